What follows belongs to an exercise in optimizing a design on an open flow for a short achievable clock period and few clock cycles per item; a production flow would make more cautious choices.
Where RTL was checked, it was by simulation tests only, not by an equivalence proof against the original.
The runs stand in the order in which they began. Some may have run side by side, so a run need not build on the results above it, and the first need not be the original design.
Not every run is shown, and edits may drop behaviour that the tests do not exercise.
Only the layout flow was run in run 3; the RTL was not checked for function there.
Power figures rest on the tool's default switching activity, not on a simulated workload.

**flow/design.v**
```verilog
`default_nettype none
package zmips_pkg;
    localparam int XLEN     = 32;    
    localparam int REG_AW   = 5;     
    localparam int NUM_REGS = 32;
    localparam int IMM_W    = 26;    
    localparam int PC_STEP  = 4;     
    localparam logic [1:0] FMT_I = 2'b10;
    localparam logic [1:0] FMT_J = 2'b11;
    localparam logic [1:0] CC_Z      = 2'd0;
    localparam logic [1:0] CC_C      = 2'd1;
    localparam logic [1:0] CC_N      = 2'd2;
    localparam logic [1:0] CC_ALWAYS = 2'd3;
    localparam logic [XLEN-1:0] NOP_WORD = '0;
    typedef logic [3:0] alu_op_t;
    localparam alu_op_t ALU_PASS = 4'b0000;
    localparam alu_op_t ALU_AND  = 4'b0001;
    localparam alu_op_t ALU_OR   = 4'b0010;
    localparam alu_op_t ALU_XOR  = 4'b0011;
    localparam alu_op_t ALU_ADD  = 4'b0100;
    localparam alu_op_t ALU_SUB  = 4'b0101;
    localparam alu_op_t ALU_SLL  = 4'b1000;
    localparam alu_op_t ALU_SRL  = 4'b1010;
    localparam alu_op_t ALU_SRA  = 4'b1011;
    typedef union packed {
        struct packed {
            logic [5:0]        op;       
            logic [REG_AW-1:0] rs;
            logic [REG_AW-1:0] rt;
            logic [REG_AW-1:0] rd;
            logic [REG_AW-1:0] shamt;
            logic [5:0]        funct;    
        } r_fmt;
        struct packed {
            logic [3:0]       op;        
            logic [1:0]       cc;
            logic [IMM_W-1:0] imm;
        } i_fmt;
        struct packed {
            logic [1:0]      op;
            logic [XLEN-3:0] addr;       
        } j_fmt;
    } instr_u;
endpackage
`default_nettype wire
`default_nettype none
import zmips_pkg::*;
module zmips_fetch
(
    input  logic            clk,
    input  logic            rst,
    input  logic            redirect,       
    input  logic [XLEN-1:0] redirect_pc,
    input  logic            squash,         
    input  logic [XLEN-1:0] i_data,
    output logic [XLEN-1:0] i_addr,
    output zmips_pkg::instr_u          id_instr,
    output logic [XLEN-1:0] id_pc
);
    logic [XLEN-1:0] pc;
    logic [XLEN-1:0] pc_next;
    assign pc_next = redirect ? redirect_pc : pc + XLEN'(PC_STEP);
    assign i_addr  = pc;                     
    always_ff @(posedge clk)
    begin
        if (rst)
        begin
            pc       <= '0;
            id_instr <= NOP_WORD;
        end
        else
        begin
            pc       <= pc_next;
            id_instr <= squash ? NOP_WORD : i_data;     
        end
    end
    always_ff @(posedge clk)
    begin
        id_pc <= pc;
    end
endmodule
`default_nettype wire
`default_nettype none
import zmips_pkg::*;
module zmips_control
(
    input  logic            clk,
    input  logic            rst,
    input  zmips_pkg::instr_u          id_instr,
    input  logic [XLEN-1:0] id_pc,
    input  logic            flag_z,
    input  logic            flag_c,
    input  logic            flag_n,
    input  logic            ex_z,           
    input  logic            ex_c,
    input  logic            ex_n,
    output logic            redirect,
    output logic [XLEN-1:0] redirect_pc,
    output logic            squash,
    output zmips_pkg::alu_op_t         ex_alu_op,
    output logic            ex_use_imm,
    output logic            ex_wr_reg,
    output logic            ex_store,
    output logic            ex_wr_z,
    output logic            ex_wr_c,
    output logic            ex_wr_n
);
    logic            is_r, is_i, is_j;
    logic            imm_load;
    logic            fz, fc, fn;            
    logic            take;
    logic [XLEN-1:0] seq_pc;
    logic [XLEN-1:0] imm_se;
    logic [XLEN-1:0] br_pc;
    assign is_i     = (id_instr.j_fmt.op == FMT_I);
    assign is_j     = (id_instr.j_fmt.op == FMT_J);
    assign is_r     = ~id_instr.j_fmt.op[1];
    assign imm_load = is_r & id_instr.r_fmt.op[4];     
    assign fz = ex_wr_z ? ex_z : flag_z;
    assign fc = ex_wr_c ? ex_c : flag_c;
    assign fn = ex_wr_n ? ex_n : flag_n;
    always_comb
    begin
        case (id_instr.i_fmt.cc)
            CC_Z:    take = (fz == id_instr.i_fmt.op[1]);      
            CC_C:    take = (fc == id_instr.i_fmt.op[1]);
            CC_N:    take = (fn == id_instr.i_fmt.op[1]);
            default: take = 1'b1;                              
        endcase
    end
    assign imm_se = {{(XLEN-IMM_W){id_instr.i_fmt.imm[IMM_W-1]}}, id_instr.i_fmt.imm};
    assign seq_pc = id_pc + XLEN'(PC_STEP);
    assign br_pc  = take ? seq_pc + {imm_se[XLEN-3:0], 2'b00} : seq_pc;
    assign redirect    = is_i | is_j;
    assign redirect_pc = is_j ? {id_instr.j_fmt.addr, 2'b00} : br_pc;
    assign squash      = redirect;        
    always_ff @(posedge clk)
    begin
        if (rst || !is_r)                 
        begin
            ex_alu_op  <= ALU_PASS;
            ex_use_imm <= 1'b0;
            ex_wr_reg  <= 1'b0;
            ex_store   <= 1'b0;
            ex_wr_z    <= 1'b0;
            ex_wr_c    <= 1'b0;
            ex_wr_n    <= 1'b0;
        end
        else
        begin
            ex_alu_op  <= imm_load ? ALU_PASS
                                   : {id_instr.r_fmt.op[0], id_instr.r_fmt.funct[5:3]};
            ex_use_imm <= imm_load;
            ex_wr_reg  <= id_instr.r_fmt.op[2];                            
            ex_store   <= id_instr.r_fmt.op[3] & ~id_instr.r_fmt.op[2];    
            ex_wr_z    <= id_instr.r_fmt.funct[0];
            ex_wr_c    <= id_instr.r_fmt.funct[1];
            ex_wr_n    <= id_instr.r_fmt.funct[2];
        end
    end
endmodule
`default_nettype wire
`default_nettype none
import zmips_pkg::*;
module zmips_regfile
(
    input  logic              clk,
    input  logic [REG_AW-1:0] rs_addr,
    input  logic [REG_AW-1:0] rt_addr,
    input  logic [REG_AW-1:0] wr_addr,
    input  logic [XLEN-1:0]   wr_data,
    input  logic              wr,
    output logic [XLEN-1:0]   rs_data,
    output logic [XLEN-1:0]   rt_data
);
    logic [XLEN-1:0] regs [NUM_REGS];    
    always_ff @(posedge clk)
    begin
        if (wr)
        begin
            regs[wr_addr] <= wr_data;
        end
    end
    assign rs_data = (wr && wr_addr == rs_addr) ? wr_data : regs[rs_addr];
    assign rt_data = (wr && wr_addr == rt_addr) ? wr_data : regs[rt_addr];
endmodule
`default_nettype wire
`default_nettype none
import zmips_pkg::*;
module zmips_alu
(
    input  logic [XLEN-1:0]   a,
    input  logic [XLEN-1:0]   b,
    input  zmips_pkg::alu_op_t           op,
    input  logic [REG_AW-1:0] shamt,
    input  logic              cin,
    output logic [XLEN-1:0]   y,
    output logic              zero,
    output logic              cout
);
    logic            is_sub;
    logic [XLEN-1:0] b_eff;
    logic [XLEN:0]   sum;           
    assign is_sub = (op == ALU_SUB);
    assign b_eff  = is_sub ? ~b : b;
    assign sum    = {1'b0, a} + {1'b0, b_eff} + {{XLEN{1'b0}}, cin};
    always_comb
    begin
        case (op)
            ALU_PASS: y = a;
            ALU_AND:  y = a & b;
            ALU_OR:   y = a | b;
            ALU_XOR:  y = a ^ b;
            ALU_ADD,
            ALU_SUB:  y = sum[XLEN-1:0];
            ALU_SLL:  y = a << shamt;
            ALU_SRL:  y = a >> shamt;
            ALU_SRA:  y = $signed(a) >>> shamt;      
            default:  y = a;                         
        endcase
    end
    assign zero = (y == '0);
    assign cout = (op == ALU_ADD || is_sub) ? sum[XLEN] : 1'b0;     
endmodule
`default_nettype wire
`default_nettype none
import zmips_pkg::*;
module zmips_execute
(
    input  logic              clk,
    input  logic              rst,
    input  zmips_pkg::instr_u            id_instr,
    input  logic [XLEN-1:0]   rs_data,
    input  logic [XLEN-1:0]   rt_data,
    input  zmips_pkg::alu_op_t           alu_op,        
    input  logic              use_imm,
    input  logic              wr_reg,
    input  logic              store,
    input  logic              wr_z,
    input  logic              wr_c,
    input  logic              wr_n,
    output logic              flag_z,
    output logic              flag_c,
    output logic              flag_n,
    output logic              ex_z,
    output logic              ex_c,
    output logic              ex_n,
    output logic [REG_AW-1:0] wb_addr,
    output logic [XLEN-1:0]   wb_data,
    output logic              wb_wr,
    output logic [XLEN-1:0]   d_addr,
    output logic [XLEN-1:0]   d_wdata,
    output logic              d_wr
);
    logic [XLEN-1:0]   ex_rs_val, ex_rt_val, ex_imm;
    logic [REG_AW-1:0] ex_rs, ex_rt, ex_rd, ex_shamt;
    logic [XLEN-1:0]   alu_a, alu_b, alu_y;
    logic [REG_AW-1:0] ex_dest;
    logic              alu_cin;
    logic [XLEN-1:0]   mem_res, mem_data;    
    logic [REG_AW-1:0] mem_dest;
    logic              mem_wr, mem_store;
    function automatic logic [XLEN-1:0] fwd(input logic [REG_AW-1:0] idx,
                                            input logic [XLEN-1:0]   id_val);
        if (mem_wr && mem_dest == idx)
            fwd = mem_res;
        else if (wb_wr && wb_addr == idx)
            fwd = wb_data;
        else
            fwd = id_val;
    endfunction
    always_ff @(posedge clk)
    begin
        ex_rs_val <= rs_data;
        ex_rt_val <= rt_data;
        ex_rs     <= id_instr.r_fmt.rs;
        ex_rt     <= id_instr.r_fmt.rt;
        ex_rd     <= id_instr.r_fmt.rd;
        ex_shamt  <= id_instr.r_fmt.shamt;
        ex_imm    <= {{(XLEN-IMM_W){id_instr.i_fmt.imm[IMM_W-1]}}, id_instr.i_fmt.imm};
    end
    assign alu_a   = use_imm ? ex_imm : fwd(ex_rs, ex_rs_val);
    assign alu_b   = fwd(ex_rt, ex_rt_val);        
    assign ex_dest = use_imm ? '0 : ex_rd;         
    assign alu_cin = (alu_op == ALU_SUB && !wr_reg) ? 1'b1 : flag_c;
    zmips_alu u_alu (
        .a     (alu_a),
        .b     (alu_b),
        .op    (alu_op),
        .shamt (ex_shamt),
        .cin   (alu_cin),
        .y     (alu_y),
        .zero  (ex_z),
        .cout  (ex_c)
    );
    assign ex_n = alu_y[XLEN-1];
    always_ff @(posedge clk)
    begin
        if (rst)
        begin
            flag_z <= 1'b0;
            flag_c <= 1'b0;
            flag_n <= 1'b0;
        end
        else
        begin
            if (wr_z) flag_z <= ex_z;
            if (wr_c) flag_c <= ex_c;
            if (wr_n) flag_n <= ex_n;
        end
    end
    always_ff @(posedge clk)
    begin
        mem_res  <= alu_y;
        mem_data <= alu_b;
        mem_dest <= ex_dest;
        wb_data  <= mem_res;                 
        wb_addr  <= mem_dest;
    end
    always_ff @(posedge clk)
    begin
        if (rst)
        begin
            mem_wr    <= 1'b0;
            mem_store <= 1'b0;
            wb_wr     <= 1'b0;
        end
        else
        begin
            mem_wr    <= wr_reg;
            mem_store <= store;
            wb_wr     <= mem_wr;
        end
    end
    assign d_addr  = mem_res;
    assign d_wdata = mem_data;
    assign d_wr    = mem_store;
endmodule
`default_nettype wire
`default_nettype none
import zmips_pkg::*;
module zmips_top
(
    input  logic            clk,
    input  logic            rst,
    input  logic [XLEN-1:0] i_data,
    output logic [XLEN-1:0] i_addr,
    output logic [XLEN-1:0] d_addr,
    output logic [XLEN-1:0] d_wdata,
    output logic            d_wr
);
    zmips_pkg::instr_u            id_instr;
    logic [XLEN-1:0]   id_pc;
    logic              redirect, squash;
    logic [XLEN-1:0]   redirect_pc;
    logic [XLEN-1:0]   rs_data, rt_data;
    zmips_pkg::alu_op_t           ex_alu_op;
    logic              ex_use_imm, ex_wr_reg, ex_store;
    logic              ex_wr_z, ex_wr_c, ex_wr_n;
    logic              flag_z, flag_c, flag_n;
    logic              ex_z, ex_c, ex_n;          
    logic [REG_AW-1:0] wb_addr;
    logic [XLEN-1:0]   wb_data;
    logic              wb_wr;
    zmips_fetch u_fetch (
        .clk, .rst, .redirect, .redirect_pc, .squash,
        .i_data, .i_addr, .id_instr, .id_pc
    );
    zmips_control u_control (
        .clk, .rst, .id_instr, .id_pc,
        .flag_z, .flag_c, .flag_n, .ex_z, .ex_c, .ex_n,
        .redirect, .redirect_pc, .squash,
        .ex_alu_op, .ex_use_imm, .ex_wr_reg, .ex_store,
        .ex_wr_z, .ex_wr_c, .ex_wr_n
    );
    zmips_regfile u_regfile (
        .clk,
        .rs_addr (id_instr.r_fmt.rs),
        .rt_addr (id_instr.r_fmt.rt),
        .wr_addr (wb_addr),
        .wr_data (wb_data),
        .wr      (wb_wr),
        .rs_data, .rt_data
    );
    zmips_execute u_execute (
        .clk, .rst, .id_instr, .rs_data, .rt_data,
        .alu_op (ex_alu_op), .use_imm (ex_use_imm), .wr_reg (ex_wr_reg),
        .store (ex_store), .wr_z (ex_wr_z), .wr_c (ex_wr_c), .wr_n (ex_wr_n),
        .flag_z, .flag_c, .flag_n, .ex_z, .ex_c, .ex_n,
        .wb_addr, .wb_data, .wb_wr, .d_addr, .d_wdata, .d_wr
    );
endmodule
`default_nettype wire
```
**flow/run.sh**
```bash
#!/bin/bash
# synth_recipe.tcl (not shown) runs the flow's synth.tcl, then flattens the netlist and writes it again
# the make line also repeats each setting of config.mk as NAME=value (left out here)
make -C /OpenROAD-flow-scripts/flow DESIGN_CONFIG=/design/flow/config.mk WORK_HOME=/design/flow/orfs CLKGATE_MAP_FILE= SYNTH_SCRIPT=/design/flow/synth_recipe.tcl finish
```
**flow/config.mk**
```make
export PLATFORM = sky130hd
export DESIGN_NAME = zmips_top
export DESIGN_NICKNAME = zmips_top
export VERILOG_FILES = /design/flow/design.v
export SDC_FILE = /design/flow/constraint.sdc
export NUM_CORES = 4
export LEC_CHECK = 0
export CAP_MARGIN = 20
export CORE_MARGIN = 2
export CORE_UTILIZATION = 40
export SLEW_MARGIN = 20
```
**flow/constraint.sdc**
```tcl
create_clock -name core_clock -period 10.5 [get_ports {clk}]
set_input_delay 2.1000 -clock core_clock [delete_from_list [all_inputs] [get_ports {clk}]]
set_output_delay 2.1000 -clock core_clock [all_outputs]
set_load 0.01 [all_outputs]
```
==> results.txt, run 1 <==
1st-pass router iterations 6; Placer Congestion 1.04; endpoint class of the critical path register; register area share after synthesis a little over half; Final TNS setup 0 ns; Ys Warns 5; Tcrit/Tclk final 93.2%; clock period minus worst slack around 9.8 ns; total number of vias 48092; Clk pin slew, worst setup/hold paths 0.06 ns; gr usage total 31.6%; crit start category register; vias in the first global route around 47000; row cnt 149; TritonCTS clock tree built; core area ~160000 um^2; Worst path slowest cell dfxtp_4; initial core utilization around two fifths; Placed Area 71300 um^2; outcome timing/DRC/antenna clean; max reg flops about 1000; synthesis-stage register bit count 1268; top-area cell type share of the netlist area 46.3%; cell area after synthesis 66400 um^2; largest register by flop count u_regfile.regs; Post-DRT Antenna Nets 0; Die W 411 um; worst r2r src u_execute.ex_imm[16]$_DFF_P_; CP top delay family compound AO/OA/AOI/OAI gates; clk sink count roughly 1300; fmax 102 MHz; WP data required 11.22 ns; ys async rst share 0%; Area growth syn-to-layout 14.2%; drt wl/cell 37.6 um; clk buf depth 3; H-Tree Depth 4; post-synthesis mux area share 22.2%; Worst Hold Class register to register; CP startpoint u_execute.ex_imm[16]$_DFF_P_; pwr/cell area between 150 and 200 nW/um^2; relative slew slack 12.2%; storage element area 35700 um^2; post-CTS setup buffer count 0; largest family of logic cells by synthesized area multiplexers; RSZ-0062 raised after global routing false; maximum vdd drop 0.151 mV; CP Class register to register; first-pass GRT wire length 375 mm; Fin. Hold Viols 0; io pins 131; biggest cell delay along the critical path between 0.7 and 0.8 ns; Die ar. 169000 um^2; CP arrival 10.50 ns; post-synthesis simple-gate area fraction 6.44%; Layout Utilization approximately 46%; top post-synthesis cells by area edfxtp_1, mux4_2, dfxtp_1; Skew-Pair Late Insertion Delay around 0.81 ns; CTS root buffer clkbuf_16; commonest cells in the netlist edfxtp_1, mux4_2, mux2i_1; Compound-Gate Fraction of Synth Area just over 10%; fraction of layout cells with a size suffix above 1 22.7%; Fillers around 15000; initial antenna violation count 17; Final Instance Area 75800 um^2; Post-synth EDFFs 1024; largest net degree at the start of global routing 80; measured slew at the worst slew-check pin 1.31 ns; DRC viols 0; Crit Path Max Fanout 31; PortBufs 130; CTS Buf Count 141; setup violators final 0; top-count cell post-synth edfxtp_1; adder-cell area share of the yosys netlist 2.52%; Synth area leader edfxtp_1; maxcap violations 0; hold wc startpoint u_fetch.id_instr[19]$_SDFF_PP0_; GRT overflow 0; Post-Syn Area per Cell 14.1 um^2; post-synth cell types slightly below 100; Worst Clk Skew 0.0373 ns; cells after synthesis 4704; area of the multi-input gates around 29000 um^2; xor-xnor portion of the synthesized cell area approximately 2.1%; dominant synthesized flop cell edfxtp_1; die extent in y 411 um; Leak Pwr 24.6 nW; vias per cell around 6.7; fin nets roughly 5100; WP buf/inv 4; DP HPWL 181 mm; Final Routed Wirelength 271 mm; WHS 0.372 ns; DR iter-0 viols 7405; Slew Limit Fails 0
## worst paths after layout
kind	endpoint	slack [ns]	depth (start not counted)
max	u_fetch.pc[21]$_SDFF_PP0_	0.72	30
min	u_execute.ex_imm[19]$_DFF_P_	0.37	0
max reg2reg	u_fetch.pc[21]$_SDFF_PP0_	0.72	30
min reg2reg	u_execute.ex_imm[19]$_DFF_P_	0.37	0
## per-layer routing
| metal | vias up | global-route usage, % | part of all wire (%) |
|---|---|---|---|
| li1 | 19337 | - | - |
| met1 | 24930 | 43.2 | 39 |
| met2 | 3135 | 47.6 | 44 |
| met3 | 676 | 7.53 | 11 |
| met4 | 14 | 15.1 | 5.5 |
| met5 | - | 0 | 0.031 |
## layout make-up
class                   count  share of cell area [%]
repair buffers            382                    4.34
clock inverters            86                    1.10
clock buffers             171                    4.86
inverters                 106                   0.525
multi-input cells        2993                    38.5
diodes                      5                  0.0165
well taps                2189                    3.61
flip-flops and latches   1268                    47.1
## cells in the final DEF, fill, tap and decap left out, types with 19 or more instances in the layout
| master | n |
|---|---|
| clkinv_1 | 35 |
| a221oi_1 | 19 |
| a211oi_1 | 57 |
| and3_1 | 22 |
| nor2_1 | 238 |
| buf_4 | 244 |
| o22ai_1 | 46 |
| clkdlybuf4s50_1 | 130 |
| clkbuf_16 | 142 |
| mux2i_1 | 296 |
| ha_1 | 129 |
| nand3_1 | 78 |
| clkinv_2 | 23 |
| o211ai_1 | 39 |
| a41oi_1 | 21 |
| nor2_4 | 36 |
| nor3_1 | 58 |
| a21oi_1 | 239 |
| mux2_2 | 32 |
| dfxtp_1 | 215 |
| a22oi_1 | 155 |
| and2_1 | 71 |
| nor2b_1 | 30 |
| a31oi_1 | 26 |
| dfxtp_2 | 21 |
| inv_1 | 91 |
| o21ai_0 | 128 |
| xor2_1 | 37 |
| xnor2_1 | 120 |
| o21a_1 | 22 |
| mux4_2 | 504 |
| nand2_1 | 194 |
| edfxtp_1 | 1024 |
| clkbuf_1 | 25 |
| nand2b_1 | 19 |
| nor4_1 | 22 |
| a32oi_1 | 19 |
## what timing repair did
item                       4_1_cts  5_1_grt
setup endpoints to repair        0        3
hold buffers                     0        0
resized for setup                0        1
## stage by stage
step / power [mW] / setup slack, ns / instances
6_report: 13.5 / 0.717 / 7200
3_5_place_dp: 8.57 / 0.730 / 6938
4_1_cts: 13.4 / 0.688 / 7195
2_1_floorplan: 7.35 / 2.03 / 4704
3_3_place_gp: 8.58 / 0.667 / 6938
5_1_grt: 13.8 / 0.281 / 7195
## kinds of logic after synthesis
kind of cell / count (synthesis)
DFF: 1268
AOI/OAI and AO/OA: 991
buffers and inverters: 443
xor gates and xnor gates: 157
and+or+nand+nor: 877
muxes: 836
adders and majority gates: 132
## report_power, final
| part | leakage, nW | internal, mW | total [mW] | switching [mW] |
|---|---|---|---|---|
| combinational | 11.2 | 0.876 | 2.44 | 1.57 |
| sequential | 11.2 | 5.77 | 6.11 | 0.342 |
| clock | 2.20 | 2.75 | 4.89 | 2.14 |
Testbench counts, summed over its fixed seeds: cycles 47,932, instrs 37,437.
==> inputs of run 2 (changes only) <==
==> flow/design.v (replaced) <==
`default_nettype none
package zmips_pkg;
    localparam int XLEN   = 32;    
    localparam int REG_AW = 5;     
    localparam int PCW    = 30;    
    localparam logic [1:0] FMT_I = 2'b10;
    localparam logic [1:0] FMT_J = 2'b11;
endpackage
`default_nettype wire
`default_nettype none
import zmips_pkg::*;
module zmips_fetch
(
    input  logic            clk,
    input  logic            rst,
    input  logic            mispredict,     
    input  logic [PCW-1:0]  alt_pc,
    input  logic [XLEN-1:0] i_data,
    output logic [XLEN-1:0] i_addr,
    output logic [XLEN-1:0] id_instr,
    output logic            id_valid,
    output logic            id_pred,        
    output logic [PCW-1:0]  id_alt          
);
    logic [PCW-1:0] pc, pc_inc, br_tgt, f_next;
    logic           is_j, is_b, pred;
    assign i_addr = {pc, 2'b00};
    assign pc_inc = pc + 1'b1;
    assign is_j   = (i_data[31:30] == FMT_J);
    assign is_b   = (i_data[31:30] == FMT_I);
    assign pred   = (i_data[27:26] == 2'd3) | i_data[25] | (i_data[27:26] == 2'd0 & ~i_data[29]);
    assign br_tgt = pc_inc + {{(PCW-26){i_data[25]}}, i_data[25:0]};
    always_comb
    begin
        if (is_j)
            f_next = i_data[29:0];
        else if (is_b && pred)
            f_next = br_tgt;
        else
            f_next = pc_inc;
    end
    always_ff @(posedge clk)
    begin
        if (rst)
        begin
            pc       <= '0;
            id_valid <= 1'b0;
        end
        else
        begin
            pc       <= mispredict ? alt_pc : f_next;
            id_valid <= ~mispredict;
        end
    end
    always_ff @(posedge clk)
    begin
        id_instr <= i_data;
        id_pred  <= pred;
        id_alt   <= pred ? pc_inc : br_tgt;
    end
endmodule
`default_nettype wire
`default_nettype none
import zmips_pkg::*;
module zmips_control
(
    input  logic              clk,
    input  logic              rst,
    input  logic [XLEN-1:0]   id_instr,
    input  logic              id_valid,
    input  logic              id_pred,
    input  logic [PCW-1:0]    id_alt,
    input  logic              flag_z,
    input  logic              flag_c,
    input  logic              flag_n,
    input  logic              ex_z,
    input  logic              ex_c,
    input  logic              ex_n,
    input  logic [XLEN-1:0]   rs_data,
    input  logic [XLEN-1:0]   rt_data,
    input  logic [XLEN-1:0]   ex_y,
    output logic [REG_AW-1:0] rs_addr,
    output logic [REG_AW-1:0] rt_addr,
    output logic              mispredict,
    output logic [PCW-1:0]    alt_pc,
    output logic [XLEN-1:0]   ex_a,
    output logic [XLEN-1:0]   ex_b,
    output logic              ex_op_pass,
    output logic              ex_op_and,
    output logic              ex_op_or,
    output logic              ex_op_xor,
    output logic              ex_op_add,
    output logic              ex_op_sub,
    output logic              ex_op_sll,
    output logic              ex_op_srl,
    output logic              ex_op_sra,
    output logic [4:0]        ex_shamt,
    output logic              ex_cin_one,
    output logic [REG_AW-1:0] ex_dest,
    output logic              ex_wr_reg,
    output logic              ex_store,
    output logic              ex_wr_z,
    output logic              ex_wr_c,
    output logic              ex_wr_n
);
    logic            is_r, is_imm, is_b;
    logic [3:0]      code;
    logic [1:0]      cc;
    logic            use_live, use_reg, flag, k;
    logic            fwd_a, fwd_b;
    logic [XLEN-1:0] a_val;
    logic [REG_AW-1:0] dest;
    assign is_r   = id_valid & ~id_instr[31];
    assign is_imm = id_instr[30];
    assign is_b   = id_valid & (id_instr[31:30] == FMT_I);
    assign code   = is_imm ? 4'b0000 : {id_instr[26], id_instr[5:3]};
    assign dest   = is_imm ? 5'd0 : id_instr[15:11];
    assign rs_addr = id_instr[25:21];
    assign rt_addr = id_instr[20:16];
    assign cc = id_instr[27:26];
    always_comb
    begin
        case (cc)
            2'd0:    flag = ex_wr_z ? ex_z : flag_z;
            2'd1:    flag = ex_wr_c ? ex_c : flag_c;
            default: flag = ex_wr_n ? ex_n : flag_n;
        endcase
    end
    assign k          = ~(id_instr[29] ^ id_pred);
    assign mispredict = is_b & (cc != 2'd3) & (flag ^ k);
    assign alt_pc     = id_alt;
    assign a_val = is_imm ? {{6{id_instr[25]}}, id_instr[25:0]} : rs_data;
    assign fwd_a = ~is_imm & ex_wr_reg & (ex_dest == rs_addr);
    assign fwd_b = ex_wr_reg & (ex_dest == rt_addr);
    always_ff @(posedge clk)
    begin
        ex_a     <= fwd_a ? ex_y : a_val;
        ex_b     <= fwd_b ? ex_y : rt_data;
        ex_shamt <= id_instr[10:6];
        ex_dest  <= dest;
        ex_op_and <= (code == 4'b0001);
        ex_op_or  <= (code == 4'b0010);
        ex_op_xor <= (code == 4'b0011);
        ex_op_add <= (code == 4'b0100);
        ex_op_sub <= (code == 4'b0101);
        ex_op_sll <= (code == 4'b1000);
        ex_op_srl <= (code == 4'b1010);
        ex_op_sra <= (code == 4'b1011);
        ex_op_pass <= ~((code[3:2] == 2'b00 & code[1:0] != 2'b00) | code == 4'b0100
                        | code == 4'b0101 | code == 4'b1000 | code == 4'b1010
                        | code == 4'b1011);
        ex_cin_one <= (code == 4'b0101) & ~id_instr[28];
    end
    always_ff @(posedge clk)
    begin
        if (rst)
        begin
            ex_wr_reg <= 1'b0;
            ex_store  <= 1'b0;
            ex_wr_z   <= 1'b0;
            ex_wr_c   <= 1'b0;
            ex_wr_n   <= 1'b0;
        end
        else
        begin
            ex_wr_reg <= is_r & id_instr[28];
            ex_store  <= is_r & id_instr[29] & ~id_instr[28];
            ex_wr_z   <= is_r & id_instr[0];
            ex_wr_c   <= is_r & id_instr[1];
            ex_wr_n   <= is_r & id_instr[2];
        end
    end
endmodule
`default_nettype wire
`default_nettype none
import zmips_pkg::*;
module zmips_regfile
(
    input  logic              clk,
    input  logic [REG_AW-1:0] rs_addr,
    input  logic [REG_AW-1:0] rt_addr,
    input  logic [REG_AW-1:0] wr_addr,
    input  logic [XLEN-1:0]   wr_data,
    input  logic              wr,
    output logic [XLEN-1:0]   rs_data,
    output logic [XLEN-1:0]   rt_data
);
    logic [31:0][XLEN-1:0] regs;
    always_ff @(posedge clk)
    begin
        for (int i = 0; i < 32; i++)
            if (wr && wr_addr == 5'(i))
                regs[i] <= wr_data;
    end
    assign rs_data = regs[rs_addr];
    assign rt_data = regs[rt_addr];
endmodule
`default_nettype wire
`default_nettype none
import zmips_pkg::*;
module zmips_alu
(
    input  logic [XLEN-1:0] a,
    input  logic [XLEN-1:0] b,
    input  logic            op_pass,    
    input  logic            op_and,
    input  logic            op_or,
    input  logic            op_xor,
    input  logic            op_add,
    input  logic            op_sub,
    input  logic            op_sll,
    input  logic            op_srl,
    input  logic            op_sra,
    input  logic [4:0]      shamt,
    input  logic            cin,
    output logic [XLEN-1:0] y,
    output logic            zero,
    output logic            cout,
    output logic            neg
);
    logic [XLEN-1:0] b_eff, y_and, y_or, y_xor, y_sum, y_sll, y_sr;
    logic [XLEN:0]   sum;
    logic [XLEN-1:0] m_sll, m_sr;
    logic            is_arith;
    logic            z_sum, z_and, z_or, z_xor, z_a, z_sll, z_sr;
    assign is_arith = op_add | op_sub;
    assign b_eff    = op_sub ? ~b : b;
    assign sum      = {1'b0, a} + {1'b0, b_eff} + {{XLEN{1'b0}}, cin};
    assign y_sum    = sum[XLEN-1:0];
    assign y_and = a & b;
    assign y_or  = a | b;
    assign y_xor = a ^ b;
    assign y_sll = a << shamt;
    assign y_sr  = $signed({op_sra & a[XLEN-1], a}) >>> shamt;
    always_comb
    begin
        y = '0;
        if (op_pass) y = y | a;
        if (op_and)  y = y | y_and;
        if (op_or)   y = y | y_or;
        if (op_xor)  y = y | y_xor;
        if (is_arith) y = y | y_sum;
        if (op_sll)  y = y | y_sll;
        if (op_srl | op_sra) y = y | y_sr;
    end
    assign z_sum = &((a ^ b_eff) ~^ {a[XLEN-2:0] | b_eff[XLEN-2:0], cin});
    assign z_and = ~|y_and;
    assign z_or  = ~|y_or;
    assign z_xor = ~|y_xor;
    assign z_a   = ~|a;
    assign m_sll = {XLEN{1'b1}} >> shamt;
    assign m_sr  = {XLEN{1'b1}} << shamt;
    assign z_sll = ~|(a & m_sll);
    assign z_sr  = ~|(a & m_sr);
    assign zero = (op_pass & z_a) | (op_and & z_and) | (op_or & z_or) | (op_xor & z_xor)
                | (is_arith & z_sum) | (op_sll & z_sll) | ((op_srl | op_sra) & z_sr);
    assign cout = is_arith & sum[XLEN];
    assign neg  = (op_pass & a[XLEN-1]) | (op_and & y_and[XLEN-1]) | (op_or & y_or[XLEN-1])
                | (op_xor & y_xor[XLEN-1]) | (is_arith & sum[XLEN-1])
                | (op_sll & y_sll[XLEN-1]) | (op_srl & (shamt == 5'd0) & a[XLEN-1])
                | (op_sra & a[XLEN-1]);
endmodule
`default_nettype wire
`default_nettype none
import zmips_pkg::*;
module zmips_execute
(
    input  logic              clk,
    input  logic              rst,
    input  logic [XLEN-1:0]   ex_a,
    input  logic [XLEN-1:0]   ex_b,
    input  logic              ex_op_pass,
    input  logic              ex_op_and,
    input  logic              ex_op_or,
    input  logic              ex_op_xor,
    input  logic              ex_op_add,
    input  logic              ex_op_sub,
    input  logic              ex_op_sll,
    input  logic              ex_op_srl,
    input  logic              ex_op_sra,
    input  logic [4:0]        ex_shamt,
    input  logic              ex_cin_one,
    input  logic              ex_store,
    input  logic              ex_wr_z,
    input  logic              ex_wr_c,
    input  logic              ex_wr_n,
    output logic [XLEN-1:0]   ex_y,
    output logic              ex_z,
    output logic              ex_c,
    output logic              ex_n,
    output logic              flag_z,
    output logic              flag_c,
    output logic              flag_n,
    output logic [XLEN-1:0]   d_addr,
    output logic [XLEN-1:0]   d_wdata,
    output logic              d_wr
);
    zmips_alu u_alu (
        .a       (ex_a),
        .b       (ex_b),
        .op_pass (ex_op_pass),
        .op_and  (ex_op_and),
        .op_or   (ex_op_or),
        .op_xor  (ex_op_xor),
        .op_add  (ex_op_add),
        .op_sub  (ex_op_sub),
        .op_sll  (ex_op_sll),
        .op_srl  (ex_op_srl),
        .op_sra  (ex_op_sra),
        .shamt   (ex_shamt),
        .cin     (ex_cin_one | flag_c),
        .y       (ex_y),
        .zero    (ex_z),
        .cout    (ex_c),
        .neg     (ex_n)
    );
    always_ff @(posedge clk)
    begin
        if (rst)
        begin
            flag_z <= 1'b0;
            flag_c <= 1'b0;
            flag_n <= 1'b0;
        end
        else
        begin
            if (ex_wr_z) flag_z <= ex_z;
            if (ex_wr_c) flag_c <= ex_c;
            if (ex_wr_n) flag_n <= ex_n;
        end
    end
    always_ff @(posedge clk)
    begin
        if (rst)
            d_wr <= 1'b0;
        else
            d_wr <= ex_store;
    end
    always_ff @(posedge clk)
    begin
        d_addr  <= ex_y;
        d_wdata <= ex_b;
    end
endmodule
`default_nettype wire
`default_nettype none
import zmips_pkg::*;
module zmips_top
(
    input  logic            clk,
    input  logic            rst,
    input  logic [XLEN-1:0] i_data,
    output logic [XLEN-1:0] i_addr,
    output logic [XLEN-1:0] d_addr,
    output logic [XLEN-1:0] d_wdata,
    output logic            d_wr
);
    logic [XLEN-1:0]   id_instr;
    logic              id_valid, id_pred;
    logic [PCW-1:0]    id_alt, alt_pc;
    logic              mispredict;
    logic [REG_AW-1:0] rs_addr, rt_addr;
    logic [XLEN-1:0]   rs_data, rt_data;
    logic [XLEN-1:0]   ex_a, ex_b, ex_y;
    logic              ex_op_pass, ex_op_and, ex_op_or, ex_op_xor, ex_op_add, ex_op_sub;
    logic              ex_op_sll, ex_op_srl, ex_op_sra;
    logic [4:0]        ex_shamt;
    logic              ex_cin_one;
    logic [REG_AW-1:0] ex_dest;
    logic              ex_wr_reg, ex_store, ex_wr_z, ex_wr_c, ex_wr_n;
    logic              ex_z, ex_c, ex_n;
    logic              flag_z, flag_c, flag_n;
    zmips_fetch u_fetch (
        .clk, .rst, .mispredict, .alt_pc, .i_data, .i_addr,
        .id_instr, .id_valid, .id_pred, .id_alt
    );
    zmips_control u_control (
        .clk, .rst, .id_instr, .id_valid, .id_pred, .id_alt,
        .flag_z, .flag_c, .flag_n, .ex_z, .ex_c, .ex_n,
        .rs_data, .rt_data, .ex_y, .rs_addr, .rt_addr,
        .mispredict, .alt_pc,
        .ex_a, .ex_b, .ex_op_pass, .ex_op_and, .ex_op_or, .ex_op_xor,
        .ex_op_add, .ex_op_sub, .ex_op_sll, .ex_op_srl, .ex_op_sra,
        .ex_shamt, .ex_cin_one, .ex_dest, .ex_wr_reg, .ex_store,
        .ex_wr_z, .ex_wr_c, .ex_wr_n
    );
    zmips_regfile u_regfile (
        .clk, .rs_addr, .rt_addr,
        .wr_addr (ex_dest),
        .wr_data (ex_y),
        .wr      (ex_wr_reg),
        .rs_data, .rt_data
    );
    zmips_execute u_execute (
        .clk, .rst, .ex_a, .ex_b,
        .ex_op_pass, .ex_op_and, .ex_op_or, .ex_op_xor, .ex_op_add, .ex_op_sub,
        .ex_op_sll, .ex_op_srl, .ex_op_sra, .ex_shamt, .ex_cin_one,
        .ex_store, .ex_wr_z, .ex_wr_c, .ex_wr_n,
        .ex_y, .ex_z, .ex_c, .ex_n, .flag_z, .flag_c, .flag_n,
        .d_addr, .d_wdata, .d_wr
    );
endmodule
`default_nettype wire
--- a/flow/config.mk
+++ b/flow/config.mk
@@ -8,4 +8,5 @@
 export CAP_MARGIN = 20
 export CORE_MARGIN = 2
 export CORE_UTILIZATION = 40
+export SETUP_SLACK_MARGIN = 5
 export SLEW_MARGIN = 20
==> results.txt, run 2 <==
DRC viols 0 (unchanged); TritonCTS clock tree built; top-area cell type share of the netlist area 46.4% (+0.13 points); cell area after synthesis 66200 um^2 (-0.27%); Combinational Power Share 16.9% (-1.3 points); Placer Congestion 0.993 (-4.3%); CTS Buf Count 142 (+0.71%); H-Tree Depth 4 (unchanged); Die ar. 169000 um^2 (-0.27%); Final Routed Wirelength 224 mm (-17%); core area 165000 um^2 (-0.11%); largest net degree at the start of global routing 104 (+30%); Die W 411 um (-0.14%); setup violators final 0 (unchanged); cells after synthesis 4369 (-7.1%); drt wl/cell 33.1 um (-12%); initial antenna violation count 7 (-10); switch share 27.8% (-2.3 points); Worst Hold Class register to register; post-CTS setup buffer count 0 (unchanged); top post-synthesis cells by area edfxtp_1, mux4_2, dfxtp_1; GRT overflow 0 (unchanged); maximum vdd drop 0.152 mV (+0.54%); Tot Pwr 13.0 mW (-3.0%); met3 layer usage reported by global route 4.50% (-3.0 points); first-pass GRT wire length 318 mm (-15%); commonest cells in the netlist edfxtp_1, mux4_2, dfxtp_1; DR iter-0 viols 5545 (-25%); post-synth cell types 85 (-13%); largest register by flop count u_regfile.regs; Synth area leader edfxtp_1; crit start category register; gr busiest metal met2; CP cell instances buf_4 -> xor2_1 -> inv_1 -> ha_1 -> a211oi_1 -> o21ai_0 -> and4_1 -> nor2_1 -> o31ai_1 -> a211oi_1 -> mux2i_1 -> a221oi_1 -> inv_1; ys async rst share 0% (unchanged); clk buf depth 3 (unchanged); RSZ-0062 raised after global routing true; Final TNS setup 0 ns (unchanged); max reg flops 1024 (unchanged); Slew Limit Fails 0 (unchanged); PortBufs 128 (-1.5%); Clock power frac 37.6% (+1.2 points); Post-DRT Antenna Nets 0 (unchanged); total number of vias 43337 (-9.9%); Leak Pwr 25.3 nW (+2.6%); Post-Syn Area per Cell 15.2 um^2 (+7.4%); met1 Use GR 36.6% (-6.6 points); WP data required 10.82 ns (-0.40 ns); Crit Path Max Fanout 34 (+9.7%); vias per cell 6.42 (-3.9%); M2 GR Usage 42.1% (-5.5 points); synthesis-stage register bit count 1275 (+0.55%); DP HPWL 137 mm (-24%); measured slew at the worst slew-check pin 1.24 ns (-0.0703 ns); Tcrit/Tclk final 52.0% (-41 points); internal power 9.41 mW (+0.17%); switching power 3.63 mW (-10%); Ys Warns 5 (unchanged); top-count cell post-synth edfxtp_1; Worst Clk Skew 0.0357 ns (-0.00153 ns); CP Class register to register; relative slew slack 17.2% (+5.0 points); Post-synth EDFFs 1024 (unchanged); dominant synthesized flop cell edfxtp_1; pwr/cell area 174 nW/um^2 (-2.0%); register area share after synthesis 54.0% (+0.36 points); clock period minus worst slack 5.46 ns (-4.32 ns); Area growth syn-to-layout 13.3%; Fin. Hold Viols 0 (unchanged); Worst path slowest cell a221oi_1; endpoint class of the critical path register; outcome timing/DRC/antenna clean; fin nets 4638 (-8.3%); maxcap violations 0 (unchanged); fraction of layout cells with a size suffix above 1 25.5% (+2.8 points); gr usage total 26.3% (-5.3 points); vias in the first global route 42413 (-9.4%); clk sink count 1275 (+0.55%); Clk pin slew, worst setup/hold paths 0.06 ns (about the same); initial core utilization 40.2% (-0.065 points); CTS root buffer clkbuf_16; most frequent cells in the layout edfxtp_1, mux4_2, dfxtp_1; fmax 183 MHz (+79%); CP arrival 5.78 ns (-4.72 ns); Skew-Pair Late Insertion Delay 0.80 ns (about the same); biggest cell delay along the critical path 0.77 ns (about the same); commonest non-fill, non-tap cell in the layout edfxtp_1; io pins 131 (unchanged); hold buffers post-CTS 0 (unchanged); row cnt 149 (unchanged); die extent in y 411 um (-0.14%); 1st-pass router iterations 6 (unchanged); Sequential Power Share 45.5% (about the same)
[run 2: cell count changes after synthesis, moves of 32 or more]
| cell | previous run | this run |
|---|---|---|
| mux4_2 | 504 | 695 |
| mux2i_1 | 296 | 108 |
| a22oi_1 | 155 | 24 |
| a21oi_1 | 241 | 147 |
| xnor2_1 | 120 | 43 |
| inv_1 | 93 | 165 |
| xor2_1 | 37 | 101 |
| and2_1 | 72 | 11 |
| o21ai_0 | 128 | 182 |
| clkbuf_1 | 184 | 233 |
| nand3_1 | 78 | 38 |
| nand2_1 | 194 | 232 |
| buf_2 | 56 | 24 |
[run 2: kinds of logic (layout without fill, tap and decap cells)]
kind of cell | after synthesis | after routing | share of synthesized area, %
muxes | 837 | 837 | 25.9
adders and majority gates | 161 | 161 | 3.07
other | 1 | 4 | 0.00566
and+or+nand+nor | 786 | 786 | 5.55
DFF | 1275 | 1275 | 54.0
xor gates and xnor gates | 144 | 144 | 1.91
buffers and inverters | 501 | 692 | 2.98
AOI/OAI and AO/OA | 664 | 664 | 6.56
[run 2: power groups by stage]
stage | clock network, mW | registers [mW] | logic (mW)
after floorplan | 0 | 5.93 | 1.38
after global placement | 0 | 6.05 | 2.15
after detailed placement | 0 | 6.05 | 2.15
after CTS | 4.98 | 5.94 | 2.17
after global routing | 5.18 | 5.95 | 2.36
final | 4.90 | 5.94 | 2.21
[run 2: routing by layer]
metal  vias to the layer above  share of wire [%]
li1                      17727                  -
met1                     22805                 40
met2                      2351                 47
met3                       450                8.6
met4                         4                3.7
met5                         -              0.012
[run 2: area by class of cell]
class | count | area [um^2]
inverter | 168 | 638
sequential | 1275 | 35800
fill | 14278 | 89600
antenna | 2 | 5.00
multi-input combinational | 2594 | 28800
clock buffer | 191 | 3900
timing repair buffer | 262 | 2390
clock inverter | 69 | 648
tap | 2189 | 2740
timing repair inverter | 2 | 15.0
[run 2: worst paths after layout]
check	slack, ns	start	end	cells after the start
worst max register to register	5.04	u_control.ex_op_sub$_DFF_P_	u_regfile.regs[665]$_DFFE_PP_	13
worst min-delay path	0.43	u_fetch.id_instr[10]$_DFF_P_	u_control.ex_shamt[4]$_DFF_P_	0
worst max-delay path	5.04	u_control.ex_op_sub$_DFF_P_	u_regfile.regs[665]$_DFFE_PP_	13
worst min register to register	0.43	u_fetch.id_instr[10]$_DFF_P_	u_control.ex_shamt[4]$_DFF_P_	0
[run 2: worst max-delay path: cells and delay by family, from the launching register on]
| family | cells | cell delay, ns |
|---|---|---|
| xor gates and xnor gates | 1 | 0.35 |
| muxes | 1 | 0.15 |
| DFF | 1 | 0.31 |
| adders and majority gates | 1 | 0.33 |
| buffers and inverters | 3 | 1.25 |
| and+or+nand+nor | 2 | 0.53 |
| AOI/OAI and AO/OA | 5 | 2.05 |
[run 2: per-stage QoR]
stage | instance area, um^2 | hold slack (ns) | cells | util, % | setup slack (ns)
2_1_floorplan | 66200 | 0.331 | 4370 | - | 5.30
3_3_place_gp | 70300 | 0.399 | 6485 | 42.7 | 4.33
3_5_place_dp | 70300 | 0.402 | 6486 | 42.7 | 4.38
4_1_cts | 74900 | 0.432 | 6747 | 45.5 | 5.02
5_1_grt | 75000 | 0.426 | 6750 | 45.6 | 4.86
6_report | 75000 | 0.432 | 6752 | 45.6 | 5.04
[run 2: timing repair]
item	4_1_cts	5_1_grt
resized for setup	5	8
gates cloned	1	1
setup endpoints to repair	66	168
pin swaps	0	0
Testbench counts for the RTL of run 2, summed over its fixed seeds: cycles 39,707, instrs 37,437.
==> inputs of run 3 (changes only) <==
--- a/flow/design.v
+++ b/flow/design.v
@@ -79,6 +79,9 @@
     input  logic [XLEN-1:0]   rs_data,
     input  logic [XLEN-1:0]   rt_data,
     input  logic [XLEN-1:0]   ex_y,
+    input  logic [XLEN-1:0]   wb_data,
+    input  logic [REG_AW-1:0] wb_addr,
+    input  logic              wb_wr,
     output logic [REG_AW-1:0] rs_addr,
     output logic [REG_AW-1:0] rt_addr,
     output logic              mispredict,
@@ -108,7 +111,7 @@
     logic [1:0]      cc;
     logic            use_live, use_reg, flag, k;
     logic            fwd_a, fwd_b;
-    logic [XLEN-1:0] a_val;
+    logic [XLEN-1:0] a_val, rs_val, rt_val;
     logic [REG_AW-1:0] dest;
     assign is_r   = id_valid & ~id_instr[31];
     assign is_imm = id_instr[30];
@@ -129,13 +132,15 @@
     assign k          = ~(id_instr[29] ^ id_pred);
     assign mispredict = is_b & (cc != 2'd3) & (flag ^ k);
     assign alt_pc     = id_alt;
-    assign a_val = is_imm ? {{6{id_instr[25]}}, id_instr[25:0]} : rs_data;
+    assign rs_val = (wb_wr && wb_addr == rs_addr) ? wb_data : rs_data;
+    assign rt_val = (wb_wr && wb_addr == rt_addr) ? wb_data : rt_data;
+    assign a_val  = is_imm ? {{6{id_instr[25]}}, id_instr[25:0]} : rs_val;
     assign fwd_a = ~is_imm & ex_wr_reg & (ex_dest == rs_addr);
     assign fwd_b = ex_wr_reg & (ex_dest == rt_addr);
     always_ff @(posedge clk)
     begin
         ex_a     <= fwd_a ? ex_y : a_val;
-        ex_b     <= fwd_b ? ex_y : rt_data;
+        ex_b     <= fwd_b ? ex_y : rt_val;
         ex_shamt <= id_instr[10:6];
         ex_dest  <= dest;
         ex_op_and <= (code == 4'b0001);
@@ -281,6 +286,8 @@
     input  logic [4:0]        ex_shamt,
     input  logic              ex_cin_one,
     input  logic              ex_store,
+    input  logic [REG_AW-1:0] ex_dest,
+    input  logic              ex_wr_reg,
     input  logic              ex_wr_z,
     input  logic              ex_wr_c,
     input  logic              ex_wr_n,
@@ -291,6 +298,9 @@
     output logic              flag_z,
     output logic              flag_c,
     output logic              flag_n,
+    output logic [XLEN-1:0]   wb_data,
+    output logic [REG_AW-1:0] wb_addr,
+    output logic              wb_wr,
     output logic [XLEN-1:0]   d_addr,
     output logic [XLEN-1:0]   d_wdata,
     output logic              d_wr
@@ -338,8 +348,23 @@
     end
     always_ff @(posedge clk)
     begin
-        d_addr  <= ex_y;
-        d_wdata <= ex_b;
+        if (ex_store)
+        begin
+            d_addr  <= ex_y;
+            d_wdata <= ex_b;
+        end
+    end
+    always_ff @(posedge clk)
+    begin
+        if (rst)
+            wb_wr <= 1'b0;
+        else
+            wb_wr <= ex_wr_reg;
+    end
+    always_ff @(posedge clk)
+    begin
+        wb_data <= ex_y;
+        wb_addr <= ex_dest;
     end
 endmodule
 `default_nettype wire
@@ -370,6 +395,9 @@
     logic              ex_wr_reg, ex_store, ex_wr_z, ex_wr_c, ex_wr_n;
     logic              ex_z, ex_c, ex_n;
     logic              flag_z, flag_c, flag_n;
+    logic [XLEN-1:0]   wb_data;
+    logic [REG_AW-1:0] wb_addr;
+    logic              wb_wr;
     zmips_fetch u_fetch (
         .clk, .rst, .mispredict, .alt_pc, .i_data, .i_addr,
         .id_instr, .id_valid, .id_pred, .id_alt
@@ -377,7 +405,7 @@
     zmips_control u_control (
         .clk, .rst, .id_instr, .id_valid, .id_pred, .id_alt,
         .flag_z, .flag_c, .flag_n, .ex_z, .ex_c, .ex_n,
-        .rs_data, .rt_data, .ex_y, .rs_addr, .rt_addr,
+        .rs_data, .rt_data, .ex_y, .wb_data, .wb_addr, .wb_wr, .rs_addr, .rt_addr,
         .mispredict, .alt_pc,
         .ex_a, .ex_b, .ex_op_pass, .ex_op_and, .ex_op_or, .ex_op_xor,
         .ex_op_add, .ex_op_sub, .ex_op_sll, .ex_op_srl, .ex_op_sra,
@@ -386,17 +414,18 @@
     );
     zmips_regfile u_regfile (
         .clk, .rs_addr, .rt_addr,
-        .wr_addr (ex_dest),
-        .wr_data (ex_y),
-        .wr      (ex_wr_reg),
+        .wr_addr (wb_addr),
+        .wr_data (wb_data),
+        .wr      (wb_wr),
         .rs_data, .rt_data
     );
     zmips_execute u_execute (
         .clk, .rst, .ex_a, .ex_b,
         .ex_op_pass, .ex_op_and, .ex_op_or, .ex_op_xor, .ex_op_add, .ex_op_sub,
         .ex_op_sll, .ex_op_srl, .ex_op_sra, .ex_shamt, .ex_cin_one,
-        .ex_store, .ex_wr_z, .ex_wr_c, .ex_wr_n,
+        .ex_store, .ex_dest, .ex_wr_reg, .ex_wr_z, .ex_wr_c, .ex_wr_n,
         .ex_y, .ex_z, .ex_c, .ex_n, .flag_z, .flag_c, .flag_n,
+        .wb_data, .wb_addr, .wb_wr,
         .d_addr, .d_wdata, .d_wr
     );
 endmodule
==> flow/flow/run.sh (new file) <==
#!/bin/bash
cp standard.sh standard_sh.copy.txt
export SETUP_SLACK_MARGIN=6.5
bash standard.sh > standard.log 2>&1
==> flow/standard.sh (new file) <==
#!/bin/bash
# synth_recipe.tcl (not shown) runs the flow's synth.tcl, then flattens the netlist and writes it again
# the make line also repeats each setting of config.mk as NAME=value (left out here)
make -C /OpenROAD-flow-scripts/flow DESIGN_CONFIG=/design/flow/config.mk WORK_HOME=/design/flow/orfs CLKGATE_MAP_FILE= SYNTH_SCRIPT=/design/flow/synth_recipe.tcl "${@:-finish}"
--- a/flow/config.mk
+++ b/flow/config.mk
@@ -8,5 +8,4 @@
 export CAP_MARGIN = 20
 export CORE_MARGIN = 2
 export CORE_UTILIZATION = 40
-export SETUP_SLACK_MARGIN = 5
 export SLEW_MARGIN = 20
removed: flow/run.sh
==> results.txt, run 3 <==
Worst Hold Class register to register; commonest cells in the netlist edfxtp_1, mux4_2, nor2_1; cells after synthesis 4561 (+4.4%); Placed Area 71900 um^2 (+2.2%); GRT overflow 0 (unchanged); Area growth syn-to-layout 15.8%; vias per cell 6.31 (-1.8%); Ys Warns 5 (unchanged); first-pass GRT wire length 326 mm (+2.6%); Die ar. 173000 um^2 (+2.3%); endpoint class of the critical path register; maxcap violations 0 (unchanged); initial core utilization 40.1% (-0.074 points); H-Tree Depth 4 (unchanged); Clk pin slew, worst setup/hold paths 0.06 ns (about the same); core area 169000 um^2 (+2.5%); Post-DRT Antenna Nets 0 (unchanged); Leak Pwr 26.6 nW (+5.2%); met3 layer usage reported by global route 4.58% (+0.084 points); gr usage total 26.3% (-0.031 points); Placer Congestion 1.00 (+0.94%); fraction of layout cells with a size suffix above 1 28.6% (+3.1 points); Post-Syn Area per Cell 14.8 um^2 (-2.0%); most frequent cells in the layout edfxtp_1, mux4_2, nor2_1; commonest non-fill, non-tap cell in the layout edfxtp_1; ys async rst share 0% (unchanged); Synth area leader edfxtp_1; total number of vias 44297 (+2.2%); Post-synth EDFFs 1088 (+6.3%); fin nets 4881 (+5.2%); DP HPWL 143 mm (+3.9%); relative slew slack 26.6% (+9.4 points); die extent in y 415 um (+1.1%); Final Instance Area 78400 um^2 (+4.6%); M2 GR Usage 42.7% (+0.65 points); clock period minus worst slack 4.25 ns (-1.21 ns); Skew-Pair Late Insertion Delay 0.80 ns (about the same); Clock power frac 36.6% (-1.0 points); vias in the first global route 43507 (+2.6%); gr busiest metal met2; drt wl/cell 32.8 um (-0.79%); synthesis-stage register bit count 1313 (+3.0%); CTS Buf Count 140 (-1.4%); hold buffers post-CTS 0 (unchanged); Crit Path Max Fanout 6 (-82%); crit start category register; WP data required 11.16 ns (+0.34 ns); DR iter-0 viols 5908 (+6.5%); top-area cell type share of the netlist area 48.2% (+1.8 points); max reg flops 1024 (unchanged); Combinational Power Share 16.1% (-0.8 points); io pins 131 (unchanged); TritonCTS clock tree built; post-synth cell types 97 (+14%); largest net degree at the start of global routing 99 (-4.8%); CTS root buffer clkbuf_16; CP Class register to register; dominant synthesized flop cell edfxtp_1; DRC viols 0 (unchanged); cell area after synthesis 67700 um^2 (+2.3%); switching power 3.72 mW (+2.5%); clk sink count 1313 (+3.0%); internal power 9.54 mW (+1.3%); Sequential Power Share 47.3% (+1.8 points); largest register by flop count u_regfile.regs; 1st-pass router iterations 8 (+2); setup violators final 0 (unchanged); Tcrit/Tclk final 40.5% (-12 points); Fillers 14524 (+1.7%); RSZ-0062 raised after global routing true; register area share after synthesis 54.9% (+0.85 points); CP arrival 4.91 ns (-0.87 ns); initial antenna violation count 3 (-4); row cnt 151 (+1.3%); Final TNS setup 0 ns (unchanged); clk buf depth 3 (unchanged); fmax 235 MHz (+28%); top-count cell post-synth edfxtp_1; pwr/cell area 169 nW/um^2 (-2.8%); measured slew at the worst slew-check pin 1.10 ns (-0.137 ns); Die W 415 um (+1.1%); Worst Clk Skew 0.0249 ns (-0.0109 ns); met1 Use GR 34.7% (-1.9 points); Slew Limit Fails 0 (unchanged); maximum vdd drop 0.131 mV (-13%); Final Routed Wirelength 231 mm (+3.2%); Fin. Hold Viols 0 (unchanged); switch share 28.0% (+0.22 points); outcome timing/DRC/antenna clean; top post-synthesis cells by area edfxtp_1, mux4_2, dfxtp_1; PortBufs 128 (unchanged)
==> run 3: cell families after synthesis <==
group | count (synthesis) | share of synthesized area [%]
adders and majority gates | 161 | 3.00
buffers and inverters | 507 | 2.97
DFF | 1313 | 54.9
muxes | 819 | 24.2
other | 1 | 0.00554
and+or+nand+nor | 797 | 5.34
AOI/OAI and AO/OA | 801 | 7.46
xor gates and xnor gates | 162 | 2.09
==> run 3: power by group through the flow <==
stage / clock, mW / sequential, mW / combinational [mW]
after floorplan: 0 / 6.19 / 1.30
after global placement: 0 / 6.37 / 1.92
after detailed placement: 0 / 6.37 / 1.91
after CTS: 4.93 / 6.27 / 2.02
after global routing: 5.13 / 6.29 / 2.26
final: 4.86 / 6.27 / 2.13
==> run 3: routing by layer <==
layer / wire length (um) / up-vias
met2: 111000 / 2313
li1: - / 18475
met5: 0 / -
met3: 19100 / 427
met4: 11100 / 0
met1: 89200 / 23082
==> run 3: repair_timing <==
action,CTS,global route
setup buffers,34,33
gates resized for setup,223,128
hold endpoints to repair,0,0
pin swaps,74,63
cloned,7,2
setup endpoints to repair,151,78
==> run 3: metrics by stage <==
stage | worst slack (ns) | hold WS [ns] | total power [mW] | cells | utilization [%]
after global routing | 6.18 | 0.414 | 13.7 | 7023 | 46.5
after floorplan | 5.92 | 0.331 | 7.49 | 4562 | -
after global placement | 4.85 | 0.391 | 8.28 | 6688 | 42.6
after CTS | 6.24 | 0.399 | 13.2 | 6987 | 46.0
final | 6.25 | 0.398 | 13.3 | 7025 | 46.5
after detailed placement | 4.73 | 0.387 | 8.28 | 6688 | 42.6
==> run 3: final timing paths <==
path	start	end	slack, ns	cells past startpoint
worst max-delay path	u_control.ex_b[29]$_DFF_P_	u_fetch.pc[10]$_SDFF_PP0_	6.25	15
worst min-delay path	u_control.ex_dest[0]$_SDFF_PP0_	u_execute.wb_addr[0]$_DFF_P_	0.40	0
worst max register to register	u_control.ex_b[29]$_DFF_P_	u_fetch.pc[10]$_SDFF_PP0_	6.25	15
worst min register to register	u_control.ex_dest[0]$_SDFF_PP0_	u_execute.wb_addr[0]$_DFF_P_	0.40	0
==> run 3: worst max-delay path, stage by stage (launching register included) <==
cell and delay [ns]:
dfxtp_1 0.70, xor2_1 0.25, inv_1 0.06, ha_1 0.39
xor2_1 0.23, nand4_1 0.15, nor4_2 0.07, a31oi_2 0.30
a31oi_1 0.16, a211oi_2 0.34, nor3_1 0.08, a311o_2 0.42
or4_4 0.54, buf_12 0.18, nand2_8 0.15, o31ai_2 0.07
==> run 3: final cells by class <==
class | instances | area, um^2 | area share, %
flip-flops and latches | 1313 | 37300 | 47.6
well taps | 2218 | 2780 | 3.54
multi-input cells | 2747 | 30200 | 38.5
repair buffers | 322 | 3080 | 3.93
diodes | 3 | 7.51 | 0.00957
clock inverters | 68 | 601 | 0.766
clock buffers | 190 | 3860 | 4.92
inverters | 164 | 616 | 0.785
==> inputs of run 4 (changes only) <==
--- a/flow/design.v
+++ b/flow/design.v
@@ -3,6 +3,7 @@
     localparam int XLEN   = 32;    
     localparam int REG_AW = 5;     
     localparam int PCW    = 30;    
+    localparam int NEAR_W = 12;    
     localparam logic [1:0] FMT_I = 2'b10;
     localparam logic [1:0] FMT_J = 2'b11;
 endpackage
@@ -20,22 +21,36 @@
     output logic [XLEN-1:0] id_instr,
     output logic            id_valid,
     output logic            id_pred,        
-    output logic [PCW-1:0]  id_alt          
+    output logic [PCW-1:0]  id_pc_inc       
 );
-    logic [PCW-1:0] pc, pc_inc, br_tgt, f_next;
-    logic           is_j, is_b, pred;
+    localparam int NW = NEAR_W;
+    logic [PCW-1:0]    pc, pc_inc, near_tgt, f_next;
+    logic [PCW-NW-1:0] hi_inc, hi_dec;
+    logic [NW:0]       lo_sum;
+    logic              is_j, is_b, pred, near;
+    logic              s_inc, s_dec, s_same;
     assign i_addr = {pc, 2'b00};
     assign pc_inc = pc + 1'b1;
-    assign is_j   = (i_data[31:30] == FMT_J);
-    assign is_b   = (i_data[31:30] == FMT_I);
-    assign pred   = (i_data[27:26] == 2'd3) | i_data[25] | (i_data[27:26] == 2'd0 & ~i_data[29]);
-    assign br_tgt = pc_inc + {{(PCW-26){i_data[25]}}, i_data[25:0]};
+    assign hi_inc = pc[PCW-1:NW] + 1'b1;
+    assign hi_dec = pc[PCW-1:NW] - 1'b1;
+    assign is_j = (i_data[31:30] == FMT_J);
+    assign is_b = (i_data[31:30] == FMT_I);
+    assign near = (i_data[25:NW-1] == '0) | (i_data[25:NW-1] == '1);
+    assign pred = near & ((i_data[27:26] == 2'd3) | i_data[25]
+                          | (i_data[27:26] == 2'd0 & ~i_data[29]));
+    assign lo_sum = {1'b0, pc[NW-1:0]} + {1'b0, i_data[NW-1:0]} + 1'b1;
+    assign s_inc  = lo_sum[NW] & ~i_data[NW-1];
+    assign s_dec  = ~lo_sum[NW] & i_data[NW-1];
+    assign s_same = ~(s_inc | s_dec);
+    assign near_tgt = {({(PCW-NW){s_inc}} & hi_inc) | ({(PCW-NW){s_dec}} & hi_dec)
+                       | ({(PCW-NW){s_same}} & pc[PCW-1:NW]),
+                       lo_sum[NW-1:0]};
     always_comb
     begin
         if (is_j)
             f_next = i_data[29:0];
         else if (is_b && pred)
-            f_next = br_tgt;
+            f_next = near_tgt;
         else
             f_next = pc_inc;
     end
@@ -54,9 +69,9 @@
     end
     always_ff @(posedge clk)
     begin
-        id_instr <= i_data;
-        id_pred  <= pred;
-        id_alt   <= pred ? pc_inc : br_tgt;
+        id_instr  <= i_data;
+        id_pred   <= pred;
+        id_pc_inc <= pc_inc;
     end
 endmodule
 `default_nettype wire
@@ -69,7 +84,7 @@
     input  logic [XLEN-1:0]   id_instr,
     input  logic              id_valid,
     input  logic              id_pred,
-    input  logic [PCW-1:0]    id_alt,
+    input  logic [PCW-1:0]    id_pc_inc,
     input  logic              flag_z,
     input  logic              flag_c,
     input  logic              flag_n,
@@ -109,7 +124,8 @@
     logic            is_r, is_imm, is_b;
     logic [3:0]      code;
     logic [1:0]      cc;
-    logic            use_live, use_reg, flag, k;
+    logic            flag, k;
+    logic [PCW-1:0]  br_tgt;
     logic            fwd_a, fwd_b;
     logic [XLEN-1:0] a_val, rs_val, rt_val;
     logic [REG_AW-1:0] dest;
@@ -130,8 +146,9 @@
         endcase
     end
     assign k          = ~(id_instr[29] ^ id_pred);
-    assign mispredict = is_b & (cc != 2'd3) & (flag ^ k);
-    assign alt_pc     = id_alt;
+    assign mispredict = is_b & ((cc == 2'd3) ? ~id_pred : (flag ^ k));
+    assign br_tgt     = id_pc_inc + {{(PCW-26){id_instr[25]}}, id_instr[25:0]};
+    assign alt_pc     = id_pred ? id_pc_inc : br_tgt;
     assign rs_val = (wb_wr && wb_addr == rs_addr) ? wb_data : rs_data;
     assign rt_val = (wb_wr && wb_addr == rt_addr) ? wb_data : rt_data;
     assign a_val  = is_imm ? {{6{id_instr[25]}}, id_instr[25:0]} : rs_val;
@@ -382,7 +399,7 @@
 );
     logic [XLEN-1:0]   id_instr;
     logic              id_valid, id_pred;
-    logic [PCW-1:0]    id_alt, alt_pc;
+    logic [PCW-1:0]    id_pc_inc, alt_pc;
     logic              mispredict;
     logic [REG_AW-1:0] rs_addr, rt_addr;
     logic [XLEN-1:0]   rs_data, rt_data;
@@ -400,10 +417,10 @@
     logic              wb_wr;
     zmips_fetch u_fetch (
         .clk, .rst, .mispredict, .alt_pc, .i_data, .i_addr,
-        .id_instr, .id_valid, .id_pred, .id_alt
+        .id_instr, .id_valid, .id_pred, .id_pc_inc
     );
     zmips_control u_control (
-        .clk, .rst, .id_instr, .id_valid, .id_pred, .id_alt,
+        .clk, .rst, .id_instr, .id_valid, .id_pred, .id_pc_inc,
         .flag_z, .flag_c, .flag_n, .ex_z, .ex_c, .ex_n,
         .rs_data, .rt_data, .ex_y, .wb_data, .wb_addr, .wb_wr, .rs_addr, .rt_addr,
         .mispredict, .alt_pc,
==> results.txt, run 4 <==
storage element area 37300 um^2 (about the same); CP Class input port to register; gr usage total 26.7% (+0.41 points); largest register by flop count u_regfile.regs; Final TNS setup 0 ns (unchanged); Clk pin slew, worst setup/hold paths 0.06 ns (about the same); Placer Congestion 0.972 (-3.1%); Slew Limit Fails 0 (unchanged); vias in the first global route 45148 (+3.8%); dominant synthesized flop cell edfxtp_1; most frequent cells in the layout edfxtp_1, mux4_2, nor2_1; Final Routed Wirelength 237 mm (+2.6%); Synth area leader edfxtp_1; Skew-Pair Late Insertion Delay 0.83 ns (+0.03 ns); fmax 202 MHz (-14%); TritonCTS clock tree built; Post-synth EDFFs 1088 (unchanged); synthesis-stage register bit count 1313 (unchanged); Fin. Hold Viols 0 (unchanged); first-pass GRT wire length 336 mm (+2.8%); core area 171000 um^2 (+1.6%); measured slew at the worst slew-check pin 1.16 ns (+0.0621 ns); relative slew slack 22.5% (-4.1 points); RSZ-0062 raised after global routing true; clk buf depth 3 (unchanged); DP Cell Count 6901 (+3.2%); cell area after synthesis 68900 um^2 (+1.8%); dpl ws 3.51 ns (-1.22 ns); GRT overflow 0 (unchanged); register area share after synthesis 53.9% (-0.96 points); top post-synthesis cells by area edfxtp_1, mux4_2, dfxtp_1; Area growth syn-to-layout 16.4%; fin nets 5044 (+3.3%); initial core utilization 40.2% (+0.084 points); total number of vias 45984 (+3.8%); endpoint class of the critical path register; Leak Pwr 27.2 nW (+2.3%); WHS 0.403 ns (+0.00504 ns); commonest cells in the netlist edfxtp_1, mux4_2, nor2_1; Die W 419 um (+0.88%); DR iter-0 viols 6105 (+3.3%); Worst Clk Skew 0.0364 ns (+0.0116 ns); CTS Buf Count 144 (+2.9%); fraction of layout cells with a size suffix above 1 28.9% (+0.33 points); crit start category input port; row cnt 152 (+0.66%); pwr/cell area 169 nW/um^2 (about the same); Die ar. 176000 um^2 (+1.8%); Crit Path Max Fanout 6 (unchanged); top-area cell type share of the netlist area 47.4% (-0.84 points); DRC viols 0 (unchanged); WP data required 11.19 ns (+0.03 ns); Fillers 14780 (+1.8%); post-synth cell types 94 (-3.1%); Worst Hold Class register to register; max reg flops 1024 (unchanged); Tcrit/Tclk final 47.2% (+6.7 points); setup violators final 0 (unchanged); PortBufs 128 (unchanged); cells after synthesis 4694 (+2.9%); DP HPWL 149 mm (+4.4%); clock period minus worst slack 4.95 ns (+0.701 ns); largest net degree at the start of global routing 122 (+23%); Final Non-Filler Cells 7258 (+3.3%); H-Tree Depth 4 (unchanged); CTS root buffer clkbuf_16; top-count cell post-synth edfxtp_1; maxcap violations 0 (unchanged); CP arrival 5.64 ns (+0.73 ns); vias per cell 6.34 (+0.48%); commonest non-fill, non-tap cell in the layout edfxtp_1; Layout Utilization 46.8% (+0.32 points); initial antenna violation count 9 (+6); maximum vdd drop 0.160 mV (+22%); hold buffers post-CTS 0 (unchanged); final worst setup slack 5.55 ns (-0.701 ns); drt wl/cell 32.6 um (-0.69%); ys async rst share 0% (unchanged); die extent in y 419 um (+0.88%); io pins 131 (unchanged); 1st-pass router iterations 6 (-2); outcome timing/DRC/antenna clean; Post-Syn Area per Cell 14.7 um^2 (-1.1%); Post-DRT Antenna Nets 0 (unchanged); area of the multi-input gates 31200 um^2 (+3.3%); clk sink count 1313 (unchanged); Ys Warns 5 (unchanged)
-- run 4: worst paths after layout --
check                                       start                      endpoint  slack [ns]  cells past startpoint
setup / recovery                        i_data[0]     u_fetch.pc[27]$_SDFF_PP0_        5.55                     23
setup reg to reg      u_control.ex_op_sub$_DFF_P_     u_fetch.pc[19]$_SDFF_PP0_        5.93                     21
hold reg to reg   u_control.ex_dest[0]$_SDFF_PP0_  u_execute.wb_addr[0]$_DFF_P_        0.40                      0
hold / removal    u_control.ex_dest[0]$_SDFF_PP0_  u_execute.wb_addr[0]$_DFF_P_        0.40                      0
-- run 4: layer usage --
layer / up-vias / part of all wire (%) / wire length, um / global-route usage, %
met4: 4 / 4.7 / 11200 / 11.8
li1: 19016 / - / - / -
met5: - / 0.011 / 26 / 0
met2: 2414 / 48 / 113000 / 42.8
met3: 487 / 8.1 / 19200 / 4.29
met1: 24063 / 39 / 93200 / 36.0
-- run 4: power by group --
part | internal (mW) | switching (mW) | total [mW] | leakage (nW)
sequential | 5.90 | 0.353 | 6.25 | 11.7
combinational | 0.952 | 1.28 | 2.24 | 13.2
clock | 2.88 | 2.18 | 5.06 | 2.26
total | 9.73 | 3.81 | 13.5 | 27.2
-- run 4: layout make-up --
class	instances	share of cell area (%)
Timing Repair inverter	1	0.00780
Sequential cell	1313	46.5
Multi-Input combinational cell	2857	38.9
Timing Repair Buffer	355	4.33
Clock buffer	181	4.77
Inverter	162	0.786
Clock inverter	78	1.05
Tap cell	2310	3.60
Antenna cell	1	0.00312
-- run 4: critical path, stage by stage --
cell      delay [ns]
buf_12          0.12
inv_12          0.04
ha_4            0.12
inv_2           0.03
fa_2            0.35
a21o_1          0.25
a21oi_2         0.16
o21bai_1        0.09
a21oi_2         0.14
o21bai_1        0.09
a21oi_2         0.15
nand2b_4        0.14
a21boi_2        0.06
o21ai_2         0.18
nand2b_1        0.08
a21o_1          0.20
ha_4            0.30
buf_6           0.15
a21oi_2         0.11
o22ai_1         0.10
a221oi_2        0.28
a211oi_1        0.10
mux2_4          0.29
-- run 4: kinds of logic (layout without fill, tap and decap cells) --
kind of cell               Yosys count  count (layout)  share of synthesized area (%)
xor gates and xnor gates           169             169                           2.15
and+or+nand+nor                    850             850                           5.72
DFF                               1313            1313                           53.9
adders and majority gates          177             177                           3.25
muxes                              857             857                           24.6
buffers and inverters              525             777                           2.95
AOI/OAI and AO/OA                  802             802                           7.38
other                                1               3                        0.00544
-- run 4: repair_timing --
item	CTS	global route
setup buffers	56	35
setup endpoints to repair	152	67
resized for setup	213	135
cloned	4	2
pin swaps	41	67
-- run 4: per-stage QoR --
stage / power (mW) / area, um^2
after floorplan: 7.50 / 69100
after global placement: 8.30 / 73200
after detailed placement: 8.30 / 73200
after CTS: 13.5 / 79300
after global routing: 14.0 / 80200
final: 13.5 / 80200
Testbench counts for the RTL of run 4, summed over its fixed seeds: cycles 39,848, instrs 37,437.
==> inputs of run 5 (changes only) <==
==> flow/design.v (replaced) <==
`default_nettype none
package zmips_pkg;
    localparam int XLEN   = 32;    
    localparam int REG_AW = 5;     
    localparam int PCW    = 30;    
    localparam int NEAR_W = 12;    
    localparam logic [1:0] FMT_I = 2'b10;
    localparam logic [1:0] FMT_J = 2'b11;
endpackage
`default_nettype wire
`default_nettype none
import zmips_pkg::*;
module zmips_fetch
(
    input  logic            clk,
    input  logic            rst,
    input  logic            mis_d,          
    input  logic [PCW-1:0]  alt_d,
    input  logic            mis_e,          
    input  logic [PCW-1:0]  alt_e,
    input  logic [XLEN-1:0] i_data,
    output logic [XLEN-1:0] i_addr,
    output logic [XLEN-1:0] id_instr,
    output logic            id_valid,
    output logic            id_pred,        
    output logic [PCW-1:0]  id_pc_inc       
);
    localparam int NW = NEAR_W;
    logic [PCW-1:0]    pc, pc_inc, near_tgt, f_next, d_next;
    logic [PCW-NW-1:0] hi_inc, hi_dec;
    logic [NW:0]       lo_sum;
    logic              is_j, is_b, pred, near;
    logic              s_inc, s_dec, s_same;
    assign i_addr = {pc, 2'b00};
    assign pc_inc = pc + 1'b1;
    assign hi_inc = pc[PCW-1:NW] + 1'b1;
    assign hi_dec = pc[PCW-1:NW] - 1'b1;
    assign is_j = (i_data[31:30] == FMT_J);
    assign is_b = (i_data[31:30] == FMT_I);
    assign near = (i_data[25:NW-1] == '0) | (i_data[25:NW-1] == '1);
    assign pred = near & ((i_data[27:26] == 2'd3) | i_data[25]
                          | (i_data[27:26] == 2'd0 & ~i_data[29]));
    assign lo_sum = {1'b0, pc[NW-1:0]} + {1'b0, i_data[NW-1:0]} + 1'b1;
    assign s_inc  = lo_sum[NW] & ~i_data[NW-1];
    assign s_dec  = ~lo_sum[NW] & i_data[NW-1];
    assign s_same = ~(s_inc | s_dec);
    assign near_tgt = {({(PCW-NW){s_inc}} & hi_inc) | ({(PCW-NW){s_dec}} & hi_dec)
                       | ({(PCW-NW){s_same}} & pc[PCW-1:NW]),
                       lo_sum[NW-1:0]};
    always_comb
    begin
        if (is_j)
            f_next = i_data[29:0];
        else if (is_b && pred)
            f_next = near_tgt;
        else
            f_next = pc_inc;
    end
    assign d_next = mis_e ? alt_e : alt_d;
    always_ff @(posedge clk)
    begin
        if (rst)
        begin
            pc       <= '0;
            id_valid <= 1'b0;
        end
        else
        begin
            pc       <= (mis_e | mis_d) ? d_next : f_next;
            id_valid <= ~(mis_e | mis_d);
        end
    end
    always_ff @(posedge clk)
    begin
        id_instr  <= i_data;
        id_pred   <= pred;
        id_pc_inc <= pc_inc;
    end
endmodule
`default_nettype wire
`default_nettype none
import zmips_pkg::*;
module zmips_control
(
    input  logic              clk,
    input  logic              rst,
    input  logic [XLEN-1:0]   id_instr,
    input  logic              id_valid,
    input  logic              id_pred,
    input  logic [PCW-1:0]    id_pc_inc,
    input  logic              flag_z,
    input  logic              flag_c,
    input  logic              flag_n,
    input  logic              ex_zsum,
    input  logic              mis_e,          
    input  logic [XLEN-1:0]   rs_data,
    input  logic [XLEN-1:0]   rt_data,
    input  logic [XLEN-1:0]   ex_y,
    input  logic [XLEN-1:0]   wb_data,
    input  logic [REG_AW-1:0] wb_addr,
    input  logic              wb_wr,
    output logic [REG_AW-1:0] rs_addr,
    output logic [REG_AW-1:0] rt_addr,
    output logic              mis_d,
    output logic [PCW-1:0]    alt_d,
    output logic [XLEN-1:0]   ex_a,
    output logic [XLEN-1:0]   ex_b,           
    output logic [XLEN-1:0]   ex_bx,          
    output logic              ex_op_pass,
    output logic              ex_op_and,
    output logic              ex_op_or,
    output logic              ex_op_xor,
    output logic              ex_op_arith,
    output logic              ex_op_sll,
    output logic              ex_op_srl,
    output logic              ex_op_sra,
    output logic [4:0]        ex_shamt,
    output logic              ex_cin_one,
    output logic [REG_AW-1:0] ex_dest,
    output logic              ex_wr_reg,
    output logic              ex_store,
    output logic              ex_wr_z,
    output logic              ex_wr_c,
    output logic              ex_wr_n,
    output logic              ex_br,          
    output logic [1:0]        ex_br_cc,
    output logic              ex_br_k,
    output logic [PCW-1:0]    ex_br_alt
);
    logic              valid, is_r, is_imm, is_b, is_cond;
    logic [3:0]        code;
    logic [1:0]        cc;
    logic              wr_f, fr, k, use_reg, use_live, defer;
    logic              m_reg, m_live;
    logic [PCW-1:0]    br_tgt;
    logic              fwd_a, fwd_b, sub;
    logic [XLEN-1:0]   a_val, rs_val, rt_val, b_next;
    logic [REG_AW-1:0] dest;
    assign valid   = id_valid & ~mis_e;
    assign is_r    = valid & ~id_instr[31];
    assign is_imm  = id_instr[30];
    assign is_b    = valid & (id_instr[31:30] == FMT_I);
    assign cc      = id_instr[27:26];
    assign is_cond = is_b & (cc != 2'd3);
    assign code    = is_imm ? 4'b0000 : {id_instr[26], id_instr[5:3]};
    assign dest    = is_imm ? 5'd0 : id_instr[15:11];
    assign sub     = (code == 4'b0101);
    assign rs_addr = id_instr[25:21];
    assign rt_addr = id_instr[20:16];
    always_comb
    begin
        case (cc)
            2'd0:    begin wr_f = ex_wr_z; fr = flag_z; end
            2'd1:    begin wr_f = ex_wr_c; fr = flag_c; end
            default: begin wr_f = ex_wr_n; fr = flag_n; end
        endcase
    end
    assign k        = ~(id_instr[29] ^ id_pred);
    assign use_reg  = ~wr_f;
    assign use_live = wr_f & (cc == 2'd0) & ex_op_arith;
    assign defer    = wr_f & ~use_live;
    assign m_reg    = (is_b & (cc == 2'd3) & ~id_pred) | (is_cond & use_reg & (fr ^ k));
    assign m_live   = is_cond & use_live;
    assign mis_d    = m_reg | (m_live & (ex_zsum ^ k));
    assign br_tgt   = id_pc_inc + {{(PCW-26){id_instr[25]}}, id_instr[25:0]};
    assign alt_d    = id_pred ? id_pc_inc : br_tgt;
    assign rs_val = (wb_wr && wb_addr == rs_addr) ? wb_data : rs_data;
    assign rt_val = (wb_wr && wb_addr == rt_addr) ? wb_data : rt_data;
    assign a_val  = is_imm ? {{6{id_instr[25]}}, id_instr[25:0]} : rs_val;
    assign fwd_a  = ~is_imm & ex_wr_reg & (ex_dest == rs_addr);
    assign fwd_b  = ex_wr_reg & (ex_dest == rt_addr);
    assign b_next = fwd_b ? ex_y : rt_val;
    always_ff @(posedge clk)
    begin
        ex_a      <= fwd_a ? ex_y : a_val;
        ex_b      <= b_next;
        ex_bx     <= b_next ^ {XLEN{sub}};
        ex_shamt  <= id_instr[10:6];
        ex_dest   <= dest;
        ex_op_and <= (code == 4'b0001);
        ex_op_or  <= (code == 4'b0010);
        ex_op_xor <= (code == 4'b0011);
        ex_op_arith <= (code == 4'b0100) | sub;
        ex_op_sll <= (code == 4'b1000);
        ex_op_srl <= (code == 4'b1010);
        ex_op_sra <= (code == 4'b1011);
        ex_op_pass <= ~((code[3:2] == 2'b00 & code[1:0] != 2'b00) | code == 4'b0100
                        | code == 4'b0101 | code == 4'b1000 | code == 4'b1010
                        | code == 4'b1011);
        ex_cin_one <= sub & ~id_instr[28];
        ex_br_cc  <= cc;
        ex_br_k   <= k;
        ex_br_alt <= alt_d;
    end
    always_ff @(posedge clk)
    begin
        if (rst)
        begin
            ex_wr_reg <= 1'b0;
            ex_store  <= 1'b0;
            ex_wr_z   <= 1'b0;
            ex_wr_c   <= 1'b0;
            ex_wr_n   <= 1'b0;
            ex_br     <= 1'b0;
        end
        else
        begin
            ex_wr_reg <= is_r & id_instr[28];
            ex_store  <= is_r & id_instr[29] & ~id_instr[28];
            ex_wr_z   <= is_r & id_instr[0];
            ex_wr_c   <= is_r & id_instr[1];
            ex_wr_n   <= is_r & id_instr[2];
            ex_br     <= is_cond & defer;
        end
    end
endmodule
`default_nettype wire
`default_nettype none
import zmips_pkg::*;
module zmips_regfile
(
    input  logic              clk,
    input  logic [REG_AW-1:0] rs_addr,
    input  logic [REG_AW-1:0] rt_addr,
    input  logic [REG_AW-1:0] wr_addr,
    input  logic [XLEN-1:0]   wr_data,
    input  logic              wr,
    output logic [XLEN-1:0]   rs_data,
    output logic [XLEN-1:0]   rt_data
);
    logic [31:0][XLEN-1:0] regs;
    always_ff @(posedge clk)
    begin
        for (int i = 0; i < 32; i++)
            if (wr && wr_addr == 5'(i))
                regs[i] <= wr_data;
    end
    assign rs_data = regs[rs_addr];
    assign rt_data = regs[rt_addr];
endmodule
`default_nettype wire
`default_nettype none
import zmips_pkg::*;
module zmips_alu
(
    input  logic [XLEN-1:0] a,
    input  logic [XLEN-1:0] bx,         
    input  logic            op_pass,    
    input  logic            op_and,
    input  logic            op_or,
    input  logic            op_xor,
    input  logic            op_arith,   
    input  logic            op_sll,
    input  logic            op_srl,
    input  logic            op_sra,
    input  logic [4:0]      shamt,
    input  logic            cin,
    output logic [XLEN-1:0] y,
    output logic            zero,
    output logic            zsum,       
    output logic            cout,
    output logic            neg
);
    logic [XLEN-1:0] y_and, y_or, y_xor, y_sll, y_sr;
    logic [XLEN:0]   sum;
    logic [XLEN-1:0] m_sll, m_sr;
    logic            z_and, z_or, z_xor, z_a, z_sll, z_sr;
    assign sum   = {1'b0, a} + {1'b0, bx} + {{XLEN{1'b0}}, cin};
    assign y_and = a & bx;
    assign y_or  = a | bx;
    assign y_xor = a ^ bx;
    assign y_sll = a << shamt;
    assign y_sr  = $signed({op_sra & a[XLEN-1], a}) >>> shamt;
    assign y = ({XLEN{op_pass}} & a) | ({XLEN{op_and}} & y_and) | ({XLEN{op_or}} & y_or)
             | ({XLEN{op_xor}} & y_xor) | ({XLEN{op_arith}} & sum[XLEN-1:0])
             | ({XLEN{op_sll}} & y_sll) | ({XLEN{op_srl | op_sra}} & y_sr);
    assign zsum  = &((a ^ bx) ~^ {a[XLEN-2:0] | bx[XLEN-2:0], cin});
    assign z_and = ~|y_and;
    assign z_or  = ~|y_or;
    assign z_xor = ~|y_xor;
    assign z_a   = ~|a;
    assign m_sll = {XLEN{1'b1}} >> shamt;
    assign m_sr  = {XLEN{1'b1}} << shamt;
    assign z_sll = ~|(a & m_sll);
    assign z_sr  = ~|(a & m_sr);
    assign zero = (op_pass & z_a) | (op_and & z_and) | (op_or & z_or) | (op_xor & z_xor)
                | (op_arith & zsum) | (op_sll & z_sll) | ((op_srl | op_sra) & z_sr);
    assign cout = op_arith & sum[XLEN];
    assign neg  = (op_pass & a[XLEN-1]) | (op_and & y_and[XLEN-1]) | (op_or & y_or[XLEN-1])
                | (op_xor & y_xor[XLEN-1]) | (op_arith & sum[XLEN-1])
                | (op_sll & y_sll[XLEN-1]) | (op_srl & (shamt == 5'd0) & a[XLEN-1])
                | (op_sra & a[XLEN-1]);
endmodule
`default_nettype wire
`default_nettype none
import zmips_pkg::*;
module zmips_execute
(
    input  logic              clk,
    input  logic              rst,
    input  logic [XLEN-1:0]   ex_a,
    input  logic [XLEN-1:0]   ex_b,
    input  logic [XLEN-1:0]   ex_bx,
    input  logic              ex_op_pass,
    input  logic              ex_op_and,
    input  logic              ex_op_or,
    input  logic              ex_op_xor,
    input  logic              ex_op_arith,
    input  logic              ex_op_sll,
    input  logic              ex_op_srl,
    input  logic              ex_op_sra,
    input  logic [4:0]        ex_shamt,
    input  logic              ex_cin_one,
    input  logic [REG_AW-1:0] ex_dest,
    input  logic              ex_wr_reg,
    input  logic              ex_store,
    input  logic              ex_wr_z,
    input  logic              ex_wr_c,
    input  logic              ex_wr_n,
    input  logic              ex_br,
    input  logic [1:0]        ex_br_cc,
    input  logic              ex_br_k,
    input  logic [PCW-1:0]    ex_br_alt,
    output logic [XLEN-1:0]   ex_y,
    output logic              ex_zsum,
    output logic              flag_z,
    output logic              flag_c,
    output logic              flag_n,
    output logic              mis_e,
    output logic [PCW-1:0]    alt_e,
    output logic [XLEN-1:0]   wb_data,
    output logic [REG_AW-1:0] wb_addr,
    output logic              wb_wr,
    output logic [XLEN-1:0]   d_addr,
    output logic [XLEN-1:0]   d_wdata,
    output logic              d_wr
);
    logic ex_z, ex_c, ex_n, fsel;
    zmips_alu u_alu (
        .a        (ex_a),
        .bx       (ex_bx),
        .op_pass  (ex_op_pass),
        .op_and   (ex_op_and),
        .op_or    (ex_op_or),
        .op_xor   (ex_op_xor),
        .op_arith (ex_op_arith),
        .op_sll   (ex_op_sll),
        .op_srl   (ex_op_srl),
        .op_sra   (ex_op_sra),
        .shamt    (ex_shamt),
        .cin      (ex_cin_one | flag_c),
        .y        (ex_y),
        .zero     (ex_z),
        .zsum     (ex_zsum),
        .cout     (ex_c),
        .neg      (ex_n)
    );
    always_comb
    begin
        case (ex_br_cc)
            2'd0:    fsel = flag_z;
            2'd1:    fsel = flag_c;
            default: fsel = flag_n;
        endcase
    end
    assign mis_e = ex_br & (fsel ^ ex_br_k);
    assign alt_e = ex_br_alt;
    always_ff @(posedge clk)
    begin
        if (rst)
        begin
            flag_z <= 1'b0;
            flag_c <= 1'b0;
            flag_n <= 1'b0;
        end
        else
        begin
            if (ex_wr_z) flag_z <= ex_z;
            if (ex_wr_c) flag_c <= ex_c;
            if (ex_wr_n) flag_n <= ex_n;
        end
    end
    always_ff @(posedge clk)
    begin
        if (rst)
            d_wr <= 1'b0;
        else
            d_wr <= ex_store;
    end
    always_ff @(posedge clk)
    begin
        d_addr  <= ex_y & {XLEN{ex_store}};
        d_wdata <= ex_b & {XLEN{ex_store}};
    end
    always_ff @(posedge clk)
    begin
        if (rst)
            wb_wr <= 1'b0;
        else
            wb_wr <= ex_wr_reg;
    end
    always_ff @(posedge clk)
    begin
        wb_data <= ex_y;
        wb_addr <= ex_dest;
    end
endmodule
`default_nettype wire
`default_nettype none
import zmips_pkg::*;
module zmips_top
(
    input  logic            clk,
    input  logic            rst,
    input  logic [XLEN-1:0] i_data,
    output logic [XLEN-1:0] i_addr,
    output logic [XLEN-1:0] d_addr,
    output logic [XLEN-1:0] d_wdata,
    output logic            d_wr
);
    logic [XLEN-1:0]   id_instr;
    logic              id_valid, id_pred;
    logic [PCW-1:0]    id_pc_inc, alt_d, alt_e;
    logic              mis_d, mis_e;
    logic [REG_AW-1:0] rs_addr, rt_addr;
    logic [XLEN-1:0]   rs_data, rt_data;
    logic [XLEN-1:0]   ex_a, ex_b, ex_bx, ex_y;
    logic              ex_op_pass, ex_op_and, ex_op_or, ex_op_xor, ex_op_arith;
    logic              ex_op_sll, ex_op_srl, ex_op_sra;
    logic [4:0]        ex_shamt;
    logic              ex_cin_one;
    logic [REG_AW-1:0] ex_dest;
    logic              ex_wr_reg, ex_store, ex_wr_z, ex_wr_c, ex_wr_n;
    logic              ex_br, ex_br_k;
    logic [1:0]        ex_br_cc;
    logic [PCW-1:0]    ex_br_alt;
    logic              ex_zsum;
    logic              flag_z, flag_c, flag_n;
    logic [XLEN-1:0]   wb_data;
    logic [REG_AW-1:0] wb_addr;
    logic              wb_wr;
    zmips_fetch u_fetch (
        .clk, .rst, .mis_d, .alt_d, .mis_e, .alt_e, .i_data, .i_addr,
        .id_instr, .id_valid, .id_pred, .id_pc_inc
    );
    zmips_control u_control (
        .clk, .rst, .id_instr, .id_valid, .id_pred, .id_pc_inc,
        .flag_z, .flag_c, .flag_n, .ex_zsum, .mis_e,
        .rs_data, .rt_data, .ex_y, .wb_data, .wb_addr, .wb_wr, .rs_addr, .rt_addr,
        .mis_d, .alt_d,
        .ex_a, .ex_b, .ex_bx, .ex_op_pass, .ex_op_and, .ex_op_or, .ex_op_xor,
        .ex_op_arith, .ex_op_sll, .ex_op_srl, .ex_op_sra,
        .ex_shamt, .ex_cin_one, .ex_dest, .ex_wr_reg, .ex_store,
        .ex_wr_z, .ex_wr_c, .ex_wr_n, .ex_br, .ex_br_cc, .ex_br_k, .ex_br_alt
    );
    zmips_regfile u_regfile (
        .clk, .rs_addr, .rt_addr,
        .wr_addr (wb_addr),
        .wr_data (wb_data),
        .wr      (wb_wr),
        .rs_data, .rt_data
    );
    zmips_execute u_execute (
        .clk, .rst, .ex_a, .ex_b, .ex_bx,
        .ex_op_pass, .ex_op_and, .ex_op_or, .ex_op_xor, .ex_op_arith,
        .ex_op_sll, .ex_op_srl, .ex_op_sra, .ex_shamt, .ex_cin_one,
        .ex_dest, .ex_wr_reg, .ex_store, .ex_wr_z, .ex_wr_c, .ex_wr_n,
        .ex_br, .ex_br_cc, .ex_br_k, .ex_br_alt,
        .ex_y, .ex_zsum, .flag_z, .flag_c, .flag_n, .mis_e, .alt_e,
        .wb_data, .wb_addr, .wb_wr, .d_addr, .d_wdata, .d_wr
    );
endmodule
`default_nettype wire
==> flow/flow/run.sh (replaced) <==
#!/bin/bash
export ADDER_MAP_FILE=
export SETUP_SLACK_MARGIN=7.0
export BUFFER_PORTS_ARGS="-buffer_cell sky130_fd_sc_hd__buf_4"
bash standard.sh > standard.log 2>&1
==> results.txt, run 5 <==
post-synth cell types 97 (+3.2%); hold buffers post-CTS 0 (unchanged); CP startpoint i_data[1]; RSZ-0062 raised after global routing true; measured slew at the worst slew-check pin 1.04 ns (-0.121 ns); fraction of layout cells with a size suffix above 1 31.5% (+2.6 points); final worst setup slack 6.66 ns (+1.11 ns); DRC viols 0 (unchanged); Post-synth EDFFs 1024 (-5.9%); initial antenna violation count 6 (-3); Worst path slowest cell maj3_2; adder-cell area share of the yosys netlist 0.607% (-2.6 points); clk buf depth 3 (unchanged); largest register by flop count u_regfile.regs; CP cell instances buf_12 -> a211oi_4 -> o21ai_2 -> maj3_2 -> a2bb2oi_4 -> buf_6 -> a2bb2oi_4 -> or2_4 -> buf_6 -> buf_6 -> o32ai_2 -> xor2_1 -> a221oi_1 -> o22ai_1; setup violators final 0 (unchanged); gr usage total 26.8% (+0.070 points); DR iter-0 viols 7514 (+23%); pwr/cell area 172 nW/um^2 (+1.8%); maximum vdd drop 0.107 mV (-33%); register area share after synthesis 54.3% (+0.33 points); most frequent cells in the layout edfxtp_1, mux4_2, nor2_1; clock period minus worst slack 3.84 ns (-1.11 ns); Skew-Pair Late Insertion Delay 0.80 ns (-0.03 ns); switching power 3.87 mW (+1.4%); largest family of logic cells by synthesized area multiplexers; top post-synthesis cells by area edfxtp_1, mux4_2, dfxtp_1; r2r setup slk 6.73 ns (+0.80 ns); vias in the first global route 47100 (+4.3%); fmax 260 MHz (+29%); Die W 422 um (+0.57%); WP buf/inv 4 (unchanged); crit path capture u_fetch.pc[17]$_SDFF_PP0_; outcome timing/DRC/antenna clean; Area growth syn-to-layout 16.1%; GRT overflow 0 (unchanged); CP Class input port to register; vias per cell 6.47 (+2.1%); synthesis-stage register bit count 1378 (+5.0%); Post-DRT Antenna Nets 0 (unchanged); dpl ws 5.46 ns (+1.95 ns); row cnt 153 (+0.66%); die extent in y 422 um (+0.57%); ys async rst share 0% (unchanged); Tot Pwr 13.9 mW (+2.7%); clk sink count 1378 (+5.0%); drt wl/cell 32.7 um (+0.25%); top-area cell type share of the netlist area 44.1% (-3.3 points); WP data required 11.16 ns (-0.03 ns); commonest cells in the netlist edfxtp_1, mux4_2, nor2_1; max reg flops 1024 (unchanged); Combinational Power Share 15.5% (-1.0 points); Fin. Hold Viols 0 (unchanged); Fillers 15093 (+2.1%); largest net degree at the start of global routing 76 (-38%); Leak Pwr 27.0 nW (-0.83%); maxcap violations 0 (unchanged); R2R cell count 13 (-38%); RR Endpoint u_fetch.pc[25]$_SDFF_PP0_; Die ar. 178000 um^2 (+1.1%); Sequential Power Share 47.0% (+0.9 points); Crit Path Max Fanout 6 (unchanged); TritonCTS clock tree built; io pins 131 (unchanged); relative slew slack 30.6% (+8.1 points); fin nets 5038 (-0.12%); post-synthesis mux area share 23.9% (-0.72 points); DP HPWL 145 mm (-2.5%); CTS root buffer clkbuf_16; Slew Limit Fails 0 (unchanged); worst r2r src u_control.ex_a[20]$_DFF_P_; H-Tree Depth 4 (unchanged); Hold Path Depth 0 (unchanged); total number of vias 48210 (+4.8%); post-synthesis simple-gate area fraction 7.29% (+1.6 points); initial core utilization 40.2% (about the same); Ys Warns 4 (-1); cell area after synthesis 69700 um^2 (+1.2%); Worst Hold Class register to register; Layout Utilization 46.7% (-0.14 points); Clk pin slew, worst setup/hold paths 0.06 ns (about the same); Clock power frac 37.5% (about the same); crit start category input port; PortBufs 128 (unchanged); first-pass GRT wire length 346 mm (+3.0%); Placer Congestion 1.00 (+3.1%); cell count along the critical path 14 (-39%); xor-xnor portion of the synthesized cell area 3.11% (+0.96 points); cells after synthesis 4935 (+5.1%); Tcrit/Tclk final 36.6% (-11 points); dominant cell type by count on the critical path buf_6; Final TNS setup 0 ns (unchanged); biggest cell delay along the critical path 0.36 ns (about the same); Worst Clk Skew 0.0306 ns (-0.00586 ns); dominant synthesized flop cell edfxtp_1; commonest non-fill, non-tap cell in the layout edfxtp_1; CP arrival 4.50 ns (-1.14 ns); CTS Buf Count 143 (-0.69%); internal power 10.1 mW (+3.3%); core area 173000 um^2 (+1.2%); Final Routed Wirelength 244 mm (+2.9%); 1st-pass router iterations 5 (-1); CP top delay family compound AO/OA/AOI/OAI gates; top-count cell post-synth edfxtp_1; Compound-Gate Fraction of Synth Area 7.90% (+0.52 points); Post-Syn Area per Cell 14.1 um^2 (-3.8%); endpoint class of the critical path register; switch share 27.8% (-0.38 points); Synth area leader edfxtp_1
[run 5: cell types whose count changed in the layout (fill, tap and decap cells not counted), sizes merged, moves of 32 or more]
| cell | previous run | this run |
|---|---|---|
| clkdlybuf4s50 | 110 | 0 |
| nor2 | 343 | 375 |
| xnor2 | 69 | 145 |
| edfxtp | 1088 | 1024 |
| nand2 | 193 | 295 |
| o22ai | 16 | 52 |
| inv | 169 | 77 |
| and2 | 11 | 65 |
| maj3 | 1 | 42 |
| dfxtp | 225 | 354 |
| buf | 227 | 357 |
| ha | 172 | 0 |
| mux2i | 166 | 111 |
| o22a | 1 | 46 |
[run 5: logic make-up after synthesis]
kind of cell,Yosys count
AND/OR/NAND/NOR,1086
flip-flops,1378
adder cells (fa/ha/maj),42
XOR/XNOR,246
other,1
AO/OA/AOI/OAI,856
buffers and inverters,520
multiplexers,806
[run 5: metrics by stage]
step / instance area [um^2] / hold WS (ns) / std cells
after global routing: 80900 / 0.405 / 7449
after floorplan: 69900 / 0.329 / 4936
after global placement: 73300 / 0.387 / 7072
after detailed placement: 73300 / 0.382 / 7072
after CTS: 80000 / 0.393 / 7403
final: 80900 / 0.393 / 7450
[run 5: power groups by stage]
| stage | Combinational, mW | Sequential (mW) | Clock [mW] |
|---|---|---|---|
| floorplan | 1.33 | 6.46 | 0 |
| detailed placement | 1.90 | 6.65 | 0 |
| global route | 2.28 | 6.56 | 5.49 |
| finish | 2.16 | 6.54 | 5.22 |
| CTS | 2.06 | 6.53 | 5.28 |
| global placement | 1.90 | 6.64 | 0 |
[run 5: routing by layer]
layer | routed length, um | track usage [%] | vias up
met5 | 0 | 0 | -
met4 | 12200 | 12.3 | 0
met3 | 23600 | 5.02 | 529
met2 | 114000 | 42.1 | 3010
met1 | 94200 | 36.2 | 24984
li1 | - | - | 19687
[run 5: area by class of cell]
| class | count | area, um^2 | area share [%] |
|---|---|---|---|
| Clock buffer | 184 | 3930 | 4.86 |
| Inverter | 72 | 278 | 0.343 |
| Multi-Input combinational cell | 3041 | 31400 | 38.8 |
| Tap cell | 2325 | 2910 | 3.59 |
| Sequential cell | 1378 | 38100 | 47.0 |
| Antenna cell | 6 | 15.0 | 0.0185 |
| Timing Repair Buffer | 368 | 3540 | 4.38 |
| Clock inverter | 76 | 828 | 1.02 |
[run 5: worst min path at each step]
stage	endpoint	from	slack (ns)
after global placement	u_execute.wb_addr[3]$_DFF_P_	u_control.ex_dest[3]$_SDFF_PP0_	0.39
final	u_execute.wb_addr[3]$_DFF_P_	u_control.ex_dest[3]$_SDFF_PP0_	0.39
after CTS	u_execute.wb_addr[3]$_DFF_P_	u_control.ex_dest[3]$_SDFF_PP0_	0.39
after detailed placement	u_execute.wb_addr[3]$_DFF_P_	u_control.ex_dest[3]$_SDFF_PP0_	0.38
after floorplan	u_control.ex_br_cc[0]$_DFF_P_	u_fetch.id_instr[26]$_DFF_P_	0.33
after global routing	u_execute.wb_addr[1]$_DFF_P_	u_control.ex_dest[1]$_SDFF_PP0_	0.41
[run 5: what timing repair did]
action                     4_1_cts  5_1_grt
setup buffers                   62       36
setup endpoints to repair      227      124
pin swaps                       47       41
gates cloned                     9        5
resized for setup              285      102
Testbench counts for the RTL of run 5, summed over its fixed seeds: cycles 40,522, instrs 37,437.
==> inputs of run 6 (changes only) <==
--- a/flow/design.v
+++ b/flow/design.v
@@ -3,7 +3,8 @@
     localparam int XLEN   = 32;    
     localparam int REG_AW = 5;     
     localparam int PCW    = 30;    
-    localparam int NEAR_W = 12;    
+    localparam int BTB_AW = 3;     
+    localparam int BTB_N  = 8;     
     localparam logic [1:0] FMT_I = 2'b10;
     localparam logic [1:0] FMT_J = 2'b11;
 endpackage
@@ -18,41 +19,46 @@
     input  logic [PCW-1:0]  alt_d,
     input  logic            mis_e,          
     input  logic [PCW-1:0]  alt_e,
+    input  logic            btb_wr,         
+    input  logic [PCW-1:0]  btb_wr_pc,
+    input  logic [PCW-1:0]  btb_wr_tgt,
     input  logic [XLEN-1:0] i_data,
     output logic [XLEN-1:0] i_addr,
     output logic [XLEN-1:0] id_instr,
     output logic            id_valid,
     output logic            id_pred,        
-    output logic [PCW-1:0]  id_pc_inc       
+    output logic [PCW-1:0]  id_pc,          
+    output logic [PCW-1:0]  id_pc_inc,      
+    output logic [31:0]     id_rs_oh,       
+    output logic [31:0]     id_rt_oh
 );
-    localparam int NW = NEAR_W;
-    logic [PCW-1:0]    pc, pc_inc, near_tgt, f_next, d_next;
-    logic [PCW-NW-1:0] hi_inc, hi_dec;
-    logic [NW:0]       lo_sum;
-    logic              is_j, is_b, pred, near;
-    logic              s_inc, s_dec, s_same;
+    localparam int NB = BTB_N;
+    logic [PCW-1:0]         pc, pc_inc, f_next, d_next, btb_tgt;
+    logic [NB-1:0]          btb_v, hit;
+    logic [NB-1:0][PCW-1:0] btb_pc, btb_to;
+    logic [BTB_AW-1:0]      btb_ptr;
+    logic                   is_j, btb_hit;
+    logic                   fill;
+    logic [PCW-1:0]         fill_pc, fill_tgt;
     assign i_addr = {pc, 2'b00};
     assign pc_inc = pc + 1'b1;
-    assign hi_inc = pc[PCW-1:NW] + 1'b1;
-    assign hi_dec = pc[PCW-1:NW] - 1'b1;
+    always_comb
+    begin
+        btb_tgt = '0;
+        for (int i = 0; i < NB; i++)
+        begin
+            hit[i]  = btb_v[i] & (btb_pc[i] == pc);
+            btb_tgt = btb_tgt | (btb_to[i] & {PCW{hit[i]}});
+        end
+    end
+    assign btb_hit = |hit;
     assign is_j = (i_data[31:30] == FMT_J);
-    assign is_b = (i_data[31:30] == FMT_I);
-    assign near = (i_data[25:NW-1] == '0) | (i_data[25:NW-1] == '1);
-    assign pred = near & ((i_data[27:26] == 2'd3) | i_data[25]
-                          | (i_data[27:26] == 2'd0 & ~i_data[29]));
-    assign lo_sum = {1'b0, pc[NW-1:0]} + {1'b0, i_data[NW-1:0]} + 1'b1;
-    assign s_inc  = lo_sum[NW] & ~i_data[NW-1];
-    assign s_dec  = ~lo_sum[NW] & i_data[NW-1];
-    assign s_same = ~(s_inc | s_dec);
-    assign near_tgt = {({(PCW-NW){s_inc}} & hi_inc) | ({(PCW-NW){s_dec}} & hi_dec)
-                       | ({(PCW-NW){s_same}} & pc[PCW-1:NW]),
-                       lo_sum[NW-1:0]};
     always_comb
     begin
         if (is_j)
             f_next = i_data[29:0];
-        else if (is_b && pred)
-            f_next = near_tgt;
+        else if (btb_hit)
+            f_next = btb_tgt;
         else
             f_next = pc_inc;
     end
@@ -73,8 +79,42 @@
     always_ff @(posedge clk)
     begin
         id_instr  <= i_data;
-        id_pred   <= pred;
+        id_pred   <= btb_hit & ~is_j;
+        id_pc     <= pc;
         id_pc_inc <= pc_inc;
+        id_rs_oh  <= 32'd1 << i_data[25:21];
+        id_rt_oh  <= 32'd1 << i_data[20:16];
+    end
+    always_ff @(posedge clk)
+    begin
+        if (rst)
+        begin
+            fill    <= 1'b0;
+            btb_v   <= '0;
+            btb_ptr <= '0;
+        end
+        else
+        begin
+            fill <= btb_wr;
+            if (fill)
+            begin
+                for (int i = 0; i < NB; i++)
+                    if (btb_ptr == i)
+                        btb_v[i] <= 1'b1;
+                btb_ptr <= btb_ptr + 1'b1;
+            end
+        end
+    end
+    always_ff @(posedge clk)
+    begin
+        fill_pc  <= btb_wr_pc;
+        fill_tgt <= btb_wr_tgt;
+        for (int i = 0; i < NB; i++)
+            if (fill && btb_ptr == i)
+            begin
+                btb_pc[i] <= fill_pc;
+                btb_to[i] <= fill_tgt;
+            end
     end
 endmodule
 `default_nettype wire
@@ -87,6 +127,7 @@
     input  logic [XLEN-1:0]   id_instr,
     input  logic              id_valid,
     input  logic              id_pred,
+    input  logic [PCW-1:0]    id_pc,
     input  logic [PCW-1:0]    id_pc_inc,
     input  logic              flag_z,
     input  logic              flag_c,
@@ -103,6 +144,9 @@
     output logic [REG_AW-1:0] rt_addr,
     output logic              mis_d,
     output logic [PCW-1:0]    alt_d,
+    output logic              btb_wr,
+    output logic [PCW-1:0]    btb_wr_pc,
+    output logic [PCW-1:0]    btb_wr_tgt,
     output logic [XLEN-1:0]   ex_a,
     output logic [XLEN-1:0]   ex_b,           
     output logic [XLEN-1:0]   ex_bx,          
@@ -130,7 +174,7 @@
     logic              valid, is_r, is_imm, is_b, is_cond;
     logic [3:0]        code;
     logic [1:0]        cc;
-    logic              wr_f, fr, k, use_reg, use_live, defer;
+    logic              wr_f, fr, k, st, use_reg, use_live, defer;
     logic              m_reg, m_live;
     logic [PCW-1:0]    br_tgt;
     logic              fwd_a, fwd_b, sub;
@@ -156,14 +200,19 @@
         endcase
     end
     assign k        = ~(id_instr[29] ^ id_pred);
+    assign st       = (cc == 2'd3) | id_instr[25] | (cc == 2'd0 & ~id_instr[29]);
     assign use_reg  = ~wr_f;
     assign use_live = wr_f & (cc == 2'd0) & ex_op_arith;
     assign defer    = wr_f & ~use_live;
-    assign m_reg    = (is_b & (cc == 2'd3) & ~id_pred) | (is_cond & use_reg & (fr ^ k));
+    assign m_reg    = (is_b & (cc == 2'd3) & ~id_pred) | (is_cond & use_reg & (fr ^ k))
+                    | (is_cond & defer & st & ~id_pred);
     assign m_live   = is_cond & use_live;
     assign mis_d    = m_reg | (m_live & (ex_zsum ^ k));
     assign br_tgt   = id_pc_inc + {{(PCW-26){id_instr[25]}}, id_instr[25:0]};
     assign alt_d    = id_pred ? id_pc_inc : br_tgt;
+    assign btb_wr     = is_b & st & ~id_pred;
+    assign btb_wr_pc  = id_pc;
+    assign btb_wr_tgt = br_tgt;
     assign rs_val = (wb_wr && wb_addr == rs_addr) ? wb_data : rs_data;
     assign rt_val = (wb_wr && wb_addr == rt_addr) ? wb_data : rt_data;
     assign a_val  = is_imm ? {{6{id_instr[25]}}, id_instr[25:0]} : rs_val;
@@ -189,8 +238,8 @@
                         | code == 4'b1011);
         ex_cin_one <= sub & ~id_instr[28];
         ex_br_cc  <= cc;
-        ex_br_k   <= k;
-        ex_br_alt <= alt_d;
+        ex_br_k   <= ~(id_instr[29] ^ st);       
+        ex_br_alt <= st ? id_pc_inc : br_tgt;
     end
     always_ff @(posedge clk)
     begin
@@ -220,8 +269,8 @@
 module zmips_regfile
 (
     input  logic              clk,
-    input  logic [REG_AW-1:0] rs_addr,
-    input  logic [REG_AW-1:0] rt_addr,
+    input  logic [31:0]       rs_oh,      
+    input  logic [31:0]       rt_oh,
     input  logic [REG_AW-1:0] wr_addr,
     input  logic [XLEN-1:0]   wr_data,
     input  logic              wr,
@@ -235,8 +284,16 @@
             if (wr && wr_addr == 5'(i))
                 regs[i] <= wr_data;
     end
-    assign rs_data = regs[rs_addr];
-    assign rt_data = regs[rt_addr];
+    always_comb
+    begin
+        rs_data = '0;
+        rt_data = '0;
+        for (int i = 0; i < 32; i++)
+        begin
+            rs_data = rs_data | (regs[i] & {XLEN{rs_oh[i]}});
+            rt_data = rt_data | (regs[i] & {XLEN{rt_oh[i]}});
+        end
+    end
 endmodule
 `default_nettype wire
 `default_nettype none
@@ -420,9 +477,12 @@
 );
     logic [XLEN-1:0]   id_instr;
     logic              id_valid, id_pred;
-    logic [PCW-1:0]    id_pc_inc, alt_d, alt_e;
+    logic [PCW-1:0]    id_pc, id_pc_inc, alt_d, alt_e;
+    logic              btb_wr;
+    logic [PCW-1:0]    btb_wr_pc, btb_wr_tgt;
     logic              mis_d, mis_e;
     logic [REG_AW-1:0] rs_addr, rt_addr;
+    logic [31:0]       id_rs_oh, id_rt_oh;
     logic [XLEN-1:0]   rs_data, rt_data;
     logic [XLEN-1:0]   ex_a, ex_b, ex_bx, ex_y;
     logic              ex_op_pass, ex_op_and, ex_op_or, ex_op_xor, ex_op_arith;
@@ -440,21 +500,24 @@
     logic [REG_AW-1:0] wb_addr;
     logic              wb_wr;
     zmips_fetch u_fetch (
-        .clk, .rst, .mis_d, .alt_d, .mis_e, .alt_e, .i_data, .i_addr,
-        .id_instr, .id_valid, .id_pred, .id_pc_inc
+        .clk, .rst, .mis_d, .alt_d, .mis_e, .alt_e,
+        .btb_wr, .btb_wr_pc, .btb_wr_tgt, .i_data, .i_addr,
+        .id_instr, .id_valid, .id_pred, .id_pc, .id_pc_inc, .id_rs_oh, .id_rt_oh
     );
     zmips_control u_control (
-        .clk, .rst, .id_instr, .id_valid, .id_pred, .id_pc_inc,
+        .clk, .rst, .id_instr, .id_valid, .id_pred, .id_pc, .id_pc_inc,
         .flag_z, .flag_c, .flag_n, .ex_zsum, .mis_e,
         .rs_data, .rt_data, .ex_y, .wb_data, .wb_addr, .wb_wr, .rs_addr, .rt_addr,
-        .mis_d, .alt_d,
+        .mis_d, .alt_d, .btb_wr, .btb_wr_pc, .btb_wr_tgt,
         .ex_a, .ex_b, .ex_bx, .ex_op_pass, .ex_op_and, .ex_op_or, .ex_op_xor,
         .ex_op_arith, .ex_op_sll, .ex_op_srl, .ex_op_sra,
         .ex_shamt, .ex_cin_one, .ex_dest, .ex_wr_reg, .ex_store,
         .ex_wr_z, .ex_wr_c, .ex_wr_n, .ex_br, .ex_br_cc, .ex_br_k, .ex_br_alt
     );
     zmips_regfile u_regfile (
-        .clk, .rs_addr, .rt_addr,
+        .clk,
+        .rs_oh   (id_rs_oh),
+        .rt_oh   (id_rt_oh),
         .wr_addr (wb_addr),
         .wr_data (wb_data),
         .wr      (wb_wr),
==> results.txt, run 6 <==
outcome timing/DRC/antenna clean; Final Routed Wirelength 399 mm (+64%); maxcap violations 0 (unchanged); largest register by flop count u_regfile.regs; gr busiest metal met2; clock period minus worst slack 3.67 ns (-0.167 ns); Post-Syn Area per Cell 12.7 um^2 (-10%); Area growth syn-to-layout 18.4%; Synth area leader edfxtp_1; die extent in y 468 um (+11%); 1st-pass router iterations 13 (+8); CP arrival 4.31 ns (-0.19 ns); Post-DRT Antenna Nets 0 (unchanged); post-synthesis simple-gate area fraction 9.33% (+2.0 points); met3 layer usage reported by global route 14.1% (+9.1 points); Crit Path Max Fanout 17 (+11); top-count cell post-synth edfxtp_1; post-synthesis mux area share 1.67% (-22 points); CTS Buf Count 203 (+42%); io pins 131 (unchanged); fmax 272 MHz (+4.6%); Ys Warns 4 (unchanged); GRT overflow 0 (unchanged); Worst Clk Skew 0.0708 ns (+0.0403 ns); vias per cell 7.10 (+9.7%); cells after synthesis 6771 (+37%); initial core utilization 40.2% (about the same); H-Tree Depth 4 (unchanged); xor-xnor portion of the synthesized cell area 4.96% (+1.9 points); initial antenna violation count 34 (+28); largest registers u_regfile.regs: 1024 flops, u_fetch.btb_pc: 240 flops, u_fetch.btb_to: 240 flops; relative slew slack 15.2% (-15 points); Die W 468 um (+11%); max reg flops 1024 (unchanged); largest family of logic cells by synthesized area compound AO/OA/AOI/OAI gates; fraction of layout cells with a size suffix above 1 19.1% (-12 points); CTS root buffer clkbuf_16; WP data required 11.14 ns (-0.02 ns); Leak Pwr 34.1 nW (+26%); measured slew at the worst slew-check pin 1.26 ns (+0.221 ns); core area 214000 um^2 (+23%); DR iter-0 viols 15721 (+110%); synthesis-stage register bit count 2024 (+47%); Compound-Gate Fraction of Synth Area 16.5% (+8.6 points); Hold Path Depth 0 (unchanged); vias in the first global route 65912 (+40%); maximum vdd drop 0.139 mV (+30%); DRC viols 0 (unchanged); cell area after synthesis 86100 um^2 (+23%); Clk pin slew, worst setup/hold paths 0.06 ns (about the same); Worst Hold Class register to register; Post-synth EDFFs 1504 (+47%); CP Class register to register; Final Instance Area 102000 um^2 (+26%); commonest non-fill, non-tap cell in the layout edfxtp_1; total number of vias 71266 (+48%); register area share after synthesis 64.6% (+10 points); TritonCTS clock tree built; top post-synthesis cells by area edfxtp_1, dfxtp_1, a22oi_1; ys async rst share 0% (unchanged); met1 Use GR 44.0% (+7.8 points); dominant synthesized flop cell edfxtp_1; Slew Limit Fails 0 (unchanged); Placer Congestion 1.01 (+0.58%); commonest cells in the netlist edfxtp_1, a22oi_1, dfxtp_1; Fin. Hold Viols 0 (unchanged); clk sink count 2024 (+47%); RSZ-0062 raised after global routing true; Final TNS setup 0 ns (unchanged); post-synth cell types 95 (-2.1%); clk buf depth 3 (unchanged); drt wl/cell 39.8 um (+22%); Placed Area 91000 um^2 (+24%); first-pass GRT wire length 533 mm (+54%); row cnt 170 (+11%); Skew-Pair Late Insertion Delay 0.90 ns (+0.10 ns); PortBufs 128 (unchanged); largest net degree at the start of global routing 72 (-5.3%); endpoint class of the critical path register; setup violators final 0 (unchanged); top-area cell type share of the netlist area 52.5% (+8.4 points); most frequent cells in the layout edfxtp_1, a22oi_1, buf_4; gr usage total 34.9% (+8.1 points); R2R cell count 7 (-6); DP HPWL 230 mm (+58%); fin nets 7031 (+40%); pwr/cell area 191 nW/um^2 (+11%); Tcrit/Tclk final 35.0% (-1.6 points); adder-cell area share of the yosys netlist 0.314% (-0.29 points); M2 GR Usage 49.6% (+7.5 points); crit start category register; Die ar. 219000 um^2 (+23%)
run 6: cell count changes in the layout (fill, tap and decap cells not counted), sizes merged, moves of 106 or more:
cell    before   now
nand4       41   278
a22o         2   165
xnor2      145   348
buf        357   524
dfxtp      354   520
a22oi        8   815
edfxtp    1024  1504
clkbuf     190   296
mux4       686    10
a221oi      16   180
run 6: path summary, 6_finish.rpt:
path | from | endpoint | slack, ns
setup / recovery | u_fetch.id_rs_oh[10]$_SDFF_PP0_ | u_control.ex_a[0]$_DFF_P_ | 6.83
hold / removal | u_fetch.id_pc[23]$_DFF_P_ | u_fetch.fill_pc[23]$_DFF_P_ | 0.32
setup reg to reg | u_fetch.id_rs_oh[10]$_SDFF_PP0_ | u_control.ex_a[0]$_DFF_P_ | 6.83
hold reg to reg | u_fetch.id_pc[23]$_DFF_P_ | u_fetch.fill_pc[23]$_DFF_P_ | 0.32
run 6: logic make-up after synthesis:
| logic type | count (synthesis) |
|---|---|
| compound gates | 1957 |
| flops | 2024 |
| buf+inv | 578 |
| other cells | 1 |
| simple gates | 1568 |
| xor+xnor | 487 |
| mux | 129 |
| fa+ha+maj | 27 |
run 6: what timing repair did:
item / CTS / global route
hold buffers: 0 / 0
gates resized for setup: 366 / 201
setup buffers: 101 / 54
endpoints found under the setup margin: 229 / 112
gates cloned: 3 / 10
pin swaps: 11 / 52
run 6: area by class of cell:
class | instances | area (um^2)
antenna | 21 | 52.6
clock buffer | 286 | 5760
inverter | 59 | 245
sequential | 2024 | 56000
fill | 18579 | 112000
timing repair buffer | 535 | 4950
multi-input combinational | 4170 | 30200
clock inverter | 98 | 1180
tap | 2838 | 3550
timing repair inverter | 4 | 45.0
run 6: critical path: stages, from the launching register on:
cell	delay [ns]
dfxtp_2	1.08
buf_4	0.60
a22oi_1	0.18
nand4_1	0.19
nor4_1	0.09
a211oi_1	0.58
a21oi_1	0.09
o21ai_0	0.66
run 6: per-layer routing:
metal / vias up / part of all wire [%] / routed length [um]
met5: - / 0.083 / 333
met4: 24 / 8.2 / 32900
met3: 1981 / 16 / 63200
met2: 7140 / 41 / 163000
met1: 34955 / 35 / 139000
li1: 27166 / - / -
run 6: metrics by stage:
step | utilization (%) | power [mW] | hold slack [ns] | std cells | setup slack, ns
5_1_grt | 47.6 | 19.9 | 0.328 | 10020 | 6.89
4_1_cts | 46.8 | 19.3 | 0.325 | 9947 | 6.86
2_1_floorplan | - | 10.7 | 0.310 | 6772 | 6.89
6_report | 47.6 | 19.5 | 0.325 | 10035 | 6.83
3_3_place_gp | 42.5 | 11.7 | 0.310 | 9459 | 5.87
3_5_place_dp | 42.5 | 11.7 | 0.312 | 9459 | 5.88
run 6: power by group:
group	switching [mW]	total [mW]	leakage, nW	internal [mW]
Sequential	0.581	9.65	18.1	9.07
Clock	3.25	7.55	3.36	4.30
Combinational	1.49	2.28	12.6	0.797
Testbench counts for the RTL of run 6, summed over its fixed seeds: cycles 41,146, instrs 37,437.
==> inputs of run 7 (changes only) <==
--- a/flow/design.v
+++ b/flow/design.v
@@ -5,6 +5,8 @@
     localparam int PCW    = 30;    
     localparam int BTB_AW = 3;     
     localparam int BTB_N  = 8;     
+    localparam int BTB_TW = 8;     
+    localparam int LP_W   = 4;     
     localparam logic [1:0] FMT_I = 2'b10;
     localparam logic [1:0] FMT_J = 2'b11;
 endpackage
@@ -28,27 +30,40 @@
     output logic            id_valid,
     output logic            id_pred,        
     output logic [PCW-1:0]  id_pc,          
+    output logic [PCW-1:0]  id_btb_pc,      
+    output logic            id_lp,          
+    output logic [BTB_N-1:0] id_hit_oh,     
+    input  logic            lp_upd,         
+    input  logic            lp_fill_res,    
+    input  logic            lp_taken,
+    input  logic [BTB_N-1:0] lp_oh,
     output logic [PCW-1:0]  id_pc_inc,      
     output logic [31:0]     id_rs_oh,       
     output logic [31:0]     id_rt_oh
 );
     localparam int NB = BTB_N;
-    logic [PCW-1:0]         pc, pc_inc, f_next, d_next, btb_tgt;
-    logic [NB-1:0]          btb_v, hit;
+    logic [PCW-1:0]         pc, pc_inc, f_next, d_next, btb_tgt, hit_pc;
+    logic [NB-1:0]          btb_v, hit, thit, lexit;
+    logic [NB-1:0][LP_W-1:0] lp_cnt, lp_trip;
     logic [NB-1:0][PCW-1:0] btb_pc, btb_to;
     logic [BTB_AW-1:0]      btb_ptr;
     logic                   is_j, btb_hit;
     logic                   fill;
     logic [PCW-1:0]         fill_pc, fill_tgt;
-    assign i_addr = {pc, 2'b00};
+    logic [PCW-1:0] pc_port_n;
+    assign i_addr = {~pc_port_n, 2'b00};
     assign pc_inc = pc + 1'b1;
     always_comb
     begin
         btb_tgt = '0;
+        hit_pc  = '0;
         for (int i = 0; i < NB; i++)
         begin
-            hit[i]  = btb_v[i] & (btb_pc[i] == pc);
-            btb_tgt = btb_tgt | (btb_to[i] & {PCW{hit[i]}});
+            lexit[i] = (lp_trip[i] != '0) & (lp_cnt[i] + 1'b1 == lp_trip[i]);
+            thit[i]  = btb_v[i] & (btb_pc[i][BTB_TW-1:0] == pc[BTB_TW-1:0]);
+            hit[i]   = thit[i] & ~lexit[i];
+            btb_tgt  = btb_tgt | (btb_to[i] & {PCW{hit[i]}});
+            hit_pc   = hit_pc | (btb_pc[i] & {PCW{thit[i]}});
         end
     end
     assign btb_hit = |hit;
@@ -67,13 +82,15 @@
     begin
         if (rst)
         begin
-            pc       <= '0;
-            id_valid <= 1'b0;
+            pc        <= '0;
+            pc_port_n <= '1;
+            id_valid  <= 1'b0;
         end
         else
         begin
-            pc       <= (mis_e | mis_d) ? d_next : f_next;
-            id_valid <= ~(mis_e | mis_d);
+            pc        <= (mis_e | mis_d) ? d_next : f_next;
+            pc_port_n <= ~((mis_e | mis_d) ? d_next : f_next);
+            id_valid  <= ~(mis_e | mis_d);
         end
     end
     always_ff @(posedge clk)
@@ -81,6 +98,9 @@
         id_instr  <= i_data;
         id_pred   <= btb_hit & ~is_j;
         id_pc     <= pc;
+        id_btb_pc <= hit_pc;
+        id_lp     <= |(thit & lexit) & ~is_j;
+        id_hit_oh <= thit;
         id_pc_inc <= pc_inc;
         id_rs_oh  <= 32'd1 << i_data[25:21];
         id_rt_oh  <= 32'd1 << i_data[20:16];
@@ -101,6 +121,8 @@
                 for (int i = 0; i < NB; i++)
                     if (btb_ptr == i)
                         btb_v[i] <= 1'b1;
+                    else if (btb_pc[i][BTB_TW-1:0] == fill_pc[BTB_TW-1:0])
+                        btb_v[i] <= 1'b0;
                 btb_ptr <= btb_ptr + 1'b1;
             end
         end
@@ -116,6 +138,36 @@
                 btb_to[i] <= fill_tgt;
             end
     end
+    always_ff @(posedge clk)
+    begin
+        if (rst)
+        begin
+            lp_cnt  <= '0;
+            lp_trip <= '0;
+        end
+        else
+        begin
+            for (int i = 0; i < NB; i++)
+                if (fill && btb_ptr == i)
+                begin
+                    lp_cnt[i]  <= LP_W'(lp_fill_res & lp_taken);
+                    lp_trip[i] <= LP_W'(lp_fill_res & ~lp_taken);
+                end
+                else if (lp_upd && lp_oh[i])
+                begin
+                    if (lp_taken)
+                    begin
+                        if (lp_cnt[i] != '1)
+                            lp_cnt[i] <= lp_cnt[i] + 1'b1;
+                    end
+                    else
+                    begin
+                        lp_trip[i] <= (lp_cnt[i] == '1) ? '0 : lp_cnt[i] + 1'b1;
+                        lp_cnt[i]  <= '0;
+                    end
+                end
+        end
+    end
 endmodule
 `default_nettype wire
 `default_nettype none
@@ -128,6 +180,9 @@
     input  logic              id_valid,
     input  logic              id_pred,
     input  logic [PCW-1:0]    id_pc,
+    input  logic [PCW-1:0]    id_btb_pc,
+    input  logic              id_lp,
+    input  logic [BTB_N-1:0]  id_hit_oh,
     input  logic [PCW-1:0]    id_pc_inc,
     input  logic              flag_z,
     input  logic              flag_c,
@@ -144,6 +199,10 @@
     output logic [REG_AW-1:0] rt_addr,
     output logic              mis_d,
     output logic [PCW-1:0]    alt_d,
+    output logic              lp_upd,
+    output logic              lp_fill_res,    
+    output logic              lp_taken,
+    output logic [BTB_N-1:0]  lp_oh,
     output logic              btb_wr,
     output logic [PCW-1:0]    btb_wr_pc,
     output logic [PCW-1:0]    btb_wr_tgt,
@@ -169,12 +228,13 @@
     output logic              ex_br,          
     output logic [1:0]        ex_br_cc,
     output logic              ex_br_k,
+    output logic              ex_br_always,   
     output logic [PCW-1:0]    ex_br_alt
 );
     logic              valid, is_r, is_imm, is_b, is_cond;
     logic [3:0]        code;
     logic [1:0]        cc;
-    logic              wr_f, fr, k, st, use_reg, use_live, defer;
+    logic              wr_f, fr, k, st, st_raw, use_reg, use_live, defer, bogus, full;
     logic              m_reg, m_live;
     logic [PCW-1:0]    br_tgt;
     logic              fwd_a, fwd_b, sub;
@@ -199,18 +259,36 @@
             default: begin wr_f = ex_wr_n; fr = flag_n; end
         endcase
     end
+    assign full     = (id_btb_pc == id_pc);
+    assign bogus    = valid & id_pred & ~full;
     assign k        = ~(id_instr[29] ^ id_pred);
-    assign st       = (cc == 2'd3) | id_instr[25] | (cc == 2'd0 & ~id_instr[29]);
+    assign st_raw   = (cc == 2'd3) | id_instr[25] | (cc == 2'd0 & ~id_instr[29]);
+    assign st       = st_raw & ~(id_lp & full);
     assign use_reg  = ~wr_f;
     assign use_live = wr_f & (cc == 2'd0) & ex_op_arith;
     assign defer    = wr_f & ~use_live;
     assign m_reg    = (is_b & (cc == 2'd3) & ~id_pred) | (is_cond & use_reg & (fr ^ k))
                     | (is_cond & defer & st & ~id_pred);
     assign m_live   = is_cond & use_live;
-    assign mis_d    = m_reg | (m_live & (ex_zsum ^ k));
+    assign mis_d    = bogus | m_reg | (m_live & (ex_zsum ^ k));
     assign br_tgt   = id_pc_inc + {{(PCW-26){id_instr[25]}}, id_instr[25:0]};
     assign alt_d    = id_pred ? id_pc_inc : br_tgt;
-    assign btb_wr     = is_b & st & ~id_pred;
+    assign btb_wr     = is_b & st & (~id_pred | bogus);
+    always_ff @(posedge clk)
+    begin
+        if (rst)
+        begin
+            lp_upd      <= 1'b0;
+            lp_fill_res <= 1'b0;
+        end
+        else
+        begin
+            lp_upd      <= is_cond & (id_pred | id_lp) & full & (use_reg | use_live);
+            lp_fill_res <= is_cond & (use_reg | use_live);
+        end
+        lp_taken <= ~((use_live ? ex_zsum : fr) ^ id_instr[29]);
+        lp_oh    <= id_hit_oh;
+    end
     assign btb_wr_pc  = id_pc;
     assign btb_wr_tgt = br_tgt;
     assign rs_val = (wb_wr && wb_addr == rs_addr) ? wb_data : rs_data;
@@ -238,8 +316,9 @@
                         | code == 4'b1011);
         ex_cin_one <= sub & ~id_instr[28];
         ex_br_cc  <= cc;
-        ex_br_k   <= ~(id_instr[29] ^ st);       
-        ex_br_alt <= st ? id_pc_inc : br_tgt;
+        ex_br_k      <= ~(id_instr[29] ^ (st & ~bogus));
+        ex_br_always <= bogus & (cc == 2'd3);
+        ex_br_alt    <= (st & ~bogus) ? id_pc_inc : br_tgt;
     end
     always_ff @(posedge clk)
     begin
@@ -259,7 +338,7 @@
             ex_wr_z   <= is_r & id_instr[0];
             ex_wr_c   <= is_r & id_instr[1];
             ex_wr_n   <= is_r & id_instr[2];
-            ex_br     <= is_cond & defer;
+            ex_br     <= (is_cond & defer) | (is_b & bogus);
         end
     end
 endmodule
@@ -377,6 +456,7 @@
     input  logic              ex_br,
     input  logic [1:0]        ex_br_cc,
     input  logic              ex_br_k,
+    input  logic              ex_br_always,
     input  logic [PCW-1:0]    ex_br_alt,
     output logic [XLEN-1:0]   ex_y,
     output logic              ex_zsum,
@@ -420,7 +500,7 @@
             default: fsel = flag_n;
         endcase
     end
-    assign mis_e = ex_br & (fsel ^ ex_br_k);
+    assign mis_e = ex_br & (ex_br_always | (fsel ^ ex_br_k));
     assign alt_e = ex_br_alt;
     always_ff @(posedge clk)
     begin
@@ -477,8 +557,10 @@
 );
     logic [XLEN-1:0]   id_instr;
     logic              id_valid, id_pred;
-    logic [PCW-1:0]    id_pc, id_pc_inc, alt_d, alt_e;
+    logic [PCW-1:0]    id_pc, id_btb_pc, id_pc_inc, alt_d, alt_e;
     logic              btb_wr;
+    logic              id_lp, lp_upd, lp_fill_res, lp_taken;
+    logic [BTB_N-1:0]  id_hit_oh, lp_oh;
     logic [PCW-1:0]    btb_wr_pc, btb_wr_tgt;
     logic              mis_d, mis_e;
     logic [REG_AW-1:0] rs_addr, rt_addr;
@@ -491,7 +573,7 @@
     logic              ex_cin_one;
     logic [REG_AW-1:0] ex_dest;
     logic              ex_wr_reg, ex_store, ex_wr_z, ex_wr_c, ex_wr_n;
-    logic              ex_br, ex_br_k;
+    logic              ex_br, ex_br_k, ex_br_always;
     logic [1:0]        ex_br_cc;
     logic [PCW-1:0]    ex_br_alt;
     logic              ex_zsum;
@@ -502,17 +584,19 @@
     zmips_fetch u_fetch (
         .clk, .rst, .mis_d, .alt_d, .mis_e, .alt_e,
         .btb_wr, .btb_wr_pc, .btb_wr_tgt, .i_data, .i_addr,
-        .id_instr, .id_valid, .id_pred, .id_pc, .id_pc_inc, .id_rs_oh, .id_rt_oh
+        .id_instr, .id_valid, .id_pred, .id_pc, .id_btb_pc, .id_pc_inc, .id_rs_oh, .id_rt_oh,
+        .id_lp, .id_hit_oh, .lp_upd, .lp_fill_res, .lp_taken, .lp_oh
     );
     zmips_control u_control (
-        .clk, .rst, .id_instr, .id_valid, .id_pred, .id_pc, .id_pc_inc,
+        .clk, .rst, .id_instr, .id_valid, .id_pred, .id_pc, .id_btb_pc, .id_pc_inc,
+        .id_lp, .id_hit_oh, .lp_upd, .lp_fill_res, .lp_taken, .lp_oh,
         .flag_z, .flag_c, .flag_n, .ex_zsum, .mis_e,
         .rs_data, .rt_data, .ex_y, .wb_data, .wb_addr, .wb_wr, .rs_addr, .rt_addr,
         .mis_d, .alt_d, .btb_wr, .btb_wr_pc, .btb_wr_tgt,
         .ex_a, .ex_b, .ex_bx, .ex_op_pass, .ex_op_and, .ex_op_or, .ex_op_xor,
         .ex_op_arith, .ex_op_sll, .ex_op_srl, .ex_op_sra,
         .ex_shamt, .ex_cin_one, .ex_dest, .ex_wr_reg, .ex_store,
-        .ex_wr_z, .ex_wr_c, .ex_wr_n, .ex_br, .ex_br_cc, .ex_br_k, .ex_br_alt
+        .ex_wr_z, .ex_wr_c, .ex_wr_n, .ex_br, .ex_br_cc, .ex_br_k, .ex_br_always, .ex_br_alt
     );
     zmips_regfile u_regfile (
         .clk,
@@ -528,7 +612,7 @@
         .ex_op_pass, .ex_op_and, .ex_op_or, .ex_op_xor, .ex_op_arith,
         .ex_op_sll, .ex_op_srl, .ex_op_sra, .ex_shamt, .ex_cin_one,
         .ex_dest, .ex_wr_reg, .ex_store, .ex_wr_z, .ex_wr_c, .ex_wr_n,
-        .ex_br, .ex_br_cc, .ex_br_k, .ex_br_alt,
+        .ex_br, .ex_br_cc, .ex_br_k, .ex_br_always, .ex_br_alt,
         .ex_y, .ex_zsum, .flag_z, .flag_c, .flag_n, .mis_e, .alt_e,
         .wb_data, .wb_addr, .wb_wr, .d_addr, .d_wdata, .d_wr
     );
==> results.txt, run 7 <==
DRC viols 0 (unchanged); Post-DRT Antenna Nets 0 (unchanged); max reg flops 1024 (unchanged); RR Endpoint u_control.ex_bx[9]$_DFF_P_; CP Class register to register; Post-Syn Area per Cell 12.3 um^2 (-2.9%); cell area after synthesis 91500 um^2 (+6.3%); outcome timing/DRC/antenna clean; maximum vdd drop 0.154 mV (+11%); H-Tree Depth 4 (unchanged); Tcrit/Tclk final 34.5% (-0.49 points); top post-synthesis cells by area edfxtp_1, dfxtp_1, a22oi_1; io pins 131 (unchanged); largest register by flop count u_regfile.regs; synthesis-stage register bit count 2169 (+7.2%); initial antenna violation count 31 (-8.8%); fraction of layout cells with a size suffix above 1 16.3% (-2.8 points); core area 227000 um^2 (+6.2%); Die W 482 um (+3.1%); Worst Clk Skew 0.0389 ns (-0.0319 ns); endpoint class of the critical path register; fmax 276 MHz (+1.4%); pwr/cell area 191 nW/um^2 (about the same); drt wl/cell 38.3 um (-3.7%); top-count cell post-synth edfxtp_1; largest registers u_regfile.regs: 1024 flops, u_fetch.btb_pc: 240 flops, u_fetch.btb_to: 240 flops; dominant synthesized flop cell edfxtp_1; row cnt 175 (+2.9%); Die ar. 233000 um^2 (+6.3%); R2R cell count 9 (+2); initial core utilization 40.2% (+0.050 points); GRT overflow 0 (unchanged); Crit Path Max Fanout 32 (+15); commonest non-fill, non-tap cell in the layout edfxtp_1; clk sink count 2169 (+7.2%); r2r setup slk 6.88 ns (+0.05 ns); first-pass GRT wire length 551 mm (+3.4%); Ys Warns 4 (unchanged); TritonCTS clock tree built; Clk pin slew, worst setup/hold paths 0.06 ns (about the same); Hold Path Depth 0 (unchanged); clk buf depth 3 (unchanged); clock period minus worst slack 3.62 ns (-0.0515 ns); Leak Pwr 35.4 nW (+4.0%); crit start category register; 1st-pass router iterations 13 (unchanged); most frequent cells in the layout edfxtp_1, a22oi_1, dfxtp_1; register area share after synthesis 63.9% (-0.68 points); Area growth syn-to-layout 15.4%; maxcap violations 0 (unchanged); commonest cells in the netlist edfxtp_1, a22oi_1, dfxtp_1; Final TNS setup 0 ns (unchanged); worst r2r src u_fetch.id_rt_oh[16]$_SDFF_PN0_; Post-synth EDFFs 1504 (unchanged); total number of vias 74560 (+4.6%); Worst Hold Class register to register; largest net degree at the start of global routing 91 (+26%); ys async rst share 0% (unchanged); relative slew slack 20.6% (+5.4 points); top-area cell type share of the netlist area 49.3% (-3.1 points); Skew-Pair Late Insertion Delay 0.92 ns (+0.02 ns); Layout Utilization 46.4% (-1.1 points); hold buffers post-CTS 0 (unchanged); cells after synthesis 7416 (+9.5%); CP arrival 4.40 ns (+0.09 ns); CTS Buf Count 212 (+4.4%); CTS root buffer clkbuf_16; hold wc startpoint u_fetch.id_hit_oh[6]$_DFF_P_; Synth area leader edfxtp_1; vias per cell 7.00 (-1.5%); WP data required 11.28 ns (+0.14 ns); RSZ-0062 raised after global routing true; setup violators final 0 (unchanged); post-synth cell types 90 (-5.3%); fin nets 7477 (+6.3%); vias in the first global route 69060 (+4.8%); Fin. Hold Viols 0 (unchanged); Slew Limit Fails 0 (unchanged); DR iter-0 viols 16092 (+2.4%); DP HPWL 233 mm (+1.4%); Placer Congestion 1.01 (about the same); Hold Path Sink u_control.lp_oh[6]$_DFF_P_; gr usage total 33.7% (-1.2 points); measured slew at the worst slew-check pin 1.18 ns (-0.0818 ns); Final Routed Wirelength 408 mm (+2.2%); PortBufs 128 (unchanged); die extent in y 482 um (+3.1%)
## run 7: cell count changes in the layout (fill, tap and decap cells not counted), moves of 55 or more
cell	delta
dfxtp_1	+157
buf_4	-110
a21oi_1	+87
nand3_1	+72
nand4_1	-64
nor2_1	+62
xnor2_1	-62
nor3_1	+56
a22oi_1	+55
## run 7: cells by family (layout without fill, tap and decap cells)
logic type | after synthesis | count (layout) | synth area share [%]
AO/OA/AOI/OAI | 2191 | 2191 | 17.2
multiplexers | 162 | 162 | 2.13
AND/OR/NAND/NOR | 1749 | 1750 | 9.41
other | 1 | 16 | 0.00410
flip-flops | 2169 | 2169 | 63.9
adder cells (fa/ha/maj) | 35 | 35 | 0.390
buffers and inverters | 682 | 895 | 2.86
XOR/XNOR | 427 | 427 | 4.09
## run 7: how the worst max path moves through the flow
stage	start	to	cells after the start
floorplan	u_fetch.btb_ptr[0]$_SDFFE_PP0P_	u_fetch.lp_cnt[21]$_SDFFE_PP0P_	6
global placement	u_control.ex_a[9]$_DFF_P_	u_fetch.pc[18]$_SDFF_PP0_	13
detailed placement	u_control.ex_a[9]$_DFF_P_	u_fetch.pc_port_n[23]$_SDFF_PP1_	13
CTS	u_fetch.pc_port_n[1]$_SDFF_PP1_	i_addr[3]	2
global route	u_fetch.id_pc_inc[1]$_DFF_P_	u_fetch.pc_port_n[27]$_SDFF_PP1_	12
finish	u_fetch.id_rt_oh[16]$_SDFF_PN0_	u_control.ex_bx[9]$_DFF_P_	9
## run 7: cell type report
cell class	count	area, um^2
Antenna cell	14	35.0
Tap cell	3009	3760
Timing Repair Buffer	379	3340
Multi-Input combinational cell	4567	32000
Sequential cell	2169	58900
Inverter	114	445
Clock inverter	127	1400
Clock buffer	275	5790
Fill cell	20065	122000
## run 7: worst max-delay path, cell delays in order (launching register included)
cell      delay (ns)
dfxtp_2         0.31
buf_4           0.45
a22o_1          0.36
a221oi_1        0.26
nand3_1         0.13
nor4_1          0.83
nand2_1         0.13
o211ai_1        0.39
o21ai_0         0.34
xnor2_1         0.31
## run 7: power breakdown
| part | total, mW | leakage (nW) | switching (mW) | internal (mW) |
|---|---|---|---|---|
| clock network | 7.94 | 3.51 | 3.47 | 4.48 |
| logic | 1.98 | 12.7 | 1.26 | 0.716 |
| registers | 10.3 | 19.2 | 0.675 | 9.63 |
## run 7: routing by layer
metal / track usage [%] / routed length [um] / up-vias
met5: 0.163 / 322 / -
met4: 20.7 / 32300 / 24
met3: 12.2 / 62100 / 2001
met2: 48.4 / 168000 / 7229
met1: 43.2 / 145000 / 36301
li1: - / - / 29005
## run 7: timing repair
item	in CTS	in global routing
gates cloned	2	3
endpoints found under the setup margin	268	187
gates resized for setup	293	164
setup buffers	19	39
pin swaps	11	35
## run 7: through the flow
step / setup slack, ns / total power [mW] / hold slack, ns / instance area, um^2 / instances
CTS: 6.93 / 20.0 / 0.326 / 105000 / 10597
floorplan: 6.89 / 11.2 / 0.310 / 91600 / 7417
detailed placement: 5.77 / 12.1 / 0.312 / 96200 / 10174
global placement: 5.81 / 12.1 / 0.310 / 96100 / 10172
finish: 6.88 / 20.2 / 0.326 / 106000 / 10654
global route: 6.91 / 20.6 / 0.330 / 106000 / 10644
Testbench counts for the RTL of run 7, summed over its fixed seeds: cycles 40,823, instrs 37,437.
==> inputs of run 8 (changes only) <==
--- a/flow/design.v
+++ b/flow/design.v
@@ -38,8 +38,19 @@
     input  logic            lp_taken,
     input  logic [BTB_N-1:0] lp_oh,
     output logic [PCW-1:0]  id_pc_inc,      
-    output logic [31:0]     id_rs_oh,       
-    output logic [31:0]     id_rt_oh
+    input  logic            d_wr_next,      
+    input  logic [REG_AW-1:0] d_dest,
+    input  logic            ex_wr_reg,      
+    input  logic [REG_AW-1:0] ex_dest,
+    output logic [31:0]     id_sa_reg,      
+    output logic [31:0]     id_sa_reg_n,    
+    output logic            id_sa_w,        
+    output logic            id_sa_e,        
+    output logic            id_sa_imm,      
+    output logic [31:0]     id_sb_reg,
+    output logic [31:0]     id_sb_reg_n,
+    output logic            id_sb_w,
+    output logic            id_sb_e
 );
     localparam int NB = BTB_N;
     logic [PCW-1:0]         pc, pc_inc, f_next, d_next, btb_tgt, hit_pc;
@@ -68,6 +79,14 @@
     end
     assign btb_hit = |hit;
     assign is_j = (i_data[31:30] == FMT_J);
+    logic [31:0] sa_reg, sb_reg;
+    logic        sa_w, sa_e, sb_w, sb_e;
+    assign sa_e   = ~i_data[30] & d_wr_next & (d_dest == i_data[25:21]);
+    assign sa_w   = ~i_data[30] & ~sa_e & ex_wr_reg & (ex_dest == i_data[25:21]);
+    assign sa_reg = (i_data[30] | sa_e | sa_w) ? 32'd0 : 32'd1 << i_data[25:21];
+    assign sb_e   = d_wr_next & (d_dest == i_data[20:16]);
+    assign sb_w   = ~sb_e & ex_wr_reg & (ex_dest == i_data[20:16]);
+    assign sb_reg = (sb_e | sb_w) ? 32'd0 : 32'd1 << i_data[20:16];
     always_comb
     begin
         if (is_j)
@@ -102,8 +121,15 @@
         id_lp     <= |(thit & lexit) & ~is_j;
         id_hit_oh <= thit;
         id_pc_inc <= pc_inc;
-        id_rs_oh  <= 32'd1 << i_data[25:21];
-        id_rt_oh  <= 32'd1 << i_data[20:16];
+        id_sa_reg   <= sa_reg;
+        id_sa_reg_n <= ~sa_reg;
+        id_sa_w     <= sa_w;
+        id_sa_e     <= sa_e;
+        id_sa_imm   <= i_data[30];
+        id_sb_reg   <= sb_reg;
+        id_sb_reg_n <= ~sb_reg;
+        id_sb_w     <= sb_w;
+        id_sb_e     <= sb_e;
     end
     always_ff @(posedge clk)
     begin
@@ -189,14 +215,20 @@
     input  logic              flag_n,
     input  logic              ex_zsum,
     input  logic              mis_e,          
-    input  logic [XLEN-1:0]   rs_data,
-    input  logic [XLEN-1:0]   rt_data,
+    input  logic [31:0][XLEN-1:0] regs,
     input  logic [XLEN-1:0]   ex_y,
     input  logic [XLEN-1:0]   wb_data,
-    input  logic [REG_AW-1:0] wb_addr,
-    input  logic              wb_wr,
-    output logic [REG_AW-1:0] rs_addr,
-    output logic [REG_AW-1:0] rt_addr,
+    input  logic [31:0]       id_sa_reg,
+    input  logic [31:0]       id_sa_reg_n,
+    input  logic              id_sa_w,
+    input  logic              id_sa_e,
+    input  logic              id_sa_imm,
+    input  logic [31:0]       id_sb_reg,
+    input  logic [31:0]       id_sb_reg_n,
+    input  logic              id_sb_w,
+    input  logic              id_sb_e,
+    output logic              d_wr_next,
+    output logic [REG_AW-1:0] d_dest,
     output logic              mis_d,
     output logic [PCW-1:0]    alt_d,
     output logic              lp_upd,
@@ -237,8 +269,8 @@
     logic              wr_f, fr, k, st, st_raw, use_reg, use_live, defer, bogus, full;
     logic              m_reg, m_live;
     logic [PCW-1:0]    br_tgt;
-    logic              fwd_a, fwd_b, sub;
-    logic [XLEN-1:0]   a_val, rs_val, rt_val, b_next;
+    logic              sub;
+    logic [XLEN-1:0]   a_reg, b_reg, a_next, b_next;
     logic [REG_AW-1:0] dest;
     assign valid   = id_valid & ~mis_e;
     assign is_r    = valid & ~id_instr[31];
@@ -249,8 +281,8 @@
     assign code    = is_imm ? 4'b0000 : {id_instr[26], id_instr[5:3]};
     assign dest    = is_imm ? 5'd0 : id_instr[15:11];
     assign sub     = (code == 4'b0101);
-    assign rs_addr = id_instr[25:21];
-    assign rt_addr = id_instr[20:16];
+    assign d_wr_next = is_r & id_instr[28];
+    assign d_dest    = dest;
     always_comb
     begin
         case (cc)
@@ -291,15 +323,24 @@
     end
     assign btb_wr_pc  = id_pc;
     assign btb_wr_tgt = br_tgt;
-    assign rs_val = (wb_wr && wb_addr == rs_addr) ? wb_data : rs_data;
-    assign rt_val = (wb_wr && wb_addr == rt_addr) ? wb_data : rt_data;
-    assign a_val  = is_imm ? {{6{id_instr[25]}}, id_instr[25:0]} : rs_val;
-    assign fwd_a  = ~is_imm & ex_wr_reg & (ex_dest == rs_addr);
-    assign fwd_b  = ex_wr_reg & (ex_dest == rt_addr);
-    assign b_next = fwd_b ? ex_y : rt_val;
+    always_comb
+    begin
+        a_reg = '0;
+        b_reg = '0;
+        for (int i = 0; i < 32; i++)
+        begin
+            a_reg[15:0]  = a_reg[15:0]  | (regs[i][15:0]  & {16{id_sa_reg[i]}});
+            a_reg[31:16] = a_reg[31:16] | (regs[i][31:16] & {16{~id_sa_reg_n[i]}});
+            b_reg[15:0]  = b_reg[15:0]  | (regs[i][15:0]  & {16{id_sb_reg[i]}});
+            b_reg[31:16] = b_reg[31:16] | (regs[i][31:16] & {16{~id_sb_reg_n[i]}});
+        end
+    end
+    assign a_next = a_reg | (wb_data & {XLEN{id_sa_w}}) | (ex_y & {XLEN{id_sa_e}})
+                  | ({{6{id_instr[25]}}, id_instr[25:0]} & {XLEN{id_sa_imm}});
+    assign b_next = b_reg | (wb_data & {XLEN{id_sb_w}}) | (ex_y & {XLEN{id_sb_e}});
     always_ff @(posedge clk)
     begin
-        ex_a      <= fwd_a ? ex_y : a_val;
+        ex_a      <= a_next;
         ex_b      <= b_next;
         ex_bx     <= b_next ^ {XLEN{sub}};
         ex_shamt  <= id_instr[10:6];
@@ -347,32 +388,18 @@
 import zmips_pkg::*;
 module zmips_regfile
 (
-    input  logic              clk,
-    input  logic [31:0]       rs_oh,      
-    input  logic [31:0]       rt_oh,
-    input  logic [REG_AW-1:0] wr_addr,
-    input  logic [XLEN-1:0]   wr_data,
-    input  logic              wr,
-    output logic [XLEN-1:0]   rs_data,
-    output logic [XLEN-1:0]   rt_data
+    input  logic                  clk,
+    input  logic [REG_AW-1:0]     wr_addr,
+    input  logic [XLEN-1:0]       wr_data,
+    input  logic                  wr,
+    output logic [31:0][XLEN-1:0] regs       
 );
-    logic [31:0][XLEN-1:0] regs;
     always_ff @(posedge clk)
     begin
         for (int i = 0; i < 32; i++)
             if (wr && wr_addr == 5'(i))
                 regs[i] <= wr_data;
     end
-    always_comb
-    begin
-        rs_data = '0;
-        rt_data = '0;
-        for (int i = 0; i < 32; i++)
-        begin
-            rs_data = rs_data | (regs[i] & {XLEN{rs_oh[i]}});
-            rt_data = rt_data | (regs[i] & {XLEN{rt_oh[i]}});
-        end
-    end
 endmodule
 `default_nettype wire
 `default_nettype none
@@ -563,9 +590,11 @@
     logic [BTB_N-1:0]  id_hit_oh, lp_oh;
     logic [PCW-1:0]    btb_wr_pc, btb_wr_tgt;
     logic              mis_d, mis_e;
-    logic [REG_AW-1:0] rs_addr, rt_addr;
-    logic [31:0]       id_rs_oh, id_rt_oh;
-    logic [XLEN-1:0]   rs_data, rt_data;
+    logic [31:0][XLEN-1:0] regs;
+    logic [31:0]       id_sa_reg, id_sa_reg_n, id_sb_reg, id_sb_reg_n;
+    logic              id_sa_w, id_sa_e, id_sa_imm, id_sb_w, id_sb_e;
+    logic              d_wr_next;
+    logic [REG_AW-1:0] d_dest;
     logic [XLEN-1:0]   ex_a, ex_b, ex_bx, ex_y;
     logic              ex_op_pass, ex_op_and, ex_op_or, ex_op_xor, ex_op_arith;
     logic              ex_op_sll, ex_op_srl, ex_op_sra;
@@ -584,14 +613,19 @@
     zmips_fetch u_fetch (
         .clk, .rst, .mis_d, .alt_d, .mis_e, .alt_e,
         .btb_wr, .btb_wr_pc, .btb_wr_tgt, .i_data, .i_addr,
-        .id_instr, .id_valid, .id_pred, .id_pc, .id_btb_pc, .id_pc_inc, .id_rs_oh, .id_rt_oh,
+        .id_instr, .id_valid, .id_pred, .id_pc, .id_btb_pc, .id_pc_inc,
+        .d_wr_next, .d_dest, .ex_wr_reg, .ex_dest,
+        .id_sa_reg, .id_sa_reg_n, .id_sa_w, .id_sa_e, .id_sa_imm,
+        .id_sb_reg, .id_sb_reg_n, .id_sb_w, .id_sb_e,
         .id_lp, .id_hit_oh, .lp_upd, .lp_fill_res, .lp_taken, .lp_oh
     );
     zmips_control u_control (
         .clk, .rst, .id_instr, .id_valid, .id_pred, .id_pc, .id_btb_pc, .id_pc_inc,
         .id_lp, .id_hit_oh, .lp_upd, .lp_fill_res, .lp_taken, .lp_oh,
         .flag_z, .flag_c, .flag_n, .ex_zsum, .mis_e,
-        .rs_data, .rt_data, .ex_y, .wb_data, .wb_addr, .wb_wr, .rs_addr, .rt_addr,
+        .regs, .ex_y, .wb_data,
+        .id_sa_reg, .id_sa_reg_n, .id_sa_w, .id_sa_e, .id_sa_imm,
+        .id_sb_reg, .id_sb_reg_n, .id_sb_w, .id_sb_e, .d_wr_next, .d_dest,
         .mis_d, .alt_d, .btb_wr, .btb_wr_pc, .btb_wr_tgt,
         .ex_a, .ex_b, .ex_bx, .ex_op_pass, .ex_op_and, .ex_op_or, .ex_op_xor,
         .ex_op_arith, .ex_op_sll, .ex_op_srl, .ex_op_sra,
@@ -600,12 +634,10 @@
     );
     zmips_regfile u_regfile (
         .clk,
-        .rs_oh   (id_rs_oh),
-        .rt_oh   (id_rt_oh),
         .wr_addr (wb_addr),
         .wr_data (wb_data),
         .wr      (wb_wr),
-        .rs_data, .rt_data
+        .regs
     );
     zmips_execute u_execute (
         .clk, .rst, .ex_a, .ex_b, .ex_bx,
==> results.txt, run 8 <==
CP top delay family simple AND/OR/NAND/NOR gates; endpoint class of the critical path register; core area 235000 um^2 (+3.4%); drt wl/cell 38.5 um (+0.63%); clk buf depth 3 (unchanged); Post-DRT Antenna Nets 0 (unchanged); PortBufs 128 (unchanged); largest registers u_regfile.regs: 1024 flops, u_fetch.btb_pc: 240 flops, u_fetch.btb_to: 240 flops; worst r2r src u_control.ex_bx[23]$_DFF_P_; largest net degree at the start of global routing 85 (-6.6%); outcome timing/DRC/antenna clean; largest register by flop count u_regfile.regs; die extent in y 490 um (+1.6%); CP cell instances or4_4 -> or4_4 -> a211o_4 -> nor4_4 -> buf_6 -> xnor2_4 -> o221ai_4 -> buf_12 -> nand2_8 -> buf_8 -> buf_8 -> a2111o_1; Synth area leader edfxtp_1; gr usage total 33.7% (about the same); total number of vias 76915 (+3.2%); commonest non-fill, non-tap cell in the layout edfxtp_1; vias per cell 6.95 (-0.73%); Placer Congestion 1.04 (+3.7%); top-area cell type share of the netlist area 47.7% (-1.6 points); measured slew at the worst slew-check pin 1.36 ns (+0.179 ns); Die ar. 240000 um^2 (+3.3%); DP HPWL 254 mm (+8.9%); Skew-Pair Late Insertion Delay 0.92 ns (about the same); Worst Clk Skew 0.0824 ns (+0.0434 ns); io pins 131 (unchanged); Final TNS setup 0 ns (unchanged); initial core utilization 40.2% (about the same); TritonCTS clock tree built; WP buf/inv 4 (+3); Crit Path Max Fanout 8 (-75%); Clk pin slew, worst setup/hold paths 0.06 ns (about the same); Area growth syn-to-layout 16.7%; CP arrival 4.40 ns (about the same); top post-synthesis cells by area edfxtp_1, dfxtp_1, a22oi_1; synthesis-stage register bit count 2237 (+3.1%); fin nets 7733 (+3.4%); max reg flops 1024 (unchanged); fraction of layout cells with a size suffix above 1 17.6% (+1.3 points); Worst Hold Class register to register; Fin. Hold Viols 0 (unchanged); clock period minus worst slack 3.63 ns (+0.00757 ns); CP Class register to register; CP startpoint u_control.ex_bx[23]$_DFF_P_; Final Routed Wirelength 426 mm (+4.6%); dominant synthesized flop cell edfxtp_1; most frequent cells in the layout edfxtp_1, dfxtp_1, a22oi_1; clk sink count 2237 (+3.1%); WP data required 11.27 ns (about the same); Worst path slowest cell or4_4; Tcrit/Tclk final 34.6% (+0.072 points); Post-synth EDFFs 1504 (unchanged); Tot Pwr 21.1 mW (+4.1%); Slew Limit Fails 0 (unchanged); Post-Syn Area per Cell 12.5 um^2 (+1.3%); CTS root buffer clkbuf_16; CTS Buf Count 221 (+4.2%); maxcap violations 0 (unchanged); Ys Warns 4 (unchanged); top-count cell post-synth edfxtp_1; H-Tree Depth 4 (unchanged); maximum vdd drop 0.192 mV (+25%); hold wc startpoint u_fetch.id_hit_oh[5]$_DFF_P_; fmax 276 MHz (-0.21%); post-synth cell types 105 (+17%); setup violators final 0 (unchanged); GRT overflow 0 (unchanged); cell area after synthesis 94600 um^2 (+3.3%); Leak Pwr 38.3 nW (+8.0%); commonest cells in the netlist edfxtp_1, dfxtp_1, a22oi_1; first-pass GRT wire length 572 mm (+3.8%); initial antenna violation count 37 (+19%); ys async rst share 0% (unchanged); biggest cell delay along the critical path 0.55 ns (-0.28 ns); row cnt 178 (+1.7%); crit start category register; hold buffers post-CTS 0 (unchanged); Fillers 20795 (+3.6%); vias in the first global route 70854 (+2.6%); cells after synthesis 7565 (+2.0%); DRC viols 0 (unchanged); RSZ-0062 raised after global routing true; DR iter-0 viols 14883 (-7.5%); Die W 490 um (+1.6%); register area share after synthesis 63.3% (-0.62 points); 1st-pass router iterations 13 (unchanged); relative slew slack 9.41% (-11 points); pwr/cell area 191 nW/um^2 (-0.34%)
run 8: cell types whose count changed in the layout (fill, tap and decap cells not counted), sizes merged, moves of 44 or more:
cell    previous run  this run
a21oi            295       236
a221oi           220       313
a22o             209       357
a22oi            870       535
buf              376       474
dfxtp            665       733
inv              124       295
mux2i            113        69
nand3            249       153
nor2             508       427
o21ai            218       145
o22ai             53       100
run 8: metrics by stage:
| step | std cells | utilization [%] | area, um^2 | setup slack (ns) | hold slack [ns] |
|---|---|---|---|---|---|
| global placement | 10517 | 42.3 | 99600 | 5.25 | 0.314 |
| floorplan | 7566 | - | 94600 | 6.89 | 0.310 |
| detailed placement | 10517 | 42.3 | 99600 | 5.19 | 0.312 |
| global route | 11053 | 46.9 | 110000 | 6.80 | 0.330 |
| CTS | 10971 | 46.2 | 109000 | 6.89 | 0.326 |
| finish | 11071 | 46.9 | 110000 | 6.87 | 0.326 |
run 8: worst paths after layout:
| kind | slack, ns | to | cells past startpoint |
|---|---|---|---|
| max | 6.87 | u_fetch.pc_port_n[25]$_SDFF_PP1_ | 12 |
| max reg2reg | 6.87 | u_fetch.pc_port_n[25]$_SDFF_PP1_ | 12 |
| min reg2reg | 0.33 | u_control.lp_oh[5]$_DFF_P_ | 0 |
| min | 0.33 | u_control.lp_oh[5]$_DFF_P_ | 0 |
run 8: what timing repair did:
| action | CTS | global route |
|---|---|---|
| pin swaps | 13 | 49 |
| setup endpoints to repair | 378 | 163 |
| gates resized for setup | 321 | 211 |
| endpoints found under the hold margin | 0 | 0 |
| cloned | 3 | 12 |
| setup buffers | 29 | 61 |
run 8: cell families (layout without fill, tap and decap cells):
family / Yosys count / in the layout / share of synthesized area (%)
buffers and inverters: 873 / 1204 / 3.61
adders and majority gates: 30 / 30 / 0.317
muxes: 164 / 164 / 2.58
and+or+nand+nor: 1672 / 1673 / 8.91
xor gates and xnor gates: 419 / 419 / 3.94
AOI/OAI and AO/OA: 2169 / 2169 / 17.4
other: 1 / 25 / 0.00396
DFF: 2237 / 2237 / 63.3
run 8: worst reg2reg max path, delay by kind of cell (launching register included):
| family | cells | cell delay (ns) |
|---|---|---|
| XOR/XNOR | 1 | 0.09 |
| AO/OA/AOI/OAI | 3 | 1.03 |
| buffers and inverters | 4 | 0.71 |
| flip-flops | 1 | 0.36 |
| AND/OR/NAND/NOR | 4 | 1.36 |
run 8: power by group:
group          internal (mW)  total, mW  leakage (nW)  switching [mW]
clock network           4.74       8.33          3.73            3.59
logic                  0.789       2.27          14.8            1.49
registers               9.91       10.5          19.7           0.542
run 8: layer usage:
metal	routed length, um	up-vias	global-route usage (%)	share of wire [%]
met3	66800	2079	15.0	16
li1	-	29831	-	-
met1	145000	37674	40.6	34
met4	36100	44	21.9	8.5
met2	178000	7287	48.7	42
met5	741	-	1.21	0.17
run 8: area by class of cell:
cell class	instances	area (um^2)	share of cell area [%]
flip-flops and latches	2237	60100	54.5
repair buffers	488	4410	4.00
inverters	294	1140	1.03
clock inverters	118	1520	1.38
diodes	23	57.6	0.0521
multi-input cells	4457	33000	29.9
well taps	3150	3940	3.57
clock buffers	304	6170	5.59
Testbench counts for the RTL of run 8, summed over its fixed seeds: cycles 40,823, instrs 37,437.
==> inputs of run 9 (changes only) <==
--- a/flow/design.v
+++ b/flow/design.v
@@ -213,7 +213,6 @@
     input  logic              flag_z,
     input  logic              flag_c,
     input  logic              flag_n,
-    input  logic              ex_zsum,
     input  logic              mis_e,          
     input  logic [31:0][XLEN-1:0] regs,
     input  logic [XLEN-1:0]   ex_y,
@@ -231,10 +230,10 @@
     output logic [REG_AW-1:0] d_dest,
     output logic              mis_d,
     output logic [PCW-1:0]    alt_d,
-    output logic              lp_upd,
-    output logic              lp_fill_res,    
-    output logic              lp_taken,
-    output logic [BTB_N-1:0]  lp_oh,
+    output logic              lp_upd_d,
+    output logic              lp_fill_res_d,  
+    output logic              lp_taken_d,
+    output logic [BTB_N-1:0]  lp_oh_d,
     output logic              btb_wr,
     output logic [PCW-1:0]    btb_wr_pc,
     output logic [PCW-1:0]    btb_wr_tgt,
@@ -261,13 +260,16 @@
     output logic [1:0]        ex_br_cc,
     output logic              ex_br_k,
     output logic              ex_br_always,   
-    output logic [PCW-1:0]    ex_br_alt
+    output logic [PCW-1:0]    ex_br_alt,
+    output logic              ex_br_sense,
+    output logic              ex_lp_trk,      
+    output logic [BTB_N-1:0]  ex_lp_oh
 );
     logic              valid, is_r, is_imm, is_b, is_cond;
     logic [3:0]        code;
     logic [1:0]        cc;
-    logic              wr_f, fr, k, st, st_raw, use_reg, use_live, defer, bogus, full;
-    logic              m_reg, m_live;
+    logic              wr_f, fr, k, st, st_raw, use_reg, defer, bogus, full;
+    logic              m_reg;
     logic [PCW-1:0]    br_tgt;
     logic              sub;
     logic [XLEN-1:0]   a_reg, b_reg, a_next, b_next;
@@ -297,12 +299,10 @@
     assign st_raw   = (cc == 2'd3) | id_instr[25] | (cc == 2'd0 & ~id_instr[29]);
     assign st       = st_raw & ~(id_lp & full);
     assign use_reg  = ~wr_f;
-    assign use_live = wr_f & (cc == 2'd0) & ex_op_arith;
-    assign defer    = wr_f & ~use_live;
+    assign defer    = wr_f;
     assign m_reg    = (is_b & (cc == 2'd3) & ~id_pred) | (is_cond & use_reg & (fr ^ k))
                     | (is_cond & defer & st & ~id_pred);
-    assign m_live   = is_cond & use_live;
-    assign mis_d    = bogus | m_reg | (m_live & (ex_zsum ^ k));
+    assign mis_d    = bogus | m_reg;
     assign br_tgt   = id_pc_inc + {{(PCW-26){id_instr[25]}}, id_instr[25:0]};
     assign alt_d    = id_pred ? id_pc_inc : br_tgt;
     assign btb_wr     = is_b & st & (~id_pred | bogus);
@@ -310,16 +310,16 @@
     begin
         if (rst)
         begin
-            lp_upd      <= 1'b0;
-            lp_fill_res <= 1'b0;
+            lp_upd_d      <= 1'b0;
+            lp_fill_res_d <= 1'b0;
         end
         else
         begin
-            lp_upd      <= is_cond & (id_pred | id_lp) & full & (use_reg | use_live);
-            lp_fill_res <= is_cond & (use_reg | use_live);
+            lp_upd_d      <= is_cond & (id_pred | id_lp) & full & use_reg;
+            lp_fill_res_d <= is_cond & use_reg;
         end
-        lp_taken <= ~((use_live ? ex_zsum : fr) ^ id_instr[29]);
-        lp_oh    <= id_hit_oh;
+        lp_taken_d <= ~(fr ^ id_instr[29]);
+        lp_oh_d    <= id_hit_oh;
     end
     assign btb_wr_pc  = id_pc;
     assign btb_wr_tgt = br_tgt;
@@ -360,6 +360,9 @@
         ex_br_k      <= ~(id_instr[29] ^ (st & ~bogus));
         ex_br_always <= bogus & (cc == 2'd3);
         ex_br_alt    <= (st & ~bogus) ? id_pc_inc : br_tgt;
+        ex_br_sense  <= id_instr[29];
+        ex_lp_trk    <= (id_pred | id_lp) & full & ~bogus;
+        ex_lp_oh     <= id_hit_oh;
     end
     always_ff @(posedge clk)
     begin
@@ -485,8 +488,18 @@
     input  logic              ex_br_k,
     input  logic              ex_br_always,
     input  logic [PCW-1:0]    ex_br_alt,
+    input  logic              ex_br_sense,
+    input  logic              ex_lp_trk,
+    input  logic [BTB_N-1:0]  ex_lp_oh,
+    input  logic              lp_upd_d,
+    input  logic              lp_fill_res_d,
+    input  logic              lp_taken_d,
+    input  logic [BTB_N-1:0]  lp_oh_d,
+    output logic              lp_upd,
+    output logic              lp_fill_res,
+    output logic              lp_taken,
+    output logic [BTB_N-1:0]  lp_oh,
     output logic [XLEN-1:0]   ex_y,
-    output logic              ex_zsum,
     output logic              flag_z,
     output logic              flag_c,
     output logic              flag_n,
@@ -499,7 +512,7 @@
     output logic [XLEN-1:0]   d_wdata,
     output logic              d_wr
 );
-    logic ex_z, ex_c, ex_n, fsel;
+    logic ex_z, ex_c, ex_n, ex_zsum, fsel;
     zmips_alu u_alu (
         .a        (ex_a),
         .bx       (ex_bx),
@@ -529,6 +542,11 @@
     end
     assign mis_e = ex_br & (ex_br_always | (fsel ^ ex_br_k));
     assign alt_e = ex_br_alt;
+    assign lp_upd      = lp_upd_d | (ex_br & ex_lp_trk);
+    assign lp_fill_res = lp_fill_res_d | ex_br;
+    assign lp_taken    = lp_upd_d | lp_fill_res_d ? lp_taken_d
+                                                  : (ex_br_always | ~(fsel ^ ex_br_sense));
+    assign lp_oh       = lp_upd_d ? lp_oh_d : ex_lp_oh;
     always_ff @(posedge clk)
     begin
         if (rst)
@@ -588,6 +606,9 @@
     logic              btb_wr;
     logic              id_lp, lp_upd, lp_fill_res, lp_taken;
     logic [BTB_N-1:0]  id_hit_oh, lp_oh;
+    logic              lp_upd_d, lp_fill_res_d, lp_taken_d;
+    logic [BTB_N-1:0]  lp_oh_d, ex_lp_oh;
+    logic              ex_br_sense, ex_lp_trk;
     logic [PCW-1:0]    btb_wr_pc, btb_wr_tgt;
     logic              mis_d, mis_e;
     logic [31:0][XLEN-1:0] regs;
@@ -605,7 +626,6 @@
     logic              ex_br, ex_br_k, ex_br_always;
     logic [1:0]        ex_br_cc;
     logic [PCW-1:0]    ex_br_alt;
-    logic              ex_zsum;
     logic              flag_z, flag_c, flag_n;
     logic [XLEN-1:0]   wb_data;
     logic [REG_AW-1:0] wb_addr;
@@ -621,8 +641,8 @@
     );
     zmips_control u_control (
         .clk, .rst, .id_instr, .id_valid, .id_pred, .id_pc, .id_btb_pc, .id_pc_inc,
-        .id_lp, .id_hit_oh, .lp_upd, .lp_fill_res, .lp_taken, .lp_oh,
-        .flag_z, .flag_c, .flag_n, .ex_zsum, .mis_e,
+        .id_lp, .id_hit_oh, .lp_upd_d, .lp_fill_res_d, .lp_taken_d, .lp_oh_d,
+        .flag_z, .flag_c, .flag_n, .mis_e,
         .regs, .ex_y, .wb_data,
         .id_sa_reg, .id_sa_reg_n, .id_sa_w, .id_sa_e, .id_sa_imm,
         .id_sb_reg, .id_sb_reg_n, .id_sb_w, .id_sb_e, .d_wr_next, .d_dest,
@@ -630,7 +650,8 @@
         .ex_a, .ex_b, .ex_bx, .ex_op_pass, .ex_op_and, .ex_op_or, .ex_op_xor,
         .ex_op_arith, .ex_op_sll, .ex_op_srl, .ex_op_sra,
         .ex_shamt, .ex_cin_one, .ex_dest, .ex_wr_reg, .ex_store,
-        .ex_wr_z, .ex_wr_c, .ex_wr_n, .ex_br, .ex_br_cc, .ex_br_k, .ex_br_always, .ex_br_alt
+        .ex_wr_z, .ex_wr_c, .ex_wr_n, .ex_br, .ex_br_cc, .ex_br_k, .ex_br_always, .ex_br_alt,
+        .ex_br_sense, .ex_lp_trk, .ex_lp_oh
     );
     zmips_regfile u_regfile (
         .clk,
@@ -645,7 +666,10 @@
         .ex_op_sll, .ex_op_srl, .ex_op_sra, .ex_shamt, .ex_cin_one,
         .ex_dest, .ex_wr_reg, .ex_store, .ex_wr_z, .ex_wr_c, .ex_wr_n,
         .ex_br, .ex_br_cc, .ex_br_k, .ex_br_always, .ex_br_alt,
-        .ex_y, .ex_zsum, .flag_z, .flag_c, .flag_n, .mis_e, .alt_e,
+        .ex_br_sense, .ex_lp_trk, .ex_lp_oh,
+        .lp_upd_d, .lp_fill_res_d, .lp_taken_d, .lp_oh_d,
+        .lp_upd, .lp_fill_res, .lp_taken, .lp_oh,
+        .ex_y, .flag_z, .flag_c, .flag_n, .mis_e, .alt_e,
         .wb_data, .wb_addr, .wb_wr, .d_addr, .d_wdata, .d_wr
     );
 endmodule
==> results.txt, run 9 <==
outcome timing/DRC/antenna clean; fin nets 7672 (-0.79%); GRT overflow 0 (unchanged); post-synth cell types 104 (-0.95%); max reg flops 1024 (unchanged); WP data required 11.23 ns (-0.04 ns); Skew-Pair Late Insertion Delay 0.94 ns (+0.02 ns); cells after synthesis 7539 (-0.34%); cell area after synthesis 94400 um^2 (-0.23%); post-synthesis simple-gate area fraction 9.19% (+0.28 points); Leak Pwr 37.5 nW (-2.0%); Die ar. 240000 um^2 (-0.23%); biggest cell delay along the critical path 0.46 ns (-0.09 ns); clock period minus worst slack 3.62 ns (-0.00845 ns); largest family of logic cells by synthesized area compound AO/OA/AOI/OAI gates; most frequent cells in the layout edfxtp_1, dfxtp_1, a22oi_1; maximum vdd drop 0.170 mV (-12%); Worst Clk Skew 0.119 ns (+0.0367 ns); Post-DRT Antenna Nets 0 (unchanged); relative slew slack 14.3% (+4.9 points); Post-synth EDFFs 1504 (unchanged); row cnt 178 (unchanged); Area growth syn-to-layout 15.9%; Placer Congestion 1.02 (-2.0%); Ys Warns 4 (unchanged); Final TNS setup 0 ns (unchanged); fmax 276 MHz (+0.23%); endpoint class of the critical path register; top post-synthesis cells by area edfxtp_1, dfxtp_1, a22oi_1; io pins 131 (unchanged); dominant cell type by count on the critical path buf_4; Die W 490 um (-0.12%); Final Routed Wirelength 436 mm (+2.3%); post-synthesis mux area share 2.60% (+0.029 points); gr usage total 35.0% (+1.3 points); pwr/cell area 192 nW/um^2 (+0.90%); total number of vias 76203 (-0.93%); register area share after synthesis 63.4% (+0.19 points); setup violators final 0 (unchanged); fraction of layout cells with a size suffix above 1 16.5% (-1.0 points); Post-Syn Area per Cell 12.5 um^2 (+0.11%); DR iter-0 viols 14406 (-3.2%); DP Cell Count 10521 (+0.038%); core area 235000 um^2 (about the same); Clk pin slew, worst setup/hold paths 0.06 ns (about the same); CP arrival 4.35 ns (-0.05 ns); commonest non-fill, non-tap cell in the layout edfxtp_1; vias in the first global route 70506 (-0.49%); DRC viols 0 (unchanged); Compound-Gate Fraction of Synth Area 17.2% (-0.22 points); Slew Limit Fails 0 (unchanged); commonest cells in the netlist edfxtp_1, dfxtp_1, a22oi_1; xor-xnor portion of the synthesized cell area 3.93% (-0.011 points); Final Non-Filler Cells 11006 (-0.59%); Crit Path Max Fanout 13 (+5); adder-cell area share of the yosys netlist 0.278% (-0.039 points); Worst Hold Class register to register; drt wl/cell 39.6 um (+2.9%); RSZ-0062 raised after global routing true; largest net degree at the start of global routing 80 (-5.9%); TritonCTS clock tree built; Tcrit/Tclk final 34.5% (-0.080 points); DP HPWL 263 mm (+3.5%); dpl ws 5.99 ns (+0.801 ns); initial antenna violation count 41 (+11%); top-count cell post-synth edfxtp_1; ys async rst share 0% (unchanged); Tot Pwr 21.0 mW (about the same); CTS root buffer clkbuf_16; Worst path slowest cell a211o_2; top-area cell type share of the netlist area 47.9% (+0.11 points); 1st-pass router iterations 10 (-3); final worst setup slack 6.88 ns (+0.00845 ns); first-pass GRT wire length 584 mm (+2.1%); CP Class register to register; clk buf depth 3 (unchanged); H-Tree Depth 4 (unchanged); largest registers u_regfile.regs: 1024 flops, u_fetch.btb_pc: 240 flops, u_fetch.btb_to: 240 flops; vias per cell 6.92 (-0.34%); synthesis-stage register bit count 2239 (+0.089%); maxcap violations 0 (unchanged); hold buffers post-CTS 0 (unchanged); CP cell instances buf_4 -> o22ai_1 -> a31oi_2 -> o2111ai_4 -> buf_4 -> a221oi_2 -> nor2_1 -> maj3_1 -> xnor2_1 -> o21ai_0 -> buf_4 -> a211o_2 -> xnor2_1; initial core utilization 40.2% (-0.055 points); CTS Buf Count 222 (+0.45%); dominant synthesized flop cell edfxtp_1; die extent in y 490 um (-0.12%); measured slew at the worst slew-check pin 1.27 ns (-0.0848 ns); clk sink count 2239 (+0.089%); largest register by flop count u_regfile.regs; Fin. Hold Viols 0 (unchanged); crit start category register; WHS 0.327 ns (+0.00126 ns); PortBufs 128 (unchanged); Synth area leader edfxtp_1
==> run 9: per-layer routing <==
metal	wire [um]	GRT usage, %
met3	65100	14.0
met5	487	0.463
met1	154000	43.4
met4	32600	20.9
met2	184000	51.3
==> run 9: final timing paths <==
check	start	depth (start not counted)	slack (ns)	end
setup / recovery	u_control.ex_a[0]$_DFF_P_	13	6.88	u_control.ex_bx[14]$_DFF_P_
hold / removal	u_fetch.id_hit_oh[4]$_DFF_P_	0	0.33	u_control.lp_oh_d[4]$_DFF_P_
setup reg to reg	u_control.ex_a[0]$_DFF_P_	13	6.88	u_control.ex_bx[14]$_DFF_P_
hold reg to reg	u_fetch.id_hit_oh[4]$_DFF_P_	0	0.33	u_control.lp_oh_d[4]$_DFF_P_
==> run 9: logic make-up after synthesis <==
kind of cell / after synthesis
DFF: 2239
AOI/OAI and AO/OA: 2119
and+or+nand+nor: 1736
buffers and inverters: 823
xor gates and xnor gates: 422
muxes: 173
adders and majority gates: 26
other: 1
==> run 9: critical path, delay by kind of cell, from the launching register on <==
family	cells	cell delay, ns
flip-flops	1	0.32
buffers and inverters	3	0.67
adder cells (fa/ha/maj)	1	0.39
AO/OA/AOI/OAI	6	1.63
XOR/XNOR	2	0.32
AND/OR/NAND/NOR	1	0.12
==> run 9: where the power goes <==
part | switching, mW | leakage (nW) | total, mW | internal, mW
Sequential | 0.552 | 19.8 | 10.5 | 9.92
Combinational | 1.47 | 14.0 | 2.24 | 0.773
Clock | 3.64 | 3.76 | 8.33 | 4.69
Total | 5.66 | 37.5 | 21.0 | 15.4
==> run 9: timing repair <==
item / CTS / global route
setup buffers: 15 / 23
setup endpoints to repair: 265 / 159
cloned: 2 / 2
pin swaps: 8 / 20
gates resized for setup: 276 / 133
==> run 9: cell type report <==
| cell class | count | area (um^2) |
|---|---|---|
| Antenna cell | 25 | 62.6 |
| Clock buffer | 314 | 6390 |
| Clock inverter | 103 | 1340 |
| Fill cell | 20857 | 126000 |
| Inverter | 261 | 1010 |
| Multi-Input combinational cell | 4478 | 32600 |
| Sequential cell | 2239 | 60200 |
| Tap cell | 3150 | 3940 |
| Timing Repair Buffer | 436 | 3820 |
==> run 9: per-stage QoR <==
| step | utilization (%) | cell area, um^2 |
|---|---|---|
| after floorplan | - | 94500 |
| after global placement | 42.4 | 99600 |
| after detailed placement | 42.4 | 99700 |
| after CTS | 46.2 | 108000 |
| after global routing | 46.5 | 109000 |
| final | 46.5 | 109000 |
Testbench counts for the RTL of run 9, summed over its fixed seeds: cycles 41,312, instrs 37,437.
==> inputs of run 10 (changes only) <==
--- a/flow/design.v
+++ b/flow/design.v
@@ -131,21 +131,27 @@
         id_sb_w     <= sb_w;
         id_sb_e     <= sb_e;
     end
+    logic [BTB_AW-1:0] ptr_next;
+    logic [NB-1:0]     fill_we;
+    assign ptr_next = fill ? btb_ptr + 1'b1 : btb_ptr;
     always_ff @(posedge clk)
     begin
         if (rst)
         begin
             fill    <= 1'b0;
+            fill_we <= '0;
             btb_v   <= '0;
             btb_ptr <= '0;
         end
         else
         begin
             fill <= btb_wr;
+            for (int i = 0; i < NB; i++)
+                fill_we[i] <= btb_wr & (ptr_next == i);
             if (fill)
             begin
                 for (int i = 0; i < NB; i++)
-                    if (btb_ptr == i)
+                    if (fill_we[i])
                         btb_v[i] <= 1'b1;
                     else if (btb_pc[i][BTB_TW-1:0] == fill_pc[BTB_TW-1:0])
                         btb_v[i] <= 1'b0;
@@ -158,7 +164,7 @@
         fill_pc  <= btb_wr_pc;
         fill_tgt <= btb_wr_tgt;
         for (int i = 0; i < NB; i++)
-            if (fill && btb_ptr == i)
+            if (fill_we[i])
             begin
                 btb_pc[i] <= fill_pc;
                 btb_to[i] <= fill_tgt;
@@ -174,7 +180,7 @@
         else
         begin
             for (int i = 0; i < NB; i++)
-                if (fill && btb_ptr == i)
+                if (fill_we[i])
                 begin
                     lp_cnt[i]  <= LP_W'(lp_fill_res & lp_taken);
                     lp_trip[i] <= LP_W'(lp_fill_res & ~lp_taken);
@@ -213,6 +219,7 @@
     input  logic              flag_z,
     input  logic              flag_c,
     input  logic              flag_n,
+    input  logic              ex_zsum,
     input  logic              mis_e,          
     input  logic [31:0][XLEN-1:0] regs,
     input  logic [XLEN-1:0]   ex_y,
@@ -230,10 +237,10 @@
     output logic [REG_AW-1:0] d_dest,
     output logic              mis_d,
     output logic [PCW-1:0]    alt_d,
-    output logic              lp_upd_d,
-    output logic              lp_fill_res_d,  
-    output logic              lp_taken_d,
-    output logic [BTB_N-1:0]  lp_oh_d,
+    output logic              lp_upd,
+    output logic              lp_fill_res,    
+    output logic              lp_taken,
+    output logic [BTB_N-1:0]  lp_oh,
     output logic              btb_wr,
     output logic [PCW-1:0]    btb_wr_pc,
     output logic [PCW-1:0]    btb_wr_tgt,
@@ -249,6 +256,7 @@
     output logic              ex_op_srl,
     output logic              ex_op_sra,
     output logic [4:0]        ex_shamt,
+    output logic [4:0]        ex_shamt_n,     
     output logic              ex_cin_one,
     output logic [REG_AW-1:0] ex_dest,
     output logic              ex_wr_reg,
@@ -260,16 +268,13 @@
     output logic [1:0]        ex_br_cc,
     output logic              ex_br_k,
     output logic              ex_br_always,   
-    output logic [PCW-1:0]    ex_br_alt,
-    output logic              ex_br_sense,
-    output logic              ex_lp_trk,      
-    output logic [BTB_N-1:0]  ex_lp_oh
+    output logic [PCW-1:0]    ex_br_alt
 );
     logic              valid, is_r, is_imm, is_b, is_cond;
     logic [3:0]        code;
     logic [1:0]        cc;
-    logic              wr_f, fr, k, st, st_raw, use_reg, defer, bogus, full;
-    logic              m_reg;
+    logic              wr_f, fr, k, st, st_raw, use_reg, use_live, defer, bogus, full;
+    logic              m_reg, m_live;
     logic [PCW-1:0]    br_tgt;
     logic              sub;
     logic [XLEN-1:0]   a_reg, b_reg, a_next, b_next;
@@ -299,10 +304,12 @@
     assign st_raw   = (cc == 2'd3) | id_instr[25] | (cc == 2'd0 & ~id_instr[29]);
     assign st       = st_raw & ~(id_lp & full);
     assign use_reg  = ~wr_f;
-    assign defer    = wr_f;
+    assign use_live = wr_f & (cc == 2'd0) & ex_op_arith;
+    assign defer    = wr_f & ~use_live;
     assign m_reg    = (is_b & (cc == 2'd3) & ~id_pred) | (is_cond & use_reg & (fr ^ k))
                     | (is_cond & defer & st & ~id_pred);
-    assign mis_d    = bogus | m_reg;
+    assign m_live   = is_cond & use_live;
+    assign mis_d    = bogus | m_reg | (m_live & (ex_zsum ^ k));
     assign br_tgt   = id_pc_inc + {{(PCW-26){id_instr[25]}}, id_instr[25:0]};
     assign alt_d    = id_pred ? id_pc_inc : br_tgt;
     assign btb_wr     = is_b & st & (~id_pred | bogus);
@@ -310,16 +317,16 @@
     begin
         if (rst)
         begin
-            lp_upd_d      <= 1'b0;
-            lp_fill_res_d <= 1'b0;
+            lp_upd      <= 1'b0;
+            lp_fill_res <= 1'b0;
         end
         else
         begin
-            lp_upd_d      <= is_cond & (id_pred | id_lp) & full & use_reg;
-            lp_fill_res_d <= is_cond & use_reg;
+            lp_upd      <= is_cond & (id_pred | id_lp) & full & (use_reg | use_live);
+            lp_fill_res <= is_cond & (use_reg | use_live);
         end
-        lp_taken_d <= ~(fr ^ id_instr[29]);
-        lp_oh_d    <= id_hit_oh;
+        lp_taken <= ~((use_live ? ex_zsum : fr) ^ id_instr[29]);
+        lp_oh    <= id_hit_oh;
     end
     assign btb_wr_pc  = id_pc;
     assign btb_wr_tgt = br_tgt;
@@ -344,6 +351,7 @@
         ex_b      <= b_next;
         ex_bx     <= b_next ^ {XLEN{sub}};
         ex_shamt  <= id_instr[10:6];
+        ex_shamt_n <= ~id_instr[10:6];
         ex_dest   <= dest;
         ex_op_and <= (code == 4'b0001);
         ex_op_or  <= (code == 4'b0010);
@@ -360,9 +368,6 @@
         ex_br_k      <= ~(id_instr[29] ^ (st & ~bogus));
         ex_br_always <= bogus & (cc == 2'd3);
         ex_br_alt    <= (st & ~bogus) ? id_pc_inc : br_tgt;
-        ex_br_sense  <= id_instr[29];
-        ex_lp_trk    <= (id_pred | id_lp) & full & ~bogus;
-        ex_lp_oh     <= id_hit_oh;
     end
     always_ff @(posedge clk)
     begin
@@ -420,6 +425,7 @@
     input  logic            op_srl,
     input  logic            op_sra,
     input  logic [4:0]      shamt,
+    input  logic [4:0]      shamt_n,    
     input  logic            cin,
     output logic [XLEN-1:0] y,
     output logic            zero,
@@ -436,7 +442,7 @@
     assign y_or  = a | bx;
     assign y_xor = a ^ bx;
     assign y_sll = a << shamt;
-    assign y_sr  = $signed({op_sra & a[XLEN-1], a}) >>> shamt;
+    assign y_sr  = $signed({op_sra & a[XLEN-1], a}) >>> ~shamt_n;
     assign y = ({XLEN{op_pass}} & a) | ({XLEN{op_and}} & y_and) | ({XLEN{op_or}} & y_or)
              | ({XLEN{op_xor}} & y_xor) | ({XLEN{op_arith}} & sum[XLEN-1:0])
              | ({XLEN{op_sll}} & y_sll) | ({XLEN{op_srl | op_sra}} & y_sr);
@@ -446,7 +452,7 @@
     assign z_xor = ~|y_xor;
     assign z_a   = ~|a;
     assign m_sll = {XLEN{1'b1}} >> shamt;
-    assign m_sr  = {XLEN{1'b1}} << shamt;
+    assign m_sr  = {XLEN{1'b1}} << ~shamt_n;
     assign z_sll = ~|(a & m_sll);
     assign z_sr  = ~|(a & m_sr);
     assign zero = (op_pass & z_a) | (op_and & z_and) | (op_or & z_or) | (op_xor & z_xor)
@@ -454,7 +460,7 @@
     assign cout = op_arith & sum[XLEN];
     assign neg  = (op_pass & a[XLEN-1]) | (op_and & y_and[XLEN-1]) | (op_or & y_or[XLEN-1])
                 | (op_xor & y_xor[XLEN-1]) | (op_arith & sum[XLEN-1])
-                | (op_sll & y_sll[XLEN-1]) | (op_srl & (shamt == 5'd0) & a[XLEN-1])
+                | (op_sll & y_sll[XLEN-1]) | (op_srl & (shamt_n == 5'h1f) & a[XLEN-1])
                 | (op_sra & a[XLEN-1]);
 endmodule
 `default_nettype wire
@@ -476,6 +482,7 @@
     input  logic              ex_op_srl,
     input  logic              ex_op_sra,
     input  logic [4:0]        ex_shamt,
+    input  logic [4:0]        ex_shamt_n,
     input  logic              ex_cin_one,
     input  logic [REG_AW-1:0] ex_dest,
     input  logic              ex_wr_reg,
@@ -488,18 +495,8 @@
     input  logic              ex_br_k,
     input  logic              ex_br_always,
     input  logic [PCW-1:0]    ex_br_alt,
-    input  logic              ex_br_sense,
-    input  logic              ex_lp_trk,
-    input  logic [BTB_N-1:0]  ex_lp_oh,
-    input  logic              lp_upd_d,
-    input  logic              lp_fill_res_d,
-    input  logic              lp_taken_d,
-    input  logic [BTB_N-1:0]  lp_oh_d,
-    output logic              lp_upd,
-    output logic              lp_fill_res,
-    output logic              lp_taken,
-    output logic [BTB_N-1:0]  lp_oh,
     output logic [XLEN-1:0]   ex_y,
+    output logic              ex_zsum,
     output logic              flag_z,
     output logic              flag_c,
     output logic              flag_n,
@@ -512,7 +509,7 @@
     output logic [XLEN-1:0]   d_wdata,
     output logic              d_wr
 );
-    logic ex_z, ex_c, ex_n, ex_zsum, fsel;
+    logic ex_z, ex_c, ex_n, fsel;
     zmips_alu u_alu (
         .a        (ex_a),
         .bx       (ex_bx),
@@ -525,6 +522,7 @@
         .op_srl   (ex_op_srl),
         .op_sra   (ex_op_sra),
         .shamt    (ex_shamt),
+        .shamt_n  (ex_shamt_n),
         .cin      (ex_cin_one | flag_c),
         .y        (ex_y),
         .zero     (ex_z),
@@ -542,11 +540,6 @@
     end
     assign mis_e = ex_br & (ex_br_always | (fsel ^ ex_br_k));
     assign alt_e = ex_br_alt;
-    assign lp_upd      = lp_upd_d | (ex_br & ex_lp_trk);
-    assign lp_fill_res = lp_fill_res_d | ex_br;
-    assign lp_taken    = lp_upd_d | lp_fill_res_d ? lp_taken_d
-                                                  : (ex_br_always | ~(fsel ^ ex_br_sense));
-    assign lp_oh       = lp_upd_d ? lp_oh_d : ex_lp_oh;
     always_ff @(posedge clk)
     begin
         if (rst)
@@ -606,9 +599,6 @@
     logic              btb_wr;
     logic              id_lp, lp_upd, lp_fill_res, lp_taken;
     logic [BTB_N-1:0]  id_hit_oh, lp_oh;
-    logic              lp_upd_d, lp_fill_res_d, lp_taken_d;
-    logic [BTB_N-1:0]  lp_oh_d, ex_lp_oh;
-    logic              ex_br_sense, ex_lp_trk;
     logic [PCW-1:0]    btb_wr_pc, btb_wr_tgt;
     logic              mis_d, mis_e;
     logic [31:0][XLEN-1:0] regs;
@@ -619,13 +609,14 @@
     logic [XLEN-1:0]   ex_a, ex_b, ex_bx, ex_y;
     logic              ex_op_pass, ex_op_and, ex_op_or, ex_op_xor, ex_op_arith;
     logic              ex_op_sll, ex_op_srl, ex_op_sra;
-    logic [4:0]        ex_shamt;
+    logic [4:0]        ex_shamt, ex_shamt_n;
     logic              ex_cin_one;
     logic [REG_AW-1:0] ex_dest;
     logic              ex_wr_reg, ex_store, ex_wr_z, ex_wr_c, ex_wr_n;
     logic              ex_br, ex_br_k, ex_br_always;
     logic [1:0]        ex_br_cc;
     logic [PCW-1:0]    ex_br_alt;
+    logic              ex_zsum;
     logic              flag_z, flag_c, flag_n;
     logic [XLEN-1:0]   wb_data;
     logic [REG_AW-1:0] wb_addr;
@@ -641,17 +632,16 @@
     );
     zmips_control u_control (
         .clk, .rst, .id_instr, .id_valid, .id_pred, .id_pc, .id_btb_pc, .id_pc_inc,
-        .id_lp, .id_hit_oh, .lp_upd_d, .lp_fill_res_d, .lp_taken_d, .lp_oh_d,
-        .flag_z, .flag_c, .flag_n, .mis_e,
+        .id_lp, .id_hit_oh, .lp_upd, .lp_fill_res, .lp_taken, .lp_oh,
+        .flag_z, .flag_c, .flag_n, .ex_zsum, .mis_e,
         .regs, .ex_y, .wb_data,
         .id_sa_reg, .id_sa_reg_n, .id_sa_w, .id_sa_e, .id_sa_imm,
         .id_sb_reg, .id_sb_reg_n, .id_sb_w, .id_sb_e, .d_wr_next, .d_dest,
         .mis_d, .alt_d, .btb_wr, .btb_wr_pc, .btb_wr_tgt,
         .ex_a, .ex_b, .ex_bx, .ex_op_pass, .ex_op_and, .ex_op_or, .ex_op_xor,
         .ex_op_arith, .ex_op_sll, .ex_op_srl, .ex_op_sra,
-        .ex_shamt, .ex_cin_one, .ex_dest, .ex_wr_reg, .ex_store,
-        .ex_wr_z, .ex_wr_c, .ex_wr_n, .ex_br, .ex_br_cc, .ex_br_k, .ex_br_always, .ex_br_alt,
-        .ex_br_sense, .ex_lp_trk, .ex_lp_oh
+        .ex_shamt, .ex_shamt_n, .ex_cin_one, .ex_dest, .ex_wr_reg, .ex_store,
+        .ex_wr_z, .ex_wr_c, .ex_wr_n, .ex_br, .ex_br_cc, .ex_br_k, .ex_br_always, .ex_br_alt
     );
     zmips_regfile u_regfile (
         .clk,
@@ -663,13 +653,10 @@
     zmips_execute u_execute (
         .clk, .rst, .ex_a, .ex_b, .ex_bx,
         .ex_op_pass, .ex_op_and, .ex_op_or, .ex_op_xor, .ex_op_arith,
-        .ex_op_sll, .ex_op_srl, .ex_op_sra, .ex_shamt, .ex_cin_one,
+        .ex_op_sll, .ex_op_srl, .ex_op_sra, .ex_shamt, .ex_shamt_n, .ex_cin_one,
         .ex_dest, .ex_wr_reg, .ex_store, .ex_wr_z, .ex_wr_c, .ex_wr_n,
         .ex_br, .ex_br_cc, .ex_br_k, .ex_br_always, .ex_br_alt,
-        .ex_br_sense, .ex_lp_trk, .ex_lp_oh,
-        .lp_upd_d, .lp_fill_res_d, .lp_taken_d, .lp_oh_d,
-        .lp_upd, .lp_fill_res, .lp_taken, .lp_oh,
-        .ex_y, .flag_z, .flag_c, .flag_n, .mis_e, .alt_e,
+        .ex_y, .ex_zsum, .flag_z, .flag_c, .flag_n, .mis_e, .alt_e,
         .wb_data, .wb_addr, .wb_wr, .d_addr, .d_wdata, .d_wr
     );
 endmodule
==> results.txt, run 10 <==
adder-cell area share of the yosys netlist 0.353% (+0.075 points); register area share after synthesis 64.0% (+0.53 points); cells after synthesis 7524 (-0.20%); max reg flops 1024 (unchanged); outcome timing/DRC/antenna clean; DRC viols 0 (unchanged); top-area cell type share of the netlist area 48.1% (+0.22 points); Synth area leader edfxtp_1; met1 Use GR 43.3% (-0.12 points); vias in the first global route 70778 (+0.39%); Post-synth EDFFs 1504 (unchanged); most frequent cells in the layout edfxtp_1, a22oi_1, dfxtp_1; row cnt 177 (-0.56%); CP Class register to register; Final TNS setup 0 ns (unchanged); final worst setup slack 6.82 ns (-0.0595 ns); post-synthesis simple-gate area fraction 8.86% (-0.33 points); CTS root buffer clkbuf_16; commonest cells in the netlist edfxtp_1, dfxtp_1, a22oi_1; post-synth cell types 95 (-8.7%); commonest non-fill, non-tap cell in the layout edfxtp_1; Worst path slowest cell dfxtp_4; ys async rst share 0% (unchanged); H-Tree Depth 4 (unchanged); Slew Limit Fails 0 (unchanged); maxcap violations 0 (unchanged); Die W 489 um (-0.23%); Ys Warns 4 (unchanged); initial core utilization 40.3% (+0.15 points); fin nets 7802 (+1.7%); hold buffers post-CTS 0 (unchanged); synthesis-stage register bit count 2250 (+0.49%); relative slew slack 7.16% (-7.1 points); pwr/cell area 192 nW/um^2 (-0.17%); CP cell instances buf_12 -> or2_4 -> xnor2_4 -> nor4_4 -> o21ai_1 -> nor3_1 -> nand4_1 -> buf_6 -> buf_6 -> o211a_1 -> nor4_4 -> nor4_4 -> buf_6 -> buf_16 -> buf_12 -> buf_8 -> nand3_2 -> o211ai_1 -> a21o_1; biggest cell delay along the critical path 0.39 ns (-0.07 ns); cell area after synthesis 93900 um^2 (-0.47%); Crit Path Max Fanout 6 (-7); 1st-pass router iterations 8 (-2); CP arrival 4.50 ns (+0.15 ns); clk buf depth 3 (unchanged); vias per cell 6.90 (-0.31%); initial antenna violation count 41 (unchanged); Placer Congestion 1.01 (-1.2%); Final Routed Wirelength 432 mm (-0.92%); Compound-Gate Fraction of Synth Area 17.2% (+0.086 points); top post-synthesis cells by area edfxtp_1, dfxtp_1, a22oi_1; Skew-Pair Late Insertion Delay 0.96 ns (+0.02 ns); DR iter-0 viols 15353 (+6.6%); GRT overflow 0 (unchanged); gr usage total 34.8% (-0.27 points); total number of vias 76835 (+0.83%); clk sink count 2250 (+0.49%); top-count cell post-synth edfxtp_1; TritonCTS clock tree built; Leak Pwr 38.6 nW (+2.9%); Worst Hold Class register to register; Tcrit/Tclk final 35.0% (+0.57 points); largest family of logic cells by synthesized area compound AO/OA/AOI/OAI gates; met3 layer usage reported by global route 14.8% (+0.84 points); maximum vdd drop 0.198 mV (+16%); WP data required 11.32 ns (+0.09 ns); RSZ-0062 raised after global routing true; Post-Syn Area per Cell 12.5 um^2 (-0.27%); first-pass GRT wire length 579 mm (-0.85%); dpl ws 5.22 ns (-0.771 ns); io pins 131 (unchanged); largest register by flop count u_regfile.regs; M2 GR Usage 50.1% (-1.2 points); DP HPWL 255 mm (-2.9%); fmax 272 MHz (-1.6%); endpoint class of the critical path register; core area 233000 um^2 (-0.84%); measured slew at the worst slew-check pin 1.39 ns (+0.117 ns); Die ar. 239000 um^2 (-0.46%); largest registers u_regfile.regs: 1024 flops, u_fetch.btb_pc: 240 flops, u_fetch.btb_to: 240 flops; PortBufs 128 (unchanged); Fin. Hold Viols 0 (unchanged); largest net degree at the start of global routing 68 (-15%); xor-xnor portion of the synthesized cell area 3.99% (+0.058 points); Worst Clk Skew 0.105 ns (-0.0144 ns); Clk pin slew, worst setup/hold paths 0.07 ns (about the same); Fillers 20423 (-2.1%); gr busiest metal met2; Post-DRT Antenna Nets 0 (unchanged); fraction of layout cells with a size suffix above 1 19.4% (+2.9 points); drt wl/cell 38.8 um (-2.0%); Area growth syn-to-layout 18.5%; crit start category register; setup violators final 0 (unchanged); clock period minus worst slack 3.68 ns (+0.0595 ns); post-synthesis mux area share 2.28% (-0.33 points); dominant synthesized flop cell edfxtp_1; die extent in y 489 um (-0.23%); CTS Buf Count 224 (+0.90%)
run 10: changes by cell type after synthesis, sizes merged, moves of 26 or more:
cell    previous run  this run
xor2             132       183
nand2            332       382
buf              131        82
clkbuf           431       478
nor3             151       106
xnor2            290       245
o21ai            127       164
nor2             449       413
a22oi            530       563
mux4              55        23
nand3            173       141
mux2i             88       119
o22ai             99        73
run 10: where the power goes:
part	internal, mW	total [mW]	leakage, nW	switching [mW]
logic	0.837	2.37	14.9	1.53
registers	9.99	10.6	19.9	0.566
clock network	4.77	8.46	3.78	3.69
run 10: critical path: cells and delay by family, from the launching register on:
family | cells | cell delay [ns]
buf+inv | 7 | 0.97
xor+xnor | 1 | 0.17
compound gates | 4 | 0.60
flops | 1 | 0.39
simple gates | 7 | 1.37
run 10: cell families after synthesis:
family,after synthesis
adder cells (fa/ha/maj),32
AND/OR/NAND/NOR,1679
XOR/XNOR,428
buffers and inverters,808
flip-flops,2250
other,1
multiplexers,180
AO/OA/AOI/OAI,2146
run 10: timing repair:
item	in CTS	in global routing
cloned	14	9
setup buffers	98	64
pin swaps	54	64
endpoints found under the setup margin	263	211
resized for setup	477	244
run 10: layout make-up:
class / count / area (um^2) / area share (%)
clock buffers: 307 / 6230 / 5.60
clock inverters: 121 / 1570 / 1.41
well taps: 3132 / 3920 / 3.52
repair buffers: 571 / 5340 / 4.80
flip-flops and latches: 2250 / 60500 / 54.4
inverters: 248 / 955 / 0.858
diodes: 30 / 75.1 / 0.0674
multi-input cells: 4473 / 32700 / 29.4
run 10: metrics by stage:
stage	hold slack [ns]	util [%]	total power [mW]	area (um^2)	std cells
2_1_floorplan	0.310	-	11.6	94000	7525
3_3_place_gp	0.313	42.6	12.7	99100	10487
3_5_place_dp	0.316	42.6	12.7	99200	10487
4_1_cts	0.313	47.0	21.2	110000	11027
5_1_grt	0.313	47.8	21.8	111000	11107
6_report	0.316	47.8	21.4	111000	11132
run 10: per-layer routing:
layer	wire, um	vias to the layer above
met3	67300	1979
met2	180000	7443
li1	-	29795
met4	32500	28
met5	312	-
met1	152000	37590
run 10: worst paths after layout:
kind / from / end / slack, ns / depth (start not counted)
max: u_control.ex_a[26]$_DFF_P_ / u_fetch.pc_port_n[28]$_SDFF_PP1_ / 6.82 / 19
min reg2reg: u_fetch.id_hit_oh[7]$_DFF_P_ / u_control.lp_oh[7]$_DFF_P_ / 0.32 / 0
min: u_fetch.id_hit_oh[7]$_DFF_P_ / u_control.lp_oh[7]$_DFF_P_ / 0.32 / 0
max reg2reg: u_control.ex_a[26]$_DFF_P_ / u_fetch.pc_port_n[28]$_SDFF_PP1_ / 6.82 / 19
Testbench counts for the RTL of run 10, summed over its fixed seeds: cycles 40,823, instrs 37,437.
==> inputs of run 11 (changes only) <==
--- a/flow/design.v
+++ b/flow/design.v
@@ -219,7 +219,6 @@
     input  logic              flag_z,
     input  logic              flag_c,
     input  logic              flag_n,
-    input  logic              ex_zsum,
     input  logic              mis_e,          
     input  logic [31:0][XLEN-1:0] regs,
     input  logic [XLEN-1:0]   ex_y,
@@ -237,10 +236,10 @@
     output logic [REG_AW-1:0] d_dest,
     output logic              mis_d,
     output logic [PCW-1:0]    alt_d,
-    output logic              lp_upd,
-    output logic              lp_fill_res,    
-    output logic              lp_taken,
-    output logic [BTB_N-1:0]  lp_oh,
+    output logic              lp_upd_d,
+    output logic              lp_fill_res_d,  
+    output logic              lp_taken_d,
+    output logic [BTB_N-1:0]  lp_oh_d,
     output logic              btb_wr,
     output logic [PCW-1:0]    btb_wr_pc,
     output logic [PCW-1:0]    btb_wr_tgt,
@@ -268,13 +267,16 @@
     output logic [1:0]        ex_br_cc,
     output logic              ex_br_k,
     output logic              ex_br_always,   
-    output logic [PCW-1:0]    ex_br_alt
+    output logic [PCW-1:0]    ex_br_alt,
+    output logic              ex_br_sense,
+    output logic              ex_lp_trk,      
+    output logic [BTB_N-1:0]  ex_lp_oh
 );
     logic              valid, is_r, is_imm, is_b, is_cond;
     logic [3:0]        code;
     logic [1:0]        cc;
-    logic              wr_f, fr, k, st, st_raw, use_reg, use_live, defer, bogus, full;
-    logic              m_reg, m_live;
+    logic              wr_f, fr, k, st, st_raw, use_reg, defer, bogus, full;
+    logic              m_reg;
     logic [PCW-1:0]    br_tgt;
     logic              sub;
     logic [XLEN-1:0]   a_reg, b_reg, a_next, b_next;
@@ -304,12 +306,10 @@
     assign st_raw   = (cc == 2'd3) | id_instr[25] | (cc == 2'd0 & ~id_instr[29]);
     assign st       = st_raw & ~(id_lp & full);
     assign use_reg  = ~wr_f;
-    assign use_live = wr_f & (cc == 2'd0) & ex_op_arith;
-    assign defer    = wr_f & ~use_live;
+    assign defer    = wr_f;
     assign m_reg    = (is_b & (cc == 2'd3) & ~id_pred) | (is_cond & use_reg & (fr ^ k))
                     | (is_cond & defer & st & ~id_pred);
-    assign m_live   = is_cond & use_live;
-    assign mis_d    = bogus | m_reg | (m_live & (ex_zsum ^ k));
+    assign mis_d    = bogus | m_reg;
     assign br_tgt   = id_pc_inc + {{(PCW-26){id_instr[25]}}, id_instr[25:0]};
     assign alt_d    = id_pred ? id_pc_inc : br_tgt;
     assign btb_wr     = is_b & st & (~id_pred | bogus);
@@ -317,16 +317,16 @@
     begin
         if (rst)
         begin
-            lp_upd      <= 1'b0;
-            lp_fill_res <= 1'b0;
+            lp_upd_d      <= 1'b0;
+            lp_fill_res_d <= 1'b0;
         end
         else
         begin
-            lp_upd      <= is_cond & (id_pred | id_lp) & full & (use_reg | use_live);
-            lp_fill_res <= is_cond & (use_reg | use_live);
+            lp_upd_d      <= is_cond & (id_pred | id_lp) & full & use_reg;
+            lp_fill_res_d <= is_cond & use_reg;
         end
-        lp_taken <= ~((use_live ? ex_zsum : fr) ^ id_instr[29]);
-        lp_oh    <= id_hit_oh;
+        lp_taken_d <= ~(fr ^ id_instr[29]);
+        lp_oh_d    <= id_hit_oh;
     end
     assign btb_wr_pc  = id_pc;
     assign btb_wr_tgt = br_tgt;
@@ -368,6 +368,9 @@
         ex_br_k      <= ~(id_instr[29] ^ (st & ~bogus));
         ex_br_always <= bogus & (cc == 2'd3);
         ex_br_alt    <= (st & ~bogus) ? id_pc_inc : br_tgt;
+        ex_br_sense  <= id_instr[29];
+        ex_lp_trk    <= (id_pred | id_lp) & full & ~bogus;
+        ex_lp_oh     <= id_hit_oh;
     end
     always_ff @(posedge clk)
     begin
@@ -495,8 +498,18 @@
     input  logic              ex_br_k,
     input  logic              ex_br_always,
     input  logic [PCW-1:0]    ex_br_alt,
+    input  logic              ex_br_sense,
+    input  logic              ex_lp_trk,
+    input  logic [BTB_N-1:0]  ex_lp_oh,
+    input  logic              lp_upd_d,
+    input  logic              lp_fill_res_d,
+    input  logic              lp_taken_d,
+    input  logic [BTB_N-1:0]  lp_oh_d,
+    output logic              lp_upd,
+    output logic              lp_fill_res,
+    output logic              lp_taken,
+    output logic [BTB_N-1:0]  lp_oh,
     output logic [XLEN-1:0]   ex_y,
-    output logic              ex_zsum,
     output logic              flag_z,
     output logic              flag_c,
     output logic              flag_n,
@@ -509,7 +522,7 @@
     output logic [XLEN-1:0]   d_wdata,
     output logic              d_wr
 );
-    logic ex_z, ex_c, ex_n, fsel;
+    logic ex_z, ex_c, ex_n, ex_zsum, fsel;
     zmips_alu u_alu (
         .a        (ex_a),
         .bx       (ex_bx),
@@ -540,6 +553,11 @@
     end
     assign mis_e = ex_br & (ex_br_always | (fsel ^ ex_br_k));
     assign alt_e = ex_br_alt;
+    assign lp_upd      = lp_upd_d | (ex_br & ex_lp_trk);
+    assign lp_fill_res = lp_fill_res_d | ex_br;
+    assign lp_taken    = lp_upd_d | lp_fill_res_d ? lp_taken_d
+                                                  : (ex_br_always | ~(fsel ^ ex_br_sense));
+    assign lp_oh       = lp_upd_d ? lp_oh_d : ex_lp_oh;
     always_ff @(posedge clk)
     begin
         if (rst)
@@ -599,6 +617,9 @@
     logic              btb_wr;
     logic              id_lp, lp_upd, lp_fill_res, lp_taken;
     logic [BTB_N-1:0]  id_hit_oh, lp_oh;
+    logic              lp_upd_d, lp_fill_res_d, lp_taken_d;
+    logic [BTB_N-1:0]  lp_oh_d, ex_lp_oh;
+    logic              ex_br_sense, ex_lp_trk;
     logic [PCW-1:0]    btb_wr_pc, btb_wr_tgt;
     logic              mis_d, mis_e;
     logic [31:0][XLEN-1:0] regs;
@@ -616,7 +637,6 @@
     logic              ex_br, ex_br_k, ex_br_always;
     logic [1:0]        ex_br_cc;
     logic [PCW-1:0]    ex_br_alt;
-    logic              ex_zsum;
     logic              flag_z, flag_c, flag_n;
     logic [XLEN-1:0]   wb_data;
     logic [REG_AW-1:0] wb_addr;
@@ -632,8 +652,8 @@
     );
     zmips_control u_control (
         .clk, .rst, .id_instr, .id_valid, .id_pred, .id_pc, .id_btb_pc, .id_pc_inc,
-        .id_lp, .id_hit_oh, .lp_upd, .lp_fill_res, .lp_taken, .lp_oh,
-        .flag_z, .flag_c, .flag_n, .ex_zsum, .mis_e,
+        .id_lp, .id_hit_oh, .lp_upd_d, .lp_fill_res_d, .lp_taken_d, .lp_oh_d,
+        .flag_z, .flag_c, .flag_n, .mis_e,
         .regs, .ex_y, .wb_data,
         .id_sa_reg, .id_sa_reg_n, .id_sa_w, .id_sa_e, .id_sa_imm,
         .id_sb_reg, .id_sb_reg_n, .id_sb_w, .id_sb_e, .d_wr_next, .d_dest,
@@ -641,7 +661,8 @@
         .ex_a, .ex_b, .ex_bx, .ex_op_pass, .ex_op_and, .ex_op_or, .ex_op_xor,
         .ex_op_arith, .ex_op_sll, .ex_op_srl, .ex_op_sra,
         .ex_shamt, .ex_shamt_n, .ex_cin_one, .ex_dest, .ex_wr_reg, .ex_store,
-        .ex_wr_z, .ex_wr_c, .ex_wr_n, .ex_br, .ex_br_cc, .ex_br_k, .ex_br_always, .ex_br_alt
+        .ex_wr_z, .ex_wr_c, .ex_wr_n, .ex_br, .ex_br_cc, .ex_br_k, .ex_br_always, .ex_br_alt,
+        .ex_br_sense, .ex_lp_trk, .ex_lp_oh
     );
     zmips_regfile u_regfile (
         .clk,
@@ -656,7 +677,10 @@
         .ex_op_sll, .ex_op_srl, .ex_op_sra, .ex_shamt, .ex_shamt_n, .ex_cin_one,
         .ex_dest, .ex_wr_reg, .ex_store, .ex_wr_z, .ex_wr_c, .ex_wr_n,
         .ex_br, .ex_br_cc, .ex_br_k, .ex_br_always, .ex_br_alt,
-        .ex_y, .ex_zsum, .flag_z, .flag_c, .flag_n, .mis_e, .alt_e,
+        .ex_br_sense, .ex_lp_trk, .ex_lp_oh,
+        .lp_upd_d, .lp_fill_res_d, .lp_taken_d, .lp_oh_d,
+        .lp_upd, .lp_fill_res, .lp_taken, .lp_oh,
+        .ex_y, .flag_z, .flag_c, .flag_n, .mis_e, .alt_e,
         .wb_data, .wb_addr, .wb_wr, .d_addr, .d_wdata, .d_wr
     );
 endmodule
==> results.txt, run 11 <==
total number of vias 77050 (+0.28%); R2R cell count 5 (-14); largest register by flop count u_regfile.regs; WP buf/inv 1 (-6); drt wl/cell 38.2 um (-1.6%); Skew-Pair Late Insertion Delay 0.95 ns (about the same); Placed Area 99800 um^2 (+0.69%); outcome timing/DRC/antenna clean; Worst path slowest cell dfxtp_4; CTS root buffer clkbuf_16; H-Tree Depth 4 (unchanged); Final Instance Area 110000 um^2 (-1.1%); most frequent cells in the layout edfxtp_1, dfxtp_1, a22oi_1; vias per cell 6.94 (+0.54%); maximum vdd drop 0.186 mV (-6.2%); row cnt 178 (+0.56%); DRC viols 0 (unchanged); Tot Pwr 21.3 mW (-0.33%); first-pass GRT wire length 572 mm (-1.1%); final worst setup slack 6.90 ns (+0.0828 ns); top post-synthesis cells by area edfxtp_1, dfxtp_1, a22oi_1; Post-DRT Antenna Nets 0 (unchanged); register area share after synthesis 63.5% (-0.47 points); Worst Clk Skew 0.100 ns (-0.00444 ns); gr usage total 33.6% (-1.2 points); Leak Pwr 38.3 nW (-0.73%); Die W 491 um (+0.40%); TritonCTS clock tree built; Synth area leader edfxtp_1; DR iter-0 viols 14480 (-5.7%); commonest non-fill, non-tap cell in the layout edfxtp_1; CP cell instances buf_6; die extent in y 491 um (+0.40%); PortBufs 128 (unchanged); max reg flops 1024 (unchanged); cell area after synthesis 94700 um^2 (+0.81%); Slew Limit Fails 0 (unchanged); Clk pin slew, worst setup/hold paths 0.06 ns (about the same); top-count cell post-synth edfxtp_1; CP arrival 1.50 ns (-3.00 ns); RSZ-0062 raised after global routing true; top-area cell type share of the netlist area 47.7% (-0.39 points); relative slew slack 14.3% (+7.1 points); clk buf depth 3 (unchanged); CP Class register to primary output; Worst Hold Class register to register; cell count along the critical path 1 (-18); endpoint class of the critical path primary output; Final TNS setup 0 ns (unchanged); RR Endpoint u_control.ex_a[22]$_DFF_P_; initial antenna violation count 32 (-22%); commonest cells in the netlist edfxtp_1, dfxtp_1, a22oi_1; Hold Path Depth 0 (unchanged); WP data required 8.40 ns (-2.92 ns); Post-synth EDFFs 1504 (unchanged); Fillers 20754 (+1.6%); ys async rst share 0% (unchanged); Final Routed Wirelength 424 mm (-1.8%); Die ar. 241000 um^2 (+0.80%); io pins 131 (unchanged); Placer Congestion 1.00 (-1.1%); WHS 0.327 ns (+0.0108 ns); setup violators final 0 (unchanged); maxcap violations 0 (unchanged); hold buffers post-CTS 0 (unchanged); pwr/cell area 194 nW/um^2 (+0.77%); Tcrit/Tclk final 34.3% (-0.79 points); crit path capture d_addr[29]; largest registers u_regfile.regs: 1024 flops, u_fetch.btb_pc: 240 flops, u_fetch.btb_to: 240 flops; clock period minus worst slack 3.60 ns (-0.0828 ns); synthesis-stage register bit count 2252 (+0.089%); fmax 278 MHz (+2.3%); DP HPWL 251 mm (-1.5%); dpl ws 5.46 ns (+0.240 ns); cells after synthesis 7613 (+1.2%); crit start category register; fin nets 7762 (-0.51%); worst r2r src u_fetch.id_sa_reg_n[4]$_DFF_P_; biggest cell delay along the critical path 0.43 ns (+0.04 ns); Post-Syn Area per Cell 12.4 um^2 (-0.37%); GRT overflow 0 (unchanged); largest net degree at the start of global routing 75 (+10%); clk sink count 2252 (+0.089%); core area 235000 um^2 (+1.0%); Ys Warns 4 (unchanged); CP startpoint u_execute.d_addr[29]$_DFF_P_; r2r setup slk 6.92 ns (+0.10 ns); measured slew at the worst slew-check pin 1.28 ns (-0.107 ns); fraction of layout cells with a size suffix above 1 17.1% (-2.3 points); vias in the first global route 71879 (+1.6%); CP top delay family flip-flops; Crit Path Max Fanout 1 (-5); post-synth cell types 102 (+7.4%); 1st-pass router iterations 9 (+1); Fin. Hold Viols 0 (unchanged); initial core utilization 40.2% (-0.094 points); CTS Buf Count 223 (-0.45%); Area growth syn-to-layout 16.3%; dominant synthesized flop cell edfxtp_1
==> run 11: cell count changes in the layout (fill, tap and decap cells not counted), moves of 23 or more <==
cell / before / now
a221oi_1: 307 / 331
nand3_1: 129 / 182
buf_4: 436 / 387
xnor2_1: 230 / 253
dfxtp_4: 85 / 54
buf_6: 80 / 49
inv_1: 211 / 259
a211oi_1: 27 / 60
a22oi_1: 562 / 514
==> run 11: layout make-up <==
class / instances / area, um^2 / area share [%]
antenna: 26 / 65.1 / 0.0591
clock buffer: 302 / 6300 / 5.72
clock inverter: 122 / 1640 / 1.49
inverter: 294 / 1140 / 1.03
multi-input combinational: 4489 / 32500 / 29.5
sequential: 2252 / 60500 / 54.9
tap: 3150 / 3940 / 3.58
timing repair buffer: 468 / 4090 / 3.71
==> run 11: routing by layer <==
metal  GRT usage (%)  wire length, um  vias up
met2            49.2           178000     7544
met3            14.3            65800     2072
met5           0.694              488        -
met4            22.1            36000       31
li1                -                -    29907
met1            40.2           144000    37496
==> run 11: through the flow <==
stage	std cells	util, %
2_1_floorplan	7614	-
3_3_place_gp	10571	42.4
3_5_place_dp	10572	42.4
4_1_cts	11026	46.3
5_1_grt	11080	46.8
6_report	11103	46.8
==> run 11: timing repair <==
| item | in CTS | in global routing |
|---|---|---|
| setup buffers | 28 | 46 |
| gates cloned | 2 | 5 |
| gates resized for setup | 326 | 141 |
| pin swaps | 20 | 26 |
| endpoints found under the setup margin | 296 | 127 |
==> run 11: report_power, final <==
group / leakage (nW) / internal [mW] / switching (mW)
registers: 19.9 / 9.98 / 0.558
logic: 14.6 / 0.767 / 1.46
clock network: 3.86 / 4.87 / 3.69
==> run 11: logic make-up after synthesis <==
| group | count (synthesis) | share of synthesized area [%] |
|---|---|---|
| fa+ha+maj | 34 | 0.362 |
| buf+inv | 874 | 3.59 |
| simple gates | 1675 | 8.79 |
| mux | 176 | 2.34 |
| compound gates | 2183 | 17.5 |
| flops | 2252 | 63.5 |
| other cells | 1 | 0.00396 |
| xor+xnor | 418 | 3.90 |
==> run 11: worst min-delay path by stage <==
stage                            startpoint                           end
2_1_floorplan  u_fetch.id_hit_oh[0]$_DFF_P_  u_control.lp_oh_d[0]$_DFF_P_
3_3_place_gp   u_fetch.id_hit_oh[4]$_DFF_P_  u_control.lp_oh_d[4]$_DFF_P_
3_5_place_dp   u_fetch.id_hit_oh[0]$_DFF_P_  u_control.lp_oh_d[0]$_DFF_P_
4_1_cts        u_fetch.id_hit_oh[7]$_DFF_P_  u_control.lp_oh_d[7]$_DFF_P_
5_1_grt        u_fetch.id_hit_oh[0]$_DFF_P_  u_control.lp_oh_d[0]$_DFF_P_
6_report       u_fetch.id_hit_oh[7]$_DFF_P_  u_control.lp_oh_d[7]$_DFF_P_
Testbench counts for the RTL of run 11, summed over its fixed seeds: cycles 41,312, instrs 37,437.
==> inputs of run 12 (changes only) <==
--- a/flow/config.mk
+++ b/flow/config.mk
@@ -8,4 +8,6 @@
 export CAP_MARGIN = 20
 export CORE_MARGIN = 2
 export CORE_UTILIZATION = 40
+export CTS_CLUSTER_DIAMETER = 50
+export CTS_CLUSTER_SIZE = 20
 export SLEW_MARGIN = 20
==> results.txt, run 12 <==
gr usage total 33.5% (-0.070 points); TritonCTS clock tree built; Leak Pwr 37.9 nW (-1.2%); measured slew at the worst slew-check pin 1.33 ns (+0.0463 ns); fmax 270 MHz (-2.7%); Area growth syn-to-layout 15.3%; CP cell instances inv_1 -> a221oi_1 -> nand3_1 -> nor3_1 -> nand2_1; Worst path slowest cell nor3_1; CTS Buf Count 199 (-11%); Post-synth EDFFs 1504 (unchanged); top-count cell post-synth edfxtp_1; ys async rst share 0% (unchanged); Final Routed Wirelength 421 mm (-0.66%); maximum vdd drop 0.152 mV (-18%); CTS root buffer clkbuf_16; Final TNS setup 0 ns (unchanged); DP HPWL 251 mm (unchanged); Fin. Hold Viols 0 (unchanged); crit start category register; drt wl/cell 38.2 um (about the same); largest registers u_regfile.regs: 1024 flops, u_fetch.btb_pc: 240 flops, u_fetch.btb_to: 240 flops; Die ar. 241000 um^2 (unchanged); cell area after synthesis 94700 um^2 (unchanged); largest register by flop count u_regfile.regs; worst r2r src u_fetch.id_sa_reg_n[4]$_DFF_P_; die extent in y 491 um (unchanged); setup violators final 0 (unchanged); Tcrit/Tclk final 35.2% (+0.96 points); 1st-pass router iterations 11 (+2); max reg flops 1024 (unchanged); hold buffers post-CTS 0 (unchanged); PortBufs 128 (unchanged); clk sink count 2252 (unchanged); fin nets 7718 (-0.57%); Skew-Pair Late Insertion Delay 0.94 ns (about the same); commonest non-fill, non-tap cell in the layout edfxtp_1; RSZ-0062 raised after global routing true; maxcap violations 0 (unchanged); io pins 131 (unchanged); final worst setup slack 6.80 ns (-0.101 ns); DR iter-0 viols 14420 (-0.41%); CP Class register to register; initial antenna violation count 36 (+13%); dominant synthesized flop cell edfxtp_1; core area 235000 um^2 (unchanged); Clk pin slew, worst setup/hold paths 0.07 ns (about the same); synthesis-stage register bit count 2252 (unchanged); register area share after synthesis 63.5% (unchanged); first-pass GRT wire length 570 mm (-0.35%); WP data required 11.12 ns (+2.72 ns); clock period minus worst slack 3.70 ns (+0.101 ns); top post-synthesis cells by area edfxtp_1, dfxtp_1, a22oi_1; initial core utilization 40.2% (unchanged); Ys Warns 4 (unchanged); Worst Hold Class register to register; fraction of layout cells with a size suffix above 1 16.8% (-0.37 points); Placer Congestion 1.00 (unchanged); H-Tree Depth 4 (unchanged); GRT overflow 0 (unchanged); commonest cells in the netlist edfxtp_1, dfxtp_1, a22oi_1; Post-Syn Area per Cell 12.4 um^2 (unchanged); dpl ws 5.46 ns (unchanged); hold wc startpoint u_fetch.id_hit_oh[4]$_DFF_P_; Synth area leader edfxtp_1; r2r setup slk 6.80 ns (-0.12 ns); vias in the first global route 71680 (-0.28%); post-synth cell types 102 (unchanged); most frequent cells in the layout edfxtp_1, dfxtp_1, a22oi_1; cells after synthesis 7613 (unchanged); row cnt 178 (unchanged); outcome timing/DRC/antenna clean; CP arrival 4.32 ns (+2.82 ns); Layout Utilization 46.4% (-0.41 points); vias per cell 6.92 (-0.30%); WHS 0.301 ns (-0.0254 ns); Worst Clk Skew 0.0938 ns (-0.00644 ns); CP startpoint u_fetch.id_sa_reg_n[4]$_DFF_P_; Die W 491 um (unchanged); relative slew slack 11.2% (-3.1 points); biggest cell delay along the critical path 1.04 ns (+0.61 ns); DRC viols 0 (unchanged); total number of vias 76334 (-0.93%); Slew Limit Fails 0 (unchanged); largest net degree at the start of global routing 75 (unchanged); pwr/cell area 191 nW/um^2 (-1.4%); clk buf depth 3 (unchanged); Post-DRT Antenna Nets 0 (unchanged); Crit Path Max Fanout 13 (+12); top-area cell type share of the netlist area 47.7% (unchanged); endpoint class of the critical path register
[run 12: layer usage]
layer / up-vias / share of wire, % / track usage [%]
li1: 29843 / - / -
met3: 2009 / 15 / 14.1
met4: 30 / 8.5 / 22.6
met1: 37232 / 34 / 40.3
met5: - / 0.075 / 0
met2: 7220 / 42 / 48.8
[run 12: repair_timing]
item,4_1_cts,5_1_grt
setup buffers,30,27
endpoints found under the hold margin,0,0
pin swaps,22,24
endpoints found under the setup margin,291,129
gates cloned,3,1
resized for setup,325,100
[run 12: final timing paths]
check / cells past startpoint / end
hold reg to reg: 0 / u_control.lp_oh_d[4]$_DFF_P_
setup / recovery: 5 / u_control.ex_a[22]$_DFF_P_
setup reg to reg: 5 / u_control.ex_a[22]$_DFF_P_
hold / removal: 0 / u_control.lp_oh_d[4]$_DFF_P_
[run 12: report_power, final]
group          leakage, nW  total [mW]  switching, mW  internal [mW]
clock network         3.56        8.11           3.93           4.18
logic                 14.4        2.21           1.44          0.762
registers             19.9        10.5          0.557           9.97
[run 12: logic make-up (layout without fill, tap and decap cells)]
group           count (synthesis)  in the layout  synth area share, %
flops                        2252           2252                 63.5
compound gates               2183           2183                 17.5
simple gates                 1675           1676                 8.79
buf+inv                       874           1120                 3.59
xor+xnor                      418            418                 3.90
mux                           176            176                 2.34
fa+ha+maj                      34             34                0.362
other cells                     1             24              0.00396
[run 12: per-stage QoR]
step / power [mW] / instance area (um^2) / std cells
after global placement: 12.6 / 99800 / 10571
after detailed placement: 12.6 / 99800 / 10572
after floorplan: 11.7 / 94900 / 7614
after CTS: 20.7 / 108000 / 10983
final: 20.8 / 109000 / 11033
after global routing: 21.3 / 109000 / 11017
[run 12: cell type report]
type,count,area (um^2)
Fill cell,20782,126000
Sequential cell,2252,60500
Multi-Input combinational cell,4489,32400
Clock buffer,220,5220
Tap cell,3150,3940
Timing Repair Buffer,448,3840
Clock inverter,158,2120
Inverter,294,1140
Antenna cell,22,55.1
[run 12: worst max-delay path, delay by kind of cell (launching register included)]
kind / cells / cell delay [ns]
AND/OR/NAND/NOR: 3 / 1.48
flip-flops: 1 / 0.81
buffers and inverters: 1 / 0.73
AO/OA/AOI/OAI: 1 / 0.43
==> inputs of run 13 (changes only) <==
--- a/flow/design.v
+++ b/flow/design.v
@@ -284,7 +284,7 @@
     assign valid   = id_valid & ~mis_e;
     assign is_r    = valid & ~id_instr[31];
     assign is_imm  = id_instr[30];
-    assign is_b    = valid & (id_instr[31:30] == FMT_I);
+    assign is_b    = valid & (id_instr[31:30] == FMT_I) & (id_instr[25:0] != '0);
     assign cc      = id_instr[27:26];
     assign is_cond = is_b & (cc != 2'd3);
     assign code    = is_imm ? 4'b0000 : {id_instr[26], id_instr[5:3]};
--- a/flow/config.mk
+++ b/flow/config.mk
@@ -8,6 +8,4 @@
 export CAP_MARGIN = 20
 export CORE_MARGIN = 2
 export CORE_UTILIZATION = 40
-export CTS_CLUSTER_DIAMETER = 50
-export CTS_CLUSTER_SIZE = 20
 export SLEW_MARGIN = 20
==> results.txt, run 13 <==
r2r setup slk 6.91 ns (+0.10 ns); GRT overflow 0 (unchanged); cell area after synthesis 94500 um^2 (-0.19%); CP top delay family compound AO/OA/AOI/OAI gates; Compound-Gate Fraction of Synth Area 17.4% (-0.14 points); Final TNS setup 0 ns (unchanged); WHS 0.327 ns (+0.0252 ns); top-count cell post-synth edfxtp_1; maxcap violations 0 (unchanged); initial core utilization 40.2% (about the same); largest net degree at the start of global routing 77 (+2.7%); switch share 26.9% (-1.6 points); Final Instance Area 110000 um^2 (+0.52%); adder-cell area share of the yosys netlist 0.365% (+0.0033 points); DRC viols 0 (unchanged); vias in the first global route 71030 (-0.91%); 1st-pass router iterations 11 (unchanged); CP arrival 4.29 ns (-0.03 ns); dpl ws 5.54 ns (+0.0795 ns); most frequent cells in the layout edfxtp_1, dfxtp_1, a22oi_1; post-synth cell types 96 (-5.9%); H-Tree Depth 4 (unchanged); Worst Hold Class register to register; Post-Syn Area per Cell 12.5 um^2 (+0.80%); hold wc startpoint u_fetch.id_hit_oh[5]$_DFF_P_; Clk pin slew, worst setup/hold paths 0.06 ns (about the same); pwr/cell area 194 nW/um^2 (+1.7%); row cnt 178 (unchanged); Worst Clk Skew 0.124 ns (+0.0303 ns); fin nets 7672 (-0.60%); register area share after synthesis 63.6% (+0.12 points); Sequential Power Share 49.5% (-1.0 points); Placer Congestion 1.03 (+2.5%); CTS Buf Count 224 (+13%); die extent in y 490 um (about the same); synthesis-stage register bit count 2252 (unchanged); CP cell instances inv_1 -> buf_4 -> a22o_1 -> a221oi_1 -> nand4_1 -> nor4_1 -> nand3_1 -> a21o_1 -> xnor2_1; total number of vias 76881 (+0.72%); hold buffers post-CTS 0 (unchanged); Placed Area 99600 um^2 (-0.20%); gr usage total 34.3% (+0.81 points); fraction of layout cells with a size suffix above 1 16.4% (-0.33 points); first-pass GRT wire length 580 mm (+1.7%); worst r2r src u_fetch.id_sb_reg_n[30]$_DFF_P_; switching power 5.73 mW (-3.4%); largest family of logic cells by synthesized area compound AO/OA/AOI/OAI gates; biggest cell delay along the critical path 0.61 ns (-0.43 ns); commonest cells in the netlist edfxtp_1, dfxtp_1, a22oi_1; vias per cell 6.98 (+0.84%); Skew-Pair Late Insertion Delay 0.95 ns (about the same); relative slew slack 17.0% (+5.8 points); Post-synth EDFFs 1504 (unchanged); outcome timing/DRC/antenna clean; Clock power frac 40.3% (+1.4 points); Leak Pwr 37.8 nW (-0.13%); measured slew at the worst slew-check pin 1.25 ns (-0.0856 ns); internal power 15.6 mW (+4.5%); endpoint class of the critical path register; maximum vdd drop 0.193 mV (+27%); post-synthesis simple-gate area fraction 8.74% (-0.056 points); Tcrit/Tclk final 34.2% (-0.99 points); Ys Warns 4 (unchanged); final worst setup slack 6.91 ns (+0.104 ns); TritonCTS clock tree built; Slew Limit Fails 0 (unchanged); core area 235000 um^2 (about the same); Die W 490 um (about the same); DP HPWL 261 mm (+4.0%); DR iter-0 viols 15290 (+6.0%); top post-synthesis cells by area edfxtp_1, dfxtp_1, a22oi_1; WP data required 11.20 ns (+0.08 ns); Fillers 20943 (+0.77%); cells after synthesis 7538 (-0.99%); top-area cell type share of the netlist area 47.8% (+0.090 points); xor-xnor portion of the synthesized cell area 3.89% (-0.0072 points); WP buf/inv 2 (+1); Area growth syn-to-layout 16.1%; CP startpoint u_fetch.id_sb_reg_n[30]$_DFF_P_; PortBufs 128 (unchanged); commonest non-fill, non-tap cell in the layout edfxtp_1; largest registers u_regfile.regs: 1024 flops, u_fetch.btb_pc: 240 flops, u_fetch.btb_to: 240 flops; Fin. Hold Viols 0 (unchanged); Crit Path Max Fanout 7 (-6); post-synthesis mux area share 2.61% (+0.27 points); Synth area leader edfxtp_1; initial antenna violation count 50 (+39%); Worst path slowest cell dfxtp_1; max reg flops 1024 (unchanged); CP Class register to register; largest register by flop count u_regfile.regs; crit start category register; Combinational Power Share 10.3% (-0.3 points); fmax 278 MHz (+2.9%); dominant synthesized flop cell edfxtp_1; CTS root buffer clkbuf_16; setup violators final 0 (unchanged); clk buf depth 3 (unchanged); Tot Pwr 21.3 mW (+2.2%); drt wl/cell 39.2 um (+2.6%); clock period minus worst slack 3.59 ns (-0.104 ns); clk sink count 2252 (unchanged); Post-DRT Antenna Nets 0 (unchanged); Die ar. 240000 um^2 (-0.19%); io pins 131 (unchanged); RSZ-0062 raised after global routing true; Final Routed Wirelength 432 mm (+2.5%); ys async rst share 0% (unchanged)
==> run 13: path summary, 6_finish.rpt <==
| check | to | depth (start not counted) |
|---|---|---|
| max | u_control.ex_bx[25]$_DFF_P_ | 9 |
| min | u_control.lp_oh_d[5]$_DFF_P_ | 0 |
| max reg2reg | u_control.ex_bx[25]$_DFF_P_ | 9 |
| min reg2reg | u_control.lp_oh_d[5]$_DFF_P_ | 0 |
==> run 13: metal layers <==
metal | global-route usage (%) | wire [um]
met3 | 13.6 | 65100
met2 | 50.2 | 181000
met1 | 41.9 | 149000
met4 | 22.4 | 35500
met5 | 0.972 | 666
==> run 13: cells by family after synthesis <==
family / after synthesis
multiplexers: 202
adder cells (fa/ha/maj): 34
flip-flops: 2252
other: 1
buffers and inverters: 836
XOR/XNOR: 416
AND/OR/NAND/NOR: 1644
AO/OA/AOI/OAI: 2153
==> run 13: area by class of cell <==
| class | count | area (um^2) | share of cell area (%) |
|---|---|---|---|
| Antenna cell | 34 | 85.1 | 0.0776 |
| Sequential cell | 2252 | 60400 | 55.1 |
| Inverter | 267 | 1050 | 0.953 |
| Clock buffer | 277 | 6000 | 5.47 |
| Timing Repair Buffer | 442 | 3810 | 3.47 |
| Clock inverter | 147 | 1920 | 1.75 |
| Multi-Input combinational cell | 4451 | 32500 | 29.6 |
| Tap cell | 3150 | 3940 | 3.59 |
==> run 13: per-stage QoR <==
step                util, %  cells
global placement       42.4  10500
global route           46.6  10992
detailed placement     42.4  10503
floorplan                 -   7539
finish                 46.6  11020
CTS                    46.3  10961
==> run 13: repair_timing <==
action / CTS / global route
pin swaps: 23 / 22
gates resized for setup: 329 / 99
setup endpoints to repair: 245 / 134
setup buffers: 31 / 23
cloned: 3 / 2
hold endpoints to repair: 0 / 0
==> run 13: power groups by stage <==
stage               Clock [mW]  Combinational [mW]  Sequential, mW
finish                    8.58                2.19            10.5
global placement             0                1.97            10.7
floorplan                    0                1.20            10.4
global route              8.94                2.25            10.6
CTS                       8.59                2.04            10.5
detailed placement           0                1.96            10.7
Testbench counts for the RTL of run 13, summed over its fixed seeds: cycles 40,420, instrs 37,437.
==> inputs of run 14 (changes only) <==
--- a/flow/design.v
+++ b/flow/design.v
@@ -3,8 +3,8 @@
     localparam int XLEN   = 32;    
     localparam int REG_AW = 5;     
     localparam int PCW    = 30;    
-    localparam int BTB_AW = 3;     
-    localparam int BTB_N  = 8;     
+    localparam int BTB_AW = 2;     
+    localparam int BTB_N  = 4;     
     localparam int BTB_TW = 8;     
     localparam int LP_W   = 4;     
     localparam logic [1:0] FMT_I = 2'b10;
==> results.txt, run 14 <==
outcome timing/DRC/antenna clean; switching power 5.12 mW (-11%); CP Class register to register; final worst setup slack 6.82 ns (-0.0865 ns); core area 207000 um^2 (-12%); Final TNS setup 0 ns (unchanged); Post-synth EDFFs 1264 (-16%); Hold Path Depth 0 (unchanged); Layout Utilization 46.5% (-0.15 points); internal power 13.5 mW (-13%); Post-Syn Area per Cell 12.1 um^2 (-3.3%); r2r setup slk 6.82 ns (-0.09 ns); Ys Warns 4 (unchanged); largest net degree at the start of global routing 66 (-14%); R2R cell count 8 (-1); top post-synthesis cells by area edfxtp_1, dfxtp_1, a22oi_1; io pins 131 (unchanged); Tcrit/Tclk final 35.1% (+0.82 points); DR iter-0 viols 13807 (-9.7%); clock period minus worst slack 3.68 ns (+0.0865 ns); Placed Area 88200 um^2 (-12%); vias per cell 6.98 (about the same); largest register by flop count u_regfile.regs; worst r2r src u_fetch.id_sb_reg_n[15]$_DFF_P_; switch share 27.5% (+0.58 points); TritonCTS clock tree built; CP arrival 4.43 ns (+0.14 ns); clk buf depth 3 (unchanged); setup violators final 0 (unchanged); vias in the first global route 64237 (-9.6%); total number of vias 69580 (-9.5%); Slew Limit Fails 0 (unchanged); Hold Path Sink u_control.lp_oh_d[0]$_DFF_P_; initial antenna violation count 34 (-32%); Clk pin slew, worst setup/hold paths 0.06 ns (about the same); dominant synthesized flop cell edfxtp_1; CTS Buf Count 195 (-13%); register area share after synthesis 62.3% (-1.3 points); initial core utilization 40.3% (+0.087 points); commonest non-fill, non-tap cell in the layout edfxtp_1; pwr/cell area 194 nW/um^2 (-0.24%); PortBufs 128 (unchanged); 1st-pass router iterations 12 (+1); ys async rst share 0% (unchanged); DRC viols 0 (unchanged); Fin. Hold Viols 0 (unchanged); maximum vdd drop 0.197 mV (+2.1%); cells after synthesis 6879 (-8.7%); endpoint class of the critical path register; WP data required 11.25 ns (+0.05 ns); RR Endpoint u_control.ex_bx[28]$_DFF_P_; drt wl/cell 39.9 um (+1.9%); top-count cell post-synth edfxtp_1; Fillers 18413 (-12%); commonest cells in the netlist edfxtp_1, dfxtp_1, a22oi_1; GRT overflow 0 (unchanged); CTS root buffer clkbuf_16; crit start category register; Skew-Pair Late Insertion Delay 0.92 ns (-0.03 ns); gr usage total 36.2% (+1.8 points); hold wc startpoint u_fetch.id_hit_oh[0]$_DFF_P_; hold buffers post-CTS 0 (unchanged); fin nets 7013 (-8.6%); Post-DRT Antenna Nets 0 (unchanged); relative slew slack 5.87% (-11 points); dpl ws 5.70 ns (+0.165 ns); Worst Clk Skew 0.0776 ns (-0.0464 ns); maxcap violations 0 (unchanged); die extent in y 461 um (-6.0%); Worst Hold Class register to register; Crit Path Max Fanout 11 (+4); fmax 272 MHz (-2.3%); Area growth syn-to-layout 15.5%; H-Tree Depth 4 (unchanged); most frequent cells in the layout edfxtp_1, dfxtp_1, a22oi_1; Sequential Power Share 49.2% (-0.3 points); Combinational Power Share 11.7% (+1.4 points); row cnt 167 (-6.2%); Clock power frac 39.1% (-1.2 points); top-area cell type share of the netlist area 45.5% (-2.3 points); max reg flops 1024 (unchanged); Final Routed Wirelength 398 mm (-7.8%); Final Instance Area 96300 um^2 (-12%); RSZ-0062 raised after global routing true; cell area after synthesis 83400 um^2 (-12%); post-synth cell types 106 (+10%); Die ar. 212000 um^2 (-12%); largest registers u_regfile.regs: 1024 flops, u_fetch.btb_pc: 120 flops, u_fetch.btb_to: 120 flops; Leak Pwr 34.2 nW (-9.5%); clk sink count 1963 (-13%); fraction of layout cells with a size suffix above 1 16.2% (-0.25 points); DP HPWL 242 mm (-7.5%); Synth area leader edfxtp_1; synthesis-stage register bit count 1963 (-13%); Die W 461 um (-6.0%); first-pass GRT wire length 531 mm (-8.4%); measured slew at the worst slew-check pin 1.41 ns (+0.167 ns); Placer Congestion 1.02 (-0.78%)
==> run 14: cell types whose count changed in the layout (fill, tap and decap cells not counted), moves of 45 or more <==
cell      before   now
edfxtp_1    1504  1264
a22oi_1      550   477
dfxtp_1      601   556
a22o_1       363   286
nand2_1      355   410
xor2_1       143    96
==> run 14: logic make-up (layout without fill, tap and decap cells) <==
group | after synthesis | count (layout) | share of synthesized area, %
AOI/OAI and AO/OA | 1953 | 1953 | 17.9
other | 1 | 31 | 0.00450
xor gates and xnor gates | 341 | 341 | 3.66
DFF | 1963 | 1963 | 62.3
adders and majority gates | 26 | 26 | 0.315
and+or+nand+nor | 1592 | 1593 | 9.39
buffers and inverters | 828 | 1099 | 3.84
muxes | 175 | 175 | 2.62
==> run 14: through the flow <==
step / hold WS, ns / std cells / total power, mW
after detailed placement: 0.315 / 9515 / 11.3
after floorplan: 0.310 / 6880 / 10.3
after global routing: 0.279 / 9941 / 19.1
after CTS: 0.288 / 9895 / 18.5
after global placement: 0.314 / 9512 / 11.3
final: 0.283 / 9969 / 18.7
==> run 14: layer usage <==
metal  vias to the layer above  share of wire (%)  GRT usage, %
met5                         -              0.089         0.413
met4                        28                8.6          24.2
met3                      1903                 15          14.3
met2                      6753                 42          52.4
met1                     34022                 35          44.3
li1                      26874                  -             -
==> run 14: power groups by stage <==
stage | registers, mW | clock network [mW] | logic, mW
after floorplan | 9.07 | 0 | 1.22
after global placement | 9.29 | 0 | 1.98
after detailed placement | 9.30 | 0 | 1.98
after CTS | 9.14 | 7.29 | 2.04
after global routing | 9.20 | 7.60 | 2.25
final | 9.18 | 7.29 | 2.18
==> run 14: what timing repair did <==
action | in CTS | in global routing
pin swaps | 8 | 15
endpoints found under the setup margin | 213 | 98
hold endpoints to repair | 0 | 0
gates resized for setup | 211 | 79
setup buffers | 10 | 37
gates cloned | 0 | 5
==> run 14: how the worst max path moves through the flow <==
stage               slack [ns]  cells after the start                              end                             start
finish                    6.82                      8      u_control.ex_bx[28]$_DFF_P_   u_fetch.id_sb_reg_n[15]$_DFF_P_
global route              6.89                     10       u_control.ex_a[30]$_DFF_P_   u_control.ex_shamt_n[3]$_DFF_P_
CTS                       6.92                      2                       i_addr[26]  u_fetch.pc_port_n[24]$_SDFF_PP1_
detailed placement        5.70                     10       u_control.ex_a[30]$_DFF_P_        u_control.ex_a[14]$_DFF_P_
global placement          5.60                     10       u_control.ex_a[22]$_DFF_P_        u_control.ex_a[14]$_DFF_P_
floorplan                 6.90                     10  u_fetch.id_sb_reg_n[27]$_DFF_P_                        i_data[17]
==> run 14: worst max-delay path, stage by stage, from the launching register on <==
cell and delay, ns:
dfxtp_1 0.31, buf_4 0.28, inv_1 0.57, a22o_1 0.38
a221oi_1 0.29, nand4_1 0.16, nor4_1 0.99, o2111ai_2 0.31
xnor2_1 0.23
==> run 14: cell type report <==
type | instances | area (um^2) | share of cell area (%)
flip-flops and latches | 1963 | 52200 | 54.2
multi-input cells | 4090 | 29100 | 30.3
clock buffers | 273 | 5460 | 5.67
repair buffers | 420 | 3550 | 3.69
well taps | 2788 | 3490 | 3.62
inverters | 309 | 1180 | 1.23
clock inverters | 97 | 1180 | 1.22
diodes | 29 | 72.6 | 0.0754
Testbench counts for the RTL of run 14, summed over its fixed seeds: cycles 40,517, instrs 37,437.

-- what the ideal ports hide --
No port has a modelled driver above. Below, the same layouts with a new extraction and two added sets of constraints. Step 1, drivers: a clkbuf_16 drives clk and a buf_2 each remaining input, both assumed. Step 2 also shifts input and output timing later by t, the mid clock arrival at the registers, as if the neighbouring blocks saw the same clock. Three values: ideal ports, drivers, drivers and shift; two values: the first two.
| run | t (ns) | setup WS [ns] | hold WS [ns] | clock arrival spread, ns | pins driven straight from the clock port |
|---|---|---|---|---|---|
| run 1 | 0.872 | 0.717 / 0.717 / 0.717 | 0.372 / 0.372 / 0.372 | 0.043 / 0.044 | 1 |
| run 2 | 0.865 | 5.040 / 5.040 / 4.391 | 0.432 / 0.432 / 0.432 | 0.036 / 0.037 | 1 |
| run 3 | 0.871 | 6.250 / 6.250 / 5.489 | 0.398 / 0.398 / 0.398 | 0.026 / 0.026 | 1 |
| run 4 | 0.896 | 5.549 / 5.587 / 4.691 | 0.403 / 0.403 / 0.403 | 0.040 / 0.040 | 1 |
| run 5 | 0.865 | 6.660 / 6.685 / 5.820 | 0.393 / 0.393 / 0.393 | 0.034 / 0.034 | 1 |
| run 6 | 0.940 | 6.827 / 6.827 / 6.613 | 0.325 / 0.325 / 0.325 | 0.090 / 0.089 | 1 |
| run 7 | 0.982 | 6.879 / 6.869 / 6.526 | 0.326 / 0.326 / 0.326 | 0.044 / 0.045 | 1 |
| run 8 | 0.973 | 6.871 / 6.854 / 6.138 | 0.326 / 0.326 / 0.326 | 0.083 / 0.083 | 1 |
| run 9 | 0.986 | 6.880 / 6.831 / 6.155 | 0.327 / 0.327 / 0.327 | 0.122 / 0.123 | 1 |
| run 10 | 1.014 | 6.820 / 6.791 / 6.043 | 0.316 / 0.316 / 0.316 | 0.107 / 0.107 | 1 |
| run 11 | 1.008 | 6.903 / 6.801 / 6.123 | 0.327 / 0.327 / 0.327 | 0.102 / 0.101 | 1 |
| run 12 | 0.984 | 6.802 / 6.802 / 6.140 | 0.301 / 0.301 / 0.301 | 0.096 / 0.096 | 1 |
| run 13 | 0.990 | 6.906 / 6.836 / 5.972 | 0.327 / 0.327 / 0.327 | 0.132 / 0.133 | 1 |
| run 14 | 0.968 | 6.819 / 6.819 / 6.251 | 0.283 / 0.283 / 0.283 | 0.078 / 0.078 | 1 |
After both steps setup and hold are still met in every run listed. For run 13, which loses most, drivers alone change the setup slack by -0.070 ns; drivers and shift together by -0.934 ns.
